This design comes from an exercise in tuning for a short achievable clock period and few clock cycles on the open sky130 flow, not from production work. In this exercise RTL edits were held to simulation tests only and were not proved equivalent to the original. Order is by start time. A run may have started before the one above it ended, and the first run may already hold edits. Not every run is shown, and edits may drop behaviour that the tests do not exercise.

==> design.v <==
`default_nettype none
package vi_isa_pkg;
	typedef logic [31:0] instr_t;
	typedef logic [6:0]  opcode_t;
	typedef logic [2:0]  funct3_t;
	typedef logic [6:0]  funct7_t;
	typedef enum logic [2:0] {
		OP_NOP,
		OP_ADD,
		OP_SUB,
		OP_AND,
		OP_OR,
		OP_ADDI,
		OP_MUL,
		OP_SW
	} op_e;
endpackage
`default_nettype wire
`default_nettype none
package vi_pipe_pkg;
	typedef logic [32-1:0]       word_t;
	typedef logic [5-1:0] reg_addr_t;
	typedef logic [20-1:0] mem_addr_t;
endpackage
`default_nettype wire
`default_nettype none
module fetch_unit (
	input  logic                   clk_i,
	input  logic                   reset_i,
	input  logic                   stall_i,
	input  logic                   mem_data_ready_i,
	input  vi_pipe_pkg::word_t     mem_data_i,
	output logic                   mem_read_o,
	output vi_pipe_pkg::mem_addr_t mem_read_addr_o,
	output logic                   instr_valid_o,
	output vi_isa_pkg::instr_t     instr_o
);
	typedef enum logic [1:0] {
		FETCH_IDLE,
		FETCH_REQ,
		FETCH_RELEASE
	} fetch_state_e;
	fetch_state_e state_q;
	vi_pipe_pkg::mem_addr_t pc_q;
	logic buf_valid_q;
	vi_isa_pkg::instr_t buf_instr_q;
	logic consume;
	logic can_start;
	logic capture;
	assign consume = buf_valid_q && !stall_i;
	assign can_start = !mem_data_ready_i && (!buf_valid_q || consume);
	assign capture = (state_q == FETCH_REQ) && mem_data_ready_i;
	always_ff @(posedge clk_i) begin
		if (reset_i) begin
			state_q <= FETCH_IDLE;
			pc_q <= 20'h00000;
		end else begin
			case (state_q)
				FETCH_IDLE: begin
					if (can_start)
						state_q <= FETCH_REQ;
				end
				FETCH_REQ: begin
					if (capture) begin
						state_q <= FETCH_RELEASE;
						pc_q <= pc_q + 20'd4;
					end
				end
				default: begin
					if (!mem_data_ready_i)
						state_q <= can_start ? FETCH_REQ : FETCH_IDLE;
				end
			endcase
		end
	end
	always_ff @(posedge clk_i) begin
		if (reset_i)
			buf_valid_q <= 1'b0;
		else if (capture)
			buf_valid_q <= 1'b1;
		else if (consume)
			buf_valid_q <= 1'b0;
	end
	always_ff @(posedge clk_i) begin
		if (capture)
			buf_instr_q <= mem_data_i;
	end
	assign mem_read_o = (state_q == FETCH_REQ);
	assign mem_read_addr_o = pc_q;
	assign instr_valid_o = buf_valid_q;
	assign instr_o = buf_instr_q;
endmodule
`default_nettype wire
`default_nettype none
module decoder (
	input  logic                   instr_valid_i,
	input  vi_isa_pkg::instr_t     instr_i,
	output vi_isa_pkg::op_e        op_o,
	output vi_pipe_pkg::reg_addr_t rs1_o,
	output vi_pipe_pkg::reg_addr_t rs2_o,
	output vi_pipe_pkg::reg_addr_t rd_o,
	output vi_pipe_pkg::word_t     imm_o
);
	function automatic logic op_alu_write(vi_isa_pkg::op_e op);
		op_alu_write = (op == vi_isa_pkg::OP_ADD) || (op == vi_isa_pkg::OP_SUB) ||
			(op == vi_isa_pkg::OP_AND) || (op == vi_isa_pkg::OP_OR) ||
			(op == vi_isa_pkg::OP_ADDI);
	endfunction
	vi_isa_pkg::opcode_t opcode;
	vi_isa_pkg::funct3_t funct3;
	vi_isa_pkg::funct7_t funct7;
	vi_pipe_pkg::reg_addr_t rd_field;
	vi_isa_pkg::op_e op;
	assign opcode = instr_i[6:0];
	assign funct3 = instr_i[14:12];
	assign funct7 = instr_i[31:25];
	assign rd_field = instr_i[11:7];
	always_comb begin
		op = vi_isa_pkg::OP_NOP;
		case (opcode)
			7'b0110011: begin
				if (funct7 == 7'b0000000 && funct3 == 3'b000)
					op = vi_isa_pkg::OP_ADD;
				else if (funct7 == 7'b0100000 && funct3 == 3'b000)
					op = vi_isa_pkg::OP_SUB;
				else if (funct7 == 7'b0000000 && funct3 == 3'b111)
					op = vi_isa_pkg::OP_AND;
				else if (funct7 == 7'b0000000 && funct3 == 3'b110)
					op = vi_isa_pkg::OP_OR;
				else if (funct7 == 7'b0000001 && funct3 == 3'b000)
					op = vi_isa_pkg::OP_MUL;
			end
			7'b0010011: begin
				if (funct3 == 3'b000)
					op = vi_isa_pkg::OP_ADDI;
			end
			7'b0100011: begin
				if (funct3 == 3'b010)
					op = vi_isa_pkg::OP_SW;
			end
			default: op = vi_isa_pkg::OP_NOP;
		endcase
		if (!instr_valid_i)
			op = vi_isa_pkg::OP_NOP;
		if ((op_alu_write(op) || op == vi_isa_pkg::OP_MUL) && rd_field == '0)
			op = vi_isa_pkg::OP_NOP;
	end
	assign op_o = op;
	assign rs1_o = (op == vi_isa_pkg::OP_NOP) ? '0 : instr_i[19:15];
	assign rs2_o = (op == vi_isa_pkg::OP_NOP || op == vi_isa_pkg::OP_ADDI) ? '0 : instr_i[24:20];
	assign rd_o = (op == vi_isa_pkg::OP_NOP || op == vi_isa_pkg::OP_SW) ? '0 : rd_field;
	assign imm_o = (op == vi_isa_pkg::OP_SW) ?
		{{20{instr_i[31]}}, instr_i[31:25], instr_i[11:7]} :
		{{20{instr_i[31]}}, instr_i[31:20]};
endmodule
`default_nettype wire
`default_nettype none
module int_registers (
	input  logic                   clk_i,
	input  logic                   reset_i,
	input  vi_pipe_pkg::reg_addr_t rs1_i,
	input  vi_pipe_pkg::reg_addr_t rs2_i,
	input  logic                   wr_en_i,
	input  vi_pipe_pkg::reg_addr_t wr_addr_i,
	input  vi_pipe_pkg::word_t     wr_data_i,
	output vi_pipe_pkg::word_t     rs1_data_o,
	output vi_pipe_pkg::word_t     rs2_data_o
);
	vi_pipe_pkg::word_t regs_q [32];
	always_ff @(posedge clk_i) begin
		if (reset_i) begin
			for (int i = 0; i < 32; i++)
				regs_q[i] <= '0;
		end else if (wr_en_i && wr_addr_i != '0) begin
			regs_q[wr_addr_i] <= wr_data_i;
		end
	end
	assign rs1_data_o = (rs1_i == '0) ? '0 : regs_q[rs1_i];
	assign rs2_data_o = (rs2_i == '0) ? '0 : regs_q[rs2_i];
endmodule
`default_nettype wire
`default_nettype none
module bypass_ctrl (
	input  vi_isa_pkg::op_e                                 op_i,
	input  vi_pipe_pkg::reg_addr_t                          rs1_i,
	input  vi_pipe_pkg::reg_addr_t                          rs2_i,
	input  vi_pipe_pkg::reg_addr_t                          rd_i,
	input  vi_pipe_pkg::word_t                              rs1_data_i,
	input  vi_pipe_pkg::word_t                              rs2_data_i,
	input  vi_isa_pkg::op_e                                 exe_op_i,
	input  vi_pipe_pkg::reg_addr_t                          exe_rd_i,
	input  vi_pipe_pkg::word_t                              exe_result_i,
	input  logic [4-1:0]                      mult_valid_i,
	input  vi_pipe_pkg::reg_addr_t [4-1:0]    mult_rd_i,
	input  logic                                            wb_en_i,
	input  vi_pipe_pkg::reg_addr_t                          wb_addr_i,
	input  vi_pipe_pkg::word_t                              wb_data_i,
	output vi_pipe_pkg::word_t                              op_a_o,
	output vi_pipe_pkg::word_t                              op_b_o,
	output logic                                            stall_o
);
	function automatic logic op_alu_write(vi_isa_pkg::op_e op);
		op_alu_write = (op == vi_isa_pkg::OP_ADD) || (op == vi_isa_pkg::OP_SUB) ||
			(op == vi_isa_pkg::OP_AND) || (op == vi_isa_pkg::OP_OR) ||
			(op == vi_isa_pkg::OP_ADDI);
	endfunction
	logic exe_fwd;
	logic port_clash;
	assign exe_fwd = op_alu_write(exe_op_i);
	function automatic logic [32-1:0] forward(vi_pipe_pkg::reg_addr_t src,
		vi_pipe_pkg::word_t rf_data);
		if (src == '0)
			forward = rf_data;
		else if (exe_fwd && exe_rd_i == src)
			forward = exe_result_i;
		else if (wb_en_i && wb_addr_i == src)
			forward = wb_data_i;
		else
			forward = rf_data;
	endfunction
	function automatic logic mul_pending(vi_pipe_pkg::reg_addr_t src);
		logic hit;
		hit = (exe_op_i == vi_isa_pkg::OP_MUL) && (exe_rd_i == src);
		for (int i = 0; i < 4; i++)
			hit = hit || (mult_valid_i[i] && mult_rd_i[i] == src);
		mul_pending = hit && (src != '0);
	endfunction
	assign port_clash = op_alu_write(op_i) && mult_valid_i[4-2];
	always_comb begin
		op_a_o = forward(rs1_i, rs1_data_i);
		op_b_o = forward(rs2_i, rs2_data_i);
		stall_o = mul_pending(rs1_i) || mul_pending(rs2_i) || mul_pending(rd_i) || port_clash;
	end
endmodule
`default_nettype wire
`default_nettype none
module exe_stage (
	input  logic                   clk_i,
	input  logic                   reset_i,
	input  logic                   stall_i,
	input  vi_isa_pkg::op_e        op_i,
	input  vi_pipe_pkg::reg_addr_t rd_i,
	input  vi_pipe_pkg::word_t     op_a_i,
	input  vi_pipe_pkg::word_t     op_b_i,
	input  vi_pipe_pkg::word_t     imm_i,
	input  logic                   mult_valid_i,
	input  vi_pipe_pkg::reg_addr_t mult_rd_i,
	input  vi_pipe_pkg::word_t     mult_result_i,
	output vi_isa_pkg::op_e        exe_op_o,
	output vi_pipe_pkg::reg_addr_t exe_rd_o,
	output vi_pipe_pkg::word_t     exe_result_o,
	output logic                   mult_start_o,
	output vi_pipe_pkg::word_t     mult_a_o,
	output vi_pipe_pkg::word_t     mult_b_o,
	output logic                   wb_en_o,
	output vi_pipe_pkg::reg_addr_t wb_addr_o,
	output vi_pipe_pkg::word_t     wb_data_o,
	output logic                   mem_write_enable_o,
	output vi_pipe_pkg::mem_addr_t mem_write_addr_o,
	output vi_pipe_pkg::word_t     mem_write_data_o
);
	function automatic logic op_alu_write(vi_isa_pkg::op_e op);
		op_alu_write = (op == vi_isa_pkg::OP_ADD) || (op == vi_isa_pkg::OP_SUB) ||
			(op == vi_isa_pkg::OP_AND) || (op == vi_isa_pkg::OP_OR) ||
			(op == vi_isa_pkg::OP_ADDI);
	endfunction
	vi_isa_pkg::op_e op_q;
	vi_pipe_pkg::reg_addr_t rd_q;
	vi_pipe_pkg::word_t a_q;
	vi_pipe_pkg::word_t b_q;
	vi_pipe_pkg::word_t imm_q;
	vi_pipe_pkg::word_t alu_result;
	always_ff @(posedge clk_i) begin
		if (reset_i || stall_i)
			op_q <= vi_isa_pkg::OP_NOP;
		else
			op_q <= op_i;
	end
	always_ff @(posedge clk_i) begin
		rd_q <= rd_i;
		a_q <= op_a_i;
		b_q <= op_b_i;
		imm_q <= imm_i;
	end
	always_comb begin
		case (op_q)
			vi_isa_pkg::OP_ADD:        alu_result = a_q + b_q;
			vi_isa_pkg::OP_SUB:        alu_result = a_q - b_q;
			vi_isa_pkg::OP_AND:        alu_result = a_q & b_q;
			vi_isa_pkg::OP_OR:         alu_result = a_q | b_q;
			vi_isa_pkg::OP_ADDI, vi_isa_pkg::OP_SW: alu_result = a_q + imm_q;
			default:       alu_result = '0;
		endcase
	end
	always_ff @(posedge clk_i) begin
		if (reset_i) begin
			wb_en_o <= 1'b0;
			mem_write_enable_o <= 1'b0;
		end else begin
			wb_en_o <= mult_valid_i || op_alu_write(op_q);
			mem_write_enable_o <= (op_q == vi_isa_pkg::OP_SW);
		end
	end
	always_ff @(posedge clk_i) begin
		wb_addr_o <= mult_valid_i ? mult_rd_i : rd_q;
		wb_data_o <= mult_valid_i ? mult_result_i : alu_result;
		mem_write_addr_o <= alu_result[20-1:0];
		mem_write_data_o <= b_q;
	end
	assign exe_op_o = op_q;
	assign exe_rd_o = rd_q;
	assign exe_result_o = alu_result;
	assign mult_start_o = (op_q == vi_isa_pkg::OP_MUL);
	assign mult_a_o = a_q;
	assign mult_b_o = b_q;
endmodule
`default_nettype wire
`default_nettype none
module mult_pipe (
	input  logic                                         clk_i,
	input  logic                                         reset_i,
	input  logic                                         start_i,
	input  vi_pipe_pkg::reg_addr_t                       rd_i,
	input  vi_pipe_pkg::word_t                           a_i,
	input  vi_pipe_pkg::word_t                           b_i,
	output logic [4-1:0]                   valid_o,
	output vi_pipe_pkg::reg_addr_t [4-1:0] rd_o,
	output vi_pipe_pkg::word_t                           result_o
);
	logic [4-1:0] valid_q;
	vi_pipe_pkg::reg_addr_t [4-1:0] rd_q;
	vi_pipe_pkg::word_t prod_q [4];
	always_ff @(posedge clk_i) begin
		if (reset_i)
			valid_q <= '0;
		else
			valid_q <= {valid_q[4-2:0], start_i};
	end
	always_ff @(posedge clk_i) begin
		rd_q[0] <= rd_i;
		prod_q[0] <= a_i * b_i;
		for (int i = 1; i < 4; i++) begin
			rd_q[i] <= rd_q[i-1];
			prod_q[i] <= prod_q[i-1];
		end
	end
	assign valid_o = valid_q;
	assign rd_o = rd_q;
	assign result_o = prod_q[4-1];
endmodule
`default_nettype wire
`default_nettype none
module vi_core (
	input  logic                   clk_i,
	input  logic                   reset_i,
	output logic                   mem_read_o,
	output vi_pipe_pkg::mem_addr_t mem_read_addr_o,
	input  logic                   mem_data_ready_i,
	input  vi_pipe_pkg::word_t     mem_data_i,
	output logic                   mem_write_enable_o,
	output vi_pipe_pkg::mem_addr_t mem_write_addr_o,
	output vi_pipe_pkg::word_t     mem_write_data_o
);
	logic instr_valid;
	vi_isa_pkg::instr_t instr;
	vi_isa_pkg::op_e dec_op;
	vi_pipe_pkg::reg_addr_t dec_rs1;
	vi_pipe_pkg::reg_addr_t dec_rs2;
	vi_pipe_pkg::reg_addr_t dec_rd;
	vi_pipe_pkg::word_t dec_imm;
	vi_pipe_pkg::word_t rs1_data;
	vi_pipe_pkg::word_t rs2_data;
	vi_pipe_pkg::word_t op_a;
	vi_pipe_pkg::word_t op_b;
	logic stall;
	vi_isa_pkg::op_e exe_op;
	vi_pipe_pkg::reg_addr_t exe_rd;
	vi_pipe_pkg::word_t exe_result;
	logic wb_en;
	vi_pipe_pkg::reg_addr_t wb_addr;
	vi_pipe_pkg::word_t wb_data;
	logic mult_start;
	vi_pipe_pkg::word_t mult_a;
	vi_pipe_pkg::word_t mult_b;
	logic [4-1:0] mult_valid;
	vi_pipe_pkg::reg_addr_t [4-1:0] mult_rd;
	vi_pipe_pkg::word_t mult_result;
	fetch_unit fetch_unit (
		.clk_i            (clk_i),
		.reset_i          (reset_i),
		.stall_i          (stall),
		.mem_data_ready_i (mem_data_ready_i),
		.mem_data_i       (mem_data_i),
		.mem_read_o       (mem_read_o),
		.mem_read_addr_o  (mem_read_addr_o),
		.instr_valid_o    (instr_valid),
		.instr_o          (instr)
	);
	decoder decoder (
		.instr_valid_i (instr_valid),
		.instr_i       (instr),
		.op_o          (dec_op),
		.rs1_o         (dec_rs1),
		.rs2_o         (dec_rs2),
		.rd_o          (dec_rd),
		.imm_o         (dec_imm)
	);
	int_registers int_registers (
		.clk_i      (clk_i),
		.reset_i    (reset_i),
		.rs1_i      (dec_rs1),
		.rs2_i      (dec_rs2),
		.wr_en_i    (wb_en),
		.wr_addr_i  (wb_addr),
		.wr_data_i  (wb_data),
		.rs1_data_o (rs1_data),
		.rs2_data_o (rs2_data)
	);
	bypass_ctrl bypass_ctrl (
		.op_i         (dec_op),
		.rs1_i        (dec_rs1),
		.rs2_i        (dec_rs2),
		.rd_i         (dec_rd),
		.rs1_data_i   (rs1_data),
		.rs2_data_i   (rs2_data),
		.exe_op_i     (exe_op),
		.exe_rd_i     (exe_rd),
		.exe_result_i (exe_result),
		.mult_valid_i (mult_valid),
		.mult_rd_i    (mult_rd),
		.wb_en_i      (wb_en),
		.wb_addr_i    (wb_addr),
		.wb_data_i    (wb_data),
		.op_a_o       (op_a),
		.op_b_o       (op_b),
		.stall_o      (stall)
	);
	exe_stage exe_stage (
		.clk_i              (clk_i),
		.reset_i            (reset_i),
		.stall_i            (stall),
		.op_i               (dec_op),
		.rd_i               (dec_rd),
		.op_a_i             (op_a),
		.op_b_i             (op_b),
		.imm_i              (dec_imm),
		.mult_valid_i       (mult_valid[4-1]),
		.mult_rd_i          (mult_rd[4-1]),
		.mult_result_i      (mult_result),
		.exe_op_o           (exe_op),
		.exe_rd_o           (exe_rd),
		.exe_result_o       (exe_result),
		.mult_start_o       (mult_start),
		.mult_a_o           (mult_a),
		.mult_b_o           (mult_b),
		.wb_en_o            (wb_en),
		.wb_addr_o          (wb_addr),
		.wb_data_o          (wb_data),
		.mem_write_enable_o (mem_write_enable_o),
		.mem_write_addr_o   (mem_write_addr_o),
		.mem_write_data_o   (mem_write_data_o)
	);
	mult_pipe mult_pipe (
		.clk_i    (clk_i),
		.reset_i  (reset_i),
		.start_i  (mult_start),
		.rd_i     (exe_rd),
		.a_i      (mult_a),
		.b_i      (mult_b),
		.valid_o  (mult_valid),
		.rd_o     (mult_rd),
		.result_o (mult_result)
	);
endmodule
`default_nettype wire
==> run.sh <==
#!/bin/bash
# synth_recipe.tcl (not shown) runs the flow's synth.tcl, then flattens the netlist and writes it again
# the make line also repeats each setting of config.mk as NAME=value (left out here)
make -C /OpenROAD-flow-scripts/flow DESIGN_CONFIG=/design/flow/config.mk WORK_HOME=/design/flow/orfs CLKGATE_MAP_FILE= SYNTH_SCRIPT=/design/flow/synth_recipe.tcl finish
==> config.mk <==
export PLATFORM = sky130hd
export DESIGN_NAME = vi_core
export DESIGN_NICKNAME = vi_core
export VERILOG_FILES = /design/flow/design.v
export SDC_FILE = /design/flow/constraint.sdc
export NUM_CORES = 4
export LEC_CHECK = 0
export CAP_MARGIN = 30
export CORE_MARGIN = 2
export CORE_UTILIZATION = 30
export PLACE_DENSITY = 0.5
export SLEW_MARGIN = 30
==> constraint.sdc <==
create_clock -name core_clock -period 9.0 [get_ports {clk_i}]
set_input_delay 1.8000 -clock core_clock [delete_from_list [all_inputs] [get_ports {clk_i}]]
set_output_delay 1.8000 -clock core_clock [all_outputs]
set_load 0.01 [all_outputs]
==> out/results.tsv, run 1 <==
metric	value	unit
Total Negative Setup Slacks	0	ns
violation count after the first detailed-route iteration	12540	
Reg2Reg Capture Point	mult_pipe.prod_q[0][30]	
chip width	542.3	um
clock root cell	clkbuf_16	
number of buffers added on ports	106	
fraction of the mapped netlist area in compound gates	0.1223	
hold endpoint	mult_pipe.prod_q[3][18]	
buffers inserted by post-CTS timing repair	0	
maximum root-to-sink buffer count	4	
FF+latch count, synth	1404	
placer congestion estimate	1.041	
Die Height	542.3	um
largest family of logic cells by synthesized area	simple AND/OR/NAND/NOR gates	
Clock Latency Late Sink	0.91	ns
Post-Route WL	432.4	mm
Hold Crit Depth	0	
type of origin of the critical path	flop	
Most common cell on crit path	fa_1	
MaxCap Viol Count	0	
via count of the first global-routing pass	71850	
post-synthesis cell area	86930	um^2
fin crit share	0.8714	
effective utilization at floorplan	0.3017	
post-synth top area share	0.3648	
final setup violation count	0	
standard-cell row count	197	
proportion of layout cells with a drive suffix above 1	0.09461	
worst path cell trace	buf_4, nand2_1, fa_1, inv_1, fa_1, fa_1, fa_1, inv_1, fa_1, inv_1, fa_1, fa_1, inv_1, fa_1, inv_1, ha_1, a21oi_1, o21ai_0, a31oi_1, o21ai_0, o41ai_1, o2111ai_1, a21oi_1, xnor2_1	
final hold violations	0	
final slew viol count	0	
Worst R2R Start	exe_stage.b_q[6]	
critical hold path startpoint	mult_pipe.prod_q[2][18]	
outcome	complete, no violations	
Post-Place Cells	12430	
R2R cell count	24	
Avg WL per Cell	33.87	um
HPWL after detailed placement	284.3	mm
Vias per Instance	5.902	
Final #Nets	9424	
XOR/XNOR Fraction of Synth Area	0.01743	
Max stage delay on crit path	0.71	ns
flop-to-flop setup slack	1.16	ns
wire length of the first global-routing pass	592.4	mm
Synth area leaders	edfxtp_1 36%, fa_1 9.4%, dfxtp_1 8.0%, and2_1 7.8%, nand2_1 6.5%	
Slowest cell on crit path	dfxtp_1	
Vias	75340	
initial antenna violation count	66	
Yosys warnings	7	
final worst hold slack	0.2905	ns
crit path capture type	flop	
count of hold buffers inserted by post-cts repair	0	
fraction of the yosys area taken by sequential cells	0.4449	
ys async rst share	0	
cell taking the most area after synthesis	edfxtp_1	
Die ar.	294100	um^2
normalized max-slew margin	0.1340	
number of inserted filler cells in the final layout	28790	
number of optimization iterations in the first detailed-route pass	9	
DRC violations left	0	
Min-Delay Path Class	reg2reg	
GRT overflow	0	
dominant synthesized flop cell	edfxtp_1	
CTS Sinks	1404	
CP Class	reg2reg	
share of synthesized cell area in full adder, half adder and majority cells	0.1166	
number of cells produced by synthesis	8883	
post-synthesis simple-gate area fraction	0.2042	
combined global-route utilization of all metal layers	0.2867	
Area growth syn-to-layout	14.24	%
maximum number of pins on one net before global-route repair	98	
multiplexer fraction of the synthesized cell area	0.03557	
total CTS buffers	173	
core region area	288100	um^2
critical path required time	9.72	ns
Worst-path clk slew	0.06	ns
Max Clk Rate	0.1275	GHz
final standard cell utilization of the core	0.3447	
non-filler cells in the finished layout	12770	
maximum level of the CTS H-tree	4	
RSZ-0062 raised after global routing	false	
Critical Path AT	8.57	ns
time the worst path needs with I/O delays and setup	7.842	ns
number of enable-type register cells in the synthesized netlist	1056	
Boundary Pins	109	
worst clock skew	0.1189	ns
number of distinct standard cells referenced by the synthesized netlist	92	
post-synthesis area per instance	9.786	um^2
measured slew at the worst slew-check pin	1.290	ns
post-cts sizing count	0	
post-route antenna net violation count	0	
CTS tree	built	
highest net fanout along the worst path	18	
[synth_stat cells (121+ instances only)]
master    instances
a21oi_1         306
a221oi_1        126
a31oi_1         165
and2_1         1090
clkbuf_1        608
dfxtp_1         348
edfxtp_1       1056
fa_1            409
ha_1            156
inv_1           571
mux2i_1         220
nand2_1        1501
nand3_1         268
nor2_1          281
nor3_1          121
o21ai_0         225
xnor2_1         125
[placed cells by master (no fill, tap or decap), drive strengths merged, types with 22 or more instances in the layout]
cell,netlist,routed
nand2,1501,1501
clkbuf,608,233
inv,572,578
o22ai,71,71
buf,152,387
a2111oi,24,24
a32oi,41,41
o2111ai,31,31
or2,42,42
nor3,122,122
mux2i,220,220
and3,61,61
a21oi,308,308
clkdlybuf4s50,0,105
nand2b,22,22
mux4,33,33
o221ai,47,47
a31oi,165,165
o21ai,241,241
clkinv,4,57
a211oi,106,106
nand4,30,30
a221oi,126,126
diode,0,32
ha,156,156
nand3,268,268
fa,409,409
a22oi,47,47
nor2b,63,63
edfxtp,1056,1056
o211ai,42,42
and2,1093,1093
xnor2,125,125
dfxtp,348,348
nor4,38,38
nor2,281,281
a21o,57,57
xor2,48,48
a221o,43,43
conb,1,34
[worst max-delay path by stage]
stage | depth (start not counted) | slack [ns] | start | to
final | 24 | 1.16 | exe_stage.b_q[6] | mult_pipe.prod_q[0][30]
after detailed placement | 24 | 1.31 | exe_stage.b_q[6] | mult_pipe.prod_q[0][30]
after global placement | 24 | 1.19 | exe_stage.b_q[6] | mult_pipe.prod_q[0][30]
after global routing | 24 | 0.62 | exe_stage.b_q[6] | mult_pipe.prod_q[0][30]
after floorplan | 30 | 1.74 | exe_stage.b_q[3] | mult_pipe.prod_q[0][31]
after CTS | 24 | 1.17 | exe_stage.b_q[6] | mult_pipe.prod_q[0][30]
[registers in the layout, indices dropped and copies added (netlist names), 18 cells and up]
name	count
exe_stage.mem_write_data_o	32
mult_pipe.prod_q	128
exe_stage.wb_data_o	32
mult_pipe.rd_q	20
exe_stage.a_q	32
fetch_unit.buf_instr_q	32
fetch_unit.pc_q	18
int_registers.regs_q	1024
exe_stage.mem_write_addr_o	20
exe_stage.b_q	32
[final cells by class]
| class | count | area, um^2 | share of cell area |
|---|---|---|---|
| well taps | 3781 | 4731 | 0.04764 |
| diodes | 32 | 80.08 | 0.0008063 |
| clock buffers | 232 | 4736 | 0.04769 |
| clock inverters | 72 | 610.6 | 0.006148 |
| flip-flops and latches | 1404 | 38680 | 0.3895 |
| inverters | 576 | 2162 | 0.02177 |
| multi-input cells | 6176 | 44000 | 0.4430 |
| repair buffers | 493 | 4310 | 0.04340 |
[per-layer routing]
layer,GRT usage,part of all wire
met1,0.3654,0.38
met2,0.4081,0.41
met3,0.1041,0.14
met4,0.1816,0.075
met5,0.001808,0.0012
[critical path, delay by kind of cell (launching register included)]
| kind | cells | cell delay, ns |
|---|---|---|
| buffers and inverters | 6 | 0.65 |
| XOR/XNOR | 1 | 0.13 |
| adder cells (fa/ha/maj) | 9 | 4.33 |
| flip-flops | 1 | 0.71 |
| AO/OA/AOI/OAI | 7 | 1.77 |
| AND/OR/NAND/NOR | 1 | 0.12 |
[cell families (layout without fill, tap and decap cells)]
group,count (synthesis),in the layout
compound gates,1534,1534
flops,1404,1404
mux,266,266
simple gates,3604,3604
xor+xnor,173,173
other cells,1,66
fa+ha+maj,565,565
buf+inv,1336,1373
[per-stage QoR]
step | setup WS [ns] | instance area [um^2]
floorplan | 1.736 | 87050
global placement | 1.193 | 93350
detailed placement | 1.314 | 93710
CTS | 1.168 | 99060
global route | 0.6231 | 99260
finish | 1.158 | 99310
Testbench counts, summed over its fixed seeds: cycles 19,559.
Power of run 1 is not shown: the default activity estimate is doubtful for this run.
==> inputs of run 2 (changes only) <==
==> design.v (replaced) <==
`default_nettype none
package vi_isa_pkg;
	typedef logic [31:0] instr_t;
	typedef logic [6:0]  opcode_t;
	typedef logic [2:0]  funct3_t;
	typedef logic [6:0]  funct7_t;
	typedef enum logic [2:0] {
		OP_NOP,
		OP_ADD,
		OP_SUB,
		OP_AND,
		OP_OR,
		OP_ADDI,
		OP_MUL,
		OP_SW
	} op_e;
endpackage
`default_nettype wire
`default_nettype none
package vi_pipe_pkg;
	typedef logic [32-1:0]       word_t;
	typedef logic [5-1:0] reg_addr_t;
	typedef logic [20-1:0] mem_addr_t;
endpackage
`default_nettype wire
`default_nettype none
module fetch_unit (
	input  logic        clk_i,
	input  logic        reset_i,
	input  logic        mem_data_ready_i,
	input  logic [31:0] mem_data_i,
	output logic        mem_read_o,
	output logic [19:0] mem_read_addr_o,
	output logic        instr_valid_o,
	output logic [31:0] instr_o
);
	logic        read_q;
	logic [17:0] pc_q;
	logic        valid_q;
	logic [31:0] instr_q;
	always_ff @(posedge clk_i) begin
		if (reset_i) begin
			read_q <= 1'b0;
			valid_q <= 1'b0;
		end else begin
			read_q <= !mem_data_ready_i;
			valid_q <= read_q && mem_data_ready_i;
		end
	end
	always_ff @(posedge clk_i) begin
		instr_q <= mem_data_i;
	end
	always_ff @(posedge clk_i) begin
		if (reset_i)
			pc_q <= '0;
		else if (valid_q)
			pc_q <= pc_q + 18'd1;
	end
	assign mem_read_o = read_q;
	assign mem_read_addr_o = {pc_q, 2'b00};
	assign instr_valid_o = valid_q;
	assign instr_o = instr_q;
endmodule
`default_nettype wire
`default_nettype none
module decoder (
	input  logic        instr_valid_i,
	input  logic [31:0] instr_i,
	output logic        alu_o,
	output logic        mul_o,
	output logic        sw_o,
	output logic        sub_o,
	output logic        and_o,
	output logic        or_o,
	output logic        imm_sel_o,
	output logic [4:0]  rs1_o,
	output logic [4:0]  rs2_o,
	output logic [4:0]  rd_o,
	output logic [31:0] imm_o
);
	logic [6:0] opcode;
	logic [2:0] funct3;
	logic [6:0] funct7;
	logic       is_op;
	logic       f7_base;
	logic       op_add;
	logic       op_sub;
	logic       op_and;
	logic       op_or;
	logic       op_mul;
	logic       op_addi;
	logic       op_sw;
	logic       rd_nz;
	assign opcode = instr_i[6:0];
	assign funct3 = instr_i[14:12];
	assign funct7 = instr_i[31:25];
	assign is_op = (opcode == 7'b0110011);
	assign f7_base = (funct7 == 7'b0000000);
	assign op_add = is_op && f7_base && funct3 == 3'b000;
	assign op_sub = is_op && funct7 == 7'b0100000 && funct3 == 3'b000;
	assign op_and = is_op && f7_base && funct3 == 3'b111;
	assign op_or = is_op && f7_base && funct3 == 3'b110;
	assign op_mul = is_op && funct7 == 7'b0000001 && funct3 == 3'b000;
	assign op_addi = (opcode == 7'b0010011) && funct3 == 3'b000;
	assign op_sw = (opcode == 7'b0100011) && funct3 == 3'b010;
	assign rd_nz = (instr_i[11:7] != 5'd0);
	assign alu_o = instr_valid_i && rd_nz && (op_add || op_sub || op_and || op_or || op_addi);
	assign mul_o = instr_valid_i && rd_nz && op_mul;
	assign sw_o = instr_valid_i && op_sw;
	assign sub_o = op_sub;
	assign and_o = op_and;
	assign or_o = op_or;
	assign imm_sel_o = op_addi || op_sw;
	assign rs1_o = instr_i[19:15];
	assign rs2_o = instr_i[24:20];
	assign rd_o = instr_i[11:7];
	assign imm_o = op_sw ? {{20{instr_i[31]}}, instr_i[31:25], instr_i[11:7]} :
		{{20{instr_i[31]}}, instr_i[31:20]};
endmodule
`default_nettype wire
`default_nettype none
module int_registers (
	input  logic        clk_i,
	input  logic        clear_i,
	input  logic [4:0]  rs1_i,
	input  logic [4:0]  rs2_i,
	input  logic        wr_en_i,
	input  logic [4:0]  wr_addr_i,
	input  logic [31:0] wr_data_i,
	output logic [31:0] rs1_data_o,
	output logic [31:0] rs2_data_o
);
	logic [31:0] regs_q [1:31];
	logic [31:0] rd_view [32];
	always_ff @(posedge clk_i) begin
		if (clear_i) begin
			for (int i = 1; i < 32; i++)
				regs_q[i] <= '0;
		end else if (wr_en_i && wr_addr_i != 5'd0) begin
			regs_q[wr_addr_i] <= wr_data_i;
		end
	end
	always_comb begin
		rd_view[0] = '0;
		for (int i = 1; i < 32; i++)
			rd_view[i] = regs_q[i];
	end
	assign rs1_data_o = rd_view[rs1_i];
	assign rs2_data_o = rd_view[rs2_i];
endmodule
`default_nettype wire
`default_nettype none
module bypass_ctrl (
	input  logic [4:0]  rs1_i,
	input  logic [4:0]  rs2_i,
	input  logic [31:0] rs1_data_i,
	input  logic [31:0] rs2_data_i,
	input  logic        alu_v_i,
	input  logic [4:0]  alu_rd_i,
	input  logic [31:0] alu_q_i,
	input  logic        mul_v_i,
	input  logic [4:0]  mul_rd_i,
	input  logic [31:0] mul_q_i,
	input  logic        m1_v_i,
	input  logic [4:0]  m1_rd_i,
	output logic [31:0] op_a_o,
	output logic [31:0] op_b_o,
	output logic        late_a_o,
	output logic        late_b_o
);
	function automatic logic [31:0] forward(logic [4:0] src, logic [31:0] rf_data);
		if (alu_v_i && alu_rd_i == src)
			forward = alu_q_i;
		else if (mul_v_i && mul_rd_i == src)
			forward = mul_q_i;
		else
			forward = rf_data;
	endfunction
	assign op_a_o = forward(rs1_i, rs1_data_i);
	assign op_b_o = forward(rs2_i, rs2_data_i);
	assign late_a_o = m1_v_i && m1_rd_i == rs1_i;
	assign late_b_o = m1_v_i && m1_rd_i == rs2_i;
endmodule
`default_nettype wire
`default_nettype none
module exe_stage (
	input  logic        clk_i,
	input  logic        reset_i,
	input  logic        alu_i,
	input  logic        mul_i,
	input  logic        sw_i,
	input  logic        sub_i,
	input  logic        and_i,
	input  logic        or_i,
	input  logic        imm_sel_i,
	input  logic [4:0]  rd_i,
	input  logic [31:0] imm_i,
	input  logic [31:0] op_a_i,
	input  logic [31:0] op_b_i,
	input  logic        late_a_i,
	input  logic        late_b_i,
	input  logic [31:0] mul_q_i,
	output logic        mul_start_o,
	output logic [4:0]  mul_rd_o,
	output logic [31:0] mul_a_o,
	output logic [31:0] mul_b_o,
	output logic        alu_v_o,
	output logic [4:0]  alu_rd_o,
	output logic [31:0] alu_q_o,
	output logic        mem_write_enable_o,
	output logic [19:0] mem_write_addr_o,
	output logic [31:0] mem_write_data_o
);
	logic        alu_q;
	logic        mul_q;
	logic        sw_q;
	logic        sub_q;
	logic        and_q;
	logic        or_q;
	logic        imm_sel_q;
	logic [4:0]  rd_q;
	logic [31:0] imm_q;
	logic [31:0] a_q;
	logic [31:0] b_q;
	logic        late_a_q;
	logic        late_b_q;
	logic [31:0] a;
	logic [31:0] b;
	logic [31:0] addend;
	logic [32:0] sum;
	logic [31:0] result;
	always_ff @(posedge clk_i) begin
		if (reset_i) begin
			alu_q <= 1'b0;
			mul_q <= 1'b0;
			sw_q <= 1'b0;
		end else begin
			alu_q <= alu_i;
			mul_q <= mul_i;
			sw_q <= sw_i;
		end
	end
	always_ff @(posedge clk_i) begin
		sub_q <= sub_i;
		and_q <= and_i;
		or_q <= or_i;
		imm_sel_q <= imm_sel_i;
		rd_q <= rd_i;
		imm_q <= imm_i;
		a_q <= op_a_i;
		b_q <= op_b_i;
		late_a_q <= late_a_i;
		late_b_q <= late_b_i;
	end
	assign a = late_a_q ? mul_q_i : a_q;
	assign b = late_b_q ? mul_q_i : b_q;
	assign addend = imm_sel_q ? imm_q : (sub_q ? ~b : b);
	assign sum = {a, 1'b1} + {addend, sub_q};
	always_comb begin
		if (and_q)
			result = a & b;
		else if (or_q)
			result = a | b;
		else
			result = sum[32:1];
	end
	always_ff @(posedge clk_i) begin
		if (reset_i) begin
			alu_v_o <= 1'b0;
			mem_write_enable_o <= 1'b0;
		end else begin
			alu_v_o <= alu_q;
			mem_write_enable_o <= sw_q;
		end
	end
	always_ff @(posedge clk_i) begin
		alu_rd_o <= rd_q;
		alu_q_o <= result;
		mem_write_addr_o <= sum[20:1];
		mem_write_data_o <= b;
	end
	assign mul_start_o = mul_q;
	assign mul_rd_o = rd_q;
	assign mul_a_o = a;
	assign mul_b_o = b;
endmodule
`default_nettype wire
`default_nettype none
module mult_pipe (
	input  logic        clk_i,
	input  logic [31:0] a_i,
	input  logic [31:0] b_i,
	output logic [31:0] p_o
);
	logic [15:0] neg;
	logic [15:0] one;
	logic [15:0] two;
	logic [166:0] st_q;
	logic [31:0] r0;
	logic [31:0] r1;
	logic pp1;
	logic pp2;
	logic pp3;
	logic pp4;
	logic pp5;
	logic pp6;
	logic pp7;
	logic pp8;
	logic pp9;
	logic pp10;
	logic pp11;
	logic pp12;
	logic pp13;
	logic pp14;
	logic pp15;
	logic pp16;
	logic pp17;
	logic pp18;
	logic pp19;
	logic pp20;
	logic pp21;
	logic pp22;
	logic pp23;
	logic pp24;
	logic pp25;
	logic pp26;
	logic pp27;
	logic pp28;
	logic pp29;
	logic pp30;
	logic pp31;
	logic pp32;
	logic pp33;
	logic pp34;
	logic pp35;
	logic pp36;
	logic pp37;
	logic pp38;
	logic pp39;
	logic pp40;
	logic pp41;
	logic pp42;
	logic pp43;
	logic pp44;
	logic pp45;
	logic pp46;
	logic pp47;
	logic pp48;
	logic pp49;
	logic pp50;
	logic pp51;
	logic pp52;
	logic pp53;
	logic pp54;
	logic pp55;
	logic pp56;
	logic pp57;
	logic pp58;
	logic pp59;
	logic pp60;
	logic pp61;
	logic pp62;
	logic pp63;
	logic pp64;
	logic pp65;
	logic pp66;
	logic pp67;
	logic pp68;
	logic pp69;
	logic pp70;
	logic pp71;
	logic pp72;
	logic pp73;
	logic pp74;
	logic pp75;
	logic pp76;
	logic pp77;
	logic pp78;
	logic pp79;
	logic pp80;
	logic pp81;
	logic pp82;
	logic pp83;
	logic pp84;
	logic pp85;
	logic pp86;
	logic pp87;
	logic pp88;
	logic pp89;
	logic pp90;
	logic pp91;
	logic pp92;
	logic pp93;
	logic pp94;
	logic pp95;
	logic pp96;
	logic pp97;
	logic pp98;
	logic pp99;
	logic pp100;
	logic pp101;
	logic pp102;
	logic pp103;
	logic pp104;
	logic pp105;
	logic pp106;
	logic pp107;
	logic pp108;
	logic pp109;
	logic pp110;
	logic pp111;
	logic pp112;
	logic pp113;
	logic pp114;
	logic pp115;
	logic pp116;
	logic pp117;
	logic pp118;
	logic pp119;
	logic pp120;
	logic pp121;
	logic pp122;
	logic pp123;
	logic pp124;
	logic pp125;
	logic pp126;
	logic pp127;
	logic pp128;
	logic pp129;
	logic pp130;
	logic pp131;
	logic pp132;
	logic pp133;
	logic pp134;
	logic pp135;
	logic pp136;
	logic pp137;
	logic pp138;
	logic pp139;
	logic pp140;
	logic pp141;
	logic pp142;
	logic pp143;
	logic pp144;
	logic pp145;
	logic pp146;
	logic pp147;
	logic pp148;
	logic pp149;
	logic pp150;
	logic pp151;
	logic pp152;
	logic pp153;
	logic pp154;
	logic pp155;
	logic pp156;
	logic pp157;
	logic pp158;
	logic pp159;
	logic pp160;
	logic pp161;
	logic pp162;
	logic pp163;
	logic pp164;
	logic pp165;
	logic pp166;
	logic pp167;
	logic pp168;
	logic pp169;
	logic pp170;
	logic pp171;
	logic pp172;
	logic pp173;
	logic pp174;
	logic pp175;
	logic pp176;
	logic pp177;
	logic pp178;
	logic pp179;
	logic pp180;
	logic pp181;
	logic pp182;
	logic pp183;
	logic pp184;
	logic pp185;
	logic pp186;
	logic pp187;
	logic pp188;
	logic pp189;
	logic pp190;
	logic pp191;
	logic pp192;
	logic pp193;
	logic pp194;
	logic pp195;
	logic pp196;
	logic pp197;
	logic pp198;
	logic pp199;
	logic pp200;
	logic pp201;
	logic pp202;
	logic pp203;
	logic pp204;
	logic pp205;
	logic pp206;
	logic pp207;
	logic pp208;
	logic pp209;
	logic pp210;
	logic pp211;
	logic pp212;
	logic pp213;
	logic pp214;
	logic pp215;
	logic pp216;
	logic pp217;
	logic pp218;
	logic pp219;
	logic pp220;
	logic pp221;
	logic pp222;
	logic pp223;
	logic pp224;
	logic pp225;
	logic pp226;
	logic pp227;
	logic pp228;
	logic pp229;
	logic pp230;
	logic pp231;
	logic pp232;
	logic pp233;
	logic pp234;
	logic pp235;
	logic pp236;
	logic pp237;
	logic pp238;
	logic pp239;
	logic pp240;
	logic pp241;
	logic pp242;
	logic pp243;
	logic pp244;
	logic pp245;
	logic pp246;
	logic pp247;
	logic pp248;
	logic pp249;
	logic pp250;
	logic pp251;
	logic pp252;
	logic pp253;
	logic pp254;
	logic pp255;
	logic pp256;
	logic pp257;
	logic pp258;
	logic pp259;
	logic pp260;
	logic pp261;
	logic pp262;
	logic pp263;
	logic pp264;
	logic pp265;
	logic pp266;
	logic pp267;
	logic pp268;
	logic pp269;
	logic pp270;
	logic pp271;
	logic pp272;
	logic s273;
	logic c274;
	logic s275;
	logic c276;
	logic s277;
	logic c278;
	logic s279;
	logic c280;
	logic s281;
	logic c282;
	logic s283;
	logic c284;
	logic s285;
	logic c286;
	logic s287;
	logic c288;
	logic s289;
	logic c290;
	logic s291;
	logic c292;
	logic s293;
	logic c294;
	logic s295;
	logic c296;
	logic s297;
	logic c298;
	logic s299;
	logic c300;
	logic s301;
	logic c302;
	logic s303;
	logic c304;
	logic s305;
	logic s306;
	logic s307;
	logic s308;
	logic s309;
	logic c310;
	logic s311;
	logic c312;
	logic s313;
	logic c314;
	logic s315;
	logic c316;
	logic s317;
	logic c318;
	logic s319;
	logic c320;
	logic s321;
	logic c322;
	logic s323;
	logic c324;
	logic s325;
	logic c326;
	logic s327;
	logic c328;
	logic s329;
	logic c330;
	logic s331;
	logic c332;
	logic s333;
	logic c334;
	logic s335;
	logic c336;
	logic s337;
	logic c338;
	logic s339;
	logic c340;
	logic s341;
	logic c342;
	logic s343;
	logic c344;
	logic s345;
	logic c346;
	logic s347;
	logic c348;
	logic s349;
	logic c350;
	logic s351;
	logic c352;
	logic s353;
	logic c354;
	logic s355;
	logic c356;
	logic s357;
	logic c358;
	logic s359;
	logic c360;
	logic s361;
	logic c362;
	logic s363;
	logic c364;
	logic s365;
	logic c366;
	logic s367;
	logic c368;
	logic s369;
	logic c370;
	logic s371;
	logic c372;
	logic s373;
	logic c374;
	logic s375;
	logic c376;
	logic s377;
	logic c378;
	logic s379;
	logic c380;
	logic s381;
	logic c382;
	logic s383;
	logic c384;
	logic s385;
	logic c386;
	logic s387;
	logic c388;
	logic s389;
	logic c390;
	logic s391;
	logic c392;
	logic s393;
	logic c394;
	logic s395;
	logic c396;
	logic s397;
	logic c398;
	logic s399;
	logic c400;
	logic s401;
	logic c402;
	logic s403;
	logic c404;
	logic s405;
	logic s406;
	logic s407;
	logic s408;
	logic s409;
	logic c410;
	logic s411;
	logic c412;
	logic s413;
	logic c414;
	logic s415;
	logic c416;
	logic s417;
	logic c418;
	logic s419;
	logic c420;
	logic s421;
	logic c422;
	logic s423;
	logic c424;
	logic s425;
	logic c426;
	logic s427;
	logic c428;
	logic s429;
	logic c430;
	logic s431;
	logic c432;
	logic s433;
	logic c434;
	logic s435;
	logic c436;
	logic s437;
	logic c438;
	logic s439;
	logic c440;
	logic s441;
	logic c442;
	logic s443;
	logic c444;
	logic s445;
	logic c446;
	logic s447;
	logic c448;
	logic s449;
	logic c450;
	logic s451;
	logic c452;
	logic s453;
	logic c454;
	logic s455;
	logic c456;
	logic s457;
	logic c458;
	logic s459;
	logic c460;
	logic s461;
	logic c462;
	logic s463;
	logic c464;
	logic s465;
	logic c466;
	logic s467;
	logic c468;
	logic s469;
	logic c470;
	logic s471;
	logic c472;
	logic s473;
	logic c474;
	logic s475;
	logic c476;
	logic s477;
	logic c478;
	logic s479;
	logic c480;
	logic s481;
	logic c482;
	logic s483;
	logic c484;
	logic s485;
	logic c486;
	logic s487;
	logic c488;
	logic s489;
	logic c490;
	logic s491;
	logic c492;
	logic s493;
	logic c494;
	logic s495;
	logic c496;
	logic s497;
	logic c498;
	logic s499;
	logic c500;
	logic s501;
	logic c502;
	logic s503;
	logic c504;
	logic s505;
	logic c506;
	logic s507;
	logic c508;
	logic s509;
	logic c510;
	logic s511;
	logic c512;
	logic s513;
	logic c514;
	logic s515;
	logic c516;
	logic s517;
	logic c518;
	logic s519;
	logic c520;
	logic s521;
	logic c522;
	logic s523;
	logic s524;
	logic s525;
	logic s526;
	logic c527;
	logic s528;
	logic c529;
	logic s530;
	logic c531;
	logic s532;
	logic c533;
	logic s534;
	logic c535;
	logic s536;
	logic c537;
	logic s538;
	logic c539;
	logic s540;
	logic c541;
	logic s542;
	logic c543;
	logic s544;
	logic c545;
	logic s546;
	logic c547;
	logic s548;
	logic c549;
	logic s550;
	logic c551;
	logic s552;
	logic c553;
	logic s554;
	logic c555;
	logic s556;
	logic c557;
	logic s558;
	logic c559;
	logic s560;
	logic c561;
	logic s562;
	logic c563;
	logic s564;
	logic c565;
	logic s566;
	logic c567;
	logic s568;
	logic c569;
	logic s570;
	logic c571;
	logic s572;
	logic c573;
	logic s574;
	logic c575;
	logic s576;
	logic c577;
	logic s578;
	logic c579;
	logic s580;
	logic c581;
	logic s582;
	logic c583;
	logic s584;
	logic c585;
	logic s586;
	logic c587;
	logic s588;
	logic c589;
	logic s590;
	logic c591;
	logic s592;
	logic c593;
	logic s594;
	logic c595;
	logic s596;
	logic c597;
	logic s598;
	logic c599;
	logic s600;
	logic c601;
	logic s602;
	logic c603;
	logic s604;
	logic c605;
	logic s606;
	logic c607;
	logic s608;
	logic c609;
	logic s610;
	logic c611;
	logic s612;
	logic c613;
	logic s614;
	logic c615;
	logic s616;
	logic c617;
	logic s618;
	logic c619;
	logic s620;
	logic c621;
	logic s622;
	logic s623;
	logic s624;
	logic c625;
	logic s626;
	logic c627;
	logic s628;
	logic c629;
	logic s630;
	logic c631;
	logic s632;
	logic c633;
	logic s634;
	logic c635;
	logic s636;
	logic c637;
	logic s638;
	logic c639;
	logic s640;
	logic c641;
	logic s642;
	logic c643;
	logic s644;
	logic c645;
	logic s646;
	logic c647;
	logic s648;
	logic c649;
	logic s650;
	logic c651;
	logic s652;
	logic c653;
	logic s654;
	logic c655;
	logic s656;
	logic c657;
	logic s658;
	logic c659;
	logic s660;
	logic c661;
	logic s662;
	logic c663;
	logic s664;
	logic c665;
	logic s666;
	logic c667;
	logic s668;
	logic c669;
	logic s670;
	logic c671;
	logic s672;
	logic c673;
	logic s674;
	logic c675;
	logic s676;
	logic c677;
	logic s678;
	logic s679;
	logic c680;
	logic s681;
	logic c682;
	logic s683;
	logic c684;
	logic s685;
	logic c686;
	logic s687;
	logic c688;
	logic s689;
	logic c690;
	logic s691;
	logic c692;
	logic s693;
	logic c694;
	logic s695;
	logic c696;
	logic s697;
	logic c698;
	logic s699;
	logic c700;
	logic s701;
	logic c702;
	logic s703;
	logic c704;
	logic s705;
	logic c706;
	logic s707;
	logic c708;
	logic s709;
	logic c710;
	logic s711;
	logic c712;
	logic s713;
	logic c714;
	logic s715;
	logic c716;
	logic s717;
	logic c718;
	logic s719;
	logic c720;
	logic s721;
	logic c722;
	logic s723;
	logic c724;
	logic s725;
	logic c726;
	logic s727;
	logic c728;
	logic s729;
	logic c730;
	logic s731;
	logic c732;
	logic s733;
	logic c734;
	logic s735;
	logic c736;
	logic s737;
	assign neg[0] = b_i[1];
	assign one[0] = b_i[0] ^ 1'b0;
	assign two[0] = (b_i[1] & ~b_i[0] & ~1'b0) | (~b_i[1] & b_i[0] & 1'b0);
	assign pp1 = (one[0] & a_i[0]) ^ neg[0];
	assign pp2 = ((one[0] & a_i[1]) | (two[0] & a_i[0])) ^ neg[0];
	assign pp3 = ((one[0] & a_i[2]) | (two[0] & a_i[1])) ^ neg[0];
	assign pp4 = ((one[0] & a_i[3]) | (two[0] & a_i[2])) ^ neg[0];
	assign pp5 = ((one[0] & a_i[4]) | (two[0] & a_i[3])) ^ neg[0];
	assign pp6 = ((one[0] & a_i[5]) | (two[0] & a_i[4])) ^ neg[0];
	assign pp7 = ((one[0] & a_i[6]) | (two[0] & a_i[5])) ^ neg[0];
	assign pp8 = ((one[0] & a_i[7]) | (two[0] & a_i[6])) ^ neg[0];
	assign pp9 = ((one[0] & a_i[8]) | (two[0] & a_i[7])) ^ neg[0];
	assign pp10 = ((one[0] & a_i[9]) | (two[0] & a_i[8])) ^ neg[0];
	assign pp11 = ((one[0] & a_i[10]) | (two[0] & a_i[9])) ^ neg[0];
	assign pp12 = ((one[0] & a_i[11]) | (two[0] & a_i[10])) ^ neg[0];
	assign pp13 = ((one[0] & a_i[12]) | (two[0] & a_i[11])) ^ neg[0];
	assign pp14 = ((one[0] & a_i[13]) | (two[0] & a_i[12])) ^ neg[0];
	assign pp15 = ((one[0] & a_i[14]) | (two[0] & a_i[13])) ^ neg[0];
	assign pp16 = ((one[0] & a_i[15]) | (two[0] & a_i[14])) ^ neg[0];
	assign pp17 = ((one[0] & a_i[16]) | (two[0] & a_i[15])) ^ neg[0];
	assign pp18 = ((one[0] & a_i[17]) | (two[0] & a_i[16])) ^ neg[0];
	assign pp19 = ((one[0] & a_i[18]) | (two[0] & a_i[17])) ^ neg[0];
	assign pp20 = ((one[0] & a_i[19]) | (two[0] & a_i[18])) ^ neg[0];
	assign pp21 = ((one[0] & a_i[20]) | (two[0] & a_i[19])) ^ neg[0];
	assign pp22 = ((one[0] & a_i[21]) | (two[0] & a_i[20])) ^ neg[0];
	assign pp23 = ((one[0] & a_i[22]) | (two[0] & a_i[21])) ^ neg[0];
	assign pp24 = ((one[0] & a_i[23]) | (two[0] & a_i[22])) ^ neg[0];
	assign pp25 = ((one[0] & a_i[24]) | (two[0] & a_i[23])) ^ neg[0];
	assign pp26 = ((one[0] & a_i[25]) | (two[0] & a_i[24])) ^ neg[0];
	assign pp27 = ((one[0] & a_i[26]) | (two[0] & a_i[25])) ^ neg[0];
	assign pp28 = ((one[0] & a_i[27]) | (two[0] & a_i[26])) ^ neg[0];
	assign pp29 = ((one[0] & a_i[28]) | (two[0] & a_i[27])) ^ neg[0];
	assign pp30 = ((one[0] & a_i[29]) | (two[0] & a_i[28])) ^ neg[0];
	assign pp31 = ((one[0] & a_i[30]) | (two[0] & a_i[29])) ^ neg[0];
	assign pp32 = ((one[0] & a_i[31]) | (two[0] & a_i[30])) ^ neg[0];
	assign neg[1] = b_i[3];
	assign one[1] = b_i[2] ^ b_i[1];
	assign two[1] = (b_i[3] & ~b_i[2] & ~b_i[1]) | (~b_i[3] & b_i[2] & b_i[1]);
	assign pp33 = (one[1] & a_i[0]) ^ neg[1];
	assign pp34 = ((one[1] & a_i[1]) | (two[1] & a_i[0])) ^ neg[1];
	assign pp35 = ((one[1] & a_i[2]) | (two[1] & a_i[1])) ^ neg[1];
	assign pp36 = ((one[1] & a_i[3]) | (two[1] & a_i[2])) ^ neg[1];
	assign pp37 = ((one[1] & a_i[4]) | (two[1] & a_i[3])) ^ neg[1];
	assign pp38 = ((one[1] & a_i[5]) | (two[1] & a_i[4])) ^ neg[1];
	assign pp39 = ((one[1] & a_i[6]) | (two[1] & a_i[5])) ^ neg[1];
	assign pp40 = ((one[1] & a_i[7]) | (two[1] & a_i[6])) ^ neg[1];
	assign pp41 = ((one[1] & a_i[8]) | (two[1] & a_i[7])) ^ neg[1];
	assign pp42 = ((one[1] & a_i[9]) | (two[1] & a_i[8])) ^ neg[1];
	assign pp43 = ((one[1] & a_i[10]) | (two[1] & a_i[9])) ^ neg[1];
	assign pp44 = ((one[1] & a_i[11]) | (two[1] & a_i[10])) ^ neg[1];
	assign pp45 = ((one[1] & a_i[12]) | (two[1] & a_i[11])) ^ neg[1];
	assign pp46 = ((one[1] & a_i[13]) | (two[1] & a_i[12])) ^ neg[1];
	assign pp47 = ((one[1] & a_i[14]) | (two[1] & a_i[13])) ^ neg[1];
	assign pp48 = ((one[1] & a_i[15]) | (two[1] & a_i[14])) ^ neg[1];
	assign pp49 = ((one[1] & a_i[16]) | (two[1] & a_i[15])) ^ neg[1];
	assign pp50 = ((one[1] & a_i[17]) | (two[1] & a_i[16])) ^ neg[1];
	assign pp51 = ((one[1] & a_i[18]) | (two[1] & a_i[17])) ^ neg[1];
	assign pp52 = ((one[1] & a_i[19]) | (two[1] & a_i[18])) ^ neg[1];
	assign pp53 = ((one[1] & a_i[20]) | (two[1] & a_i[19])) ^ neg[1];
	assign pp54 = ((one[1] & a_i[21]) | (two[1] & a_i[20])) ^ neg[1];
	assign pp55 = ((one[1] & a_i[22]) | (two[1] & a_i[21])) ^ neg[1];
	assign pp56 = ((one[1] & a_i[23]) | (two[1] & a_i[22])) ^ neg[1];
	assign pp57 = ((one[1] & a_i[24]) | (two[1] & a_i[23])) ^ neg[1];
	assign pp58 = ((one[1] & a_i[25]) | (two[1] & a_i[24])) ^ neg[1];
	assign pp59 = ((one[1] & a_i[26]) | (two[1] & a_i[25])) ^ neg[1];
	assign pp60 = ((one[1] & a_i[27]) | (two[1] & a_i[26])) ^ neg[1];
	assign pp61 = ((one[1] & a_i[28]) | (two[1] & a_i[27])) ^ neg[1];
	assign pp62 = ((one[1] & a_i[29]) | (two[1] & a_i[28])) ^ neg[1];
	assign neg[2] = b_i[5];
	assign one[2] = b_i[4] ^ b_i[3];
	assign two[2] = (b_i[5] & ~b_i[4] & ~b_i[3]) | (~b_i[5] & b_i[4] & b_i[3]);
	assign pp63 = (one[2] & a_i[0]) ^ neg[2];
	assign pp64 = ((one[2] & a_i[1]) | (two[2] & a_i[0])) ^ neg[2];
	assign pp65 = ((one[2] & a_i[2]) | (two[2] & a_i[1])) ^ neg[2];
	assign pp66 = ((one[2] & a_i[3]) | (two[2] & a_i[2])) ^ neg[2];
	assign pp67 = ((one[2] & a_i[4]) | (two[2] & a_i[3])) ^ neg[2];
	assign pp68 = ((one[2] & a_i[5]) | (two[2] & a_i[4])) ^ neg[2];
	assign pp69 = ((one[2] & a_i[6]) | (two[2] & a_i[5])) ^ neg[2];
	assign pp70 = ((one[2] & a_i[7]) | (two[2] & a_i[6])) ^ neg[2];
	assign pp71 = ((one[2] & a_i[8]) | (two[2] & a_i[7])) ^ neg[2];
	assign pp72 = ((one[2] & a_i[9]) | (two[2] & a_i[8])) ^ neg[2];
	assign pp73 = ((one[2] & a_i[10]) | (two[2] & a_i[9])) ^ neg[2];
	assign pp74 = ((one[2] & a_i[11]) | (two[2] & a_i[10])) ^ neg[2];
	assign pp75 = ((one[2] & a_i[12]) | (two[2] & a_i[11])) ^ neg[2];
	assign pp76 = ((one[2] & a_i[13]) | (two[2] & a_i[12])) ^ neg[2];
	assign pp77 = ((one[2] & a_i[14]) | (two[2] & a_i[13])) ^ neg[2];
	assign pp78 = ((one[2] & a_i[15]) | (two[2] & a_i[14])) ^ neg[2];
	assign pp79 = ((one[2] & a_i[16]) | (two[2] & a_i[15])) ^ neg[2];
	assign pp80 = ((one[2] & a_i[17]) | (two[2] & a_i[16])) ^ neg[2];
	assign pp81 = ((one[2] & a_i[18]) | (two[2] & a_i[17])) ^ neg[2];
	assign pp82 = ((one[2] & a_i[19]) | (two[2] & a_i[18])) ^ neg[2];
	assign pp83 = ((one[2] & a_i[20]) | (two[2] & a_i[19])) ^ neg[2];
	assign pp84 = ((one[2] & a_i[21]) | (two[2] & a_i[20])) ^ neg[2];
	assign pp85 = ((one[2] & a_i[22]) | (two[2] & a_i[21])) ^ neg[2];
	assign pp86 = ((one[2] & a_i[23]) | (two[2] & a_i[22])) ^ neg[2];
	assign pp87 = ((one[2] & a_i[24]) | (two[2] & a_i[23])) ^ neg[2];
	assign pp88 = ((one[2] & a_i[25]) | (two[2] & a_i[24])) ^ neg[2];
	assign pp89 = ((one[2] & a_i[26]) | (two[2] & a_i[25])) ^ neg[2];
	assign pp90 = ((one[2] & a_i[27]) | (two[2] & a_i[26])) ^ neg[2];
	assign neg[3] = b_i[7];
	assign one[3] = b_i[6] ^ b_i[5];
	assign two[3] = (b_i[7] & ~b_i[6] & ~b_i[5]) | (~b_i[7] & b_i[6] & b_i[5]);
	assign pp91 = (one[3] & a_i[0]) ^ neg[3];
	assign pp92 = ((one[3] & a_i[1]) | (two[3] & a_i[0])) ^ neg[3];
	assign pp93 = ((one[3] & a_i[2]) | (two[3] & a_i[1])) ^ neg[3];
	assign pp94 = ((one[3] & a_i[3]) | (two[3] & a_i[2])) ^ neg[3];
	assign pp95 = ((one[3] & a_i[4]) | (two[3] & a_i[3])) ^ neg[3];
	assign pp96 = ((one[3] & a_i[5]) | (two[3] & a_i[4])) ^ neg[3];
	assign pp97 = ((one[3] & a_i[6]) | (two[3] & a_i[5])) ^ neg[3];
	assign pp98 = ((one[3] & a_i[7]) | (two[3] & a_i[6])) ^ neg[3];
	assign pp99 = ((one[3] & a_i[8]) | (two[3] & a_i[7])) ^ neg[3];
	assign pp100 = ((one[3] & a_i[9]) | (two[3] & a_i[8])) ^ neg[3];
	assign pp101 = ((one[3] & a_i[10]) | (two[3] & a_i[9])) ^ neg[3];
	assign pp102 = ((one[3] & a_i[11]) | (two[3] & a_i[10])) ^ neg[3];
	assign pp103 = ((one[3] & a_i[12]) | (two[3] & a_i[11])) ^ neg[3];
	assign pp104 = ((one[3] & a_i[13]) | (two[3] & a_i[12])) ^ neg[3];
	assign pp105 = ((one[3] & a_i[14]) | (two[3] & a_i[13])) ^ neg[3];
	assign pp106 = ((one[3] & a_i[15]) | (two[3] & a_i[14])) ^ neg[3];
	assign pp107 = ((one[3] & a_i[16]) | (two[3] & a_i[15])) ^ neg[3];
	assign pp108 = ((one[3] & a_i[17]) | (two[3] & a_i[16])) ^ neg[3];
	assign pp109 = ((one[3] & a_i[18]) | (two[3] & a_i[17])) ^ neg[3];
	assign pp110 = ((one[3] & a_i[19]) | (two[3] & a_i[18])) ^ neg[3];
	assign pp111 = ((one[3] & a_i[20]) | (two[3] & a_i[19])) ^ neg[3];
	assign pp112 = ((one[3] & a_i[21]) | (two[3] & a_i[20])) ^ neg[3];
	assign pp113 = ((one[3] & a_i[22]) | (two[3] & a_i[21])) ^ neg[3];
	assign pp114 = ((one[3] & a_i[23]) | (two[3] & a_i[22])) ^ neg[3];
	assign pp115 = ((one[3] & a_i[24]) | (two[3] & a_i[23])) ^ neg[3];
	assign pp116 = ((one[3] & a_i[25]) | (two[3] & a_i[24])) ^ neg[3];
	assign neg[4] = b_i[9];
	assign one[4] = b_i[8] ^ b_i[7];
	assign two[4] = (b_i[9] & ~b_i[8] & ~b_i[7]) | (~b_i[9] & b_i[8] & b_i[7]);
	assign pp117 = (one[4] & a_i[0]) ^ neg[4];
	assign pp118 = ((one[4] & a_i[1]) | (two[4] & a_i[0])) ^ neg[4];
	assign pp119 = ((one[4] & a_i[2]) | (two[4] & a_i[1])) ^ neg[4];
	assign pp120 = ((one[4] & a_i[3]) | (two[4] & a_i[2])) ^ neg[4];
	assign pp121 = ((one[4] & a_i[4]) | (two[4] & a_i[3])) ^ neg[4];
	assign pp122 = ((one[4] & a_i[5]) | (two[4] & a_i[4])) ^ neg[4];
	assign pp123 = ((one[4] & a_i[6]) | (two[4] & a_i[5])) ^ neg[4];
	assign pp124 = ((one[4] & a_i[7]) | (two[4] & a_i[6])) ^ neg[4];
	assign pp125 = ((one[4] & a_i[8]) | (two[4] & a_i[7])) ^ neg[4];
	assign pp126 = ((one[4] & a_i[9]) | (two[4] & a_i[8])) ^ neg[4];
	assign pp127 = ((one[4] & a_i[10]) | (two[4] & a_i[9])) ^ neg[4];
	assign pp128 = ((one[4] & a_i[11]) | (two[4] & a_i[10])) ^ neg[4];
	assign pp129 = ((one[4] & a_i[12]) | (two[4] & a_i[11])) ^ neg[4];
	assign pp130 = ((one[4] & a_i[13]) | (two[4] & a_i[12])) ^ neg[4];
	assign pp131 = ((one[4] & a_i[14]) | (two[4] & a_i[13])) ^ neg[4];
	assign pp132 = ((one[4] & a_i[15]) | (two[4] & a_i[14])) ^ neg[4];
	assign pp133 = ((one[4] & a_i[16]) | (two[4] & a_i[15])) ^ neg[4];
	assign pp134 = ((one[4] & a_i[17]) | (two[4] & a_i[16])) ^ neg[4];
	assign pp135 = ((one[4] & a_i[18]) | (two[4] & a_i[17])) ^ neg[4];
	assign pp136 = ((one[4] & a_i[19]) | (two[4] & a_i[18])) ^ neg[4];
	assign pp137 = ((one[4] & a_i[20]) | (two[4] & a_i[19])) ^ neg[4];
	assign pp138 = ((one[4] & a_i[21]) | (two[4] & a_i[20])) ^ neg[4];
	assign pp139 = ((one[4] & a_i[22]) | (two[4] & a_i[21])) ^ neg[4];
	assign pp140 = ((one[4] & a_i[23]) | (two[4] & a_i[22])) ^ neg[4];
	assign neg[5] = b_i[11];
	assign one[5] = b_i[10] ^ b_i[9];
	assign two[5] = (b_i[11] & ~b_i[10] & ~b_i[9]) | (~b_i[11] & b_i[10] & b_i[9]);
	assign pp141 = (one[5] & a_i[0]) ^ neg[5];
	assign pp142 = ((one[5] & a_i[1]) | (two[5] & a_i[0])) ^ neg[5];
	assign pp143 = ((one[5] & a_i[2]) | (two[5] & a_i[1])) ^ neg[5];
	assign pp144 = ((one[5] & a_i[3]) | (two[5] & a_i[2])) ^ neg[5];
	assign pp145 = ((one[5] & a_i[4]) | (two[5] & a_i[3])) ^ neg[5];
	assign pp146 = ((one[5] & a_i[5]) | (two[5] & a_i[4])) ^ neg[5];
	assign pp147 = ((one[5] & a_i[6]) | (two[5] & a_i[5])) ^ neg[5];
	assign pp148 = ((one[5] & a_i[7]) | (two[5] & a_i[6])) ^ neg[5];
	assign pp149 = ((one[5] & a_i[8]) | (two[5] & a_i[7])) ^ neg[5];
	assign pp150 = ((one[5] & a_i[9]) | (two[5] & a_i[8])) ^ neg[5];
	assign pp151 = ((one[5] & a_i[10]) | (two[5] & a_i[9])) ^ neg[5];
	assign pp152 = ((one[5] & a_i[11]) | (two[5] & a_i[10])) ^ neg[5];
	assign pp153 = ((one[5] & a_i[12]) | (two[5] & a_i[11])) ^ neg[5];
	assign pp154 = ((one[5] & a_i[13]) | (two[5] & a_i[12])) ^ neg[5];
	assign pp155 = ((one[5] & a_i[14]) | (two[5] & a_i[13])) ^ neg[5];
	assign pp156 = ((one[5] & a_i[15]) | (two[5] & a_i[14])) ^ neg[5];
	assign pp157 = ((one[5] & a_i[16]) | (two[5] & a_i[15])) ^ neg[5];
	assign pp158 = ((one[5] & a_i[17]) | (two[5] & a_i[16])) ^ neg[5];
	assign pp159 = ((one[5] & a_i[18]) | (two[5] & a_i[17])) ^ neg[5];
	assign pp160 = ((one[5] & a_i[19]) | (two[5] & a_i[18])) ^ neg[5];
	assign pp161 = ((one[5] & a_i[20]) | (two[5] & a_i[19])) ^ neg[5];
	assign pp162 = ((one[5] & a_i[21]) | (two[5] & a_i[20])) ^ neg[5];
	assign neg[6] = b_i[13];
	assign one[6] = b_i[12] ^ b_i[11];
	assign two[6] = (b_i[13] & ~b_i[12] & ~b_i[11]) | (~b_i[13] & b_i[12] & b_i[11]);
	assign pp163 = (one[6] & a_i[0]) ^ neg[6];
	assign pp164 = ((one[6] & a_i[1]) | (two[6] & a_i[0])) ^ neg[6];
	assign pp165 = ((one[6] & a_i[2]) | (two[6] & a_i[1])) ^ neg[6];
	assign pp166 = ((one[6] & a_i[3]) | (two[6] & a_i[2])) ^ neg[6];
	assign pp167 = ((one[6] & a_i[4]) | (two[6] & a_i[3])) ^ neg[6];
	assign pp168 = ((one[6] & a_i[5]) | (two[6] & a_i[4])) ^ neg[6];
	assign pp169 = ((one[6] & a_i[6]) | (two[6] & a_i[5])) ^ neg[6];
	assign pp170 = ((one[6] & a_i[7]) | (two[6] & a_i[6])) ^ neg[6];
	assign pp171 = ((one[6] & a_i[8]) | (two[6] & a_i[7])) ^ neg[6];
	assign pp172 = ((one[6] & a_i[9]) | (two[6] & a_i[8])) ^ neg[6];
	assign pp173 = ((one[6] & a_i[10]) | (two[6] & a_i[9])) ^ neg[6];
	assign pp174 = ((one[6] & a_i[11]) | (two[6] & a_i[10])) ^ neg[6];
	assign pp175 = ((one[6] & a_i[12]) | (two[6] & a_i[11])) ^ neg[6];
	assign pp176 = ((one[6] & a_i[13]) | (two[6] & a_i[12])) ^ neg[6];
	assign pp177 = ((one[6] & a_i[14]) | (two[6] & a_i[13])) ^ neg[6];
	assign pp178 = ((one[6] & a_i[15]) | (two[6] & a_i[14])) ^ neg[6];
	assign pp179 = ((one[6] & a_i[16]) | (two[6] & a_i[15])) ^ neg[6];
	assign pp180 = ((one[6] & a_i[17]) | (two[6] & a_i[16])) ^ neg[6];
	assign pp181 = ((one[6] & a_i[18]) | (two[6] & a_i[17])) ^ neg[6];
	assign pp182 = ((one[6] & a_i[19]) | (two[6] & a_i[18])) ^ neg[6];
	assign neg[7] = b_i[15];
	assign one[7] = b_i[14] ^ b_i[13];
	assign two[7] = (b_i[15] & ~b_i[14] & ~b_i[13]) | (~b_i[15] & b_i[14] & b_i[13]);
	assign pp183 = (one[7] & a_i[0]) ^ neg[7];
	assign pp184 = ((one[7] & a_i[1]) | (two[7] & a_i[0])) ^ neg[7];
	assign pp185 = ((one[7] & a_i[2]) | (two[7] & a_i[1])) ^ neg[7];
	assign pp186 = ((one[7] & a_i[3]) | (two[7] & a_i[2])) ^ neg[7];
	assign pp187 = ((one[7] & a_i[4]) | (two[7] & a_i[3])) ^ neg[7];
	assign pp188 = ((one[7] & a_i[5]) | (two[7] & a_i[4])) ^ neg[7];
	assign pp189 = ((one[7] & a_i[6]) | (two[7] & a_i[5])) ^ neg[7];
	assign pp190 = ((one[7] & a_i[7]) | (two[7] & a_i[6])) ^ neg[7];
	assign pp191 = ((one[7] & a_i[8]) | (two[7] & a_i[7])) ^ neg[7];
	assign pp192 = ((one[7] & a_i[9]) | (two[7] & a_i[8])) ^ neg[7];
	assign pp193 = ((one[7] & a_i[10]) | (two[7] & a_i[9])) ^ neg[7];
	assign pp194 = ((one[7] & a_i[11]) | (two[7] & a_i[10])) ^ neg[7];
	assign pp195 = ((one[7] & a_i[12]) | (two[7] & a_i[11])) ^ neg[7];
	assign pp196 = ((one[7] & a_i[13]) | (two[7] & a_i[12])) ^ neg[7];
	assign pp197 = ((one[7] & a_i[14]) | (two[7] & a_i[13])) ^ neg[7];
	assign pp198 = ((one[7] & a_i[15]) | (two[7] & a_i[14])) ^ neg[7];
	assign pp199 = ((one[7] & a_i[16]) | (two[7] & a_i[15])) ^ neg[7];
	assign pp200 = ((one[7] & a_i[17]) | (two[7] & a_i[16])) ^ neg[7];
	assign neg[8] = b_i[17];
	assign one[8] = b_i[16] ^ b_i[15];
	assign two[8] = (b_i[17] & ~b_i[16] & ~b_i[15]) | (~b_i[17] & b_i[16] & b_i[15]);
	assign pp201 = (one[8] & a_i[0]) ^ neg[8];
	assign pp202 = ((one[8] & a_i[1]) | (two[8] & a_i[0])) ^ neg[8];
	assign pp203 = ((one[8] & a_i[2]) | (two[8] & a_i[1])) ^ neg[8];
	assign pp204 = ((one[8] & a_i[3]) | (two[8] & a_i[2])) ^ neg[8];
	assign pp205 = ((one[8] & a_i[4]) | (two[8] & a_i[3])) ^ neg[8];
	assign pp206 = ((one[8] & a_i[5]) | (two[8] & a_i[4])) ^ neg[8];
	assign pp207 = ((one[8] & a_i[6]) | (two[8] & a_i[5])) ^ neg[8];
	assign pp208 = ((one[8] & a_i[7]) | (two[8] & a_i[6])) ^ neg[8];
	assign pp209 = ((one[8] & a_i[8]) | (two[8] & a_i[7])) ^ neg[8];
	assign pp210 = ((one[8] & a_i[9]) | (two[8] & a_i[8])) ^ neg[8];
	assign pp211 = ((one[8] & a_i[10]) | (two[8] & a_i[9])) ^ neg[8];
	assign pp212 = ((one[8] & a_i[11]) | (two[8] & a_i[10])) ^ neg[8];
	assign pp213 = ((one[8] & a_i[12]) | (two[8] & a_i[11])) ^ neg[8];
	assign pp214 = ((one[8] & a_i[13]) | (two[8] & a_i[12])) ^ neg[8];
	assign pp215 = ((one[8] & a_i[14]) | (two[8] & a_i[13])) ^ neg[8];
	assign pp216 = ((one[8] & a_i[15]) | (two[8] & a_i[14])) ^ neg[8];
	assign neg[9] = b_i[19];
	assign one[9] = b_i[18] ^ b_i[17];
	assign two[9] = (b_i[19] & ~b_i[18] & ~b_i[17]) | (~b_i[19] & b_i[18] & b_i[17]);
	assign pp217 = (one[9] & a_i[0]) ^ neg[9];
	assign pp218 = ((one[9] & a_i[1]) | (two[9] & a_i[0])) ^ neg[9];
	assign pp219 = ((one[9] & a_i[2]) | (two[9] & a_i[1])) ^ neg[9];
	assign pp220 = ((one[9] & a_i[3]) | (two[9] & a_i[2])) ^ neg[9];
	assign pp221 = ((one[9] & a_i[4]) | (two[9] & a_i[3])) ^ neg[9];
	assign pp222 = ((one[9] & a_i[5]) | (two[9] & a_i[4])) ^ neg[9];
	assign pp223 = ((one[9] & a_i[6]) | (two[9] & a_i[5])) ^ neg[9];
	assign pp224 = ((one[9] & a_i[7]) | (two[9] & a_i[6])) ^ neg[9];
	assign pp225 = ((one[9] & a_i[8]) | (two[9] & a_i[7])) ^ neg[9];
	assign pp226 = ((one[9] & a_i[9]) | (two[9] & a_i[8])) ^ neg[9];
	assign pp227 = ((one[9] & a_i[10]) | (two[9] & a_i[9])) ^ neg[9];
	assign pp228 = ((one[9] & a_i[11]) | (two[9] & a_i[10])) ^ neg[9];
	assign pp229 = ((one[9] & a_i[12]) | (two[9] & a_i[11])) ^ neg[9];
	assign pp230 = ((one[9] & a_i[13]) | (two[9] & a_i[12])) ^ neg[9];
	assign neg[10] = b_i[21];
	assign one[10] = b_i[20] ^ b_i[19];
	assign two[10] = (b_i[21] & ~b_i[20] & ~b_i[19]) | (~b_i[21] & b_i[20] & b_i[19]);
	assign pp231 = (one[10] & a_i[0]) ^ neg[10];
	assign pp232 = ((one[10] & a_i[1]) | (two[10] & a_i[0])) ^ neg[10];
	assign pp233 = ((one[10] & a_i[2]) | (two[10] & a_i[1])) ^ neg[10];
	assign pp234 = ((one[10] & a_i[3]) | (two[10] & a_i[2])) ^ neg[10];
	assign pp235 = ((one[10] & a_i[4]) | (two[10] & a_i[3])) ^ neg[10];
	assign pp236 = ((one[10] & a_i[5]) | (two[10] & a_i[4])) ^ neg[10];
	assign pp237 = ((one[10] & a_i[6]) | (two[10] & a_i[5])) ^ neg[10];
	assign pp238 = ((one[10] & a_i[7]) | (two[10] & a_i[6])) ^ neg[10];
	assign pp239 = ((one[10] & a_i[8]) | (two[10] & a_i[7])) ^ neg[10];
	assign pp240 = ((one[10] & a_i[9]) | (two[10] & a_i[8])) ^ neg[10];
	assign pp241 = ((one[10] & a_i[10]) | (two[10] & a_i[9])) ^ neg[10];
	assign pp242 = ((one[10] & a_i[11]) | (two[10] & a_i[10])) ^ neg[10];
	assign neg[11] = b_i[23];
	assign one[11] = b_i[22] ^ b_i[21];
	assign two[11] = (b_i[23] & ~b_i[22] & ~b_i[21]) | (~b_i[23] & b_i[22] & b_i[21]);
	assign pp243 = (one[11] & a_i[0]) ^ neg[11];
	assign pp244 = ((one[11] & a_i[1]) | (two[11] & a_i[0])) ^ neg[11];
	assign pp245 = ((one[11] & a_i[2]) | (two[11] & a_i[1])) ^ neg[11];
	assign pp246 = ((one[11] & a_i[3]) | (two[11] & a_i[2])) ^ neg[11];
	assign pp247 = ((one[11] & a_i[4]) | (two[11] & a_i[3])) ^ neg[11];
	assign pp248 = ((one[11] & a_i[5]) | (two[11] & a_i[4])) ^ neg[11];
	assign pp249 = ((one[11] & a_i[6]) | (two[11] & a_i[5])) ^ neg[11];
	assign pp250 = ((one[11] & a_i[7]) | (two[11] & a_i[6])) ^ neg[11];
	assign pp251 = ((one[11] & a_i[8]) | (two[11] & a_i[7])) ^ neg[11];
	assign pp252 = ((one[11] & a_i[9]) | (two[11] & a_i[8])) ^ neg[11];
	assign neg[12] = b_i[25];
	assign one[12] = b_i[24] ^ b_i[23];
	assign two[12] = (b_i[25] & ~b_i[24] & ~b_i[23]) | (~b_i[25] & b_i[24] & b_i[23]);
	assign pp253 = (one[12] & a_i[0]) ^ neg[12];
	assign pp254 = ((one[12] & a_i[1]) | (two[12] & a_i[0])) ^ neg[12];
	assign pp255 = ((one[12] & a_i[2]) | (two[12] & a_i[1])) ^ neg[12];
	assign pp256 = ((one[12] & a_i[3]) | (two[12] & a_i[2])) ^ neg[12];
	assign pp257 = ((one[12] & a_i[4]) | (two[12] & a_i[3])) ^ neg[12];
	assign pp258 = ((one[12] & a_i[5]) | (two[12] & a_i[4])) ^ neg[12];
	assign pp259 = ((one[12] & a_i[6]) | (two[12] & a_i[5])) ^ neg[12];
	assign pp260 = ((one[12] & a_i[7]) | (two[12] & a_i[6])) ^ neg[12];
	assign neg[13] = b_i[27];
	assign one[13] = b_i[26] ^ b_i[25];
	assign two[13] = (b_i[27] & ~b_i[26] & ~b_i[25]) | (~b_i[27] & b_i[26] & b_i[25]);
	assign pp261 = (one[13] & a_i[0]) ^ neg[13];
	assign pp262 = ((one[13] & a_i[1]) | (two[13] & a_i[0])) ^ neg[13];
	assign pp263 = ((one[13] & a_i[2]) | (two[13] & a_i[1])) ^ neg[13];
	assign pp264 = ((one[13] & a_i[3]) | (two[13] & a_i[2])) ^ neg[13];
	assign pp265 = ((one[13] & a_i[4]) | (two[13] & a_i[3])) ^ neg[13];
	assign pp266 = ((one[13] & a_i[5]) | (two[13] & a_i[4])) ^ neg[13];
	assign neg[14] = b_i[29];
	assign one[14] = b_i[28] ^ b_i[27];
	assign two[14] = (b_i[29] & ~b_i[28] & ~b_i[27]) | (~b_i[29] & b_i[28] & b_i[27]);
	assign pp267 = (one[14] & a_i[0]) ^ neg[14];
	assign pp268 = ((one[14] & a_i[1]) | (two[14] & a_i[0])) ^ neg[14];
	assign pp269 = ((one[14] & a_i[2]) | (two[14] & a_i[1])) ^ neg[14];
	assign pp270 = ((one[14] & a_i[3]) | (two[14] & a_i[2])) ^ neg[14];
	assign neg[15] = b_i[31];
	assign one[15] = b_i[30] ^ b_i[29];
	assign two[15] = (b_i[31] & ~b_i[30] & ~b_i[29]) | (~b_i[31] & b_i[30] & b_i[29]);
	assign pp271 = (one[15] & a_i[0]) ^ neg[15];
	assign pp272 = ((one[15] & a_i[1]) | (two[15] & a_i[0])) ^ neg[15];
	assign s273 = pp25 ^ pp55;
	assign c274 = pp25 & pp55;
	assign s275 = pp26 ^ pp56;
	assign c276 = pp26 & pp56;
	assign s277 = pp27 ^ pp57 ^ pp85;
	assign c278 = (pp27 & pp57) | (pp27 & pp85) | (pp57 & pp85);
	assign s279 = pp111 ^ pp135;
	assign c280 = pp111 & pp135;
	assign s281 = pp28 ^ pp58 ^ pp86;
	assign c282 = (pp28 & pp58) | (pp28 & pp86) | (pp58 & pp86);
	assign s283 = pp112 ^ pp136;
	assign c284 = pp112 & pp136;
	assign s285 = pp29 ^ pp59 ^ pp87;
	assign c286 = (pp29 & pp59) | (pp29 & pp87) | (pp59 & pp87);
	assign s287 = pp113 ^ pp137 ^ pp159;
	assign c288 = (pp113 & pp137) | (pp113 & pp159) | (pp137 & pp159);
	assign s289 = pp179 ^ pp197;
	assign c290 = pp179 & pp197;
	assign s291 = pp30 ^ pp60 ^ pp88;
	assign c292 = (pp30 & pp60) | (pp30 & pp88) | (pp60 & pp88);
	assign s293 = pp114 ^ pp138 ^ pp160;
	assign c294 = (pp114 & pp138) | (pp114 & pp160) | (pp138 & pp160);
	assign s295 = pp180 ^ pp198;
	assign c296 = pp180 & pp198;
	assign s297 = pp31 ^ pp61 ^ pp89;
	assign c298 = (pp31 & pp61) | (pp31 & pp89) | (pp61 & pp89);
	assign s299 = pp115 ^ pp139 ^ pp161;
	assign c300 = (pp115 & pp139) | (pp115 & pp161) | (pp139 & pp161);
	assign s301 = pp181 ^ pp199 ^ pp215;
	assign c302 = (pp181 & pp199) | (pp181 & pp215) | (pp199 & pp215);
	assign s303 = pp229 ^ pp241;
	assign c304 = pp229 & pp241;
	assign s305 = pp32 ^ pp62 ^ pp90;
	assign s306 = pp116 ^ pp140 ^ pp162;
	assign s307 = pp182 ^ pp200 ^ pp216;
	assign s308 = pp230 ^ pp242;
	assign s309 = pp17 ^ pp47;
	assign c310 = pp17 & pp47;
	assign s311 = pp18 ^ pp48;
	assign c312 = pp18 & pp48;
	assign s313 = pp19 ^ pp49 ^ pp77;
	assign c314 = (pp19 & pp49) | (pp19 & pp77) | (pp49 & pp77);
	assign s315 = pp103 ^ pp127;
	assign c316 = pp103 & pp127;
	assign s317 = pp20 ^ pp50 ^ pp78;
	assign c318 = (pp20 & pp50) | (pp20 & pp78) | (pp50 & pp78);
	assign s319 = pp104 ^ pp128;
	assign c320 = pp104 & pp128;
	assign s321 = pp21 ^ pp51 ^ pp79;
	assign c322 = (pp21 & pp51) | (pp21 & pp79) | (pp51 & pp79);
	assign s323 = pp105 ^ pp129 ^ pp151;
	assign c324 = (pp105 & pp129) | (pp105 & pp151) | (pp129 & pp151);
	assign s325 = pp171 ^ pp189;
	assign c326 = pp171 & pp189;
	assign s327 = pp22 ^ pp52 ^ pp80;
	assign c328 = (pp22 & pp52) | (pp22 & pp80) | (pp52 & pp80);
	assign s329 = pp106 ^ pp130 ^ pp152;
	assign c330 = (pp106 & pp130) | (pp106 & pp152) | (pp130 & pp152);
	assign s331 = pp172 ^ pp190;
	assign c332 = pp172 & pp190;
	assign s333 = pp23 ^ pp53 ^ pp81;
	assign c334 = (pp23 & pp53) | (pp23 & pp81) | (pp53 & pp81);
	assign s335 = pp107 ^ pp131 ^ pp153;
	assign c336 = (pp107 & pp131) | (pp107 & pp153) | (pp131 & pp153);
	assign s337 = pp173 ^ pp191 ^ pp207;
	assign c338 = (pp173 & pp191) | (pp173 & pp207) | (pp191 & pp207);
	assign s339 = pp221 ^ pp233;
	assign c340 = pp221 & pp233;
	assign s341 = pp24 ^ pp54 ^ pp82;
	assign c342 = (pp24 & pp54) | (pp24 & pp82) | (pp54 & pp82);
	assign s343 = pp108 ^ pp132 ^ pp154;
	assign c344 = (pp108 & pp132) | (pp108 & pp154) | (pp132 & pp154);
	assign s345 = pp174 ^ pp192 ^ pp208;
	assign c346 = (pp174 & pp192) | (pp174 & pp208) | (pp192 & pp208);
	assign s347 = pp222 ^ pp234;
	assign c348 = pp222 & pp234;
	assign s349 = s273 ^ pp83 ^ pp109;
	assign c350 = (s273 & pp83) | (s273 & pp109) | (pp83 & pp109);
	assign s351 = pp133 ^ pp155 ^ pp175;
	assign c352 = (pp133 & pp155) | (pp133 & pp175) | (pp155 & pp175);
	assign s353 = pp193 ^ pp209 ^ pp223;
	assign c354 = (pp193 & pp209) | (pp193 & pp223) | (pp209 & pp223);
	assign s355 = pp235 ^ pp245 ^ pp253;
	assign c356 = (pp235 & pp245) | (pp235 & pp253) | (pp245 & pp253);
	assign s357 = s275 ^ pp84 ^ pp110;
	assign c358 = (s275 & pp84) | (s275 & pp110) | (pp84 & pp110);
	assign s359 = pp134 ^ pp156 ^ pp176;
	assign c360 = (pp134 & pp156) | (pp134 & pp176) | (pp156 & pp176);
	assign s361 = pp194 ^ pp210 ^ pp224;
	assign c362 = (pp194 & pp210) | (pp194 & pp224) | (pp210 & pp224);
	assign s363 = pp236 ^ pp246 ^ pp254;
	assign c364 = (pp236 & pp246) | (pp236 & pp254) | (pp246 & pp254);
	assign s365 = s277 ^ s279 ^ pp157;
	assign c366 = (s277 & s279) | (s277 & pp157) | (s279 & pp157);
	assign s367 = pp177 ^ pp195 ^ pp211;
	assign c368 = (pp177 & pp195) | (pp177 & pp211) | (pp195 & pp211);
	assign s369 = pp225 ^ pp237 ^ pp247;
	assign c370 = (pp225 & pp237) | (pp225 & pp247) | (pp237 & pp247);
	assign s371 = pp255 ^ pp261 ^ neg[13];
	assign c372 = (pp255 & pp261) | (pp255 & neg[13]) | (pp261 & neg[13]);
	assign s373 = s281 ^ s283 ^ pp158;
	assign c374 = (s281 & s283) | (s281 & pp158) | (s283 & pp158);
	assign s375 = pp178 ^ pp196 ^ pp212;
	assign c376 = (pp178 & pp196) | (pp178 & pp212) | (pp196 & pp212);
	assign s377 = pp226 ^ pp238 ^ pp248;
	assign c378 = (pp226 & pp238) | (pp226 & pp248) | (pp238 & pp248);
	assign s379 = pp256 ^ pp262 ^ c278;
	assign c380 = (pp256 & pp262) | (pp256 & c278) | (pp262 & c278);
	assign s381 = s285 ^ s287 ^ s289;
	assign c382 = (s285 & s287) | (s285 & s289) | (s287 & s289);
	assign s383 = pp213 ^ pp227 ^ pp239;
	assign c384 = (pp213 & pp227) | (pp213 & pp239) | (pp227 & pp239);
	assign s385 = pp249 ^ pp257 ^ pp263;
	assign c386 = (pp249 & pp257) | (pp249 & pp263) | (pp257 & pp263);
	assign s387 = pp267 ^ neg[14] ^ c282;
	assign c388 = (pp267 & neg[14]) | (pp267 & c282) | (neg[14] & c282);
	assign s389 = s291 ^ s293 ^ s295;
	assign c390 = (s291 & s293) | (s291 & s295) | (s293 & s295);
	assign s391 = pp214 ^ pp228 ^ pp240;
	assign c392 = (pp214 & pp228) | (pp214 & pp240) | (pp228 & pp240);
	assign s393 = pp250 ^ pp258 ^ pp264;
	assign c394 = (pp250 & pp258) | (pp250 & pp264) | (pp258 & pp264);
	assign s395 = pp268 ^ c286 ^ c288;
	assign c396 = (pp268 & c286) | (pp268 & c288) | (c286 & c288);
	assign s397 = s297 ^ s299 ^ s301;
	assign c398 = (s297 & s299) | (s297 & s301) | (s299 & s301);
	assign s399 = s303 ^ pp251 ^ pp259;
	assign c400 = (s303 & pp251) | (s303 & pp259) | (pp251 & pp259);
	assign s401 = pp265 ^ pp269 ^ pp271;
	assign c402 = (pp265 & pp269) | (pp265 & pp271) | (pp269 & pp271);
	assign s403 = neg[15] ^ c292 ^ c294;
	assign c404 = (neg[15] & c292) | (neg[15] & c294) | (c292 & c294);
	assign s405 = s305 ^ s306 ^ s307;
	assign s406 = s308 ^ pp252 ^ pp260;
	assign s407 = pp266 ^ pp270 ^ pp272;
	assign s408 = c298 ^ c300 ^ c302;
	assign s409 = pp11 ^ pp41;
	assign c410 = pp11 & pp41;
	assign s411 = pp12 ^ pp42;
	assign c412 = pp12 & pp42;
	assign s413 = pp13 ^ pp43 ^ pp71;
	assign c414 = (pp13 & pp43) | (pp13 & pp71) | (pp43 & pp71);
	assign s415 = pp97 ^ pp121;
	assign c416 = pp97 & pp121;
	assign s417 = pp14 ^ pp44 ^ pp72;
	assign c418 = (pp14 & pp44) | (pp14 & pp72) | (pp44 & pp72);
	assign s419 = pp98 ^ pp122;
	assign c420 = pp98 & pp122;
	assign s421 = pp15 ^ pp45 ^ pp73;
	assign c422 = (pp15 & pp45) | (pp15 & pp73) | (pp45 & pp73);
	assign s423 = pp99 ^ pp123 ^ pp145;
	assign c424 = (pp99 & pp123) | (pp99 & pp145) | (pp123 & pp145);
	assign s425 = pp165 ^ pp183;
	assign c426 = pp165 & pp183;
	assign s427 = pp16 ^ pp46 ^ pp74;
	assign c428 = (pp16 & pp46) | (pp16 & pp74) | (pp46 & pp74);
	assign s429 = pp100 ^ pp124 ^ pp146;
	assign c430 = (pp100 & pp124) | (pp100 & pp146) | (pp124 & pp146);
	assign s431 = pp166 ^ pp184;
	assign c432 = pp166 & pp184;
	assign s433 = s309 ^ pp75 ^ pp101;
	assign c434 = (s309 & pp75) | (s309 & pp101) | (pp75 & pp101);
	assign s435 = pp125 ^ pp147 ^ pp167;
	assign c436 = (pp125 & pp147) | (pp125 & pp167) | (pp147 & pp167);
	assign s437 = pp185 ^ pp201 ^ neg[8];
	assign c438 = (pp185 & pp201) | (pp185 & neg[8]) | (pp201 & neg[8]);
	assign s439 = s311 ^ pp76 ^ pp102;
	assign c440 = (s311 & pp76) | (s311 & pp102) | (pp76 & pp102);
	assign s441 = pp126 ^ pp148 ^ pp168;
	assign c442 = (pp126 & pp148) | (pp126 & pp168) | (pp148 & pp168);
	assign s443 = pp186 ^ pp202 ^ c310;
	assign c444 = (pp186 & pp202) | (pp186 & c310) | (pp202 & c310);
	assign s445 = s313 ^ s315 ^ pp149;
	assign c446 = (s313 & s315) | (s313 & pp149) | (s315 & pp149);
	assign s447 = pp169 ^ pp187 ^ pp203;
	assign c448 = (pp169 & pp187) | (pp169 & pp203) | (pp187 & pp203);
	assign s449 = pp217 ^ neg[9] ^ c312;
	assign c450 = (pp217 & neg[9]) | (pp217 & c312) | (neg[9] & c312);
	assign s451 = s317 ^ s319 ^ pp150;
	assign c452 = (s317 & s319) | (s317 & pp150) | (s319 & pp150);
	assign s453 = pp170 ^ pp188 ^ pp204;
	assign c454 = (pp170 & pp188) | (pp170 & pp204) | (pp188 & pp204);
	assign s455 = pp218 ^ c314 ^ c316;
	assign c456 = (pp218 & c314) | (pp218 & c316) | (c314 & c316);
	assign s457 = s321 ^ s323 ^ s325;
	assign c458 = (s321 & s323) | (s321 & s325) | (s323 & s325);
	assign s459 = pp205 ^ pp219 ^ pp231;
	assign c460 = (pp205 & pp219) | (pp205 & pp231) | (pp219 & pp231);
	assign s461 = neg[10] ^ c318 ^ c320;
	assign c462 = (neg[10] & c318) | (neg[10] & c320) | (c318 & c320);
	assign s463 = s327 ^ s329 ^ s331;
	assign c464 = (s327 & s329) | (s327 & s331) | (s329 & s331);
	assign s465 = pp206 ^ pp220 ^ pp232;
	assign c466 = (pp206 & pp220) | (pp206 & pp232) | (pp220 & pp232);
	assign s467 = c322 ^ c324 ^ c326;
	assign c468 = (c322 & c324) | (c322 & c326) | (c324 & c326);
	assign s469 = s333 ^ s335 ^ s337;
	assign c470 = (s333 & s335) | (s333 & s337) | (s335 & s337);
	assign s471 = s339 ^ pp243 ^ neg[11];
	assign c472 = (s339 & pp243) | (s339 & neg[11]) | (pp243 & neg[11]);
	assign s473 = c328 ^ c330 ^ c332;
	assign c474 = (c328 & c330) | (c328 & c332) | (c330 & c332);
	assign s475 = s341 ^ s343 ^ s345;
	assign c476 = (s341 & s343) | (s341 & s345) | (s343 & s345);
	assign s477 = s347 ^ pp244 ^ c334;
	assign c478 = (s347 & pp244) | (s347 & c334) | (pp244 & c334);
	assign s479 = c336 ^ c338 ^ c340;
	assign c480 = (c336 & c338) | (c336 & c340) | (c338 & c340);
	assign s481 = s349 ^ s351 ^ s353;
	assign c482 = (s349 & s351) | (s349 & s353) | (s351 & s353);
	assign s483 = s355 ^ neg[12] ^ c342;
	assign c484 = (s355 & neg[12]) | (s355 & c342) | (neg[12] & c342);
	assign s485 = c344 ^ c346 ^ c348;
	assign c486 = (c344 & c346) | (c344 & c348) | (c346 & c348);
	assign s487 = s357 ^ s359 ^ s361;
	assign c488 = (s357 & s359) | (s357 & s361) | (s359 & s361);
	assign s489 = s363 ^ c274 ^ c350;
	assign c490 = (s363 & c274) | (s363 & c350) | (c274 & c350);
	assign s491 = c352 ^ c354 ^ c356;
	assign c492 = (c352 & c354) | (c352 & c356) | (c354 & c356);
	assign s493 = s365 ^ s367 ^ s369;
	assign c494 = (s365 & s367) | (s365 & s369) | (s367 & s369);
	assign s495 = s371 ^ c276 ^ c358;
	assign c496 = (s371 & c276) | (s371 & c358) | (c276 & c358);
	assign s497 = c360 ^ c362 ^ c364;
	assign c498 = (c360 & c362) | (c360 & c364) | (c362 & c364);
	assign s499 = s373 ^ s375 ^ s377;
	assign c500 = (s373 & s375) | (s373 & s377) | (s375 & s377);
	assign s501 = s379 ^ c280 ^ c366;
	assign c502 = (s379 & c280) | (s379 & c366) | (c280 & c366);
	assign s503 = c368 ^ c370 ^ c372;
	assign c504 = (c368 & c370) | (c368 & c372) | (c370 & c372);
	assign s505 = s381 ^ s383 ^ s385;
	assign c506 = (s381 & s383) | (s381 & s385) | (s383 & s385);
	assign s507 = s387 ^ c284 ^ c374;
	assign c508 = (s387 & c284) | (s387 & c374) | (c284 & c374);
	assign s509 = c376 ^ c378 ^ c380;
	assign c510 = (c376 & c378) | (c376 & c380) | (c378 & c380);
	assign s511 = s389 ^ s391 ^ s393;
	assign c512 = (s389 & s391) | (s389 & s393) | (s391 & s393);
	assign s513 = s395 ^ c290 ^ c382;
	assign c514 = (s395 & c290) | (s395 & c382) | (c290 & c382);
	assign s515 = c384 ^ c386 ^ c388;
	assign c516 = (c384 & c386) | (c384 & c388) | (c386 & c388);
	assign s517 = s397 ^ s399 ^ s401;
	assign c518 = (s397 & s399) | (s397 & s401) | (s399 & s401);
	assign s519 = s403 ^ c296 ^ c390;
	assign c520 = (s403 & c296) | (s403 & c390) | (c296 & c390);
	assign s521 = c392 ^ c394 ^ c396;
	assign c522 = (c392 & c394) | (c392 & c396) | (c394 & c396);
	assign s523 = s405 ^ s406 ^ s407;
	assign s524 = s408 ^ c304 ^ c398;
	assign s525 = c400 ^ c402 ^ c404;
	assign s526 = st_q[15] ^ st_q[16];
	assign c527 = st_q[15] & st_q[16];
	assign s528 = st_q[20] ^ st_q[21];
	assign c529 = st_q[20] & st_q[21];
	assign s530 = st_q[24] ^ st_q[25] ^ st_q[26];
	assign c531 = (st_q[24] & st_q[25]) | (st_q[24] & st_q[26]) | (st_q[25] & st_q[26]);
	assign s532 = st_q[27] ^ st_q[28];
	assign c533 = st_q[27] & st_q[28];
	assign s534 = st_q[30] ^ st_q[31] ^ st_q[32];
	assign c535 = (st_q[30] & st_q[31]) | (st_q[30] & st_q[32]) | (st_q[31] & st_q[32]);
	assign s536 = st_q[33] ^ st_q[34];
	assign c537 = st_q[33] & st_q[34];
	assign s538 = st_q[35] ^ st_q[36] ^ st_q[37];
	assign c539 = (st_q[35] & st_q[36]) | (st_q[35] & st_q[37]) | (st_q[36] & st_q[37]);
	assign s540 = st_q[38] ^ st_q[39] ^ st_q[40];
	assign c541 = (st_q[38] & st_q[39]) | (st_q[38] & st_q[40]) | (st_q[39] & st_q[40]);
	assign s542 = st_q[41] ^ st_q[42] ^ st_q[43];
	assign c543 = (st_q[41] & st_q[42]) | (st_q[41] & st_q[43]) | (st_q[42] & st_q[43]);
	assign s544 = st_q[44] ^ st_q[45] ^ st_q[46];
	assign c545 = (st_q[44] & st_q[45]) | (st_q[44] & st_q[46]) | (st_q[45] & st_q[46]);
	assign s546 = st_q[47] ^ st_q[48] ^ st_q[49];
	assign c547 = (st_q[47] & st_q[48]) | (st_q[47] & st_q[49]) | (st_q[48] & st_q[49]);
	assign s548 = st_q[50] ^ st_q[51] ^ st_q[52];
	assign c549 = (st_q[50] & st_q[51]) | (st_q[50] & st_q[52]) | (st_q[51] & st_q[52]);
	assign s550 = st_q[53] ^ st_q[54] ^ st_q[55];
	assign c551 = (st_q[53] & st_q[54]) | (st_q[53] & st_q[55]) | (st_q[54] & st_q[55]);
	assign s552 = st_q[56] ^ st_q[57] ^ st_q[58];
	assign c553 = (st_q[56] & st_q[57]) | (st_q[56] & st_q[58]) | (st_q[57] & st_q[58]);
	assign s554 = st_q[59] ^ st_q[60] ^ st_q[61];
	assign c555 = (st_q[59] & st_q[60]) | (st_q[59] & st_q[61]) | (st_q[60] & st_q[61]);
	assign s556 = st_q[62] ^ st_q[63] ^ st_q[64];
	assign c557 = (st_q[62] & st_q[63]) | (st_q[62] & st_q[64]) | (st_q[63] & st_q[64]);
	assign s558 = st_q[65] ^ st_q[66] ^ st_q[67];
	assign c559 = (st_q[65] & st_q[66]) | (st_q[65] & st_q[67]) | (st_q[66] & st_q[67]);
	assign s560 = st_q[68] ^ st_q[69] ^ st_q[70];
	assign c561 = (st_q[68] & st_q[69]) | (st_q[68] & st_q[70]) | (st_q[69] & st_q[70]);
	assign s562 = st_q[71] ^ st_q[72] ^ st_q[73];
	assign c563 = (st_q[71] & st_q[72]) | (st_q[71] & st_q[73]) | (st_q[72] & st_q[73]);
	assign s564 = st_q[74] ^ st_q[75] ^ st_q[76];
	assign c565 = (st_q[74] & st_q[75]) | (st_q[74] & st_q[76]) | (st_q[75] & st_q[76]);
	assign s566 = st_q[77] ^ st_q[78] ^ st_q[79];
	assign c567 = (st_q[77] & st_q[78]) | (st_q[77] & st_q[79]) | (st_q[78] & st_q[79]);
	assign s568 = st_q[80] ^ st_q[81] ^ st_q[82];
	assign c569 = (st_q[80] & st_q[81]) | (st_q[80] & st_q[82]) | (st_q[81] & st_q[82]);
	assign s570 = st_q[83] ^ st_q[84] ^ st_q[85];
	assign c571 = (st_q[83] & st_q[84]) | (st_q[83] & st_q[85]) | (st_q[84] & st_q[85]);
	assign s572 = st_q[86] ^ st_q[87] ^ st_q[88];
	assign c573 = (st_q[86] & st_q[87]) | (st_q[86] & st_q[88]) | (st_q[87] & st_q[88]);
	assign s574 = st_q[89] ^ st_q[90] ^ st_q[91];
	assign c575 = (st_q[89] & st_q[90]) | (st_q[89] & st_q[91]) | (st_q[90] & st_q[91]);
	assign s576 = st_q[92] ^ st_q[93] ^ st_q[94];
	assign c577 = (st_q[92] & st_q[93]) | (st_q[92] & st_q[94]) | (st_q[93] & st_q[94]);
	assign s578 = st_q[95] ^ st_q[96] ^ st_q[97];
	assign c579 = (st_q[95] & st_q[96]) | (st_q[95] & st_q[97]) | (st_q[96] & st_q[97]);
	assign s580 = st_q[98] ^ st_q[99] ^ st_q[100];
	assign c581 = (st_q[98] & st_q[99]) | (st_q[98] & st_q[100]) | (st_q[99] & st_q[100]);
	assign s582 = st_q[101] ^ st_q[102] ^ st_q[103];
	assign c583 = (st_q[101] & st_q[102]) | (st_q[101] & st_q[103]) | (st_q[102] & st_q[103]);
	assign s584 = st_q[104] ^ st_q[105] ^ st_q[106];
	assign c585 = (st_q[104] & st_q[105]) | (st_q[104] & st_q[106]) | (st_q[105] & st_q[106]);
	assign s586 = st_q[107] ^ st_q[108] ^ st_q[109];
	assign c587 = (st_q[107] & st_q[108]) | (st_q[107] & st_q[109]) | (st_q[108] & st_q[109]);
	assign s588 = st_q[110] ^ st_q[111] ^ st_q[112];
	assign c589 = (st_q[110] & st_q[111]) | (st_q[110] & st_q[112]) | (st_q[111] & st_q[112]);
	assign s590 = st_q[113] ^ st_q[114] ^ st_q[115];
	assign c591 = (st_q[113] & st_q[114]) | (st_q[113] & st_q[115]) | (st_q[114] & st_q[115]);
	assign s592 = st_q[116] ^ st_q[117] ^ st_q[118];
	assign c593 = (st_q[116] & st_q[117]) | (st_q[116] & st_q[118]) | (st_q[117] & st_q[118]);
	assign s594 = st_q[119] ^ st_q[120] ^ st_q[121];
	assign c595 = (st_q[119] & st_q[120]) | (st_q[119] & st_q[121]) | (st_q[120] & st_q[121]);
	assign s596 = st_q[122] ^ st_q[123] ^ st_q[124];
	assign c597 = (st_q[122] & st_q[123]) | (st_q[122] & st_q[124]) | (st_q[123] & st_q[124]);
	assign s598 = st_q[125] ^ st_q[126] ^ st_q[127];
	assign c599 = (st_q[125] & st_q[126]) | (st_q[125] & st_q[127]) | (st_q[126] & st_q[127]);
	assign s600 = st_q[128] ^ st_q[129] ^ st_q[130];
	assign c601 = (st_q[128] & st_q[129]) | (st_q[128] & st_q[130]) | (st_q[129] & st_q[130]);
	assign s602 = st_q[131] ^ st_q[132] ^ st_q[133];
	assign c603 = (st_q[131] & st_q[132]) | (st_q[131] & st_q[133]) | (st_q[132] & st_q[133]);
	assign s604 = st_q[134] ^ st_q[135] ^ st_q[136];
	assign c605 = (st_q[134] & st_q[135]) | (st_q[134] & st_q[136]) | (st_q[135] & st_q[136]);
	assign s606 = st_q[137] ^ st_q[138] ^ st_q[139];
	assign c607 = (st_q[137] & st_q[138]) | (st_q[137] & st_q[139]) | (st_q[138] & st_q[139]);
	assign s608 = st_q[140] ^ st_q[141] ^ st_q[142];
	assign c609 = (st_q[140] & st_q[141]) | (st_q[140] & st_q[142]) | (st_q[141] & st_q[142]);
	assign s610 = st_q[143] ^ st_q[144] ^ st_q[145];
	assign c611 = (st_q[143] & st_q[144]) | (st_q[143] & st_q[145]) | (st_q[144] & st_q[145]);
	assign s612 = st_q[146] ^ st_q[147] ^ st_q[148];
	assign c613 = (st_q[146] & st_q[147]) | (st_q[146] & st_q[148]) | (st_q[147] & st_q[148]);
	assign s614 = st_q[149] ^ st_q[150] ^ st_q[151];
	assign c615 = (st_q[149] & st_q[150]) | (st_q[149] & st_q[151]) | (st_q[150] & st_q[151]);
	assign s616 = st_q[152] ^ st_q[153] ^ st_q[154];
	assign c617 = (st_q[152] & st_q[153]) | (st_q[152] & st_q[154]) | (st_q[153] & st_q[154]);
	assign s618 = st_q[155] ^ st_q[156] ^ st_q[157];
	assign c619 = (st_q[155] & st_q[156]) | (st_q[155] & st_q[157]) | (st_q[156] & st_q[157]);
	assign s620 = st_q[158] ^ st_q[159] ^ st_q[160];
	assign c621 = (st_q[158] & st_q[159]) | (st_q[158] & st_q[160]) | (st_q[159] & st_q[160]);
	assign s622 = st_q[161] ^ st_q[162] ^ st_q[163];
	assign s623 = st_q[164] ^ st_q[165] ^ st_q[166];
	assign s624 = st_q[8] ^ st_q[9];
	assign c625 = st_q[8] & st_q[9];
	assign s626 = st_q[12] ^ st_q[13];
	assign c627 = st_q[12] & st_q[13];
	assign s628 = s526 ^ st_q[17] ^ st_q[18];
	assign c629 = (s526 & st_q[17]) | (s526 & st_q[18]) | (st_q[17] & st_q[18]);
	assign s630 = s528 ^ st_q[22] ^ st_q[23];
	assign c631 = (s528 & st_q[22]) | (s528 & st_q[23]) | (st_q[22] & st_q[23]);
	assign s632 = s530 ^ s532 ^ st_q[29];
	assign c633 = (s530 & s532) | (s530 & st_q[29]) | (s532 & st_q[29]);
	assign s634 = s534 ^ s536 ^ c531;
	assign c635 = (s534 & s536) | (s534 & c531) | (s536 & c531);
	assign s636 = s538 ^ s540 ^ c535;
	assign c637 = (s538 & s540) | (s538 & c535) | (s540 & c535);
	assign s638 = s542 ^ s544 ^ c539;
	assign c639 = (s542 & s544) | (s542 & c539) | (s544 & c539);
	assign s640 = s546 ^ s548 ^ c543;
	assign c641 = (s546 & s548) | (s546 & c543) | (s548 & c543);
	assign s642 = s550 ^ s552 ^ c547;
	assign c643 = (s550 & s552) | (s550 & c547) | (s552 & c547);
	assign s644 = s554 ^ s556 ^ c551;
	assign c645 = (s554 & s556) | (s554 & c551) | (s556 & c551);
	assign s646 = s558 ^ s560 ^ c555;
	assign c647 = (s558 & s560) | (s558 & c555) | (s560 & c555);
	assign s648 = s562 ^ s564 ^ c559;
	assign c649 = (s562 & s564) | (s562 & c559) | (s564 & c559);
	assign s650 = s566 ^ s568 ^ c563;
	assign c651 = (s566 & s568) | (s566 & c563) | (s568 & c563);
	assign s652 = s570 ^ s572 ^ c567;
	assign c653 = (s570 & s572) | (s570 & c567) | (s572 & c567);
	assign s654 = s574 ^ s576 ^ c571;
	assign c655 = (s574 & s576) | (s574 & c571) | (s576 & c571);
	assign s656 = s578 ^ s580 ^ c575;
	assign c657 = (s578 & s580) | (s578 & c575) | (s580 & c575);
	assign s658 = s582 ^ s584 ^ c579;
	assign c659 = (s582 & s584) | (s582 & c579) | (s584 & c579);
	assign s660 = s586 ^ s588 ^ c583;
	assign c661 = (s586 & s588) | (s586 & c583) | (s588 & c583);
	assign s662 = s590 ^ s592 ^ c587;
	assign c663 = (s590 & s592) | (s590 & c587) | (s592 & c587);
	assign s664 = s594 ^ s596 ^ c591;
	assign c665 = (s594 & s596) | (s594 & c591) | (s596 & c591);
	assign s666 = s598 ^ s600 ^ c595;
	assign c667 = (s598 & s600) | (s598 & c595) | (s600 & c595);
	assign s668 = s602 ^ s604 ^ c599;
	assign c669 = (s602 & s604) | (s602 & c599) | (s604 & c599);
	assign s670 = s606 ^ s608 ^ c603;
	assign c671 = (s606 & s608) | (s606 & c603) | (s608 & c603);
	assign s672 = s610 ^ s612 ^ c607;
	assign c673 = (s610 & s612) | (s610 & c607) | (s612 & c607);
	assign s674 = s614 ^ s616 ^ c611;
	assign c675 = (s614 & s616) | (s614 & c611) | (s616 & c611);
	assign s676 = s618 ^ s620 ^ c615;
	assign c677 = (s618 & s620) | (s618 & c615) | (s620 & c615);
	assign s678 = s622 ^ s623 ^ c619;
	assign s679 = st_q[3] ^ st_q[4];
	assign c680 = st_q[3] & st_q[4];
	assign s681 = st_q[6] ^ st_q[7];
	assign c682 = st_q[6] & st_q[7];
	assign s683 = s624 ^ st_q[10] ^ st_q[11];
	assign c684 = (s624 & st_q[10]) | (s624 & st_q[11]) | (st_q[10] & st_q[11]);
	assign s685 = s626 ^ st_q[14] ^ c625;
	assign c686 = (s626 & st_q[14]) | (s626 & c625) | (st_q[14] & c625);
	assign s687 = s628 ^ st_q[19] ^ c627;
	assign c688 = (s628 & st_q[19]) | (s628 & c627) | (st_q[19] & c627);
	assign s689 = s630 ^ c527 ^ c629;
	assign c690 = (s630 & c527) | (s630 & c629) | (c527 & c629);
	assign s691 = s632 ^ c529 ^ c631;
	assign c692 = (s632 & c529) | (s632 & c631) | (c529 & c631);
	assign s693 = s634 ^ c533 ^ c633;
	assign c694 = (s634 & c533) | (s634 & c633) | (c533 & c633);
	assign s695 = s636 ^ c537 ^ c635;
	assign c696 = (s636 & c537) | (s636 & c635) | (c537 & c635);
	assign s697 = s638 ^ c541 ^ c637;
	assign c698 = (s638 & c541) | (s638 & c637) | (c541 & c637);
	assign s699 = s640 ^ c545 ^ c639;
	assign c700 = (s640 & c545) | (s640 & c639) | (c545 & c639);
	assign s701 = s642 ^ c549 ^ c641;
	assign c702 = (s642 & c549) | (s642 & c641) | (c549 & c641);
	assign s703 = s644 ^ c553 ^ c643;
	assign c704 = (s644 & c553) | (s644 & c643) | (c553 & c643);
	assign s705 = s646 ^ c557 ^ c645;
	assign c706 = (s646 & c557) | (s646 & c645) | (c557 & c645);
	assign s707 = s648 ^ c561 ^ c647;
	assign c708 = (s648 & c561) | (s648 & c647) | (c561 & c647);
	assign s709 = s650 ^ c565 ^ c649;
	assign c710 = (s650 & c565) | (s650 & c649) | (c565 & c649);
	assign s711 = s652 ^ c569 ^ c651;
	assign c712 = (s652 & c569) | (s652 & c651) | (c569 & c651);
	assign s713 = s654 ^ c573 ^ c653;
	assign c714 = (s654 & c573) | (s654 & c653) | (c573 & c653);
	assign s715 = s656 ^ c577 ^ c655;
	assign c716 = (s656 & c577) | (s656 & c655) | (c577 & c655);
	assign s717 = s658 ^ c581 ^ c657;
	assign c718 = (s658 & c581) | (s658 & c657) | (c581 & c657);
	assign s719 = s660 ^ c585 ^ c659;
	assign c720 = (s660 & c585) | (s660 & c659) | (c585 & c659);
	assign s721 = s662 ^ c589 ^ c661;
	assign c722 = (s662 & c589) | (s662 & c661) | (c589 & c661);
	assign s723 = s664 ^ c593 ^ c663;
	assign c724 = (s664 & c593) | (s664 & c663) | (c593 & c663);
	assign s725 = s666 ^ c597 ^ c665;
	assign c726 = (s666 & c597) | (s666 & c665) | (c597 & c665);
	assign s727 = s668 ^ c601 ^ c667;
	assign c728 = (s668 & c601) | (s668 & c667) | (c601 & c667);
	assign s729 = s670 ^ c605 ^ c669;
	assign c730 = (s670 & c605) | (s670 & c669) | (c605 & c669);
	assign s731 = s672 ^ c609 ^ c671;
	assign c732 = (s672 & c609) | (s672 & c671) | (c609 & c671);
	assign s733 = s674 ^ c613 ^ c673;
	assign c734 = (s674 & c613) | (s674 & c673) | (c613 & c673);
	assign s735 = s676 ^ c617 ^ c675;
	assign c736 = (s676 & c617) | (s676 & c675) | (c617 & c675);
	assign s737 = s678 ^ c621 ^ c677;
	always_ff @(posedge clk_i) begin
		st_q[0] <= pp1;
		st_q[1] <= neg[0];
		st_q[2] <= pp2;
		st_q[3] <= pp3;
		st_q[4] <= pp33;
		st_q[5] <= neg[1];
		st_q[6] <= pp4;
		st_q[7] <= pp34;
		st_q[8] <= pp5;
		st_q[9] <= pp35;
		st_q[10] <= pp63;
		st_q[11] <= neg[2];
		st_q[12] <= pp6;
		st_q[13] <= pp36;
		st_q[14] <= pp64;
		st_q[15] <= pp7;
		st_q[16] <= pp37;
		st_q[17] <= pp65;
		st_q[18] <= pp91;
		st_q[19] <= neg[3];
		st_q[20] <= pp8;
		st_q[21] <= pp38;
		st_q[22] <= pp66;
		st_q[23] <= pp92;
		st_q[24] <= pp9;
		st_q[25] <= pp39;
		st_q[26] <= pp67;
		st_q[27] <= pp93;
		st_q[28] <= pp117;
		st_q[29] <= neg[4];
		st_q[30] <= pp10;
		st_q[31] <= pp40;
		st_q[32] <= pp68;
		st_q[33] <= pp94;
		st_q[34] <= pp118;
		st_q[35] <= s409;
		st_q[36] <= pp69;
		st_q[37] <= pp95;
		st_q[38] <= pp119;
		st_q[39] <= pp141;
		st_q[40] <= neg[5];
		st_q[41] <= s411;
		st_q[42] <= pp70;
		st_q[43] <= pp96;
		st_q[44] <= pp120;
		st_q[45] <= pp142;
		st_q[46] <= c410;
		st_q[47] <= s413;
		st_q[48] <= s415;
		st_q[49] <= pp143;
		st_q[50] <= pp163;
		st_q[51] <= neg[6];
		st_q[52] <= c412;
		st_q[53] <= s417;
		st_q[54] <= s419;
		st_q[55] <= pp144;
		st_q[56] <= pp164;
		st_q[57] <= c414;
		st_q[58] <= c416;
		st_q[59] <= s421;
		st_q[60] <= s423;
		st_q[61] <= s425;
		st_q[62] <= neg[7];
		st_q[63] <= c418;
		st_q[64] <= c420;
		st_q[65] <= s427;
		st_q[66] <= s429;
		st_q[67] <= s431;
		st_q[68] <= c422;
		st_q[69] <= c424;
		st_q[70] <= c426;
		st_q[71] <= s433;
		st_q[72] <= s435;
		st_q[73] <= s437;
		st_q[74] <= c428;
		st_q[75] <= c430;
		st_q[76] <= c432;
		st_q[77] <= s439;
		st_q[78] <= s441;
		st_q[79] <= s443;
		st_q[80] <= c434;
		st_q[81] <= c436;
		st_q[82] <= c438;
		st_q[83] <= s445;
		st_q[84] <= s447;
		st_q[85] <= s449;
		st_q[86] <= c440;
		st_q[87] <= c442;
		st_q[88] <= c444;
		st_q[89] <= s451;
		st_q[90] <= s453;
		st_q[91] <= s455;
		st_q[92] <= c446;
		st_q[93] <= c448;
		st_q[94] <= c450;
		st_q[95] <= s457;
		st_q[96] <= s459;
		st_q[97] <= s461;
		st_q[98] <= c452;
		st_q[99] <= c454;
		st_q[100] <= c456;
		st_q[101] <= s463;
		st_q[102] <= s465;
		st_q[103] <= s467;
		st_q[104] <= c458;
		st_q[105] <= c460;
		st_q[106] <= c462;
		st_q[107] <= s469;
		st_q[108] <= s471;
		st_q[109] <= s473;
		st_q[110] <= c464;
		st_q[111] <= c466;
		st_q[112] <= c468;
		st_q[113] <= s475;
		st_q[114] <= s477;
		st_q[115] <= s479;
		st_q[116] <= c470;
		st_q[117] <= c472;
		st_q[118] <= c474;
		st_q[119] <= s481;
		st_q[120] <= s483;
		st_q[121] <= s485;
		st_q[122] <= c476;
		st_q[123] <= c478;
		st_q[124] <= c480;
		st_q[125] <= s487;
		st_q[126] <= s489;
		st_q[127] <= s491;
		st_q[128] <= c482;
		st_q[129] <= c484;
		st_q[130] <= c486;
		st_q[131] <= s493;
		st_q[132] <= s495;
		st_q[133] <= s497;
		st_q[134] <= c488;
		st_q[135] <= c490;
		st_q[136] <= c492;
		st_q[137] <= s499;
		st_q[138] <= s501;
		st_q[139] <= s503;
		st_q[140] <= c494;
		st_q[141] <= c496;
		st_q[142] <= c498;
		st_q[143] <= s505;
		st_q[144] <= s507;
		st_q[145] <= s509;
		st_q[146] <= c500;
		st_q[147] <= c502;
		st_q[148] <= c504;
		st_q[149] <= s511;
		st_q[150] <= s513;
		st_q[151] <= s515;
		st_q[152] <= c506;
		st_q[153] <= c508;
		st_q[154] <= c510;
		st_q[155] <= s517;
		st_q[156] <= s519;
		st_q[157] <= s521;
		st_q[158] <= c512;
		st_q[159] <= c514;
		st_q[160] <= c516;
		st_q[161] <= s523;
		st_q[162] <= s524;
		st_q[163] <= s525;
		st_q[164] <= c518;
		st_q[165] <= c520;
		st_q[166] <= c522;
	end
	assign r0[0] = st_q[0];
	assign r1[0] = st_q[1];
	assign r0[1] = st_q[2];
	assign r1[1] = 1'b0;
	assign r0[2] = s679;
	assign r1[2] = st_q[5];
	assign r0[3] = s681;
	assign r1[3] = c680;
	assign r0[4] = s683;
	assign r1[4] = c682;
	assign r0[5] = s685;
	assign r1[5] = c684;
	assign r0[6] = s687;
	assign r1[6] = c686;
	assign r0[7] = s689;
	assign r1[7] = c688;
	assign r0[8] = s691;
	assign r1[8] = c690;
	assign r0[9] = s693;
	assign r1[9] = c692;
	assign r0[10] = s695;
	assign r1[10] = c694;
	assign r0[11] = s697;
	assign r1[11] = c696;
	assign r0[12] = s699;
	assign r1[12] = c698;
	assign r0[13] = s701;
	assign r1[13] = c700;
	assign r0[14] = s703;
	assign r1[14] = c702;
	assign r0[15] = s705;
	assign r1[15] = c704;
	assign r0[16] = s707;
	assign r1[16] = c706;
	assign r0[17] = s709;
	assign r1[17] = c708;
	assign r0[18] = s711;
	assign r1[18] = c710;
	assign r0[19] = s713;
	assign r1[19] = c712;
	assign r0[20] = s715;
	assign r1[20] = c714;
	assign r0[21] = s717;
	assign r1[21] = c716;
	assign r0[22] = s719;
	assign r1[22] = c718;
	assign r0[23] = s721;
	assign r1[23] = c720;
	assign r0[24] = s723;
	assign r1[24] = c722;
	assign r0[25] = s725;
	assign r1[25] = c724;
	assign r0[26] = s727;
	assign r1[26] = c726;
	assign r0[27] = s729;
	assign r1[27] = c728;
	assign r0[28] = s731;
	assign r1[28] = c730;
	assign r0[29] = s733;
	assign r1[29] = c732;
	assign r0[30] = s735;
	assign r1[30] = c734;
	assign r0[31] = s737;
	assign r1[31] = c736;
	assign p_o = r0 + r1;
endmodule
`default_nettype wire
`default_nettype none
module vi_core (
	input  logic                   clk_i,
	input  logic                   reset_i,
	output logic                   mem_read_o,
	output vi_pipe_pkg::mem_addr_t mem_read_addr_o,
	input  logic                   mem_data_ready_i,
	input  vi_pipe_pkg::word_t     mem_data_i,
	output logic                   mem_write_enable_o,
	output vi_pipe_pkg::mem_addr_t mem_write_addr_o,
	output vi_pipe_pkg::word_t     mem_write_data_o
);
	logic        reset_q;
	logic        instr_valid;
	logic [31:0] instr;
	logic        dec_alu;
	logic        dec_mul;
	logic        dec_sw;
	logic        dec_sub;
	logic        dec_and;
	logic        dec_or;
	logic        dec_imm_sel;
	logic [4:0]  dec_rs1;
	logic [4:0]  dec_rs2;
	logic [4:0]  dec_rd;
	logic [31:0] dec_imm;
	logic [31:0] rs1_data;
	logic [31:0] rs2_data;
	logic [31:0] op_a;
	logic [31:0] op_b;
	logic        late_a;
	logic        late_b;
	logic        mul_start;
	logic [4:0]  mul_start_rd;
	logic [31:0] mul_a;
	logic [31:0] mul_b;
	logic [31:0] product;
	logic        alu_v;
	logic [4:0]  alu_rd;
	logic [31:0] alu_q;
	logic        m1_v;
	logic [4:0]  m1_rd;
	logic        mul_v;
	logic [4:0]  mul_rd;
	logic [31:0] mul_q;
	always_ff @(posedge clk_i) begin
		reset_q <= reset_i;
	end
	fetch_unit fetch_unit (
		.clk_i            (clk_i),
		.reset_i          (reset_i),
		.mem_data_ready_i (mem_data_ready_i),
		.mem_data_i       (mem_data_i),
		.mem_read_o       (mem_read_o),
		.mem_read_addr_o  (mem_read_addr_o),
		.instr_valid_o    (instr_valid),
		.instr_o          (instr)
	);
	decoder decoder (
		.instr_valid_i (instr_valid),
		.instr_i       (instr),
		.alu_o         (dec_alu),
		.mul_o         (dec_mul),
		.sw_o          (dec_sw),
		.sub_o         (dec_sub),
		.and_o         (dec_and),
		.or_o          (dec_or),
		.imm_sel_o     (dec_imm_sel),
		.rs1_o         (dec_rs1),
		.rs2_o         (dec_rs2),
		.rd_o          (dec_rd),
		.imm_o         (dec_imm)
	);
	int_registers int_registers (
		.clk_i      (clk_i),
		.clear_i    (reset_q),
		.rs1_i      (dec_rs1),
		.rs2_i      (dec_rs2),
		.wr_en_i    (alu_v || mul_v),
		.wr_addr_i  (alu_v ? alu_rd : mul_rd),
		.wr_data_i  (alu_v ? alu_q : mul_q),
		.rs1_data_o (rs1_data),
		.rs2_data_o (rs2_data)
	);
	bypass_ctrl bypass_ctrl (
		.rs1_i      (dec_rs1),
		.rs2_i      (dec_rs2),
		.rs1_data_i (rs1_data),
		.rs2_data_i (rs2_data),
		.alu_v_i    (alu_v),
		.alu_rd_i   (alu_rd),
		.alu_q_i    (alu_q),
		.mul_v_i    (mul_v),
		.mul_rd_i   (mul_rd),
		.mul_q_i    (mul_q),
		.m1_v_i     (m1_v),
		.m1_rd_i    (m1_rd),
		.op_a_o     (op_a),
		.op_b_o     (op_b),
		.late_a_o   (late_a),
		.late_b_o   (late_b)
	);
	exe_stage exe_stage (
		.clk_i              (clk_i),
		.reset_i            (reset_i),
		.alu_i              (dec_alu),
		.mul_i              (dec_mul),
		.sw_i               (dec_sw),
		.sub_i              (dec_sub),
		.and_i              (dec_and),
		.or_i               (dec_or),
		.imm_sel_i          (dec_imm_sel),
		.rd_i               (dec_rd),
		.imm_i              (dec_imm),
		.op_a_i             (op_a),
		.op_b_i             (op_b),
		.late_a_i           (late_a),
		.late_b_i           (late_b),
		.mul_q_i            (mul_q),
		.mul_start_o        (mul_start),
		.mul_rd_o           (mul_start_rd),
		.mul_a_o            (mul_a),
		.mul_b_o            (mul_b),
		.alu_v_o            (alu_v),
		.alu_rd_o           (alu_rd),
		.alu_q_o            (alu_q),
		.mem_write_enable_o (mem_write_enable_o),
		.mem_write_addr_o   (mem_write_addr_o),
		.mem_write_data_o   (mem_write_data_o)
	);
	mult_pipe mult_pipe (
		.clk_i (clk_i),
		.a_i   (mul_a),
		.b_i   (mul_b),
		.p_o   (product)
	);
	always_ff @(posedge clk_i) begin
		if (reset_i) begin
			m1_v <= 1'b0;
			mul_v <= 1'b0;
		end else begin
			m1_v <= mul_start;
			mul_v <= m1_v;
		end
	end
	always_ff @(posedge clk_i) begin
		m1_rd <= mul_start_rd;
		mul_rd <= m1_rd;
		mul_q <= product;
	end
endmodule
`default_nettype wire
--- a/config.mk
+++ b/config.mk
@@ -11,2 +11,3 @@
 export PLACE_DENSITY = 0.5
+export SETUP_SLACK_MARGIN = 5
 export SLEW_MARGIN = 30
==> out/results.tsv, run 2 <==
metric	value	unit
standard-cell row count	185	
number of flip-flops in the largest register	992	
Area growth syn-to-layout	17.48	%
core region area	254200	um^2
Yosys warnings	7	
Top reg by flops	int_registers.regs_q	
top cells by count, synth	1337 x nor2_1, 992 x edfxtp_1, 679 x clkbuf_1	
Max Clk Rate	0.2443	GHz
Synth area leaders	edfxtp_1 39%, dfxtp_1 11%, nor2_1 6.5%, a221oi_1 6.0%, a22o_1 5.1%	
Boundary Pins	109	
Critical Path AT	4.81	ns
post-route antenna net violation count	0	
placer congestion estimate	0.9860	
post-synth top area share	0.3886	
violation count after the first detailed-route iteration	14530	
final setup violation count	0	
Post-Route WL	434.5	mm
final setup margin	4.906	ns
Worst-path clk slew	0.06	ns
number of cells produced by synthesis	7624	
measured slew at the worst slew-check pin	1.167	ns
chip width	509.5	um
Post-Place Worst Slack	4.063	ns
maximum root-to-sink buffer count	3	
worst path cell trace	fa_1, fa_1, fa_1, ha_4, a21o_1, a21oi_2, nor2b_1, o31a_1, o311ai_2, buf_4, a211oi_4, buf_6, o21ai_4, nand2b_1, a311o_1	
final hold violations	0	
dominant synthesized flop cell	edfxtp_1	
fin crit share	0.4549	
RSZ-0062 raised after global routing	true	
Most common cell on crit path	fa_1	
maximum level of the CTS H-tree	4	
Die Height	509.5	um
GRT overflow	0	
Slowest cell on crit path	fa_1	
Clock Latency Late Sink	0.87	ns
clock root cell	clkbuf_16	
CP bufs+invs	2	
Max stage delay on crit path	0.55	ns
wire length of the first global-routing pass	579.8	mm
effective utilization at floorplan	0.3016	
initial antenna violation count	32	
Regs by FF count	int_registers.regs_q (992), mult_pipe.st_q (167)	
number of distinct standard cells referenced by the synthesized netlist	80	
proportion of layout cells with a drive suffix above 1	0.1337	
CTS Sinks	1424	
count of hold buffers inserted by post-cts repair	0	
cell class contributing the biggest share of worst-path delay	adder cells	
Final #Nets	7888	
crit path capture type	flop	
outcome	complete, no violations	
normalized max-slew margin	0.2165	
number of buffers added on ports	106	
most frequent standard cell in the layout excluding fill and tap cells	nor2_1	
final slew viol count	0	
fraction of the yosys area taken by sequential cells	0.5014	
Vias	74510	
Die ar.	259600	um^2
time the worst path needs with I/O delays and setup	4.094	ns
highest net fanout along the worst path	3	
number of enable-type register cells in the synthesized netlist	992	
Min-Delay Path Class	reg2reg	
Total Negative Setup Slacks	0	ns
Vias per Instance	6.724	
type of origin of the critical path	flop	
FF+latch count, synth	1424	
Post-Place Cells	10670	
CTS tree	built	
cell taking the most area after synthesis	edfxtp_1	
total CTS buffers	160	
most used cells in the layout excluding fill and tap cells	1265 x nor2_1, 992 x edfxtp_1, 523 x a221oi_1, 475 x o21ai_0, 459 x a21oi_1	
DRC violations left	0	
critical path required time	9.71	ns
maximum number of pins on one net before global-route repair	102	
ys async rst share	0	
leading cell type by number of instances after synthesis	nor2_1	
combined global-route utilization of all metal layers	0.3222	
CP Class	reg2reg	
number of optimization iterations in the first detailed-route pass	11	
non-filler cells in the finished layout	11080	
MaxCap Viol Count	0	
worst clock skew	0.06110	ns
via count of the first global-routing pass	67800	
post-synthesis area per instance	10.05	um^2
post-synthesis cell area	76650	um^2
HPWL after detailed placement	256.3	mm
Avg WL per Cell	39.21	um
number of inserted filler cells in the final layout	25330	
==> run 2: cell types whose count changed in the layout (fill, tap and decap cells not counted), sizes merged, moves of 84 or more <==
cell,before,now
dfxtp,348,432
nand3,268,95
nor2,281,1340
a221oi,126,524
inv,578,278
nand2,1501,329
and2,1093,3
fa,409,192
a21oi,308,470
a22o,13,448
nand4,30,140
mux2i,220,99
o21ai,241,512
==> run 2: area by class of cell <==
cell class                 instances  area [um^2]  area share
timing repair inverter             4        20.02   0.0002223
clock inverter                    65        807.0    0.008962
sequential                      1424        38460      0.4270
timing repair buffer             539         5141     0.05709
inverter                         291         1171     0.01301
tap                             3366         4212     0.04677
clock buffer                     219         4375     0.04859
antenna                           24        60.06   0.0006669
multi-input combinational       5149        35810      0.3976
==> run 2: per-stage QoR <==
stage	hold slack [ns]	cell area [um^2]	util
finish	0.3317	90050	0.3543
global route	0.3315	90000	0.3541
CTS	0.3309	89110	0.3506
detailed placement	0.3154	82700	0.3254
global placement	0.3156	82490	0.3246
floorplan	0.3096	76660	-
==> run 2: logic make-up after synthesis <==
family,Yosys count,share of synthesized area
compound gates,2453,0.2244
buf+inv,1052,0.05295
simple gates,2079,0.1138
flops,1424,0.5014
mux,106,0.01634
fa+ha+maj,284,0.06516
other cells,1,0.00004892
xor+xnor,225,0.02589
==> run 2: timing repair <==
item	CTS	global route
endpoints found under the setup margin	120	63
gates resized for setup	140	100
setup buffers	39	46
gates cloned	12	6
pin swaps	27	27
==> run 2: per-layer routing <==
| layer | global-route usage | routed length [um] | vias to the layer above |
|---|---|---|---|
| li1 | - | - | 28350 |
| met3 | 0.1439 | 68210 | 2375 |
| met4 | 0.2103 | 37180 | 51 |
| met5 | 0.01115 | 792 | - |
| met2 | 0.4632 | 177800 | 7556 |
| met1 | 0.3875 | 150500 | 36180 |
==> run 2: path summary, 6_finish.rpt <==
path / start / end / slack [ns] / cells after the start
worst min-delay path: exe_stage.rd_q[3] / exe_stage.alu_rd_o[3] / 0.33 / 0
worst max register to register: mult_pipe.st_q[24] / mul_q[27] / 4.91 / 15
worst max-delay path: mult_pipe.st_q[24] / mul_q[27] / 4.91 / 15
worst min register to register: exe_stage.rd_q[3] / exe_stage.alu_rd_o[3] / 0.33 / 0
Testbench counts for the RTL of run 2, summed over its fixed seeds: cycles 17,952.
Power of run 2 is not shown: the default activity estimate is doubtful for this run.
==> inputs of run 3 (changes only) <==
--- a/design.v
+++ b/design.v
@@ -29,2 +29,3 @@
 	input  logic        reset_i,
+	input  logic        stall_i,
 	input  logic        mem_data_ready_i,
@@ -37,4 +38,5 @@
 	logic        read_q;
-	logic [17:0] pc_q;
+	logic        fetched_q;
 	logic        valid_q;
+	logic [17:0] pc_q;
 	logic [31:0] instr_q;
@@ -43,6 +45,8 @@
 			read_q <= 1'b0;
+			fetched_q <= 1'b0;
 			valid_q <= 1'b0;
 		end else begin
-			read_q <= !mem_data_ready_i;
-			valid_q <= read_q && mem_data_ready_i;
+			read_q <= !mem_data_ready_i && (read_q || !stall_i);
+			fetched_q <= read_q && mem_data_ready_i;
+			valid_q <= (read_q && mem_data_ready_i) || (valid_q && stall_i);
 		end
@@ -50,3 +54,4 @@
 	always_ff @(posedge clk_i) begin
-		instr_q <= mem_data_i;
+		if (!stall_i)
+			instr_q <= mem_data_i;
 	end
@@ -55,3 +60,3 @@
 			pc_q <= '0;
-		else if (valid_q)
+		else if (fetched_q)
 			pc_q <= pc_q + 18'd1;
@@ -153,31 +158,28 @@
 module bypass_ctrl (
-	input  logic [4:0]  rs1_i,
-	input  logic [4:0]  rs2_i,
-	input  logic [31:0] rs1_data_i,
-	input  logic [31:0] rs2_data_i,
-	input  logic        alu_v_i,
-	input  logic [4:0]  alu_rd_i,
-	input  logic [31:0] alu_q_i,
-	input  logic        mul_v_i,
-	input  logic [4:0]  mul_rd_i,
-	input  logic [31:0] mul_q_i,
-	input  logic        m1_v_i,
-	input  logic [4:0]  m1_rd_i,
-	output logic [31:0] op_a_o,
-	output logic [31:0] op_b_o,
-	output logic        late_a_o,
-	output logic        late_b_o
+	input  logic       dec_mul_i,
+	input  logic [4:0] rs1_i,
+	input  logic [4:0] rs2_i,
+	input  logic       x2_alu_i,
+	input  logic       x2_mul_i,
+	input  logic [4:0] x2_rd_i,
+	input  logic       x3_mul_i,
+	input  logic [4:0] x3_rd_i,
+	input  logic       alu_v_i,
+	input  logic [4:0] alu_rd_i,
+	input  logic       mul_v_i,
+	input  logic [4:0] mul_rd_i,
+	output logic [2:0] sel_a_o,
+	output logic [2:0] sel_b_o,
+	output logic       stall_o
 );
-	function automatic logic [31:0] forward(logic [4:0] src, logic [31:0] rf_data);
-		if (alu_v_i && alu_rd_i == src)
-			forward = alu_q_i;
-		else if (mul_v_i && mul_rd_i == src)
-			forward = mul_q_i;
-		else
-			forward = rf_data;
+	function automatic logic [2:0] source(logic [4:0] src);
+		logic newest;
+		newest = (x2_alu_i || x2_mul_i) && x2_rd_i == src;
+		source[2] = newest && x2_mul_i;
+		source[1] = newest ? x2_alu_i : (alu_v_i && alu_rd_i == src);
+		source[0] = !newest && ((x3_mul_i && x3_rd_i == src) || (mul_v_i && mul_rd_i == src));
 	endfunction
-	assign op_a_o = forward(rs1_i, rs1_data_i);
-	assign op_b_o = forward(rs2_i, rs2_data_i);
-	assign late_a_o = m1_v_i && m1_rd_i == rs1_i;
-	assign late_b_o = m1_v_i && m1_rd_i == rs2_i;
+	assign sel_a_o = source(rs1_i);
+	assign sel_b_o = source(rs2_i);
+	assign stall_o = dec_mul_i && (sel_a_o[2] || sel_b_o[2]);
 endmodule
@@ -188,2 +190,3 @@
 	input  logic        reset_i,
+	input  logic        stall_i,
 	input  logic        alu_i,
@@ -197,11 +200,14 @@
 	input  logic [31:0] imm_i,
-	input  logic [31:0] op_a_i,
-	input  logic [31:0] op_b_i,
-	input  logic        late_a_i,
-	input  logic        late_b_i,
+	input  logic [31:0] rs1_data_i,
+	input  logic [31:0] rs2_data_i,
+	input  logic [2:0]  sel_a_i,
+	input  logic [2:0]  sel_b_i,
+	input  logic [31:0] cpa_i,
 	input  logic [31:0] mul_q_i,
 	output logic        mul_start_o,
-	output logic [4:0]  mul_rd_o,
+	output logic [4:0]  x1_rd_o,
 	output logic [31:0] mul_a_o,
 	output logic [31:0] mul_b_o,
+	output logic        x2_alu_o,
+	output logic [4:0]  x2_rd_o,
 	output logic        alu_v_o,
@@ -213,18 +219,26 @@
 );
-	logic        alu_q;
-	logic        mul_q;
-	logic        sw_q;
-	logic        sub_q;
-	logic        and_q;
-	logic        or_q;
-	logic        imm_sel_q;
-	logic [4:0]  rd_q;
-	logic [31:0] imm_q;
-	logic [31:0] a_q;
-	logic [31:0] b_q;
-	logic        late_a_q;
-	logic        late_b_q;
+	logic        x1_alu;
+	logic        x1_mul;
+	logic        x1_sw;
+	logic        x1_sub;
+	logic        x1_and;
+	logic        x1_or;
+	logic        x1_imm_sel;
+	logic [4:0]  x1_rd;
+	logic [31:0] x1_imm;
+	logic [31:0] x1_a;
+	logic [31:0] x1_b;
+	logic [2:0]  x1_sel_a;
+	logic [2:0]  x1_sel_b;
 	logic [31:0] a;
 	logic [31:0] b;
-	logic [31:0] addend;
+	logic        x2_alu;
+	logic        x2_sw;
+	logic        x2_sub;
+	logic        x2_and;
+	logic        x2_or;
+	logic [4:0]  x2_rd;
+	logic [31:0] x2_a;
+	logic [31:0] x2_b;
+	logic [31:0] x2_data;
 	logic [32:0] sum;
@@ -232,10 +246,35 @@
 	always_ff @(posedge clk_i) begin
+		if (reset_i || stall_i) begin
+			x1_alu <= 1'b0;
+			x1_mul <= 1'b0;
+			x1_sw <= 1'b0;
+		end else begin
+			x1_alu <= alu_i;
+			x1_mul <= mul_i;
+			x1_sw <= sw_i;
+		end
+	end
+	always_ff @(posedge clk_i) begin
+		x1_sub <= sub_i;
+		x1_and <= and_i;
+		x1_or <= or_i;
+		x1_imm_sel <= imm_sel_i;
+		x1_rd <= rd_i;
+		x1_imm <= imm_i;
+		x1_a <= rs1_data_i;
+		x1_b <= rs2_data_i;
+		x1_sel_a <= sel_a_i;
+		x1_sel_b <= sel_b_i;
+	end
+	assign mul_a_o = x1_sel_a[1] ? alu_q_o : x1_sel_a[0] ? mul_q_i : x1_a;
+	assign mul_b_o = x1_sel_b[1] ? alu_q_o : x1_sel_b[0] ? mul_q_i : x1_b;
+	assign a = x1_sel_a[2] ? cpa_i : mul_a_o;
+	assign b = x1_sel_b[2] ? cpa_i : mul_b_o;
+	always_ff @(posedge clk_i) begin
 		if (reset_i) begin
-			alu_q <= 1'b0;
-			mul_q <= 1'b0;
-			sw_q <= 1'b0;
+			x2_alu <= 1'b0;
+			x2_sw <= 1'b0;
 		end else begin
-			alu_q <= alu_i;
-			mul_q <= mul_i;
-			sw_q <= sw_i;
+			x2_alu <= x1_alu;
+			x2_sw <= x1_sw;
 		end
@@ -243,22 +282,16 @@
 	always_ff @(posedge clk_i) begin
-		sub_q <= sub_i;
-		and_q <= and_i;
-		or_q <= or_i;
-		imm_sel_q <= imm_sel_i;
-		rd_q <= rd_i;
-		imm_q <= imm_i;
-		a_q <= op_a_i;
-		b_q <= op_b_i;
-		late_a_q <= late_a_i;
-		late_b_q <= late_b_i;
+		x2_sub <= x1_sub;
+		x2_and <= x1_and;
+		x2_or <= x1_or;
+		x2_rd <= x1_rd;
+		x2_a <= a;
+		x2_b <= x1_imm_sel ? x1_imm : (x1_sub ? ~b : b);
+		x2_data <= b;
 	end
-	assign a = late_a_q ? mul_q_i : a_q;
-	assign b = late_b_q ? mul_q_i : b_q;
-	assign addend = imm_sel_q ? imm_q : (sub_q ? ~b : b);
-	assign sum = {a, 1'b1} + {addend, sub_q};
+	assign sum = {x2_a, 1'b1} + {x2_b, x2_sub};
 	always_comb begin
-		if (and_q)
-			result = a & b;
-		else if (or_q)
-			result = a | b;
+		if (x2_and)
+			result = x2_a & x2_b;
+		else if (x2_or)
+			result = x2_a | x2_b;
 		else
@@ -271,4 +304,10 @@
 		end else begin
-			alu_v_o <= alu_q;
-			mem_write_enable_o <= sw_q;
+			alu_v_o <= x2_alu;
+			mem_write_enable_o <= x2_sw;
+		end
+	end
+	always_ff @(posedge clk_i) begin
+		if (x2_alu) begin
+			alu_rd_o <= x2_rd;
+			alu_q_o <= result;
 		end
@@ -276,11 +315,9 @@
 	always_ff @(posedge clk_i) begin
-		alu_rd_o <= rd_q;
-		alu_q_o <= result;
 		mem_write_addr_o <= sum[20:1];
-		mem_write_data_o <= b;
+		mem_write_data_o <= x2_data;
 	end
-	assign mul_start_o = mul_q;
-	assign mul_rd_o = rd_q;
-	assign mul_a_o = a;
-	assign mul_b_o = b;
+	assign mul_start_o = x1_mul;
+	assign x1_rd_o = x1_rd;
+	assign x2_alu_o = x2_alu;
+	assign x2_rd_o = x2_rd;
 endmodule
@@ -297,3 +334,4 @@
 	logic [15:0] two;
-	logic [166:0] st_q;
+	logic [223:0] st1_q;
+	logic [91:0] st2_q;
 	logic [31:0] r0;
@@ -1493,227 +1531,227 @@
 	assign s408 = c298 ^ c300 ^ c302;
-	assign s409 = pp11 ^ pp41;
-	assign c410 = pp11 & pp41;
-	assign s411 = pp12 ^ pp42;
-	assign c412 = pp12 & pp42;
-	assign s413 = pp13 ^ pp43 ^ pp71;
-	assign c414 = (pp13 & pp43) | (pp13 & pp71) | (pp43 & pp71);
-	assign s415 = pp97 ^ pp121;
-	assign c416 = pp97 & pp121;
-	assign s417 = pp14 ^ pp44 ^ pp72;
-	assign c418 = (pp14 & pp44) | (pp14 & pp72) | (pp44 & pp72);
-	assign s419 = pp98 ^ pp122;
-	assign c420 = pp98 & pp122;
-	assign s421 = pp15 ^ pp45 ^ pp73;
-	assign c422 = (pp15 & pp45) | (pp15 & pp73) | (pp45 & pp73);
-	assign s423 = pp99 ^ pp123 ^ pp145;
-	assign c424 = (pp99 & pp123) | (pp99 & pp145) | (pp123 & pp145);
-	assign s425 = pp165 ^ pp183;
-	assign c426 = pp165 & pp183;
-	assign s427 = pp16 ^ pp46 ^ pp74;
-	assign c428 = (pp16 & pp46) | (pp16 & pp74) | (pp46 & pp74);
-	assign s429 = pp100 ^ pp124 ^ pp146;
-	assign c430 = (pp100 & pp124) | (pp100 & pp146) | (pp124 & pp146);
-	assign s431 = pp166 ^ pp184;
-	assign c432 = pp166 & pp184;
-	assign s433 = s309 ^ pp75 ^ pp101;
-	assign c434 = (s309 & pp75) | (s309 & pp101) | (pp75 & pp101);
-	assign s435 = pp125 ^ pp147 ^ pp167;
-	assign c436 = (pp125 & pp147) | (pp125 & pp167) | (pp147 & pp167);
-	assign s437 = pp185 ^ pp201 ^ neg[8];
-	assign c438 = (pp185 & pp201) | (pp185 & neg[8]) | (pp201 & neg[8]);
-	assign s439 = s311 ^ pp76 ^ pp102;
-	assign c440 = (s311 & pp76) | (s311 & pp102) | (pp76 & pp102);
-	assign s441 = pp126 ^ pp148 ^ pp168;
-	assign c442 = (pp126 & pp148) | (pp126 & pp168) | (pp148 & pp168);
-	assign s443 = pp186 ^ pp202 ^ c310;
-	assign c444 = (pp186 & pp202) | (pp186 & c310) | (pp202 & c310);
-	assign s445 = s313 ^ s315 ^ pp149;
-	assign c446 = (s313 & s315) | (s313 & pp149) | (s315 & pp149);
-	assign s447 = pp169 ^ pp187 ^ pp203;
-	assign c448 = (pp169 & pp187) | (pp169 & pp203) | (pp187 & pp203);
-	assign s449 = pp217 ^ neg[9] ^ c312;
-	assign c450 = (pp217 & neg[9]) | (pp217 & c312) | (neg[9] & c312);
-	assign s451 = s317 ^ s319 ^ pp150;
-	assign c452 = (s317 & s319) | (s317 & pp150) | (s319 & pp150);
-	assign s453 = pp170 ^ pp188 ^ pp204;
-	assign c454 = (pp170 & pp188) | (pp170 & pp204) | (pp188 & pp204);
-	assign s455 = pp218 ^ c314 ^ c316;
-	assign c456 = (pp218 & c314) | (pp218 & c316) | (c314 & c316);
-	assign s457 = s321 ^ s323 ^ s325;
-	assign c458 = (s321 & s323) | (s321 & s325) | (s323 & s325);
-	assign s459 = pp205 ^ pp219 ^ pp231;
-	assign c460 = (pp205 & pp219) | (pp205 & pp231) | (pp219 & pp231);
-	assign s461 = neg[10] ^ c318 ^ c320;
-	assign c462 = (neg[10] & c318) | (neg[10] & c320) | (c318 & c320);
-	assign s463 = s327 ^ s329 ^ s331;
-	assign c464 = (s327 & s329) | (s327 & s331) | (s329 & s331);
-	assign s465 = pp206 ^ pp220 ^ pp232;
-	assign c466 = (pp206 & pp220) | (pp206 & pp232) | (pp220 & pp232);
-	assign s467 = c322 ^ c324 ^ c326;
-	assign c468 = (c322 & c324) | (c322 & c326) | (c324 & c326);
-	assign s469 = s333 ^ s335 ^ s337;
-	assign c470 = (s333 & s335) | (s333 & s337) | (s335 & s337);
-	assign s471 = s339 ^ pp243 ^ neg[11];
-	assign c472 = (s339 & pp243) | (s339 & neg[11]) | (pp243 & neg[11]);
-	assign s473 = c328 ^ c330 ^ c332;
-	assign c474 = (c328 & c330) | (c328 & c332) | (c330 & c332);
-	assign s475 = s341 ^ s343 ^ s345;
-	assign c476 = (s341 & s343) | (s341 & s345) | (s343 & s345);
-	assign s477 = s347 ^ pp244 ^ c334;
-	assign c478 = (s347 & pp244) | (s347 & c334) | (pp244 & c334);
-	assign s479 = c336 ^ c338 ^ c340;
-	assign c480 = (c336 & c338) | (c336 & c340) | (c338 & c340);
-	assign s481 = s349 ^ s351 ^ s353;
-	assign c482 = (s349 & s351) | (s349 & s353) | (s351 & s353);
-	assign s483 = s355 ^ neg[12] ^ c342;
-	assign c484 = (s355 & neg[12]) | (s355 & c342) | (neg[12] & c342);
-	assign s485 = c344 ^ c346 ^ c348;
-	assign c486 = (c344 & c346) | (c344 & c348) | (c346 & c348);
-	assign s487 = s357 ^ s359 ^ s361;
-	assign c488 = (s357 & s359) | (s357 & s361) | (s359 & s361);
-	assign s489 = s363 ^ c274 ^ c350;
-	assign c490 = (s363 & c274) | (s363 & c350) | (c274 & c350);
-	assign s491 = c352 ^ c354 ^ c356;
-	assign c492 = (c352 & c354) | (c352 & c356) | (c354 & c356);
-	assign s493 = s365 ^ s367 ^ s369;
-	assign c494 = (s365 & s367) | (s365 & s369) | (s367 & s369);
-	assign s495 = s371 ^ c276 ^ c358;
-	assign c496 = (s371 & c276) | (s371 & c358) | (c276 & c358);
-	assign s497 = c360 ^ c362 ^ c364;
-	assign c498 = (c360 & c362) | (c360 & c364) | (c362 & c364);
-	assign s499 = s373 ^ s375 ^ s377;
-	assign c500 = (s373 & s375) | (s373 & s377) | (s375 & s377);
-	assign s501 = s379 ^ c280 ^ c366;
-	assign c502 = (s379 & c280) | (s379 & c366) | (c280 & c366);
-	assign s503 = c368 ^ c370 ^ c372;
-	assign c504 = (c368 & c370) | (c368 & c372) | (c370 & c372);
-	assign s505 = s381 ^ s383 ^ s385;
-	assign c506 = (s381 & s383) | (s381 & s385) | (s383 & s385);
-	assign s507 = s387 ^ c284 ^ c374;
-	assign c508 = (s387 & c284) | (s387 & c374) | (c284 & c374);
-	assign s509 = c376 ^ c378 ^ c380;
-	assign c510 = (c376 & c378) | (c376 & c380) | (c378 & c380);
-	assign s511 = s389 ^ s391 ^ s393;
-	assign c512 = (s389 & s391) | (s389 & s393) | (s391 & s393);
-	assign s513 = s395 ^ c290 ^ c382;
-	assign c514 = (s395 & c290) | (s395 & c382) | (c290 & c382);
-	assign s515 = c384 ^ c386 ^ c388;
-	assign c516 = (c384 & c386) | (c384 & c388) | (c386 & c388);
-	assign s517 = s397 ^ s399 ^ s401;
-	assign c518 = (s397 & s399) | (s397 & s401) | (s399 & s401);
-	assign s519 = s403 ^ c296 ^ c390;
-	assign c520 = (s403 & c296) | (s403 & c390) | (c296 & c390);
-	assign s521 = c392 ^ c394 ^ c396;
-	assign c522 = (c392 & c394) | (c392 & c396) | (c394 & c396);
-	assign s523 = s405 ^ s406 ^ s407;
-	assign s524 = s408 ^ c304 ^ c398;
-	assign s525 = c400 ^ c402 ^ c404;
-	assign s526 = st_q[15] ^ st_q[16];
-	assign c527 = st_q[15] & st_q[16];
-	assign s528 = st_q[20] ^ st_q[21];
-	assign c529 = st_q[20] & st_q[21];
-	assign s530 = st_q[24] ^ st_q[25] ^ st_q[26];
-	assign c531 = (st_q[24] & st_q[25]) | (st_q[24] & st_q[26]) | (st_q[25] & st_q[26]);
-	assign s532 = st_q[27] ^ st_q[28];
-	assign c533 = st_q[27] & st_q[28];
-	assign s534 = st_q[30] ^ st_q[31] ^ st_q[32];
-	assign c535 = (st_q[30] & st_q[31]) | (st_q[30] & st_q[32]) | (st_q[31] & st_q[32]);
-	assign s536 = st_q[33] ^ st_q[34];
-	assign c537 = st_q[33] & st_q[34];
-	assign s538 = st_q[35] ^ st_q[36] ^ st_q[37];
-	assign c539 = (st_q[35] & st_q[36]) | (st_q[35] & st_q[37]) | (st_q[36] & st_q[37]);
-	assign s540 = st_q[38] ^ st_q[39] ^ st_q[40];
-	assign c541 = (st_q[38] & st_q[39]) | (st_q[38] & st_q[40]) | (st_q[39] & st_q[40]);
-	assign s542 = st_q[41] ^ st_q[42] ^ st_q[43];
-	assign c543 = (st_q[41] & st_q[42]) | (st_q[41] & st_q[43]) | (st_q[42] & st_q[43]);
-	assign s544 = st_q[44] ^ st_q[45] ^ st_q[46];
-	assign c545 = (st_q[44] & st_q[45]) | (st_q[44] & st_q[46]) | (st_q[45] & st_q[46]);
-	assign s546 = st_q[47] ^ st_q[48] ^ st_q[49];
-	assign c547 = (st_q[47] & st_q[48]) | (st_q[47] & st_q[49]) | (st_q[48] & st_q[49]);
-	assign s548 = st_q[50] ^ st_q[51] ^ st_q[52];
-	assign c549 = (st_q[50] & st_q[51]) | (st_q[50] & st_q[52]) | (st_q[51] & st_q[52]);
-	assign s550 = st_q[53] ^ st_q[54] ^ st_q[55];
-	assign c551 = (st_q[53] & st_q[54]) | (st_q[53] & st_q[55]) | (st_q[54] & st_q[55]);
-	assign s552 = st_q[56] ^ st_q[57] ^ st_q[58];
-	assign c553 = (st_q[56] & st_q[57]) | (st_q[56] & st_q[58]) | (st_q[57] & st_q[58]);
-	assign s554 = st_q[59] ^ st_q[60] ^ st_q[61];
-	assign c555 = (st_q[59] & st_q[60]) | (st_q[59] & st_q[61]) | (st_q[60] & st_q[61]);
-	assign s556 = st_q[62] ^ st_q[63] ^ st_q[64];
-	assign c557 = (st_q[62] & st_q[63]) | (st_q[62] & st_q[64]) | (st_q[63] & st_q[64]);
-	assign s558 = st_q[65] ^ st_q[66] ^ st_q[67];
-	assign c559 = (st_q[65] & st_q[66]) | (st_q[65] & st_q[67]) | (st_q[66] & st_q[67]);
-	assign s560 = st_q[68] ^ st_q[69] ^ st_q[70];
-	assign c561 = (st_q[68] & st_q[69]) | (st_q[68] & st_q[70]) | (st_q[69] & st_q[70]);
-	assign s562 = st_q[71] ^ st_q[72] ^ st_q[73];
-	assign c563 = (st_q[71] & st_q[72]) | (st_q[71] & st_q[73]) | (st_q[72] & st_q[73]);
-	assign s564 = st_q[74] ^ st_q[75] ^ st_q[76];
-	assign c565 = (st_q[74] & st_q[75]) | (st_q[74] & st_q[76]) | (st_q[75] & st_q[76]);
-	assign s566 = st_q[77] ^ st_q[78] ^ st_q[79];
-	assign c567 = (st_q[77] & st_q[78]) | (st_q[77] & st_q[79]) | (st_q[78] & st_q[79]);
-	assign s568 = st_q[80] ^ st_q[81] ^ st_q[82];
-	assign c569 = (st_q[80] & st_q[81]) | (st_q[80] & st_q[82]) | (st_q[81] & st_q[82]);
-	assign s570 = st_q[83] ^ st_q[84] ^ st_q[85];
-	assign c571 = (st_q[83] & st_q[84]) | (st_q[83] & st_q[85]) | (st_q[84] & st_q[85]);
-	assign s572 = st_q[86] ^ st_q[87] ^ st_q[88];
-	assign c573 = (st_q[86] & st_q[87]) | (st_q[86] & st_q[88]) | (st_q[87] & st_q[88]);
-	assign s574 = st_q[89] ^ st_q[90] ^ st_q[91];
-	assign c575 = (st_q[89] & st_q[90]) | (st_q[89] & st_q[91]) | (st_q[90] & st_q[91]);
-	assign s576 = st_q[92] ^ st_q[93] ^ st_q[94];
-	assign c577 = (st_q[92] & st_q[93]) | (st_q[92] & st_q[94]) | (st_q[93] & st_q[94]);
-	assign s578 = st_q[95] ^ st_q[96] ^ st_q[97];
-	assign c579 = (st_q[95] & st_q[96]) | (st_q[95] & st_q[97]) | (st_q[96] & st_q[97]);
-	assign s580 = st_q[98] ^ st_q[99] ^ st_q[100];
-	assign c581 = (st_q[98] & st_q[99]) | (st_q[98] & st_q[100]) | (st_q[99] & st_q[100]);
-	assign s582 = st_q[101] ^ st_q[102] ^ st_q[103];
-	assign c583 = (st_q[101] & st_q[102]) | (st_q[101] & st_q[103]) | (st_q[102] & st_q[103]);
-	assign s584 = st_q[104] ^ st_q[105] ^ st_q[106];
-	assign c585 = (st_q[104] & st_q[105]) | (st_q[104] & st_q[106]) | (st_q[105] & st_q[106]);
-	assign s586 = st_q[107] ^ st_q[108] ^ st_q[109];
-	assign c587 = (st_q[107] & st_q[108]) | (st_q[107] & st_q[109]) | (st_q[108] & st_q[109]);
-	assign s588 = st_q[110] ^ st_q[111] ^ st_q[112];
-	assign c589 = (st_q[110] & st_q[111]) | (st_q[110] & st_q[112]) | (st_q[111] & st_q[112]);
-	assign s590 = st_q[113] ^ st_q[114] ^ st_q[115];
-	assign c591 = (st_q[113] & st_q[114]) | (st_q[113] & st_q[115]) | (st_q[114] & st_q[115]);
-	assign s592 = st_q[116] ^ st_q[117] ^ st_q[118];
-	assign c593 = (st_q[116] & st_q[117]) | (st_q[116] & st_q[118]) | (st_q[117] & st_q[118]);
-	assign s594 = st_q[119] ^ st_q[120] ^ st_q[121];
-	assign c595 = (st_q[119] & st_q[120]) | (st_q[119] & st_q[121]) | (st_q[120] & st_q[121]);
-	assign s596 = st_q[122] ^ st_q[123] ^ st_q[124];
-	assign c597 = (st_q[122] & st_q[123]) | (st_q[122] & st_q[124]) | (st_q[123] & st_q[124]);
-	assign s598 = st_q[125] ^ st_q[126] ^ st_q[127];
-	assign c599 = (st_q[125] & st_q[126]) | (st_q[125] & st_q[127]) | (st_q[126] & st_q[127]);
-	assign s600 = st_q[128] ^ st_q[129] ^ st_q[130];
-	assign c601 = (st_q[128] & st_q[129]) | (st_q[128] & st_q[130]) | (st_q[129] & st_q[130]);
-	assign s602 = st_q[131] ^ st_q[132] ^ st_q[133];
-	assign c603 = (st_q[131] & st_q[132]) | (st_q[131] & st_q[133]) | (st_q[132] & st_q[133]);
-	assign s604 = st_q[134] ^ st_q[135] ^ st_q[136];
-	assign c605 = (st_q[134] & st_q[135]) | (st_q[134] & st_q[136]) | (st_q[135] & st_q[136]);
-	assign s606 = st_q[137] ^ st_q[138] ^ st_q[139];
-	assign c607 = (st_q[137] & st_q[138]) | (st_q[137] & st_q[139]) | (st_q[138] & st_q[139]);
-	assign s608 = st_q[140] ^ st_q[141] ^ st_q[142];
-	assign c609 = (st_q[140] & st_q[141]) | (st_q[140] & st_q[142]) | (st_q[141] & st_q[142]);
-	assign s610 = st_q[143] ^ st_q[144] ^ st_q[145];
-	assign c611 = (st_q[143] & st_q[144]) | (st_q[143] & st_q[145]) | (st_q[144] & st_q[145]);
-	assign s612 = st_q[146] ^ st_q[147] ^ st_q[148];
-	assign c613 = (st_q[146] & st_q[147]) | (st_q[146] & st_q[148]) | (st_q[147] & st_q[148]);
-	assign s614 = st_q[149] ^ st_q[150] ^ st_q[151];
-	assign c615 = (st_q[149] & st_q[150]) | (st_q[149] & st_q[151]) | (st_q[150] & st_q[151]);
-	assign s616 = st_q[152] ^ st_q[153] ^ st_q[154];
-	assign c617 = (st_q[152] & st_q[153]) | (st_q[152] & st_q[154]) | (st_q[153] & st_q[154]);
-	assign s618 = st_q[155] ^ st_q[156] ^ st_q[157];
-	assign c619 = (st_q[155] & st_q[156]) | (st_q[155] & st_q[157]) | (st_q[156] & st_q[157]);
-	assign s620 = st_q[158] ^ st_q[159] ^ st_q[160];
-	assign c621 = (st_q[158] & st_q[159]) | (st_q[158] & st_q[160]) | (st_q[159] & st_q[160]);
-	assign s622 = st_q[161] ^ st_q[162] ^ st_q[163];
-	assign s623 = st_q[164] ^ st_q[165] ^ st_q[166];
-	assign s624 = st_q[8] ^ st_q[9];
-	assign c625 = st_q[8] & st_q[9];
-	assign s626 = st_q[12] ^ st_q[13];
-	assign c627 = st_q[12] & st_q[13];
-	assign s628 = s526 ^ st_q[17] ^ st_q[18];
-	assign c629 = (s526 & st_q[17]) | (s526 & st_q[18]) | (st_q[17] & st_q[18]);
-	assign s630 = s528 ^ st_q[22] ^ st_q[23];
-	assign c631 = (s528 & st_q[22]) | (s528 & st_q[23]) | (st_q[22] & st_q[23]);
-	assign s632 = s530 ^ s532 ^ st_q[29];
-	assign c633 = (s530 & s532) | (s530 & st_q[29]) | (s532 & st_q[29]);
+	assign s409 = st1_q[35] ^ st1_q[36];
+	assign c410 = st1_q[35] & st1_q[36];
+	assign s411 = st1_q[42] ^ st1_q[43];
+	assign c412 = st1_q[42] & st1_q[43];
+	assign s413 = st1_q[48] ^ st1_q[49] ^ st1_q[50];
+	assign c414 = (st1_q[48] & st1_q[49]) | (st1_q[48] & st1_q[50]) | (st1_q[49] & st1_q[50]);
+	assign s415 = st1_q[51] ^ st1_q[52];
+	assign c416 = st1_q[51] & st1_q[52];
+	assign s417 = st1_q[56] ^ st1_q[57] ^ st1_q[58];
+	assign c418 = (st1_q[56] & st1_q[57]) | (st1_q[56] & st1_q[58]) | (st1_q[57] & st1_q[58]);
+	assign s419 = st1_q[59] ^ st1_q[60];
+	assign c420 = st1_q[59] & st1_q[60];
+	assign s421 = st1_q[63] ^ st1_q[64] ^ st1_q[65];
+	assign c422 = (st1_q[63] & st1_q[64]) | (st1_q[63] & st1_q[65]) | (st1_q[64] & st1_q[65]);
+	assign s423 = st1_q[66] ^ st1_q[67] ^ st1_q[68];
+	assign c424 = (st1_q[66] & st1_q[67]) | (st1_q[66] & st1_q[68]) | (st1_q[67] & st1_q[68]);
+	assign s425 = st1_q[69] ^ st1_q[70];
+	assign c426 = st1_q[69] & st1_q[70];
+	assign s427 = st1_q[72] ^ st1_q[73] ^ st1_q[74];
+	assign c428 = (st1_q[72] & st1_q[73]) | (st1_q[72] & st1_q[74]) | (st1_q[73] & st1_q[74]);
+	assign s429 = st1_q[75] ^ st1_q[76] ^ st1_q[77];
+	assign c430 = (st1_q[75] & st1_q[76]) | (st1_q[75] & st1_q[77]) | (st1_q[76] & st1_q[77]);
+	assign s431 = st1_q[78] ^ st1_q[79];
+	assign c432 = st1_q[78] & st1_q[79];
+	assign s433 = st1_q[80] ^ st1_q[81] ^ st1_q[82];
+	assign c434 = (st1_q[80] & st1_q[81]) | (st1_q[80] & st1_q[82]) | (st1_q[81] & st1_q[82]);
+	assign s435 = st1_q[83] ^ st1_q[84] ^ st1_q[85];
+	assign c436 = (st1_q[83] & st1_q[84]) | (st1_q[83] & st1_q[85]) | (st1_q[84] & st1_q[85]);
+	assign s437 = st1_q[86] ^ st1_q[87] ^ st1_q[88];
+	assign c438 = (st1_q[86] & st1_q[87]) | (st1_q[86] & st1_q[88]) | (st1_q[87] & st1_q[88]);
+	assign s439 = st1_q[89] ^ st1_q[90] ^ st1_q[91];
+	assign c440 = (st1_q[89] & st1_q[90]) | (st1_q[89] & st1_q[91]) | (st1_q[90] & st1_q[91]);
+	assign s441 = st1_q[92] ^ st1_q[93] ^ st1_q[94];
+	assign c442 = (st1_q[92] & st1_q[93]) | (st1_q[92] & st1_q[94]) | (st1_q[93] & st1_q[94]);
+	assign s443 = st1_q[95] ^ st1_q[96] ^ st1_q[97];
+	assign c444 = (st1_q[95] & st1_q[96]) | (st1_q[95] & st1_q[97]) | (st1_q[96] & st1_q[97]);
+	assign s445 = st1_q[98] ^ st1_q[99] ^ st1_q[100];
+	assign c446 = (st1_q[98] & st1_q[99]) | (st1_q[98] & st1_q[100]) | (st1_q[99] & st1_q[100]);
+	assign s447 = st1_q[101] ^ st1_q[102] ^ st1_q[103];
+	assign c448 = (st1_q[101] & st1_q[102]) | (st1_q[101] & st1_q[103]) | (st1_q[102] & st1_q[103]);
+	assign s449 = st1_q[104] ^ st1_q[105] ^ st1_q[106];
+	assign c450 = (st1_q[104] & st1_q[105]) | (st1_q[104] & st1_q[106]) | (st1_q[105] & st1_q[106]);
+	assign s451 = st1_q[107] ^ st1_q[108] ^ st1_q[109];
+	assign c452 = (st1_q[107] & st1_q[108]) | (st1_q[107] & st1_q[109]) | (st1_q[108] & st1_q[109]);
+	assign s453 = st1_q[110] ^ st1_q[111] ^ st1_q[112];
+	assign c454 = (st1_q[110] & st1_q[111]) | (st1_q[110] & st1_q[112]) | (st1_q[111] & st1_q[112]);
+	assign s455 = st1_q[113] ^ st1_q[114] ^ st1_q[115];
+	assign c456 = (st1_q[113] & st1_q[114]) | (st1_q[113] & st1_q[115]) | (st1_q[114] & st1_q[115]);
+	assign s457 = st1_q[116] ^ st1_q[117] ^ st1_q[118];
+	assign c458 = (st1_q[116] & st1_q[117]) | (st1_q[116] & st1_q[118]) | (st1_q[117] & st1_q[118]);
+	assign s459 = st1_q[119] ^ st1_q[120] ^ st1_q[121];
+	assign c460 = (st1_q[119] & st1_q[120]) | (st1_q[119] & st1_q[121]) | (st1_q[120] & st1_q[121]);
+	assign s461 = st1_q[122] ^ st1_q[123] ^ st1_q[124];
+	assign c462 = (st1_q[122] & st1_q[123]) | (st1_q[122] & st1_q[124]) | (st1_q[123] & st1_q[124]);
+	assign s463 = st1_q[125] ^ st1_q[126] ^ st1_q[127];
+	assign c464 = (st1_q[125] & st1_q[126]) | (st1_q[125] & st1_q[127]) | (st1_q[126] & st1_q[127]);
+	assign s465 = st1_q[128] ^ st1_q[129] ^ st1_q[130];
+	assign c466 = (st1_q[128] & st1_q[129]) | (st1_q[128] & st1_q[130]) | (st1_q[129] & st1_q[130]);
+	assign s467 = st1_q[131] ^ st1_q[132] ^ st1_q[133];
+	assign c468 = (st1_q[131] & st1_q[132]) | (st1_q[131] & st1_q[133]) | (st1_q[132] & st1_q[133]);
+	assign s469 = st1_q[134] ^ st1_q[135] ^ st1_q[136];
+	assign c470 = (st1_q[134] & st1_q[135]) | (st1_q[134] & st1_q[136]) | (st1_q[135] & st1_q[136]);
+	assign s471 = st1_q[137] ^ st1_q[138] ^ st1_q[139];
+	assign c472 = (st1_q[137] & st1_q[138]) | (st1_q[137] & st1_q[139]) | (st1_q[138] & st1_q[139]);
+	assign s473 = st1_q[140] ^ st1_q[141] ^ st1_q[142];
+	assign c474 = (st1_q[140] & st1_q[141]) | (st1_q[140] & st1_q[142]) | (st1_q[141] & st1_q[142]);
+	assign s475 = st1_q[143] ^ st1_q[144] ^ st1_q[145];
+	assign c476 = (st1_q[143] & st1_q[144]) | (st1_q[143] & st1_q[145]) | (st1_q[144] & st1_q[145]);
+	assign s477 = st1_q[146] ^ st1_q[147] ^ st1_q[148];
+	assign c478 = (st1_q[146] & st1_q[147]) | (st1_q[146] & st1_q[148]) | (st1_q[147] & st1_q[148]);
+	assign s479 = st1_q[149] ^ st1_q[150] ^ st1_q[151];
+	assign c480 = (st1_q[149] & st1_q[150]) | (st1_q[149] & st1_q[151]) | (st1_q[150] & st1_q[151]);
+	assign s481 = st1_q[152] ^ st1_q[153] ^ st1_q[154];
+	assign c482 = (st1_q[152] & st1_q[153]) | (st1_q[152] & st1_q[154]) | (st1_q[153] & st1_q[154]);
+	assign s483 = st1_q[155] ^ st1_q[156] ^ st1_q[157];
+	assign c484 = (st1_q[155] & st1_q[156]) | (st1_q[155] & st1_q[157]) | (st1_q[156] & st1_q[157]);
+	assign s485 = st1_q[158] ^ st1_q[159] ^ st1_q[160];
+	assign c486 = (st1_q[158] & st1_q[159]) | (st1_q[158] & st1_q[160]) | (st1_q[159] & st1_q[160]);
+	assign s487 = st1_q[161] ^ st1_q[162] ^ st1_q[163];
+	assign c488 = (st1_q[161] & st1_q[162]) | (st1_q[161] & st1_q[163]) | (st1_q[162] & st1_q[163]);
+	assign s489 = st1_q[164] ^ st1_q[165] ^ st1_q[166];
+	assign c490 = (st1_q[164] & st1_q[165]) | (st1_q[164] & st1_q[166]) | (st1_q[165] & st1_q[166]);
+	assign s491 = st1_q[167] ^ st1_q[168] ^ st1_q[169];
+	assign c492 = (st1_q[167] & st1_q[168]) | (st1_q[167] & st1_q[169]) | (st1_q[168] & st1_q[169]);
+	assign s493 = st1_q[170] ^ st1_q[171] ^ st1_q[172];
+	assign c494 = (st1_q[170] & st1_q[171]) | (st1_q[170] & st1_q[172]) | (st1_q[171] & st1_q[172]);
+	assign s495 = st1_q[173] ^ st1_q[174] ^ st1_q[175];
+	assign c496 = (st1_q[173] & st1_q[174]) | (st1_q[173] & st1_q[175]) | (st1_q[174] & st1_q[175]);
+	assign s497 = st1_q[176] ^ st1_q[177] ^ st1_q[178];
+	assign c498 = (st1_q[176] & st1_q[177]) | (st1_q[176] & st1_q[178]) | (st1_q[177] & st1_q[178]);
+	assign s499 = st1_q[179] ^ st1_q[180] ^ st1_q[181];
+	assign c500 = (st1_q[179] & st1_q[180]) | (st1_q[179] & st1_q[181]) | (st1_q[180] & st1_q[181]);
+	assign s501 = st1_q[182] ^ st1_q[183] ^ st1_q[184];
+	assign c502 = (st1_q[182] & st1_q[183]) | (st1_q[182] & st1_q[184]) | (st1_q[183] & st1_q[184]);
+	assign s503 = st1_q[185] ^ st1_q[186] ^ st1_q[187];
+	assign c504 = (st1_q[185] & st1_q[186]) | (st1_q[185] & st1_q[187]) | (st1_q[186] & st1_q[187]);
+	assign s505 = st1_q[188] ^ st1_q[189] ^ st1_q[190];
+	assign c506 = (st1_q[188] & st1_q[189]) | (st1_q[188] & st1_q[190]) | (st1_q[189] & st1_q[190]);
+	assign s507 = st1_q[191] ^ st1_q[192] ^ st1_q[193];
+	assign c508 = (st1_q[191] & st1_q[192]) | (st1_q[191] & st1_q[193]) | (st1_q[192] & st1_q[193]);
+	assign s509 = st1_q[194] ^ st1_q[195] ^ st1_q[196];
+	assign c510 = (st1_q[194] & st1_q[195]) | (st1_q[194] & st1_q[196]) | (st1_q[195] & st1_q[196]);
+	assign s511 = st1_q[197] ^ st1_q[198] ^ st1_q[199];
+	assign c512 = (st1_q[197] & st1_q[198]) | (st1_q[197] & st1_q[199]) | (st1_q[198] & st1_q[199]);
+	assign s513 = st1_q[200] ^ st1_q[201] ^ st1_q[202];
+	assign c514 = (st1_q[200] & st1_q[201]) | (st1_q[200] & st1_q[202]) | (st1_q[201] & st1_q[202]);
+	assign s515 = st1_q[203] ^ st1_q[204] ^ st1_q[205];
+	assign c516 = (st1_q[203] & st1_q[204]) | (st1_q[203] & st1_q[205]) | (st1_q[204] & st1_q[205]);
+	assign s517 = st1_q[206] ^ st1_q[207] ^ st1_q[208];
+	assign c518 = (st1_q[206] & st1_q[207]) | (st1_q[206] & st1_q[208]) | (st1_q[207] & st1_q[208]);
+	assign s519 = st1_q[209] ^ st1_q[210] ^ st1_q[211];
+	assign c520 = (st1_q[209] & st1_q[210]) | (st1_q[209] & st1_q[211]) | (st1_q[210] & st1_q[211]);
+	assign s521 = st1_q[212] ^ st1_q[213] ^ st1_q[214];
+	assign c522 = (st1_q[212] & st1_q[213]) | (st1_q[212] & st1_q[214]) | (st1_q[213] & st1_q[214]);
+	assign s523 = st1_q[215] ^ st1_q[216] ^ st1_q[217];
+	assign s524 = st1_q[218] ^ st1_q[219] ^ st1_q[220];
+	assign s525 = st1_q[221] ^ st1_q[222] ^ st1_q[223];
+	assign s526 = st1_q[15] ^ st1_q[16];
+	assign c527 = st1_q[15] & st1_q[16];
+	assign s528 = st1_q[20] ^ st1_q[21];
+	assign c529 = st1_q[20] & st1_q[21];
+	assign s530 = st1_q[24] ^ st1_q[25] ^ st1_q[26];
+	assign c531 = (st1_q[24] & st1_q[25]) | (st1_q[24] & st1_q[26]) | (st1_q[25] & st1_q[26]);
+	assign s532 = st1_q[27] ^ st1_q[28];
+	assign c533 = st1_q[27] & st1_q[28];
+	assign s534 = st1_q[30] ^ st1_q[31] ^ st1_q[32];
+	assign c535 = (st1_q[30] & st1_q[31]) | (st1_q[30] & st1_q[32]) | (st1_q[31] & st1_q[32]);
+	assign s536 = st1_q[33] ^ st1_q[34];
+	assign c537 = st1_q[33] & st1_q[34];
+	assign s538 = s409 ^ st1_q[37] ^ st1_q[38];
+	assign c539 = (s409 & st1_q[37]) | (s409 & st1_q[38]) | (st1_q[37] & st1_q[38]);
+	assign s540 = st1_q[39] ^ st1_q[40] ^ st1_q[41];
+	assign c541 = (st1_q[39] & st1_q[40]) | (st1_q[39] & st1_q[41]) | (st1_q[40] & st1_q[41]);
+	assign s542 = s411 ^ st1_q[44] ^ st1_q[45];
+	assign c543 = (s411 & st1_q[44]) | (s411 & st1_q[45]) | (st1_q[44] & st1_q[45]);
+	assign s544 = st1_q[46] ^ st1_q[47] ^ c410;
+	assign c545 = (st1_q[46] & st1_q[47]) | (st1_q[46] & c410) | (st1_q[47] & c410);
+	assign s546 = s413 ^ s415 ^ st1_q[53];
+	assign c547 = (s413 & s415) | (s413 & st1_q[53]) | (s415 & st1_q[53]);
+	assign s548 = st1_q[54] ^ st1_q[55] ^ c412;
+	assign c549 = (st1_q[54] & st1_q[55]) | (st1_q[54] & c412) | (st1_q[55] & c412);
+	assign s550 = s417 ^ s419 ^ st1_q[61];
+	assign c551 = (s417 & s419) | (s417 & st1_q[61]) | (s419 & st1_q[61]);
+	assign s552 = st1_q[62] ^ c414 ^ c416;
+	assign c553 = (st1_q[62] & c414) | (st1_q[62] & c416) | (c414 & c416);
+	assign s554 = s421 ^ s423 ^ s425;
+	assign c555 = (s421 & s423) | (s421 & s425) | (s423 & s425);
+	assign s556 = st1_q[71] ^ c418 ^ c420;
+	assign c557 = (st1_q[71] & c418) | (st1_q[71] & c420) | (c418 & c420);
+	assign s558 = s427 ^ s429 ^ s431;
+	assign c559 = (s427 & s429) | (s427 & s431) | (s429 & s431);
+	assign s560 = c422 ^ c424 ^ c426;
+	assign c561 = (c422 & c424) | (c422 & c426) | (c424 & c426);
+	assign s562 = s433 ^ s435 ^ s437;
+	assign c563 = (s433 & s435) | (s433 & s437) | (s435 & s437);
+	assign s564 = c428 ^ c430 ^ c432;
+	assign c565 = (c428 & c430) | (c428 & c432) | (c430 & c432);
+	assign s566 = s439 ^ s441 ^ s443;
+	assign c567 = (s439 & s441) | (s439 & s443) | (s441 & s443);
+	assign s568 = c434 ^ c436 ^ c438;
+	assign c569 = (c434 & c436) | (c434 & c438) | (c436 & c438);
+	assign s570 = s445 ^ s447 ^ s449;
+	assign c571 = (s445 & s447) | (s445 & s449) | (s447 & s449);
+	assign s572 = c440 ^ c442 ^ c444;
+	assign c573 = (c440 & c442) | (c440 & c444) | (c442 & c444);
+	assign s574 = s451 ^ s453 ^ s455;
+	assign c575 = (s451 & s453) | (s451 & s455) | (s453 & s455);
+	assign s576 = c446 ^ c448 ^ c450;
+	assign c577 = (c446 & c448) | (c446 & c450) | (c448 & c450);
+	assign s578 = s457 ^ s459 ^ s461;
+	assign c579 = (s457 & s459) | (s457 & s461) | (s459 & s461);
+	assign s580 = c452 ^ c454 ^ c456;
+	assign c581 = (c452 & c454) | (c452 & c456) | (c454 & c456);
+	assign s582 = s463 ^ s465 ^ s467;
+	assign c583 = (s463 & s465) | (s463 & s467) | (s465 & s467);
+	assign s584 = c458 ^ c460 ^ c462;
+	assign c585 = (c458 & c460) | (c458 & c462) | (c460 & c462);
+	assign s586 = s469 ^ s471 ^ s473;
+	assign c587 = (s469 & s471) | (s469 & s473) | (s471 & s473);
+	assign s588 = c464 ^ c466 ^ c468;
+	assign c589 = (c464 & c466) | (c464 & c468) | (c466 & c468);
+	assign s590 = s475 ^ s477 ^ s479;
+	assign c591 = (s475 & s477) | (s475 & s479) | (s477 & s479);
+	assign s592 = c470 ^ c472 ^ c474;
+	assign c593 = (c470 & c472) | (c470 & c474) | (c472 & c474);
+	assign s594 = s481 ^ s483 ^ s485;
+	assign c595 = (s481 & s483) | (s481 & s485) | (s483 & s485);
+	assign s596 = c476 ^ c478 ^ c480;
+	assign c597 = (c476 & c478) | (c476 & c480) | (c478 & c480);
+	assign s598 = s487 ^ s489 ^ s491;
+	assign c599 = (s487 & s489) | (s487 & s491) | (s489 & s491);
+	assign s600 = c482 ^ c484 ^ c486;
+	assign c601 = (c482 & c484) | (c482 & c486) | (c484 & c486);
+	assign s602 = s493 ^ s495 ^ s497;
+	assign c603 = (s493 & s495) | (s493 & s497) | (s495 & s497);
+	assign s604 = c488 ^ c490 ^ c492;
+	assign c605 = (c488 & c490) | (c488 & c492) | (c490 & c492);
+	assign s606 = s499 ^ s501 ^ s503;
+	assign c607 = (s499 & s501) | (s499 & s503) | (s501 & s503);
+	assign s608 = c494 ^ c496 ^ c498;
+	assign c609 = (c494 & c496) | (c494 & c498) | (c496 & c498);
+	assign s610 = s505 ^ s507 ^ s509;
+	assign c611 = (s505 & s507) | (s505 & s509) | (s507 & s509);
+	assign s612 = c500 ^ c502 ^ c504;
+	assign c613 = (c500 & c502) | (c500 & c504) | (c502 & c504);
+	assign s614 = s511 ^ s513 ^ s515;
+	assign c615 = (s511 & s513) | (s511 & s515) | (s513 & s515);
+	assign s616 = c506 ^ c508 ^ c510;
+	assign c617 = (c506 & c508) | (c506 & c510) | (c508 & c510);
+	assign s618 = s517 ^ s519 ^ s521;
+	assign c619 = (s517 & s519) | (s517 & s521) | (s519 & s521);
+	assign s620 = c512 ^ c514 ^ c516;
+	assign c621 = (c512 & c514) | (c512 & c516) | (c514 & c516);
+	assign s622 = s523 ^ s524 ^ s525;
+	assign s623 = c518 ^ c520 ^ c522;
+	assign s624 = st1_q[8] ^ st1_q[9];
+	assign c625 = st1_q[8] & st1_q[9];
+	assign s626 = st1_q[12] ^ st1_q[13];
+	assign c627 = st1_q[12] & st1_q[13];
+	assign s628 = s526 ^ st1_q[17] ^ st1_q[18];
+	assign c629 = (s526 & st1_q[17]) | (s526 & st1_q[18]) | (st1_q[17] & st1_q[18]);
+	assign s630 = s528 ^ st1_q[22] ^ st1_q[23];
+	assign c631 = (s528 & st1_q[22]) | (s528 & st1_q[23]) | (st1_q[22] & st1_q[23]);
+	assign s632 = s530 ^ s532 ^ st1_q[29];
+	assign c633 = (s530 & s532) | (s530 & st1_q[29]) | (s532 & st1_q[29]);
 	assign s634 = s534 ^ s536 ^ c531;
@@ -1763,236 +1801,385 @@
 	assign s678 = s622 ^ s623 ^ c619;
-	assign s679 = st_q[3] ^ st_q[4];
-	assign c680 = st_q[3] & st_q[4];
-	assign s681 = st_q[6] ^ st_q[7];
-	assign c682 = st_q[6] & st_q[7];
-	assign s683 = s624 ^ st_q[10] ^ st_q[11];
-	assign c684 = (s624 & st_q[10]) | (s624 & st_q[11]) | (st_q[10] & st_q[11]);
-	assign s685 = s626 ^ st_q[14] ^ c625;
-	assign c686 = (s626 & st_q[14]) | (s626 & c625) | (st_q[14] & c625);
-	assign s687 = s628 ^ st_q[19] ^ c627;
-	assign c688 = (s628 & st_q[19]) | (s628 & c627) | (st_q[19] & c627);
-	assign s689 = s630 ^ c527 ^ c629;
-	assign c690 = (s630 & c527) | (s630 & c629) | (c527 & c629);
-	assign s691 = s632 ^ c529 ^ c631;
-	assign c692 = (s632 & c529) | (s632 & c631) | (c529 & c631);
-	assign s693 = s634 ^ c533 ^ c633;
-	assign c694 = (s634 & c533) | (s634 & c633) | (c533 & c633);
-	assign s695 = s636 ^ c537 ^ c635;
-	assign c696 = (s636 & c537) | (s636 & c635) | (c537 & c635);
-	assign s697 = s638 ^ c541 ^ c637;
-	assign c698 = (s638 & c541) | (s638 & c637) | (c541 & c637);
-	assign s699 = s640 ^ c545 ^ c639;
-	assign c700 = (s640 & c545) | (s640 & c639) | (c545 & c639);
-	assign s701 = s642 ^ c549 ^ c641;
-	assign c702 = (s642 & c549) | (s642 & c641) | (c549 & c641);
-	assign s703 = s644 ^ c553 ^ c643;
-	assign c704 = (s644 & c553) | (s644 & c643) | (c553 & c643);
-	assign s705 = s646 ^ c557 ^ c645;
-	assign c706 = (s646 & c557) | (s646 & c645) | (c557 & c645);
-	assign s707 = s648 ^ c561 ^ c647;
-	assign c708 = (s648 & c561) | (s648 & c647) | (c561 & c647);
-	assign s709 = s650 ^ c565 ^ c649;
-	assign c710 = (s650 & c565) | (s650 & c649) | (c565 & c649);
-	assign s711 = s652 ^ c569 ^ c651;
-	assign c712 = (s652 & c569) | (s652 & c651) | (c569 & c651);
-	assign s713 = s654 ^ c573 ^ c653;
-	assign c714 = (s654 & c573) | (s654 & c653) | (c573 & c653);
-	assign s715 = s656 ^ c577 ^ c655;
-	assign c716 = (s656 & c577) | (s656 & c655) | (c577 & c655);
-	assign s717 = s658 ^ c581 ^ c657;
-	assign c718 = (s658 & c581) | (s658 & c657) | (c581 & c657);
-	assign s719 = s660 ^ c585 ^ c659;
-	assign c720 = (s660 & c585) | (s660 & c659) | (c585 & c659);
-	assign s721 = s662 ^ c589 ^ c661;
-	assign c722 = (s662 & c589) | (s662 & c661) | (c589 & c661);
-	assign s723 = s664 ^ c593 ^ c663;
-	assign c724 = (s664 & c593) | (s664 & c663) | (c593 & c663);
-	assign s725 = s666 ^ c597 ^ c665;
-	assign c726 = (s666 & c597) | (s666 & c665) | (c597 & c665);
-	assign s727 = s668 ^ c601 ^ c667;
-	assign c728 = (s668 & c601) | (s668 & c667) | (c601 & c667);
-	assign s729 = s670 ^ c605 ^ c669;
-	assign c730 = (s670 & c605) | (s670 & c669) | (c605 & c669);
-	assign s731 = s672 ^ c609 ^ c671;
-	assign c732 = (s672 & c609) | (s672 & c671) | (c609 & c671);
-	assign s733 = s674 ^ c613 ^ c673;
-	assign c734 = (s674 & c613) | (s674 & c673) | (c613 & c673);
-	assign s735 = s676 ^ c617 ^ c675;
-	assign c736 = (s676 & c617) | (s676 & c675) | (c617 & c675);
-	assign s737 = s678 ^ c621 ^ c677;
+	assign s679 = st2_q[3] ^ st2_q[4];
+	assign c680 = st2_q[3] & st2_q[4];
+	assign s681 = st2_q[6] ^ st2_q[7];
+	assign c682 = st2_q[6] & st2_q[7];
+	assign s683 = st2_q[8] ^ st2_q[9] ^ st2_q[10];
+	assign c684 = (st2_q[8] & st2_q[9]) | (st2_q[8] & st2_q[10]) | (st2_q[9] & st2_q[10]);
+	assign s685 = st2_q[11] ^ st2_q[12] ^ st2_q[13];
+	assign c686 = (st2_q[11] & st2_q[12]) | (st2_q[11] & st2_q[13]) | (st2_q[12] & st2_q[13]);
+	assign s687 = st2_q[14] ^ st2_q[15] ^ st2_q[16];
+	assign c688 = (st2_q[14] & st2_q[15]) | (st2_q[14] & st2_q[16]) | (st2_q[15] & st2_q[16]);
+	assign s689 = st2_q[17] ^ st2_q[18] ^ st2_q[19];
+	assign c690 = (st2_q[17] & st2_q[18]) | (st2_q[17] & st2_q[19]) | (st2_q[18] & st2_q[19]);
+	assign s691 = st2_q[20] ^ st2_q[21] ^ st2_q[22];
+	assign c692 = (st2_q[20] & st2_q[21]) | (st2_q[20] & st2_q[22]) | (st2_q[21] & st2_q[22]);
+	assign s693 = st2_q[23] ^ st2_q[24] ^ st2_q[25];
+	assign c694 = (st2_q[23] & st2_q[24]) | (st2_q[23] & st2_q[25]) | (st2_q[24] & st2_q[25]);
+	assign s695 = st2_q[26] ^ st2_q[27] ^ st2_q[28];
+	assign c696 = (st2_q[26] & st2_q[27]) | (st2_q[26] & st2_q[28]) | (st2_q[27] & st2_q[28]);
+	assign s697 = st2_q[29] ^ st2_q[30] ^ st2_q[31];
+	assign c698 = (st2_q[29] & st2_q[30]) | (st2_q[29] & st2_q[31]) | (st2_q[30] & st2_q[31]);
+	assign s699 = st2_q[32] ^ st2_q[33] ^ st2_q[34];
+	assign c700 = (st2_q[32] & st2_q[33]) | (st2_q[32] & st2_q[34]) | (st2_q[33] & st2_q[34]);
+	assign s701 = st2_q[35] ^ st2_q[36] ^ st2_q[37];
+	assign c702 = (st2_q[35] & st2_q[36]) | (st2_q[35] & st2_q[37]) | (st2_q[36] & st2_q[37]);
+	assign s703 = st2_q[38] ^ st2_q[39] ^ st2_q[40];
+	assign c704 = (st2_q[38] & st2_q[39]) | (st2_q[38] & st2_q[40]) | (st2_q[39] & st2_q[40]);
+	assign s705 = st2_q[41] ^ st2_q[42] ^ st2_q[43];
+	assign c706 = (st2_q[41] & st2_q[42]) | (st2_q[41] & st2_q[43]) | (st2_q[42] & st2_q[43]);
+	assign s707 = st2_q[44] ^ st2_q[45] ^ st2_q[46];
+	assign c708 = (st2_q[44] & st2_q[45]) | (st2_q[44] & st2_q[46]) | (st2_q[45] & st2_q[46]);
+	assign s709 = st2_q[47] ^ st2_q[48] ^ st2_q[49];
+	assign c710 = (st2_q[47] & st2_q[48]) | (st2_q[47] & st2_q[49]) | (st2_q[48] & st2_q[49]);
+	assign s711 = st2_q[50] ^ st2_q[51] ^ st2_q[52];
+	assign c712 = (st2_q[50] & st2_q[51]) | (st2_q[50] & st2_q[52]) | (st2_q[51] & st2_q[52]);
+	assign s713 = st2_q[53] ^ st2_q[54] ^ st2_q[55];
+	assign c714 = (st2_q[53] & st2_q[54]) | (st2_q[53] & st2_q[55]) | (st2_q[54] & st2_q[55]);
+	assign s715 = st2_q[56] ^ st2_q[57] ^ st2_q[58];
+	assign c716 = (st2_q[56] & st2_q[57]) | (st2_q[56] & st2_q[58]) | (st2_q[57] & st2_q[58]);
+	assign s717 = st2_q[59] ^ st2_q[60] ^ st2_q[61];
+	assign c718 = (st2_q[59] & st2_q[60]) | (st2_q[59] & st2_q[61]) | (st2_q[60] & st2_q[61]);
+	assign s719 = st2_q[62] ^ st2_q[63] ^ st2_q[64];
+	assign c720 = (st2_q[62] & st2_q[63]) | (st2_q[62] & st2_q[64]) | (st2_q[63] & st2_q[64]);
+	assign s721 = st2_q[65] ^ st2_q[66] ^ st2_q[67];
+	assign c722 = (st2_q[65] & st2_q[66]) | (st2_q[65] & st2_q[67]) | (st2_q[66] & st2_q[67]);
+	assign s723 = st2_q[68] ^ st2_q[69] ^ st2_q[70];
+	assign c724 = (st2_q[68] & st2_q[69]) | (st2_q[68] & st2_q[70]) | (st2_q[69] & st2_q[70]);
+	assign s725 = st2_q[71] ^ st2_q[72] ^ st2_q[73];
+	assign c726 = (st2_q[71] & st2_q[72]) | (st2_q[71] & st2_q[73]) | (st2_q[72] & st2_q[73]);
+	assign s727 = st2_q[74] ^ st2_q[75] ^ st2_q[76];
+	assign c728 = (st2_q[74] & st2_q[75]) | (st2_q[74] & st2_q[76]) | (st2_q[75] & st2_q[76]);
+	assign s729 = st2_q[77] ^ st2_q[78] ^ st2_q[79];
+	assign c730 = (st2_q[77] & st2_q[78]) | (st2_q[77] & st2_q[79]) | (st2_q[78] & st2_q[79]);
+	assign s731 = st2_q[80] ^ st2_q[81] ^ st2_q[82];
+	assign c732 = (st2_q[80] & st2_q[81]) | (st2_q[80] & st2_q[82]) | (st2_q[81] & st2_q[82]);
+	assign s733 = st2_q[83] ^ st2_q[84] ^ st2_q[85];
+	assign c734 = (st2_q[83] & st2_q[84]) | (st2_q[83] & st2_q[85]) | (st2_q[84] & st2_q[85]);
+	assign s735 = st2_q[86] ^ st2_q[87] ^ st2_q[88];
+	assign c736 = (st2_q[86] & st2_q[87]) | (st2_q[86] & st2_q[88]) | (st2_q[87] & st2_q[88]);
+	assign s737 = st2_q[89] ^ st2_q[90] ^ st2_q[91];
 	always_ff @(posedge clk_i) begin
-		st_q[0] <= pp1;
-		st_q[1] <= neg[0];
-		st_q[2] <= pp2;
-		st_q[3] <= pp3;
-		st_q[4] <= pp33;
-		st_q[5] <= neg[1];
-		st_q[6] <= pp4;
-		st_q[7] <= pp34;
-		st_q[8] <= pp5;
-		st_q[9] <= pp35;
-		st_q[10] <= pp63;
-		st_q[11] <= neg[2];
-		st_q[12] <= pp6;
-		st_q[13] <= pp36;
-		st_q[14] <= pp64;
-		st_q[15] <= pp7;
-		st_q[16] <= pp37;
-		st_q[17] <= pp65;
-		st_q[18] <= pp91;
-		st_q[19] <= neg[3];
-		st_q[20] <= pp8;
-		st_q[21] <= pp38;
-		st_q[22] <= pp66;
-		st_q[23] <= pp92;
-		st_q[24] <= pp9;
-		st_q[25] <= pp39;
-		st_q[26] <= pp67;
-		st_q[27] <= pp93;
-		st_q[28] <= pp117;
-		st_q[29] <= neg[4];
-		st_q[30] <= pp10;
-		st_q[31] <= pp40;
-		st_q[32] <= pp68;
-		st_q[33] <= pp94;
-		st_q[34] <= pp118;
-		st_q[35] <= s409;
-		st_q[36] <= pp69;
-		st_q[37] <= pp95;
-		st_q[38] <= pp119;
-		st_q[39] <= pp141;
-		st_q[40] <= neg[5];
-		st_q[41] <= s411;
-		st_q[42] <= pp70;
-		st_q[43] <= pp96;
-		st_q[44] <= pp120;
-		st_q[45] <= pp142;
-		st_q[46] <= c410;
-		st_q[47] <= s413;
-		st_q[48] <= s415;
-		st_q[49] <= pp143;
-		st_q[50] <= pp163;
-		st_q[51] <= neg[6];
-		st_q[52] <= c412;
-		st_q[53] <= s417;
-		st_q[54] <= s419;
-		st_q[55] <= pp144;
-		st_q[56] <= pp164;
-		st_q[57] <= c414;
-		st_q[58] <= c416;
-		st_q[59] <= s421;
-		st_q[60] <= s423;
-		st_q[61] <= s425;
-		st_q[62] <= neg[7];
-		st_q[63] <= c418;
-		st_q[64] <= c420;
-		st_q[65] <= s427;
-		st_q[66] <= s429;
-		st_q[67] <= s431;
-		st_q[68] <= c422;
-		st_q[69] <= c424;
-		st_q[70] <= c426;
-		st_q[71] <= s433;
-		st_q[72] <= s435;
-		st_q[73] <= s437;
-		st_q[74] <= c428;
-		st_q[75] <= c430;
-		st_q[76] <= c432;
-		st_q[77] <= s439;
-		st_q[78] <= s441;
-		st_q[79] <= s443;
-		st_q[80] <= c434;
-		st_q[81] <= c436;
-		st_q[82] <= c438;
-		st_q[83] <= s445;
-		st_q[84] <= s447;
-		st_q[85] <= s449;
-		st_q[86] <= c440;
-		st_q[87] <= c442;
-		st_q[88] <= c444;
-		st_q[89] <= s451;
-		st_q[90] <= s453;
-		st_q[91] <= s455;
-		st_q[92] <= c446;
-		st_q[93] <= c448;
-		st_q[94] <= c450;
-		st_q[95] <= s457;
-		st_q[96] <= s459;
-		st_q[97] <= s461;
-		st_q[98] <= c452;
-		st_q[99] <= c454;
-		st_q[100] <= c456;
-		st_q[101] <= s463;
-		st_q[102] <= s465;
-		st_q[103] <= s467;
-		st_q[104] <= c458;
-		st_q[105] <= c460;
-		st_q[106] <= c462;
-		st_q[107] <= s469;
-		st_q[108] <= s471;
-		st_q[109] <= s473;
-		st_q[110] <= c464;
-		st_q[111] <= c466;
-		st_q[112] <= c468;
-		st_q[113] <= s475;
-		st_q[114] <= s477;
-		st_q[115] <= s479;
-		st_q[116] <= c470;
-		st_q[117] <= c472;
-		st_q[118] <= c474;
-		st_q[119] <= s481;
-		st_q[120] <= s483;
-		st_q[121] <= s485;
-		st_q[122] <= c476;
-		st_q[123] <= c478;
-		st_q[124] <= c480;
-		st_q[125] <= s487;
-		st_q[126] <= s489;
-		st_q[127] <= s491;
-		st_q[128] <= c482;
-		st_q[129] <= c484;
-		st_q[130] <= c486;
-		st_q[131] <= s493;
-		st_q[132] <= s495;
-		st_q[133] <= s497;
-		st_q[134] <= c488;
-		st_q[135] <= c490;
-		st_q[136] <= c492;
-		st_q[137] <= s499;
-		st_q[138] <= s501;
-		st_q[139] <= s503;
-		st_q[140] <= c494;
-		st_q[141] <= c496;
-		st_q[142] <= c498;
-		st_q[143] <= s505;
-		st_q[144] <= s507;
-		st_q[145] <= s509;
-		st_q[146] <= c500;
-		st_q[147] <= c502;
-		st_q[148] <= c504;
-		st_q[149] <= s511;
-		st_q[150] <= s513;
-		st_q[151] <= s515;
-		st_q[152] <= c506;
-		st_q[153] <= c508;
-		st_q[154] <= c510;
-		st_q[155] <= s517;
-		st_q[156] <= s519;
-		st_q[157] <= s521;
-		st_q[158] <= c512;
-		st_q[159] <= c514;
-		st_q[160] <= c516;
-		st_q[161] <= s523;
-		st_q[162] <= s524;
-		st_q[163] <= s525;
-		st_q[164] <= c518;
-		st_q[165] <= c520;
-		st_q[166] <= c522;
+		st1_q[0] <= pp1;
+		st1_q[1] <= neg[0];
+		st1_q[2] <= pp2;
+		st1_q[3] <= pp3;
+		st1_q[4] <= pp33;
+		st1_q[5] <= neg[1];
+		st1_q[6] <= pp4;
+		st1_q[7] <= pp34;
+		st1_q[8] <= pp5;
+		st1_q[9] <= pp35;
+		st1_q[10] <= pp63;
+		st1_q[11] <= neg[2];
+		st1_q[12] <= pp6;
+		st1_q[13] <= pp36;
+		st1_q[14] <= pp64;
+		st1_q[15] <= pp7;
+		st1_q[16] <= pp37;
+		st1_q[17] <= pp65;
+		st1_q[18] <= pp91;
+		st1_q[19] <= neg[3];
+		st1_q[20] <= pp8;
+		st1_q[21] <= pp38;
+		st1_q[22] <= pp66;
+		st1_q[23] <= pp92;
+		st1_q[24] <= pp9;
+		st1_q[25] <= pp39;
+		st1_q[26] <= pp67;
+		st1_q[27] <= pp93;
+		st1_q[28] <= pp117;
+		st1_q[29] <= neg[4];
+		st1_q[30] <= pp10;
+		st1_q[31] <= pp40;
+		st1_q[32] <= pp68;
+		st1_q[33] <= pp94;
+		st1_q[34] <= pp118;
+		st1_q[35] <= pp11;
+		st1_q[36] <= pp41;
+		st1_q[37] <= pp69;
+		st1_q[38] <= pp95;
+		st1_q[39] <= pp119;
+		st1_q[40] <= pp141;
+		st1_q[41] <= neg[5];
+		st1_q[42] <= pp12;
+		st1_q[43] <= pp42;
+		st1_q[44] <= pp70;
+		st1_q[45] <= pp96;
+		st1_q[46] <= pp120;
+		st1_q[47] <= pp142;
+		st1_q[48] <= pp13;
+		st1_q[49] <= pp43;
+		st1_q[50] <= pp71;
+		st1_q[51] <= pp97;
+		st1_q[52] <= pp121;
+		st1_q[53] <= pp143;
+		st1_q[54] <= pp163;
+		st1_q[55] <= neg[6];
+		st1_q[56] <= pp14;
+		st1_q[57] <= pp44;
+		st1_q[58] <= pp72;
+		st1_q[59] <= pp98;
+		st1_q[60] <= pp122;
+		st1_q[61] <= pp144;
+		st1_q[62] <= pp164;
+		st1_q[63] <= pp15;
+		st1_q[64] <= pp45;
+		st1_q[65] <= pp73;
+		st1_q[66] <= pp99;
+		st1_q[67] <= pp123;
+		st1_q[68] <= pp145;
+		st1_q[69] <= pp165;
+		st1_q[70] <= pp183;
+		st1_q[71] <= neg[7];
+		st1_q[72] <= pp16;
+		st1_q[73] <= pp46;
+		st1_q[74] <= pp74;
+		st1_q[75] <= pp100;
+		st1_q[76] <= pp124;
+		st1_q[77] <= pp146;
+		st1_q[78] <= pp166;
+		st1_q[79] <= pp184;
+		st1_q[80] <= s309;
+		st1_q[81] <= pp75;
+		st1_q[82] <= pp101;
+		st1_q[83] <= pp125;
+		st1_q[84] <= pp147;
+		st1_q[85] <= pp167;
+		st1_q[86] <= pp185;
+		st1_q[87] <= pp201;
+		st1_q[88] <= neg[8];
+		st1_q[89] <= s311;
+		st1_q[90] <= pp76;
+		st1_q[91] <= pp102;
+		st1_q[92] <= pp126;
+		st1_q[93] <= pp148;
+		st1_q[94] <= pp168;
+		st1_q[95] <= pp186;
+		st1_q[96] <= pp202;
+		st1_q[97] <= c310;
+		st1_q[98] <= s313;
+		st1_q[99] <= s315;
+		st1_q[100] <= pp149;
+		st1_q[101] <= pp169;
+		st1_q[102] <= pp187;
+		st1_q[103] <= pp203;
+		st1_q[104] <= pp217;
+		st1_q[105] <= neg[9];
+		st1_q[106] <= c312;
+		st1_q[107] <= s317;
+		st1_q[108] <= s319;
+		st1_q[109] <= pp150;
+		st1_q[110] <= pp170;
+		st1_q[111] <= pp188;
+		st1_q[112] <= pp204;
+		st1_q[113] <= pp218;
+		st1_q[114] <= c314;
+		st1_q[115] <= c316;
+		st1_q[116] <= s321;
+		st1_q[117] <= s323;
+		st1_q[118] <= s325;
+		st1_q[119] <= pp205;
+		st1_q[120] <= pp219;
+		st1_q[121] <= pp231;
+		st1_q[122] <= neg[10];
+		st1_q[123] <= c318;
+		st1_q[124] <= c320;
+		st1_q[125] <= s327;
+		st1_q[126] <= s329;
+		st1_q[127] <= s331;
+		st1_q[128] <= pp206;
+		st1_q[129] <= pp220;
+		st1_q[130] <= pp232;
+		st1_q[131] <= c322;
+		st1_q[132] <= c324;
+		st1_q[133] <= c326;
+		st1_q[134] <= s333;
+		st1_q[135] <= s335;
+		st1_q[136] <= s337;
+		st1_q[137] <= s339;
+		st1_q[138] <= pp243;
+		st1_q[139] <= neg[11];
+		st1_q[140] <= c328;
+		st1_q[141] <= c330;
+		st1_q[142] <= c332;
+		st1_q[143] <= s341;
+		st1_q[144] <= s343;
+		st1_q[145] <= s345;
+		st1_q[146] <= s347;
+		st1_q[147] <= pp244;
+		st1_q[148] <= c334;
+		st1_q[149] <= c336;
+		st1_q[150] <= c338;
+		st1_q[151] <= c340;
+		st1_q[152] <= s349;
+		st1_q[153] <= s351;
+		st1_q[154] <= s353;
+		st1_q[155] <= s355;
+		st1_q[156] <= neg[12];
+		st1_q[157] <= c342;
+		st1_q[158] <= c344;
+		st1_q[159] <= c346;
+		st1_q[160] <= c348;
+		st1_q[161] <= s357;
+		st1_q[162] <= s359;
+		st1_q[163] <= s361;
+		st1_q[164] <= s363;
+		st1_q[165] <= c274;
+		st1_q[166] <= c350;
+		st1_q[167] <= c352;
+		st1_q[168] <= c354;
+		st1_q[169] <= c356;
+		st1_q[170] <= s365;
+		st1_q[171] <= s367;
+		st1_q[172] <= s369;
+		st1_q[173] <= s371;
+		st1_q[174] <= c276;
+		st1_q[175] <= c358;
+		st1_q[176] <= c360;
+		st1_q[177] <= c362;
+		st1_q[178] <= c364;
+		st1_q[179] <= s373;
+		st1_q[180] <= s375;
+		st1_q[181] <= s377;
+		st1_q[182] <= s379;
+		st1_q[183] <= c280;
+		st1_q[184] <= c366;
+		st1_q[185] <= c368;
+		st1_q[186] <= c370;
+		st1_q[187] <= c372;
+		st1_q[188] <= s381;
+		st1_q[189] <= s383;
+		st1_q[190] <= s385;
+		st1_q[191] <= s387;
+		st1_q[192] <= c284;
+		st1_q[193] <= c374;
+		st1_q[194] <= c376;
+		st1_q[195] <= c378;
+		st1_q[196] <= c380;
+		st1_q[197] <= s389;
+		st1_q[198] <= s391;
+		st1_q[199] <= s393;
+		st1_q[200] <= s395;
+		st1_q[201] <= c290;
+		st1_q[202] <= c382;
+		st1_q[203] <= c384;
+		st1_q[204] <= c386;
+		st1_q[205] <= c388;
+		st1_q[206] <= s397;
+		st1_q[207] <= s399;
+		st1_q[208] <= s401;
+		st1_q[209] <= s403;
+		st1_q[210] <= c296;
+		st1_q[211] <= c390;
+		st1_q[212] <= c392;
+		st1_q[213] <= c394;
+		st1_q[214] <= c396;
+		st1_q[215] <= s405;
+		st1_q[216] <= s406;
+		st1_q[217] <= s407;
+		st1_q[218] <= s408;
+		st1_q[219] <= c304;
+		st1_q[220] <= c398;
+		st1_q[221] <= c400;
+		st1_q[222] <= c402;
+		st1_q[223] <= c404;
+		st2_q[0] <= st1_q[0];
+		st2_q[1] <= st1_q[1];
+		st2_q[2] <= st1_q[2];
+		st2_q[3] <= st1_q[3];
+		st2_q[4] <= st1_q[4];
+		st2_q[5] <= st1_q[5];
+		st2_q[6] <= st1_q[6];
+		st2_q[7] <= st1_q[7];
+		st2_q[8] <= s624;
+		st2_q[9] <= st1_q[10];
+		st2_q[10] <= st1_q[11];
+		st2_q[11] <= s626;
+		st2_q[12] <= st1_q[14];
+		st2_q[13] <= c625;
+		st2_q[14] <= s628;
+		st2_q[15] <= st1_q[19];
+		st2_q[16] <= c627;
+		st2_q[17] <= s630;
+		st2_q[18] <= c527;
+		st2_q[19] <= c629;
+		st2_q[20] <= s632;
+		st2_q[21] <= c529;
+		st2_q[22] <= c631;
+		st2_q[23] <= s634;
+		st2_q[24] <= c533;
+		st2_q[25] <= c633;
+		st2_q[26] <= s636;
+		st2_q[27] <= c537;
+		st2_q[28] <= c635;
+		st2_q[29] <= s638;
+		st2_q[30] <= c541;
+		st2_q[31] <= c637;
+		st2_q[32] <= s640;
+		st2_q[33] <= c545;
+		st2_q[34] <= c639;
+		st2_q[35] <= s642;
+		st2_q[36] <= c549;
+		st2_q[37] <= c641;
+		st2_q[38] <= s644;
+		st2_q[39] <= c553;
+		st2_q[40] <= c643;
+		st2_q[41] <= s646;
+		st2_q[42] <= c557;
+		st2_q[43] <= c645;
+		st2_q[44] <= s648;
+		st2_q[45] <= c561;
+		st2_q[46] <= c647;
+		st2_q[47] <= s650;
+		st2_q[48] <= c565;
+		st2_q[49] <= c649;
+		st2_q[50] <= s652;
+		st2_q[51] <= c569;
+		st2_q[52] <= c651;
+		st2_q[53] <= s654;
+		st2_q[54] <= c573;
+		st2_q[55] <= c653;
+		st2_q[56] <= s656;
+		st2_q[57] <= c577;
+		st2_q[58] <= c655;
+		st2_q[59] <= s658;
+		st2_q[60] <= c581;
+		st2_q[61] <= c657;
+		st2_q[62] <= s660;
+		st2_q[63] <= c585;
+		st2_q[64] <= c659;
+		st2_q[65] <= s662;
+		st2_q[66] <= c589;
+		st2_q[67] <= c661;
+		st2_q[68] <= s664;
+		st2_q[69] <= c593;
+		st2_q[70] <= c663;
+		st2_q[71] <= s666;
+		st2_q[72] <= c597;
+		st2_q[73] <= c665;
+		st2_q[74] <= s668;
+		st2_q[75] <= c601;
+		st2_q[76] <= c667;
+		st2_q[77] <= s670;
+		st2_q[78] <= c605;
+		st2_q[79] <= c669;
+		st2_q[80] <= s672;
+		st2_q[81] <= c609;
+		st2_q[82] <= c671;
+		st2_q[83] <= s674;
+		st2_q[84] <= c613;
+		st2_q[85] <= c673;
+		st2_q[86] <= s676;
+		st2_q[87] <= c617;
+		st2_q[88] <= c675;
+		st2_q[89] <= s678;
+		st2_q[90] <= c621;
+		st2_q[91] <= c677;
 	end
-	assign r0[0] = st_q[0];
-	assign r1[0] = st_q[1];
-	assign r0[1] = st_q[2];
+	assign r0[0] = st2_q[0];
+	assign r1[0] = st2_q[1];
+	assign r0[1] = st2_q[2];
 	assign r1[1] = 1'b0;
 	assign r0[2] = s679;
-	assign r1[2] = st_q[5];
+	assign r1[2] = st2_q[5];
 	assign r0[3] = s681;
@@ -2071,2 +2258,3 @@
 	logic        reset_q;
+	logic        stall;
 	logic        instr_valid;
@@ -2086,8 +2274,6 @@
 	logic [31:0] rs2_data;
-	logic [31:0] op_a;
-	logic [31:0] op_b;
-	logic        late_a;
-	logic        late_b;
+	logic [2:0]  sel_a;
+	logic [2:0]  sel_b;
 	logic        mul_start;
-	logic [4:0]  mul_start_rd;
+	logic [4:0]  x1_rd;
 	logic [31:0] mul_a;
@@ -2095,2 +2281,4 @@
 	logic [31:0] product;
+	logic        x2_alu;
+	logic [4:0]  x2_rd;
 	logic        alu_v;
@@ -2098,4 +2286,5 @@
 	logic [31:0] alu_q;
-	logic        m1_v;
-	logic [4:0]  m1_rd;
+	logic        m2_v;
+	logic        m3_v;
+	logic [4:0]  m3_rd;
 	logic        mul_v;
@@ -2109,2 +2298,3 @@
 		.reset_i          (reset_i),
+		.stall_i          (stall),
 		.mem_data_ready_i (mem_data_ready_i),
@@ -2143,18 +2333,17 @@
 	bypass_ctrl bypass_ctrl (
-		.rs1_i      (dec_rs1),
-		.rs2_i      (dec_rs2),
-		.rs1_data_i (rs1_data),
-		.rs2_data_i (rs2_data),
-		.alu_v_i    (alu_v),
-		.alu_rd_i   (alu_rd),
-		.alu_q_i    (alu_q),
-		.mul_v_i    (mul_v),
-		.mul_rd_i   (mul_rd),
-		.mul_q_i    (mul_q),
-		.m1_v_i     (m1_v),
-		.m1_rd_i    (m1_rd),
-		.op_a_o     (op_a),
-		.op_b_o     (op_b),
-		.late_a_o   (late_a),
-		.late_b_o   (late_b)
+		.dec_mul_i (dec_mul),
+		.rs1_i     (dec_rs1),
+		.rs2_i     (dec_rs2),
+		.x2_alu_i  (x2_alu),
+		.x2_mul_i  (m2_v),
+		.x2_rd_i   (x2_rd),
+		.x3_mul_i  (m3_v),
+		.x3_rd_i   (m3_rd),
+		.alu_v_i   (alu_v),
+		.alu_rd_i  (alu_rd),
+		.mul_v_i   (mul_v),
+		.mul_rd_i  (mul_rd),
+		.sel_a_o   (sel_a),
+		.sel_b_o   (sel_b),
+		.stall_o   (stall)
 	);
@@ -2163,2 +2352,3 @@
 		.reset_i            (reset_i),
+		.stall_i            (stall),
 		.alu_i              (dec_alu),
@@ -2172,11 +2362,14 @@
 		.imm_i              (dec_imm),
-		.op_a_i             (op_a),
-		.op_b_i             (op_b),
-		.late_a_i           (late_a),
-		.late_b_i           (late_b),
+		.rs1_data_i         (rs1_data),
+		.rs2_data_i         (rs2_data),
+		.sel_a_i            (sel_a),
+		.sel_b_i            (sel_b),
+		.cpa_i              (product),
 		.mul_q_i            (mul_q),
 		.mul_start_o        (mul_start),
-		.mul_rd_o           (mul_start_rd),
+		.x1_rd_o            (x1_rd),
 		.mul_a_o            (mul_a),
 		.mul_b_o            (mul_b),
+		.x2_alu_o           (x2_alu),
+		.x2_rd_o            (x2_rd),
 		.alu_v_o            (alu_v),
@@ -2196,7 +2389,9 @@
 		if (reset_i) begin
-			m1_v <= 1'b0;
+			m2_v <= 1'b0;
+			m3_v <= 1'b0;
 			mul_v <= 1'b0;
 		end else begin
-			m1_v <= mul_start;
-			mul_v <= m1_v;
+			m2_v <= mul_start;
+			m3_v <= m2_v;
+			mul_v <= m3_v;
 		end
@@ -2204,5 +2399,9 @@
 	always_ff @(posedge clk_i) begin
-		m1_rd <= mul_start_rd;
-		mul_rd <= m1_rd;
-		mul_q <= product;
+		m3_rd <= x2_rd;
+	end
+	always_ff @(posedge clk_i) begin
+		if (m3_v) begin
+			mul_rd <= m3_rd;
+			mul_q <= product;
+		end
 	end
==> flow/run.sh (new file) <==
#!/bin/bash
set -euo pipefail
bash standard.sh SETUP_SLACK_MARGIN=6.3 finish > standard_flow.log 2>&1
==> standard.sh (new file) <==
#!/bin/bash
# synth_recipe.tcl (not shown) runs the flow's synth.tcl, then flattens the netlist and writes it again
# the make line also repeats each setting of config.mk as NAME=value (left out here)
make -C /OpenROAD-flow-scripts/flow DESIGN_CONFIG=/design/flow/config.mk WORK_HOME=/design/flow/orfs CLKGATE_MAP_FILE= SYNTH_SCRIPT=/design/flow/synth_recipe.tcl "${@:-finish}"
--- a/config.mk
+++ b/config.mk
@@ -11,3 +11,2 @@
 export PLACE_DENSITY = 0.5
-export SETUP_SLACK_MARGIN = 5
 export SLEW_MARGIN = 30
removed: run.sh
==> out/results.tsv, run 3 <==
metric	value	unit
outcome	complete, no violations	
start point of the critical path	mult_pipe.st2_q[9]	
ys async rst share	0	
largest family of logic cells by synthesized area	compound AO/OA/AOI/OAI gates	
core region area	274100	um^2
critical hold path startpoint	mult_pipe.st1_q[2]	
Top reg by flops	int_registers.regs_q	
XOR/XNOR Fraction of Synth Area	0.02063	
share of synthesized cell area in full adder, half adder and majority cells	0.06653	
number of flip-flops in the largest register	992	
CTS Sinks	1698	
final standard cell utilization of the core	0.4017	
post-synthesis simple-gate area fraction	0.1047	
most frequent standard cell in the layout excluding fill and tap cells	nor2_1	
Worst-path clk slew	0.07	ns
Worst R2R Start	mult_pipe.st2_q[9]	
combined global-route utilization of all metal layers	0.3370	
effective utilization at floorplan	0.3020	
Max Clk Rate	0.2766	GHz
measured slew at the worst slew-check pin	1.140	ns
chip width	529.3	um
Yosys warnings	7	
clock root cell	clkbuf_16	
cell class contributing the biggest share of worst-path delay	buffers and inverters	
leading cell type by number of instances after synthesis	nor2_1	
post-route antenna net violation count	0	
GRT overflow	0	
fin area	110100	um^2
instance area at placement	89470	um^2
maximum root-to-sink buffer count	4	
MaxCap Viol Count	0	
Most common cell on crit path	buf_6	
Synth area leaders	edfxtp_1 40%, dfxtp_1 15%, nor2_1 5.4%, a22oi_1 5.0%, fa_1 4.7%	
Max stage delay on crit path	0.51	ns
normalized max-slew margin	0.2399	
RSZ-0062 raised after global routing	true	
critical path required time	9.72	ns
post-synthesis area per instance	10.72	um^2
Total Negative Setup Slacks	0	ns
placer congestion estimate	0.9473	
CTS tree	built	
via count of the first global-routing pass	73890	
CP bufs+invs	8	
type of origin of the critical path	flop	
highest net fanout along the worst path	4	
violation count after the first detailed-route iteration	17390	
Area growth syn-to-layout	33.00	%
Vias per Instance	6.741	
dominant synthesized flop cell	edfxtp_1	
Regs by FF count	int_registers.regs_q (992), mult_pipe.st1_q (224), mult_pipe.st2_q (92)	
Slowest cell on crit path	fa_1	
standard-cell row count	192	
Avg WL per Cell	41.12	um
DRC violations left	0	
crit path capture type	flop	
worst clock skew	0.1084	ns
CP Class	reg2reg	
Vias	81940	
fraction of the yosys area taken by sequential cells	0.5433	
Clock Latency Late Sink	0.92	ns
Die ar.	280200	um^2
fraction of the mapped netlist area in compound gates	0.2017	
most used cells in the layout excluding fill and tap cells	1099 x nor2_1, 1098 x edfxtp_1, 537 x a22oi_1, 509 x dfxtp_1, 507 x buf_4	
number of enable-type register cells in the synthesized netlist	1098	
number of optimization iterations in the first detailed-route pass	12	
total CTS buffers	187	
Post-Route WL	499.9	mm
Final #Nets	8614	
final worst hold slack	0.3199	ns
Critical Path AT	4.34	ns
multiplexer fraction of the synthesized cell area	0.01537	
final setup violation count	0	
Min-Delay Path Class	reg2reg	
maximum number of pins on one net before global-route repair	64	
number of cells produced by synthesis	7725	
post-synthesis cell area	82790	um^2
HPWL after detailed placement	272.9	mm
cell taking the most area after synthesis	edfxtp_1	
fin crit share	0.4017	
number of buffers added on ports	106	
Die Height	529.3	um
FF+latch count, synth	1698	
final slew viol count	0	
number of distinct standard cells referenced by the synthesized netlist	91	
time the worst path needs with I/O delays and setup	3.615	ns
wire length of the first global-routing pass	648.4	mm
Boundary Pins	109	
top cells by count, synth	1185 x nor2_1, 1098 x edfxtp_1, 660 x clkbuf_1	
proportion of layout cells with a drive suffix above 1	0.2801	
final hold violations	0	
initial antenna violation count	56	
worst path cell trace	inv_2, fa_1, inv_2, ha_4, o21ai_4, a221oi_4, buf_6, a2111oi_4, buf_4, o21a_4, buf_6, buf_6, nor4_4, a211oi_4, buf_6, mux2_4, buf_4	
maximum level of the CTS H-tree	4	
post-synth top area share	0.3983	
## run 3: kinds of logic after synthesis
group	count (synthesis)
buf+inv	1032
flops	1698
fa+ha+maj	324
simple gates	2002
xor+xnor	192
other cells	1
mux	124
compound gates	2352
## run 3: timing repair
action / 4_1_cts / 5_1_grt
cloned: 52 / 24
pin swaps: 226 / 227
setup endpoints to repair: 2260 / 916
hold buffers: 0 / 0
resized for setup: 1460 / 566
setup buffers: 411 / 203
## run 3: per-stage QoR
step / std cells / setup WS, ns
finish: 12160 / 5.385
detailed placement: 11060 / 4.393
global placement: 11040 / 4.481
CTS: 11860 / 5.467
global route: 12100 / 5.245
floorplan: 7726 / 5.948
## run 3: final timing paths
kind,to,slack (ns),depth (start not counted)
min,mult_pipe.st2_q[2],0.32,0
min reg2reg,mult_pipe.st2_q[2],0.32,0
max,exe_stage.x2_data[25],5.39,17
max reg2reg,exe_stage.x2_data[25],5.39,17
## run 3: area by class of cell
cell class	count	area (um^2)
Timing Repair Buffer	1058	12430
Inverter	293	1246
Clock inverter	97	1066
Sequential cell	1698	45150
Fill cell	25740	164000
Multi-Input combinational cell	5020	40270
Tap cell	3686	4612
Timing Repair inverter	1	8.758
Antenna cell	65	162.7
Clock buffer	238	5167
## run 3: metal layers
layer,routed length [um],track usage,share of wire
met1,172100,0.4126,0.34
met2,192400,0.4605,0.38
met3,86030,0.1643,0.17
met4,48780,0.2259,0.098
met5,636,0.01784,0.0013
Testbench counts for the RTL of run 3, summed over its fixed seeds: cycles 18,032.
Power of run 3 is not shown: the default activity estimate is doubtful for this run.
==> inputs of run 4 (changes only) <==
--- a/design.v
+++ b/design.v
@@ -35,3 +35,15 @@
 	output logic        instr_valid_o,
-	output logic [31:0] instr_o
+	output logic        alu_o,
+	output logic        mul_o,
+	output logic        sw_o,
+	output logic        sub_o,
+	output logic        and_o,
+	output logic        or_o,
+	output logic        imm_sel_o,
+	output logic [4:0]  rs1_o,
+	output logic [4:0]  rs2_o,
+	output logic [31:0] rs1_oh_o,
+	output logic [31:0] rs2_oh_o,
+	output logic [4:0]  rd_o,
+	output logic [31:0] imm_o
 );
@@ -41,3 +53,15 @@
 	logic [17:0] pc_q;
-	logic [31:0] instr_q;
+	logic        alu;
+	logic        mul;
+	logic        sw;
+	logic        sub;
+	logic        and_op;
+	logic        or_op;
+	logic        imm_sel;
+	logic [4:0]  rs1;
+	logic [4:0]  rs2;
+	logic [31:0] rs1_oh;
+	logic [31:0] rs2_oh;
+	logic [4:0]  rd;
+	logic [31:0] imm;
 	always_ff @(posedge clk_i) begin
@@ -53,5 +77,34 @@
 	end
+	decoder decoder (
+		.instr_i   (mem_data_i),
+		.alu_o     (alu),
+		.mul_o     (mul),
+		.sw_o      (sw),
+		.sub_o     (sub),
+		.and_o     (and_op),
+		.or_o      (or_op),
+		.imm_sel_o (imm_sel),
+		.rs1_o     (rs1),
+		.rs2_o     (rs2),
+		.rs1_oh_o  (rs1_oh),
+		.rs2_oh_o  (rs2_oh),
+		.rd_o      (rd),
+		.imm_o     (imm)
+	);
 	always_ff @(posedge clk_i) begin
-		if (!stall_i)
-			instr_q <= mem_data_i;
+		if (!stall_i) begin
+			alu_o <= alu;
+			mul_o <= mul;
+			sw_o <= sw;
+			sub_o <= sub;
+			and_o <= and_op;
+			or_o <= or_op;
+			imm_sel_o <= imm_sel;
+			rs1_o <= rs1;
+			rs2_o <= rs2;
+			rs1_oh_o <= rs1_oh;
+			rs2_oh_o <= rs2_oh;
+			rd_o <= rd;
+			imm_o <= imm;
+		end
 	end
@@ -66,3 +119,2 @@
 	assign instr_valid_o = valid_q;
-	assign instr_o = instr_q;
 endmodule
@@ -71,3 +123,2 @@
 module decoder (
-	input  logic        instr_valid_i,
 	input  logic [31:0] instr_i,
@@ -82,2 +133,4 @@
 	output logic [4:0]  rs2_o,
+	output logic [31:0] rs1_oh_o,
+	output logic [31:0] rs2_oh_o,
 	output logic [4:0]  rd_o,
@@ -111,5 +164,5 @@
 	assign rd_nz = (instr_i[11:7] != 5'd0);
-	assign alu_o = instr_valid_i && rd_nz && (op_add || op_sub || op_and || op_or || op_addi);
-	assign mul_o = instr_valid_i && rd_nz && op_mul;
-	assign sw_o = instr_valid_i && op_sw;
+	assign alu_o = rd_nz && (op_add || op_sub || op_and || op_or || op_addi);
+	assign mul_o = rd_nz && op_mul;
+	assign sw_o = op_sw;
 	assign sub_o = op_sub;
@@ -121,2 +174,8 @@
 	assign rd_o = instr_i[11:7];
+	always_comb begin
+		for (int i = 0; i < 32; i++) begin
+			rs1_oh_o[i] = (i != 0) && instr_i[19:15] == 5'(i);
+			rs2_oh_o[i] = (i != 0) && instr_i[24:20] == 5'(i);
+		end
+	end
 	assign imm_o = op_sw ? {{20{instr_i[31]}}, instr_i[31:25], instr_i[11:7]} :
@@ -129,4 +188,4 @@
 	input  logic        clear_i,
-	input  logic [4:0]  rs1_i,
-	input  logic [4:0]  rs2_i,
+	input  logic [31:0] rs1_oh_i,
+	input  logic [31:0] rs2_oh_i,
 	input  logic        wr_en_i,
@@ -138,3 +197,2 @@
 	logic [31:0] regs_q [1:31];
-	logic [31:0] rd_view [32];
 	always_ff @(posedge clk_i) begin
@@ -148,8 +206,9 @@
 	always_comb begin
-		rd_view[0] = '0;
-		for (int i = 1; i < 32; i++)
-			rd_view[i] = regs_q[i];
+		rs1_data_o = '0;
+		rs2_data_o = '0;
+		for (int i = 1; i < 32; i++) begin
+			rs1_data_o = rs1_data_o | ({32{rs1_oh_i[i]}} & regs_q[i]);
+			rs2_data_o = rs2_data_o | ({32{rs2_oh_i[i]}} & regs_q[i]);
+		end
 	end
-	assign rs1_data_o = rd_view[rs1_i];
-	assign rs2_data_o = rd_view[rs2_i];
 endmodule
@@ -159,2 +218,4 @@
 	input  logic       dec_mul_i,
+	input  logic       dec_uses_a_i,
+	input  logic       dec_uses_b_i,
 	input  logic [4:0] rs1_i,
@@ -170,2 +231,4 @@
 	input  logic [4:0] mul_rd_i,
+	output logic [1:0] pend_a_o,
+	output logic [1:0] pend_b_o,
 	output logic [2:0] sel_a_o,
@@ -174,2 +237,6 @@
 );
+	function automatic logic [1:0] pending(logic [4:0] src);
+		pending[1] = alu_v_i && alu_rd_i == src;
+		pending[0] = mul_v_i && mul_rd_i == src;
+	endfunction
 	function automatic logic [2:0] source(logic [4:0] src);
@@ -178,8 +245,11 @@
 		source[2] = newest && x2_mul_i;
-		source[1] = newest ? x2_alu_i : (alu_v_i && alu_rd_i == src);
-		source[0] = !newest && ((x3_mul_i && x3_rd_i == src) || (mul_v_i && mul_rd_i == src));
+		source[1] = newest && x2_alu_i;
+		source[0] = !newest && x3_mul_i && x3_rd_i == src;
 	endfunction
+	assign pend_a_o = pending(rs1_i);
+	assign pend_b_o = pending(rs2_i);
 	assign sel_a_o = source(rs1_i);
 	assign sel_b_o = source(rs2_i);
-	assign stall_o = dec_mul_i && (sel_a_o[2] || sel_b_o[2]);
+	assign stall_o = (dec_mul_i && (sel_a_o != 3'b000 || sel_b_o != 3'b000)) ||
+		(dec_uses_a_i && sel_a_o[2]) || (dec_uses_b_i && sel_b_o[2]);
 endmodule
@@ -204,3 +274,2 @@
 	input  logic [2:0]  sel_b_i,
-	input  logic [31:0] cpa_i,
 	input  logic [31:0] mul_q_i,
@@ -234,5 +303,5 @@
 	logic [31:0] b;
+	logic [31:0] b_arith;
 	logic        x2_alu;
 	logic        x2_sw;
-	logic        x2_sub;
 	logic        x2_and;
@@ -240,9 +309,16 @@
 	logic [4:0]  x2_rd;
-	logic [31:0] x2_a;
-	logic [31:0] x2_b;
+	logic [31:0] x2_g;
+	logic [31:0] x2_t;
+	logic [31:0] x2_p;
+	logic [31:0] x2_gs;
+	logic [31:0] x2_ts;
+	logic [31:0] carry;
+	logic [31:0] borrow;
 	logic [31:0] x2_data;
-	logic [32:0] sum;
+	logic        x2_sub;
+	logic [31:0] sum;
+	logic [31:0] diff;
 	logic [31:0] result;
 	always_ff @(posedge clk_i) begin
-		if (reset_i || stall_i) begin
+		if (reset_i) begin
 			x1_alu <= 1'b0;
@@ -251,5 +327,5 @@
 		end else begin
-			x1_alu <= alu_i;
-			x1_mul <= mul_i;
-			x1_sw <= sw_i;
+			x1_alu <= alu_i && !stall_i;
+			x1_mul <= mul_i && !stall_i;
+			x1_sw <= sw_i && !stall_i;
 		end
@@ -268,6 +344,7 @@
 	end
-	assign mul_a_o = x1_sel_a[1] ? alu_q_o : x1_sel_a[0] ? mul_q_i : x1_a;
-	assign mul_b_o = x1_sel_b[1] ? alu_q_o : x1_sel_b[0] ? mul_q_i : x1_b;
-	assign a = x1_sel_a[2] ? cpa_i : mul_a_o;
-	assign b = x1_sel_b[2] ? cpa_i : mul_b_o;
+	assign mul_a_o = x1_a;
+	assign mul_b_o = x1_b;
+	assign a = x1_sel_a[1] ? alu_q_o : x1_sel_a[0] ? mul_q_i : x1_a;
+	assign b = x1_sel_b[1] ? alu_q_o : x1_sel_b[0] ? mul_q_i : x1_b;
+	assign b_arith = x1_imm_sel ? x1_imm : b;
 	always_ff @(posedge clk_i) begin
@@ -286,14 +363,30 @@
 		x2_rd <= x1_rd;
-		x2_a <= a;
-		x2_b <= x1_imm_sel ? x1_imm : (x1_sub ? ~b : b);
+		x2_g <= a & b_arith;
+		x2_t <= a | b_arith;
+		x2_p <= a ^ b_arith;
+		x2_gs <= a & ~b;
+		x2_ts <= a | ~b;
 		x2_data <= b;
 	end
-	assign sum = {x2_a, 1'b1} + {x2_b, x2_sub};
+	prefix_carry add_carry (
+		.g_i (x2_g),
+		.t_i (x2_t),
+		.c_o (carry)
+	);
+	prefix_carry sub_carry (
+		.g_i ({x2_gs[31:1], x2_ts[0]}),
+		.t_i (x2_ts),
+		.c_o (borrow)
+	);
+	assign sum = x2_p ^ {carry[30:0], 1'b0};
+	assign diff = ~x2_p ^ {borrow[30:0], 1'b1};
 	always_comb begin
 		if (x2_and)
-			result = x2_a & x2_b;
+			result = x2_g;
 		else if (x2_or)
-			result = x2_a | x2_b;
+			result = x2_t;
+		else if (x2_sub)
+			result = diff;
 		else
-			result = sum[32:1];
+			result = sum;
 	end
@@ -309,9 +402,7 @@
 	always_ff @(posedge clk_i) begin
-		if (x2_alu) begin
-			alu_rd_o <= x2_rd;
-			alu_q_o <= result;
-		end
+		alu_rd_o <= x2_rd;
+		alu_q_o <= result;
 	end
 	always_ff @(posedge clk_i) begin
-		mem_write_addr_o <= sum[20:1];
+		mem_write_addr_o <= sum[19:0];
 		mem_write_data_o <= x2_data;
@@ -323,2 +414,26 @@
 endmodule
+module prefix_carry (
+	input  logic [31:0] g_i,
+	input  logic [31:0] t_i,
+	output logic [31:0] c_o
+);
+	logic [31:0] g [6];
+	logic [31:0] t [6];
+	always_comb begin
+		g[0] = g_i;
+		t[0] = t_i;
+		for (int l = 0; l < 5; l++) begin
+			for (int i = 0; i < 32; i++) begin
+				if (i >= (1 << l)) begin
+					g[l+1][i] = g[l][i] | (t[l][i] & g[l][i - (1 << l)]);
+					t[l+1][i] = t[l][i] & t[l][i - (1 << l)];
+				end else begin
+					g[l+1][i] = g[l][i];
+					t[l+1][i] = t[l][i];
+				end
+			end
+		end
+	end
+	assign c_o = g[5];
+endmodule
 `default_nettype wire
@@ -335,3 +450,3 @@
 	logic [223:0] st1_q;
-	logic [91:0] st2_q;
+	logic [62:0] st2_q;
 	logic [31:0] r0;
@@ -1801,61 +1916,61 @@
 	assign s678 = s622 ^ s623 ^ c619;
-	assign s679 = st2_q[3] ^ st2_q[4];
-	assign c680 = st2_q[3] & st2_q[4];
-	assign s681 = st2_q[6] ^ st2_q[7];
-	assign c682 = st2_q[6] & st2_q[7];
-	assign s683 = st2_q[8] ^ st2_q[9] ^ st2_q[10];
-	assign c684 = (st2_q[8] & st2_q[9]) | (st2_q[8] & st2_q[10]) | (st2_q[9] & st2_q[10]);
-	assign s685 = st2_q[11] ^ st2_q[12] ^ st2_q[13];
-	assign c686 = (st2_q[11] & st2_q[12]) | (st2_q[11] & st2_q[13]) | (st2_q[12] & st2_q[13]);
-	assign s687 = st2_q[14] ^ st2_q[15] ^ st2_q[16];
-	assign c688 = (st2_q[14] & st2_q[15]) | (st2_q[14] & st2_q[16]) | (st2_q[15] & st2_q[16]);
-	assign s689 = st2_q[17] ^ st2_q[18] ^ st2_q[19];
-	assign c690 = (st2_q[17] & st2_q[18]) | (st2_q[17] & st2_q[19]) | (st2_q[18] & st2_q[19]);
-	assign s691 = st2_q[20] ^ st2_q[21] ^ st2_q[22];
-	assign c692 = (st2_q[20] & st2_q[21]) | (st2_q[20] & st2_q[22]) | (st2_q[21] & st2_q[22]);
-	assign s693 = st2_q[23] ^ st2_q[24] ^ st2_q[25];
-	assign c694 = (st2_q[23] & st2_q[24]) | (st2_q[23] & st2_q[25]) | (st2_q[24] & st2_q[25]);
-	assign s695 = st2_q[26] ^ st2_q[27] ^ st2_q[28];
-	assign c696 = (st2_q[26] & st2_q[27]) | (st2_q[26] & st2_q[28]) | (st2_q[27] & st2_q[28]);
-	assign s697 = st2_q[29] ^ st2_q[30] ^ st2_q[31];
-	assign c698 = (st2_q[29] & st2_q[30]) | (st2_q[29] & st2_q[31]) | (st2_q[30] & st2_q[31]);
-	assign s699 = st2_q[32] ^ st2_q[33] ^ st2_q[34];
-	assign c700 = (st2_q[32] & st2_q[33]) | (st2_q[32] & st2_q[34]) | (st2_q[33] & st2_q[34]);
-	assign s701 = st2_q[35] ^ st2_q[36] ^ st2_q[37];
-	assign c702 = (st2_q[35] & st2_q[36]) | (st2_q[35] & st2_q[37]) | (st2_q[36] & st2_q[37]);
-	assign s703 = st2_q[38] ^ st2_q[39] ^ st2_q[40];
-	assign c704 = (st2_q[38] & st2_q[39]) | (st2_q[38] & st2_q[40]) | (st2_q[39] & st2_q[40]);
-	assign s705 = st2_q[41] ^ st2_q[42] ^ st2_q[43];
-	assign c706 = (st2_q[41] & st2_q[42]) | (st2_q[41] & st2_q[43]) | (st2_q[42] & st2_q[43]);
-	assign s707 = st2_q[44] ^ st2_q[45] ^ st2_q[46];
-	assign c708 = (st2_q[44] & st2_q[45]) | (st2_q[44] & st2_q[46]) | (st2_q[45] & st2_q[46]);
-	assign s709 = st2_q[47] ^ st2_q[48] ^ st2_q[49];
-	assign c710 = (st2_q[47] & st2_q[48]) | (st2_q[47] & st2_q[49]) | (st2_q[48] & st2_q[49]);
-	assign s711 = st2_q[50] ^ st2_q[51] ^ st2_q[52];
-	assign c712 = (st2_q[50] & st2_q[51]) | (st2_q[50] & st2_q[52]) | (st2_q[51] & st2_q[52]);
-	assign s713 = st2_q[53] ^ st2_q[54] ^ st2_q[55];
-	assign c714 = (st2_q[53] & st2_q[54]) | (st2_q[53] & st2_q[55]) | (st2_q[54] & st2_q[55]);
-	assign s715 = st2_q[56] ^ st2_q[57] ^ st2_q[58];
-	assign c716 = (st2_q[56] & st2_q[57]) | (st2_q[56] & st2_q[58]) | (st2_q[57] & st2_q[58]);
-	assign s717 = st2_q[59] ^ st2_q[60] ^ st2_q[61];
-	assign c718 = (st2_q[59] & st2_q[60]) | (st2_q[59] & st2_q[61]) | (st2_q[60] & st2_q[61]);
-	assign s719 = st2_q[62] ^ st2_q[63] ^ st2_q[64];
-	assign c720 = (st2_q[62] & st2_q[63]) | (st2_q[62] & st2_q[64]) | (st2_q[63] & st2_q[64]);
-	assign s721 = st2_q[65] ^ st2_q[66] ^ st2_q[67];
-	assign c722 = (st2_q[65] & st2_q[66]) | (st2_q[65] & st2_q[67]) | (st2_q[66] & st2_q[67]);
-	assign s723 = st2_q[68] ^ st2_q[69] ^ st2_q[70];
-	assign c724 = (st2_q[68] & st2_q[69]) | (st2_q[68] & st2_q[70]) | (st2_q[69] & st2_q[70]);
-	assign s725 = st2_q[71] ^ st2_q[72] ^ st2_q[73];
-	assign c726 = (st2_q[71] & st2_q[72]) | (st2_q[71] & st2_q[73]) | (st2_q[72] & st2_q[73]);
-	assign s727 = st2_q[74] ^ st2_q[75] ^ st2_q[76];
-	assign c728 = (st2_q[74] & st2_q[75]) | (st2_q[74] & st2_q[76]) | (st2_q[75] & st2_q[76]);
-	assign s729 = st2_q[77] ^ st2_q[78] ^ st2_q[79];
-	assign c730 = (st2_q[77] & st2_q[78]) | (st2_q[77] & st2_q[79]) | (st2_q[78] & st2_q[79]);
-	assign s731 = st2_q[80] ^ st2_q[81] ^ st2_q[82];
-	assign c732 = (st2_q[80] & st2_q[81]) | (st2_q[80] & st2_q[82]) | (st2_q[81] & st2_q[82]);
-	assign s733 = st2_q[83] ^ st2_q[84] ^ st2_q[85];
-	assign c734 = (st2_q[83] & st2_q[84]) | (st2_q[83] & st2_q[85]) | (st2_q[84] & st2_q[85]);
-	assign s735 = st2_q[86] ^ st2_q[87] ^ st2_q[88];
-	assign c736 = (st2_q[86] & st2_q[87]) | (st2_q[86] & st2_q[88]) | (st2_q[87] & st2_q[88]);
-	assign s737 = st2_q[89] ^ st2_q[90] ^ st2_q[91];
+	assign s679 = st1_q[3] ^ st1_q[4];
+	assign c680 = st1_q[3] & st1_q[4];
+	assign s681 = st1_q[6] ^ st1_q[7];
+	assign c682 = st1_q[6] & st1_q[7];
+	assign s683 = s624 ^ st1_q[10] ^ st1_q[11];
+	assign c684 = (s624 & st1_q[10]) | (s624 & st1_q[11]) | (st1_q[10] & st1_q[11]);
+	assign s685 = s626 ^ st1_q[14] ^ c625;
+	assign c686 = (s626 & st1_q[14]) | (s626 & c625) | (st1_q[14] & c625);
+	assign s687 = s628 ^ st1_q[19] ^ c627;
+	assign c688 = (s628 & st1_q[19]) | (s628 & c627) | (st1_q[19] & c627);
+	assign s689 = s630 ^ c527 ^ c629;
+	assign c690 = (s630 & c527) | (s630 & c629) | (c527 & c629);
+	assign s691 = s632 ^ c529 ^ c631;
+	assign c692 = (s632 & c529) | (s632 & c631) | (c529 & c631);
+	assign s693 = s634 ^ c533 ^ c633;
+	assign c694 = (s634 & c533) | (s634 & c633) | (c533 & c633);
+	assign s695 = s636 ^ c537 ^ c635;
+	assign c696 = (s636 & c537) | (s636 & c635) | (c537 & c635);
+	assign s697 = s638 ^ c541 ^ c637;
+	assign c698 = (s638 & c541) | (s638 & c637) | (c541 & c637);
+	assign s699 = s640 ^ c545 ^ c639;
+	assign c700 = (s640 & c545) | (s640 & c639) | (c545 & c639);
+	assign s701 = s642 ^ c549 ^ c641;
+	assign c702 = (s642 & c549) | (s642 & c641) | (c549 & c641);
+	assign s703 = s644 ^ c553 ^ c643;
+	assign c704 = (s644 & c553) | (s644 & c643) | (c553 & c643);
+	assign s705 = s646 ^ c557 ^ c645;
+	assign c706 = (s646 & c557) | (s646 & c645) | (c557 & c645);
+	assign s707 = s648 ^ c561 ^ c647;
+	assign c708 = (s648 & c561) | (s648 & c647) | (c561 & c647);
+	assign s709 = s650 ^ c565 ^ c649;
+	assign c710 = (s650 & c565) | (s650 & c649) | (c565 & c649);
+	assign s711 = s652 ^ c569 ^ c651;
+	assign c712 = (s652 & c569) | (s652 & c651) | (c569 & c651);
+	assign s713 = s654 ^ c573 ^ c653;
+	assign c714 = (s654 & c573) | (s654 & c653) | (c573 & c653);
+	assign s715 = s656 ^ c577 ^ c655;
+	assign c716 = (s656 & c577) | (s656 & c655) | (c577 & c655);
+	assign s717 = s658 ^ c581 ^ c657;
+	assign c718 = (s658 & c581) | (s658 & c657) | (c581 & c657);
+	assign s719 = s660 ^ c585 ^ c659;
+	assign c720 = (s660 & c585) | (s660 & c659) | (c585 & c659);
+	assign s721 = s662 ^ c589 ^ c661;
+	assign c722 = (s662 & c589) | (s662 & c661) | (c589 & c661);
+	assign s723 = s664 ^ c593 ^ c663;
+	assign c724 = (s664 & c593) | (s664 & c663) | (c593 & c663);
+	assign s725 = s666 ^ c597 ^ c665;
+	assign c726 = (s666 & c597) | (s666 & c665) | (c597 & c665);
+	assign s727 = s668 ^ c601 ^ c667;
+	assign c728 = (s668 & c601) | (s668 & c667) | (c601 & c667);
+	assign s729 = s670 ^ c605 ^ c669;
+	assign c730 = (s670 & c605) | (s670 & c669) | (c605 & c669);
+	assign s731 = s672 ^ c609 ^ c671;
+	assign c732 = (s672 & c609) | (s672 & c671) | (c609 & c671);
+	assign s733 = s674 ^ c613 ^ c673;
+	assign c734 = (s674 & c613) | (s674 & c673) | (c613 & c673);
+	assign s735 = s676 ^ c617 ^ c675;
+	assign c736 = (s676 & c617) | (s676 & c675) | (c617 & c675);
+	assign s737 = s678 ^ c621 ^ c677;
 	always_ff @(posedge clk_i) begin
@@ -2088,91 +2203,62 @@
 		st2_q[2] <= st1_q[2];
-		st2_q[3] <= st1_q[3];
-		st2_q[4] <= st1_q[4];
-		st2_q[5] <= st1_q[5];
-		st2_q[6] <= st1_q[6];
-		st2_q[7] <= st1_q[7];
-		st2_q[8] <= s624;
-		st2_q[9] <= st1_q[10];
-		st2_q[10] <= st1_q[11];
-		st2_q[11] <= s626;
-		st2_q[12] <= st1_q[14];
-		st2_q[13] <= c625;
-		st2_q[14] <= s628;
-		st2_q[15] <= st1_q[19];
-		st2_q[16] <= c627;
-		st2_q[17] <= s630;
-		st2_q[18] <= c527;
-		st2_q[19] <= c629;
-		st2_q[20] <= s632;
-		st2_q[21] <= c529;
-		st2_q[22] <= c631;
-		st2_q[23] <= s634;
-		st2_q[24] <= c533;
-		st2_q[25] <= c633;
-		st2_q[26] <= s636;
-		st2_q[27] <= c537;
-		st2_q[28] <= c635;
-		st2_q[29] <= s638;
-		st2_q[30] <= c541;
-		st2_q[31] <= c637;
-		st2_q[32] <= s640;
-		st2_q[33] <= c545;
-		st2_q[34] <= c639;
-		st2_q[35] <= s642;
-		st2_q[36] <= c549;
-		st2_q[37] <= c641;
-		st2_q[38] <= s644;
-		st2_q[39] <= c553;
-		st2_q[40] <= c643;
-		st2_q[41] <= s646;
-		st2_q[42] <= c557;
-		st2_q[43] <= c645;
-		st2_q[44] <= s648;
-		st2_q[45] <= c561;
-		st2_q[46] <= c647;
-		st2_q[47] <= s650;
-		st2_q[48] <= c565;
-		st2_q[49] <= c649;
-		st2_q[50] <= s652;
-		st2_q[51] <= c569;
-		st2_q[52] <= c651;
-		st2_q[53] <= s654;
-		st2_q[54] <= c573;
-		st2_q[55] <= c653;
-		st2_q[56] <= s656;
-		st2_q[57] <= c577;
-		st2_q[58] <= c655;
-		st2_q[59] <= s658;
-		st2_q[60] <= c581;
-		st2_q[61] <= c657;
-		st2_q[62] <= s660;
-		st2_q[63] <= c585;
-		st2_q[64] <= c659;
-		st2_q[65] <= s662;
-		st2_q[66] <= c589;
-		st2_q[67] <= c661;
-		st2_q[68] <= s664;
-		st2_q[69] <= c593;
-		st2_q[70] <= c663;
-		st2_q[71] <= s666;
-		st2_q[72] <= c597;
-		st2_q[73] <= c665;
-		st2_q[74] <= s668;
-		st2_q[75] <= c601;
-		st2_q[76] <= c667;
-		st2_q[77] <= s670;
-		st2_q[78] <= c605;
-		st2_q[79] <= c669;
-		st2_q[80] <= s672;
-		st2_q[81] <= c609;
-		st2_q[82] <= c671;
-		st2_q[83] <= s674;
-		st2_q[84] <= c613;
-		st2_q[85] <= c673;
-		st2_q[86] <= s676;
-		st2_q[87] <= c617;
-		st2_q[88] <= c675;
-		st2_q[89] <= s678;
-		st2_q[90] <= c621;
-		st2_q[91] <= c677;
+		st2_q[3] <= s679;
+		st2_q[4] <= st1_q[5];
+		st2_q[5] <= s681;
+		st2_q[6] <= c680;
+		st2_q[7] <= s683;
+		st2_q[8] <= c682;
+		st2_q[9] <= s685;
+		st2_q[10] <= c684;
+		st2_q[11] <= s687;
+		st2_q[12] <= c686;
+		st2_q[13] <= s689;
+		st2_q[14] <= c688;
+		st2_q[15] <= s691;
+		st2_q[16] <= c690;
+		st2_q[17] <= s693;
+		st2_q[18] <= c692;
+		st2_q[19] <= s695;
+		st2_q[20] <= c694;
+		st2_q[21] <= s697;
+		st2_q[22] <= c696;
+		st2_q[23] <= s699;
+		st2_q[24] <= c698;
+		st2_q[25] <= s701;
+		st2_q[26] <= c700;
+		st2_q[27] <= s703;
+		st2_q[28] <= c702;
+		st2_q[29] <= s705;
+		st2_q[30] <= c704;
+		st2_q[31] <= s707;
+		st2_q[32] <= c706;
+		st2_q[33] <= s709;
+		st2_q[34] <= c708;
+		st2_q[35] <= s711;
+		st2_q[36] <= c710;
+		st2_q[37] <= s713;
+		st2_q[38] <= c712;
+		st2_q[39] <= s715;
+		st2_q[40] <= c714;
+		st2_q[41] <= s717;
+		st2_q[42] <= c716;
+		st2_q[43] <= s719;
+		st2_q[44] <= c718;
+		st2_q[45] <= s721;
+		st2_q[46] <= c720;
+		st2_q[47] <= s723;
+		st2_q[48] <= c722;
+		st2_q[49] <= s725;
+		st2_q[50] <= c724;
+		st2_q[51] <= s727;
+		st2_q[52] <= c726;
+		st2_q[53] <= s729;
+		st2_q[54] <= c728;
+		st2_q[55] <= s731;
+		st2_q[56] <= c730;
+		st2_q[57] <= s733;
+		st2_q[58] <= c732;
+		st2_q[59] <= s735;
+		st2_q[60] <= c734;
+		st2_q[61] <= s737;
+		st2_q[62] <= c736;
 	end
@@ -2182,62 +2268,62 @@
 	assign r1[1] = 1'b0;
-	assign r0[2] = s679;
-	assign r1[2] = st2_q[5];
-	assign r0[3] = s681;
-	assign r1[3] = c680;
-	assign r0[4] = s683;
-	assign r1[4] = c682;
-	assign r0[5] = s685;
-	assign r1[5] = c684;
-	assign r0[6] = s687;
-	assign r1[6] = c686;
-	assign r0[7] = s689;
-	assign r1[7] = c688;
-	assign r0[8] = s691;
-	assign r1[8] = c690;
-	assign r0[9] = s693;
-	assign r1[9] = c692;
-	assign r0[10] = s695;
-	assign r1[10] = c694;
-	assign r0[11] = s697;
-	assign r1[11] = c696;
-	assign r0[12] = s699;
-	assign r1[12] = c698;
-	assign r0[13] = s701;
-	assign r1[13] = c700;
-	assign r0[14] = s703;
-	assign r1[14] = c702;
-	assign r0[15] = s705;
-	assign r1[15] = c704;
-	assign r0[16] = s707;
-	assign r1[16] = c706;
-	assign r0[17] = s709;
-	assign r1[17] = c708;
-	assign r0[18] = s711;
-	assign r1[18] = c710;
-	assign r0[19] = s713;
-	assign r1[19] = c712;
-	assign r0[20] = s715;
-	assign r1[20] = c714;
-	assign r0[21] = s717;
-	assign r1[21] = c716;
-	assign r0[22] = s719;
-	assign r1[22] = c718;
-	assign r0[23] = s721;
-	assign r1[23] = c720;
-	assign r0[24] = s723;
-	assign r1[24] = c722;
-	assign r0[25] = s725;
-	assign r1[25] = c724;
-	assign r0[26] = s727;
-	assign r1[26] = c726;
-	assign r0[27] = s729;
-	assign r1[27] = c728;
-	assign r0[28] = s731;
-	assign r1[28] = c730;
-	assign r0[29] = s733;
-	assign r1[29] = c732;
-	assign r0[30] = s735;
-	assign r1[30] = c734;
-	assign r0[31] = s737;
-	assign r1[31] = c736;
+	assign r0[2] = st2_q[3];
+	assign r1[2] = st2_q[4];
+	assign r0[3] = st2_q[5];
+	assign r1[3] = st2_q[6];
+	assign r0[4] = st2_q[7];
+	assign r1[4] = st2_q[8];
+	assign r0[5] = st2_q[9];
+	assign r1[5] = st2_q[10];
+	assign r0[6] = st2_q[11];
+	assign r1[6] = st2_q[12];
+	assign r0[7] = st2_q[13];
+	assign r1[7] = st2_q[14];
+	assign r0[8] = st2_q[15];
+	assign r1[8] = st2_q[16];
+	assign r0[9] = st2_q[17];
+	assign r1[9] = st2_q[18];
+	assign r0[10] = st2_q[19];
+	assign r1[10] = st2_q[20];
+	assign r0[11] = st2_q[21];
+	assign r1[11] = st2_q[22];
+	assign r0[12] = st2_q[23];
+	assign r1[12] = st2_q[24];
+	assign r0[13] = st2_q[25];
+	assign r1[13] = st2_q[26];
+	assign r0[14] = st2_q[27];
+	assign r1[14] = st2_q[28];
+	assign r0[15] = st2_q[29];
+	assign r1[15] = st2_q[30];
+	assign r0[16] = st2_q[31];
+	assign r1[16] = st2_q[32];
+	assign r0[17] = st2_q[33];
+	assign r1[17] = st2_q[34];
+	assign r0[18] = st2_q[35];
+	assign r1[18] = st2_q[36];
+	assign r0[19] = st2_q[37];
+	assign r1[19] = st2_q[38];
+	assign r0[20] = st2_q[39];
+	assign r1[20] = st2_q[40];
+	assign r0[21] = st2_q[41];
+	assign r1[21] = st2_q[42];
+	assign r0[22] = st2_q[43];
+	assign r1[22] = st2_q[44];
+	assign r0[23] = st2_q[45];
+	assign r1[23] = st2_q[46];
+	assign r0[24] = st2_q[47];
+	assign r1[24] = st2_q[48];
+	assign r0[25] = st2_q[49];
+	assign r1[25] = st2_q[50];
+	assign r0[26] = st2_q[51];
+	assign r1[26] = st2_q[52];
+	assign r0[27] = st2_q[53];
+	assign r1[27] = st2_q[54];
+	assign r0[28] = st2_q[55];
+	assign r1[28] = st2_q[56];
+	assign r0[29] = st2_q[57];
+	assign r1[29] = st2_q[58];
+	assign r0[30] = st2_q[59];
+	assign r1[30] = st2_q[60];
+	assign r0[31] = st2_q[61];
+	assign r1[31] = st2_q[62];
 	assign p_o = r0 + r1;
@@ -2260,3 +2346,5 @@
 	logic        instr_valid;
-	logic [31:0] instr;
+	logic        fd_alu;
+	logic        fd_mul;
+	logic        fd_sw;
 	logic        dec_alu;
@@ -2270,2 +2358,4 @@
 	logic [4:0]  dec_rs2;
+	logic [31:0] dec_rs1_oh;
+	logic [31:0] dec_rs2_oh;
 	logic [4:0]  dec_rd;
@@ -2274,2 +2364,6 @@
 	logic [31:0] rs2_data;
+	logic [1:0]  pend_a;
+	logic [1:0]  pend_b;
+	logic [31:0] op_a;
+	logic [31:0] op_b;
 	logic [2:0]  sel_a;
@@ -2304,19 +2398,19 @@
 		.instr_valid_o    (instr_valid),
-		.instr_o          (instr)
-	);
-	decoder decoder (
-		.instr_valid_i (instr_valid),
-		.instr_i       (instr),
-		.alu_o         (dec_alu),
-		.mul_o         (dec_mul),
-		.sw_o          (dec_sw),
-		.sub_o         (dec_sub),
-		.and_o         (dec_and),
-		.or_o          (dec_or),
-		.imm_sel_o     (dec_imm_sel),
-		.rs1_o         (dec_rs1),
-		.rs2_o         (dec_rs2),
-		.rd_o          (dec_rd),
-		.imm_o         (dec_imm)
+		.alu_o            (fd_alu),
+		.mul_o            (fd_mul),
+		.sw_o             (fd_sw),
+		.sub_o            (dec_sub),
+		.and_o            (dec_and),
+		.or_o             (dec_or),
+		.imm_sel_o        (dec_imm_sel),
+		.rs1_o            (dec_rs1),
+		.rs2_o            (dec_rs2),
+		.rs1_oh_o         (dec_rs1_oh),
+		.rs2_oh_o         (dec_rs2_oh),
+		.rd_o             (dec_rd),
+		.imm_o            (dec_imm)
 	);
+	assign dec_alu = instr_valid && fd_alu;
+	assign dec_mul = instr_valid && fd_mul;
+	assign dec_sw = instr_valid && fd_sw;
 	int_registers int_registers (
@@ -2324,4 +2418,4 @@
 		.clear_i    (reset_q),
-		.rs1_i      (dec_rs1),
-		.rs2_i      (dec_rs2),
+		.rs1_oh_i   (dec_rs1_oh),
+		.rs2_oh_i   (dec_rs2_oh),
 		.wr_en_i    (alu_v || mul_v),
@@ -2334,2 +2428,4 @@
 		.dec_mul_i (dec_mul),
+		.dec_uses_a_i (dec_alu || dec_sw),
+		.dec_uses_b_i (dec_sw || (dec_alu && !dec_imm_sel)),
 		.rs1_i     (dec_rs1),
@@ -2345,2 +2441,4 @@
 		.mul_rd_i  (mul_rd),
+		.pend_a_o  (pend_a),
+		.pend_b_o  (pend_b),
 		.sel_a_o   (sel_a),
@@ -2349,2 +2447,4 @@
 	);
+	assign op_a = pend_a[1] ? alu_q : pend_a[0] ? mul_q : rs1_data;
+	assign op_b = pend_b[1] ? alu_q : pend_b[0] ? mul_q : rs2_data;
 	exe_stage exe_stage (
@@ -2362,7 +2462,6 @@
 		.imm_i              (dec_imm),
-		.rs1_data_i         (rs1_data),
-		.rs2_data_i         (rs2_data),
+		.rs1_data_i         (op_a),
+		.rs2_data_i         (op_b),
 		.sel_a_i            (sel_a),
 		.sel_b_i            (sel_b),
-		.cpa_i              (product),
 		.mul_q_i            (mul_q),
@@ -2402,6 +2501,4 @@
 	always_ff @(posedge clk_i) begin
-		if (m3_v) begin
-			mul_rd <= m3_rd;
-			mul_q <= product;
-		end
+		mul_rd <= m3_rd;
+		mul_q <= product;
 	end
--- a/config.mk
+++ b/config.mk
@@ -9,4 +9,6 @@
 export CORE_MARGIN = 2
-export CORE_UTILIZATION = 30
-export PLACE_DENSITY = 0.5
+export CORE_UTILIZATION = 45
+export CTS_CLUSTER_DIAMETER = 80
+export CTS_CLUSTER_SIZE = 25
+export PLACE_DENSITY = 0.6
 export SLEW_MARGIN = 30
==> out/results.tsv, run 4 <==
metric	value	unit
outcome	complete, no violations	
measured slew at the worst slew-check pin	1.225	ns
proportion of layout cells with a drive suffix above 1	0.1156	
number of enable-type register cells in the synthesized netlist	1088	
violation count after the first detailed-route iteration	15610	
Total Negative Setup Slacks	0	ns
Yosys warnings	10	
Worst-path clk slew	0.09	ns
DRC violations left	0	
number of distinct standard cells referenced by the synthesized netlist	89	
standard-cell row count	163	
type of origin of the critical path	flop	
highest net fanout along the worst path	4	
Area growth syn-to-layout	12.02	%
largest family of logic cells by synthesized area	compound AO/OA/AOI/OAI gates	
top cells by count, synth	1441 x nor2_1, 1088 x edfxtp_1, 731 x dfxtp_1	
worst path cell trace	buf_6	
maximum number of pins on one net before global-route repair	98	
number of flip-flops in the largest register	992	
normalized max-slew margin	0.1834	
Regs by FF count	int_registers.regs_q (992), mult_pipe.st1_q (224), mult_pipe.st2_q (63)	
Final #Nets	8905	
number of cells produced by synthesis	8763	
initial antenna violation count	16	
total CTS buffers	105	
Min-Delay Path Class	reg2reg	
HPWL after detailed placement	251.8	mm
number of optimization iterations in the first detailed-route pass	17	
Top reg by flops	int_registers.regs_q	
most frequent standard cell in the layout excluding fill and tap cells	nor2_1	
number of buffers added on ports	106	
chip width	449.8	um
CTS Sinks	1819	
clock root cell	clkbuf_16	
share of synthesized cell area in full adder, half adder and majority cells	0.07322	
effective utilization at floorplan	0.4530	
fraction of the mapped netlist area in compound gates	0.1935	
placer congestion estimate	0.9759	
post-synthesis area per instance	10.21	um^2
MaxCap Viol Count	0	
Max Clk Rate	0.3192	GHz
count of hold buffers inserted by post-cts repair	0	
fraction of the yosys area taken by sequential cells	0.5289	
CP bufs+invs	1	
Vias per Instance	7.092	
wire length of the first global-routing pass	584.6	mm
cell taking the most area after synthesis	edfxtp_1	
final hold violations	0	
final slew viol count	0	
Max stage delay on crit path	0.37	ns
worst clock skew	0.06926	ns
maximum level of the CTS H-tree	3	
leading cell type by number of instances after synthesis	nor2_1	
critical path required time	7.20	ns
post-synthesis simple-gate area fraction	0.1175	
cell class contributing the biggest share of worst-path delay	flip-flops	
post-synthesis cell area	89430	um^2
Post-Route WL	435.6	mm
Vias	80050	
Post-Place Worst Slack	5.278	ns
Synth area leaders	edfxtp_1 37%, dfxtp_1 16%, nor2_1 6.0%, fa_1 4.3%, a221oi_1 4.1%	
GRT overflow	0	
Die ar.	202300	um^2
final setup margin	5.867	ns
core region area	197400	um^2
fin crit share	0.3481	
multiplexer fraction of the synthesized cell area	0.01585	
CP Class	reg2out	
final setup violation count	0	
RSZ-0062 raised after global routing	true	
Critical Path AT	1.33	ns
XOR/XNOR Fraction of Synth Area	0.02150	
post-route antenna net violation count	0	
most used cells in the layout excluding fill and tap cells	1430 x nor2_1, 1088 x edfxtp_1, 617 x dfxtp_1, 614 x nand2_1, 503 x a21oi_1	
Slowest cell on crit path	dfxtp_4	
dominant synthesized flop cell	edfxtp_1	
ys async rst share	0	
FF+latch count, synth	1819	
maximum root-to-sink buffer count	3	
crit path capture type	output pin	
Clock Latency Late Sink	0.85	ns
Boundary Pins	109	
via count of the first global-routing pass	73220	
CTS tree	built	
Avg WL per Cell	38.59	um
combined global-route utilization of all metal layers	0.4112	
post-synth top area share	0.3653	
time the worst path needs with I/O delays and setup	3.133	ns
Die Height	449.8	um
==> run 4: cell families (layout without fill, tap and decap cells) <==
logic type / count (synthesis) / after routing
simple gates: 2519 / 2525
compound gates: 2459 / 2459
flops: 1819 / 1819
buf+inv: 1177 / 1037
fa+ha+maj: 429 / 429
xor+xnor: 218 / 218
mux: 141 / 141
other cells: 1 / 20
==> run 4: layout make-up <==
| class | count | area (um^2) |
|---|---|---|
| clock inverters | 70 | 907.1 |
| well taps | 2640 | 3303 |
| repair buffers | 486 | 5075 |
| inverters | 365 | 1400 |
| clock buffers | 116 | 2763 |
| flip-flops and latches | 1819 | 47510 |
| multi-input cells | 5774 | 39180 |
| diodes | 18 | 45.04 |
| fillers | 17770 | 97240 |
==> run 4: stage by stage <==
stage               utilization  hold slack, ns  std cells  area (um^2)
floorplan                     -          0.3096       8764        89550
detailed placement       0.4716          0.3121      10940        93100
global placement         0.4710          0.3103      10940        92990
finish                   0.5075          0.3279      11290       100200
CTS                      0.4983          0.3308      11190        98370
global route             0.5073          0.3317      11280       100200
==> run 4: path summary, 6_finish.rpt <==
kind / slack, ns / start / depth (start not counted) / end
setup / recovery: 5.87 / fetch_unit.pc_q[13] / 1 / mem_read_addr_o[15]
hold / removal: 0.33 / exe_stage.x2_data[26] / 0 / exe_stage.mem_write_data_o[26]
setup reg to reg: 6.22 / fetch_unit.rs1_oh_o[18] / 9 / exe_stage.x1_a[30]
hold reg to reg: 0.33 / exe_stage.x2_data[26] / 0 / exe_stage.mem_write_data_o[26]
==> run 4: routing by layer <==
layer	vias to the layer above	track usage	wire [um]
li1	31460	-	-
met1	38600	0.4996	148700
met2	7559	0.5844	176000
met3	2409	0.1736	68030
met4	16	0.2897	42260
met5	-	0.01894	577
==> run 4: repair_timing <==
item / 4_1_cts / 5_1_grt
pin swaps: 15 / 38
gates cloned: 7 / 8
endpoints found under the setup margin: 1414 / 804
endpoints found under the hold margin: 0 / 0
setup buffers: 59 / 68
resized for setup: 598 / 196
Testbench counts for the RTL of run 4, summed over its fixed seeds: cycles 18,319.
Power of run 4 is not shown: the default activity estimate is doubtful for this run.
==> inputs of run 5 (changes only) <==
--- a/design.v
+++ b/design.v
@@ -252,3 +252,3 @@
 	assign sel_b_o = source(rs2_i);
-	assign stall_o = (dec_mul_i && (sel_a_o != 3'b000 || sel_b_o != 3'b000)) ||
+	assign stall_o = (dec_mul_i && (sel_a_o[2] || sel_a_o[0] || sel_b_o[2] || sel_b_o[0])) ||
 		(dec_uses_a_i && sel_a_o[2]) || (dec_uses_b_i && sel_b_o[2]);
@@ -344,4 +344,4 @@
 	end
-	assign mul_a_o = x1_a;
-	assign mul_b_o = x1_b;
+	assign mul_a_o = x1_sel_a[1] ? alu_q_o : x1_a;
+	assign mul_b_o = x1_sel_b[1] ? alu_q_o : x1_b;
 	assign a = x1_sel_a[1] ? alu_q_o : x1_sel_a[0] ? mul_q_i : x1_a;
==> out/results.tsv, run 5 <==
metric	value	unit
type of origin of the critical path	flop	
wire length of the first global-routing pass	638.9	mm
post-synthesis area per instance	10.48	um^2
R2R cell count	10	
Boundary Pins	109	
Total Negative Setup Slacks	0	ns
Slowest cell on crit path	dfxtp_4	
Die Height	450.8	um
measured slew at the worst slew-check pin	1.305	ns
number of cells produced by synthesis	8569	
Max Clk Rate	0.3116	GHz
Hold Crit Depth	0	
maximum root-to-sink buffer count	3	
Vias	87380	
Post-Place Cells	10780	
top cells by count, synth	1263 x nor2_1, 1088 x edfxtp_1, 762 x clkbuf_1	
Worst R2R Start	exe_stage.x1_b[5]	
Avg WL per Cell	42.18	um
number of optimization iterations in the first detailed-route pass	21	
ys async rst share	0	
Regs by FF count	int_registers.regs_q (992), mult_pipe.st1_q (224), mult_pipe.st2_q (63)	
most frequent standard cell in the layout excluding fill and tap cells	nor2_1	
hold endpoint	exe_stage.mem_write_data_o[20]	
violation count after the first detailed-route iteration	18660	
clock root cell	clkbuf_16	
non-filler cells in the finished layout	11470	
fraction of the yosys area taken by sequential cells	0.5266	
FF+latch count, synth	1819	
via count of the first global-routing pass	78630	
DRC violations left	0	
Yosys warnings	10	
maximum level of the CTS H-tree	3	
post-route antenna net violation count	0	
combined global-route utilization of all metal layers	0.4504	
RSZ-0062 raised after global routing	true	
Max stage delay on crit path	0.47	ns
normalized max-slew margin	0.1302	
flop-to-flop setup slack	5.83	ns
post-synthesis cell area	89830	um^2
number of enable-type register cells in the synthesized netlist	1088	
Top reg by flops	int_registers.regs_q	
CP bufs+invs	1	
proportion of layout cells with a drive suffix above 1	0.2048	
time the worst path needs with I/O delays and setup	3.209	ns
count of cell instances traversed by the critical path	1	
Final #Nets	9025	
count of hold buffers inserted by post-cts repair	0	
core region area	199000	um^2
Min-Delay Path Class	reg2reg	
number of flip-flops in the largest register	992	
GRT overflow	0	
MaxCap Viol Count	0	
effective utilization at floorplan	0.4513	
dominant synthesized flop cell	edfxtp_1	
critical hold path startpoint	exe_stage.x2_data[20]	
standard-cell row count	164	
outcome	complete, no violations	
cell class contributing the biggest share of worst-path delay	flip-flops	
most used cells in the layout excluding fill and tap cells	1240 x nor2_1, 1088 x edfxtp_1, 615 x dfxtp_1, 415 x o21ai_0, 409 x a221oi_1	
crit path capture type	output pin	
final slew viol count	0	
leading cell type by number of instances after synthesis	nor2_1	
Die ar.	203200	um^2
Clock Latency Late Sink	0.87	ns
worst clock skew	0.08739	ns
number of distinct standard cells referenced by the synthesized netlist	96	
final setup violation count	0	
Post-Route WL	483.8	mm
highest net fanout along the worst path	1	
final worst hold slack	0.3050	ns
initial antenna violation count	47	
Vias per Instance	7.618	
maximum number of pins on one net before global-route repair	73	
Critical Path AT	1.41	ns
chip width	450.8	um
CTS tree	built	
CP Class	reg2out	
number of buffers added on ports	106	
cell taking the most area after synthesis	edfxtp_1	
worst path cell trace	buf_6	
Worst-path clk slew	0.10	ns
Area growth syn-to-layout	20.68	%
critical path required time	7.20	ns
placer congestion estimate	0.9802	
Synth area leaders	edfxtp_1 36%, dfxtp_1 16%, nor2_1 5.3%, fa_1 4.3%, a221oi_1 4.3%	
Reg2Reg Capture Point	mult_pipe.st1_q[206]	
CTS Sinks	1819	
fin crit share	0.3566	
final hold violations	0	
post-synth top area share	0.3637	
HPWL after detailed placement	262.5	mm
total CTS buffers	110	
==> run 5: changes by cell type after synthesis, sizes merged, moves of 107 or more <==
cell | previous run | this run
nand3 | 33 | 146
a21oi | 508 | 330
o21ai | 352 | 478
o221ai | 3 | 135
a22oi | 161 | 281
o311ai | 0 | 107
nand2 | 647 | 313
nor2 | 1441 | 1263
==> run 5: what timing repair did <==
item | 4_1_cts | 5_1_grt
gates resized for setup | 1143 | 507
pin swaps | 134 | 203
setup buffers | 204 | 143
gates cloned | 60 | 26
endpoints found under the setup margin | 1863 | 916
==> run 5: final cells by class <==
cell class,count,area [um^2]
Fill cell,16840,90630
Sequential cell,1819,47510
Multi-Input combinational cell,5550,42400
Timing Repair Buffer,806,9578
Tap cell,2656,3323
Clock buffer,123,2887
Inverter,379,1556
Clock inverter,84,1001
Antenna cell,49,122.6
Timing Repair inverter,5,40.04
==> run 5: cell families (layout without fill, tap and decap cells) <==
group | Yosys count | count (layout) | synth area share
other | 1 | 51 | 0.00004174
flip-flops | 1819 | 1819 | 0.5266
buffers and inverters | 1222 | 1397 | 0.05159
adder cells (fa/ha/maj) | 348 | 348 | 0.06387
AND/OR/NAND/NOR | 2163 | 2164 | 0.1046
multiplexers | 197 | 200 | 0.02233
AO/OA/AOI/OAI | 2646 | 2663 | 0.2142
XOR/XNOR | 173 | 173 | 0.01687
==> run 5: routing by layer <==
metal	vias to the layer above	part of all wire	GRT usage
met5	-	0.0026	0.02178
met4	56	0.11	0.3510
met3	3412	0.18	0.2392
met2	9721	0.38	0.6086
met1	41730	0.32	0.5290
li1	32460	-	-
==> run 5: worst max path at each step <==
| stage | startpoint | to |
|---|---|---|
| 2_1_floorplan | fetch_unit.rs1_o[4] | exe_stage.x1_alu |
| 3_3_place_gp | exe_stage.x1_sel_b[1] | mult_pipe.st1_q[197] |
| 3_5_place_dp | exe_stage.x1_sel_b[1] | mult_pipe.st1_q[197] |
| 4_1_cts | exe_stage.mem_write_data_o[27] | mem_write_data_o[27] |
| 5_1_grt | exe_stage.mem_write_data_o[27] | mem_write_data_o[27] |
| 6_report | exe_stage.mem_write_data_o[27] | mem_write_data_o[27] |
==> run 5: metrics by stage <==
step | cell area [um^2] | setup slack, ns | utilization
detailed placement | 94140 | 4.645 | 0.4730
global placement | 94020 | 4.765 | 0.4723
finish | 108400 | 5.791 | 0.5447
floorplan | 90440 | 5.786 | -
global route | 108300 | 5.791 | 0.5442
CTS | 104300 | 5.794 | 0.5242
Testbench counts for the RTL of run 5, summed over its fixed seeds: cycles 18,204.
Power of run 5 is not shown: the default activity estimate is doubtful for this run.

[port drivers added, routing unchanged]
In the flow no input, the clock included, has a driving cell. The finished layouts below were timed again as built, in two steps. Step 1: set_driving_cell puts a clkbuf_16 on clk_i and a buf_2 on each other input, an assumption about the parent block. Step 2 moves the port delays by t, midway between the first and last clock arrival at a register: inputs arrive t later, outputs are due t later. That takes back most of the time a late clock gives input paths. Three values: no drivers, after step 1, after step 2; two values: the first two.
run | t (ns) | setup slack, ns | hold slack, ns | worst setup path at the end
run 1 | 0.940 | 1.158 / 1.158 / 1.158 | 0.290 / 0.290 / 0.290 | register to register
run 2 | 0.929 | 4.906 / 4.906 / 4.906 | 0.332 / 0.332 / 0.332 | register to register
run 3 | 0.972 | 5.385 / 5.385 / 5.385 | 0.320 / 0.320 / 0.320 | register to register
run 4 | 0.912 | 5.867 / 5.772 / 5.551 | 0.328 / 0.328 / 0.328 | input to register
run 5 | 0.914 | 5.791 / 5.699 / 5.451 | 0.305 / 0.305 / 0.305 | input to register
After both steps setup and hold are still met in every run listed. The setup slack of run 5, which loses most, moves by -0.092 ns with the drivers and by -0.340 ns with both steps.
